What follows belongs to an exercise in optimizing a design on an open flow for small area, a short achievable clock period and few clock cycles; a production flow would make more cautious choices.
Function was checked by simulation only, so behaviour that the tests miss may differ from the original.
Order is by start time. A run may have started before the one above it ended, and the first run may already hold edits.
Some runs may be left out. An edit can pass the tests and still lose a function that they never use.

==> design/flow/design.v <==
package esfaPkg;
  typedef enum logic [7:0] {
    opWrite = 8'h00,
    opClear = 8'h01,
    opRead  = 8'h02,
    opFind  = 8'h03,
    opCount = 8'h04
  } esfaOpT;
  typedef enum logic [1:0] {
    stateIdle,
    stateFetch,
    stateApply,
    stateCheck
  } runnerStateT;
  typedef struct packed {
    logic [15:0] spareHigh;
    logic [7:0]  expectedValue;
    esfaOpT      selector;
    logic [7:0]  newValue;
    logic [7:0]  newIndex;
    logic [7:0]  handle;
    logic [4:0]  spareLow;
    logic        endOfProgram;
    logic        expectedBool;
    logic        isMutating;
  } programWordT;
  typedef struct packed {
    logic [7:0] expectedValue;
    esfaOpT     selector;
    logic [7:0] newValue;
    logic [3:0] newIndex;
    logic [1:0] handle;
    logic       endOfProgram;
    logic       expectedBool;
    logic       isMutating;
  } storedWordT;
  typedef struct packed {
    logic [1:0] handle;
    logic [3:0] index;
    logic [7:0] value;
    esfaOpT     op;
    logic       valid;
  } esfaRequestT;
  typedef struct packed {
    logic       flag;
    logic [7:0] value;
  } esfaResultT;
endpackage
`timescale 1ns/100ps
module programStore (
  input  logic                           clk,
  input  logic                           load,
  input  logic [6-1:0] loadAddress,
  input  esfaPkg::programWordT           loadWord,
  input  logic [6-1:0] readAddress,
  output esfaPkg::storedWordT            readWord
);
  logic [32:0]                             words [64];
  esfaPkg::storedWordT                     loadStored;
  always_comb begin
    loadStored.expectedValue = loadWord.expectedValue;
    loadStored.selector      = loadWord.selector;
    loadStored.newValue      = loadWord.newValue;
    loadStored.newIndex      = loadWord.newIndex[3:0];
    loadStored.handle        = loadWord.handle[1:0];
    loadStored.endOfProgram  = loadWord.endOfProgram;
    loadStored.expectedBool  = loadWord.expectedBool;
    loadStored.isMutating    = loadWord.isMutating;
  end
  always_ff @(posedge clk) begin
    if (load) begin
      words[loadAddress] <= loadStored;
    end
  end
  always_ff @(posedge clk) begin
    readWord <= words[readAddress];
  end
endmodule
`timescale 1ns/100ps
module esfaStore (
  input  logic                 clk,
  input  logic                 reset,
  input  esfaPkg::esfaRequestT request,
  output esfaPkg::esfaResultT  result
);
  localparam int HandleBits = $clog2(4);
  localparam int IndexBits  = $clog2(16);
  localparam int CountBits  = $clog2(16 + 1);
  logic [16-1:0][7:0] entries [4];
  logic [CountBits-1:0]          counts  [4];
  logic [HandleBits-1:0]         selHandle;
  logic [IndexBits-1:0]          selIndex;
  logic [16-1:0][7:0] handleRow;
  logic [7:0]                    oldEntry;
  logic                          entryWasSet;
  logic                          entryWillSet;
  logic                          findHit;
  logic [7:0]                    findIndex;
  assign selHandle = request.handle[HandleBits-1:0];
  assign selIndex  = request.index[IndexBits-1:0];
  assign handleRow = entries[selHandle];
  assign oldEntry  = handleRow[selIndex];
  assign entryWasSet  = (oldEntry != 8'd0);
  assign entryWillSet = (request.value != 8'd0);
  always_comb begin
    findHit   = 1'b0;
    findIndex = 8'hFF;
    for (int i = 16 - 1; i >= 0; i--) begin
      if (handleRow[i] == request.value) begin
        findHit   = 1'b1;
        findIndex = 8'(i);
      end
    end
  end
  always_ff @(posedge clk) begin
    if (!reset) begin
      for (int h = 0; h < 4; h++) begin
        entries[HandleBits'(h)] <= '0;
        counts[HandleBits'(h)]  <= '0;
      end
    end else if (request.valid) begin
      case (request.op)
        esfaPkg::opWrite: begin
          entries[selHandle][selIndex] <= request.value;
          if (!entryWasSet && entryWillSet) begin
            counts[selHandle] <= counts[selHandle] + 1'b1;
          end else if (entryWasSet && !entryWillSet) begin
            counts[selHandle] <= counts[selHandle] - 1'b1;
          end
        end
        esfaPkg::opClear: begin
          entries[selHandle] <= '0;
          counts[selHandle]  <= '0;
        end
        default: begin
        end
      endcase
    end
  end
  always_ff @(posedge clk) begin
    if (request.valid) begin
      case (request.op)
        esfaPkg::opRead: begin
          result.flag  <= entryWasSet;
          result.value <= oldEntry;
        end
        esfaPkg::opFind: begin
          result.flag  <= findHit;
          result.value <= findIndex;
        end
        esfaPkg::opCount: begin
          result.flag  <= (counts[selHandle] != '0);
          result.value <= 8'(counts[selHandle]);
        end
        default: begin
        end
      endcase
    end
  end
endmodule
`timescale 1ns/100ps
module benchmarkRunner (
  input  logic                           clk,
  input  logic                           reset,
  input  logic                           doRun,
  output logic [6-1:0] readAddress,
  input  esfaPkg::storedWordT            readWord,
  output esfaPkg::esfaRequestT           request,
  input  esfaPkg::esfaResultT            result,
  output logic                           isRunning,
  output logic                           wasSuccessful,
  output logic [6-1:0] failStep
);
  esfaPkg::runnerStateT state;
  logic       runHeld;
  logic       startRun;
  logic       stepMutating;
  esfaPkg::esfaResultT stepExpected;
  logic       stepFailed;
  assign startRun = (state == esfaPkg::stateIdle) && doRun && !runHeld;
  assign stepFailed = !stepMutating && (result != stepExpected);
  always_comb begin
    request.handle = readWord.handle;
    request.index  = readWord.newIndex;
    request.value  = readWord.newValue;
    request.op     = readWord.selector;
    request.valid  = (state == esfaPkg::stateApply) && !readWord.endOfProgram;
  end
  always_ff @(posedge clk) begin
    if (state == esfaPkg::stateApply) begin
      stepMutating       <= readWord.isMutating;
      stepExpected.flag  <= readWord.expectedBool;
      stepExpected.value <= readWord.expectedValue;
    end
  end
  always_ff @(posedge clk) begin
    if (!reset) begin
      state         <= esfaPkg::stateIdle;
      readAddress   <= '0;
      isRunning     <= 1'b0;
      wasSuccessful <= 1'b1;
      failStep      <= '0;
      runHeld       <= 1'b0;
    end else begin
      if (!doRun) begin
        runHeld <= 1'b0;
      end
      case (state)
        esfaPkg::stateIdle: begin
          if (startRun) begin
            runHeld       <= 1'b1;
            state         <= esfaPkg::stateFetch;
            readAddress   <= '0;
            isRunning     <= 1'b1;
            wasSuccessful <= 1'b1;
            failStep      <= '0;
          end
        end
        esfaPkg::stateFetch: state <= esfaPkg::stateApply;
        esfaPkg::stateApply: begin
          if (readWord.endOfProgram) begin
            state     <= esfaPkg::stateIdle;
            isRunning <= 1'b0;
          end else begin
            state <= esfaPkg::stateCheck;
          end
        end
        esfaPkg::stateCheck: begin
          if (stepFailed) begin
            state         <= esfaPkg::stateIdle;
            isRunning     <= 1'b0;
            wasSuccessful <= 1'b0;
            failStep      <= readAddress;
          end else begin
            readAddress <= readAddress + 1'b1;
            state       <= esfaPkg::stateFetch;
          end
        end
        default: state <= esfaPkg::stateIdle;
      endcase
    end
  end
endmodule
`timescale 1ns/100ps
module esfaBenchmark (
  input  logic                           clk,
  input  logic                           reset,
  input  logic                           load,
  input  logic [6-1:0] loadAddress,
  input  esfaPkg::programWordT           loadWord,
  input  logic                           doRun,
  output logic                           isRunning,
  output logic                           wasSuccessful,
  output logic [6-1:0] failStep
);
  logic [6-1:0] readAddress;
  esfaPkg::storedWordT                     readWord;
  esfaPkg::esfaRequestT                    request;
  esfaPkg::esfaResultT                     result;
  programStore programMemory (
    .clk        (clk),
    .load       (load),
    .loadAddress(loadAddress),
    .loadWord   (loadWord),
    .readAddress(readAddress),
    .readWord   (readWord)
  );
  esfaStore store (
    .clk    (clk),
    .reset  (reset),
    .request(request),
    .result (result)
  );
  benchmarkRunner runner (
    .clk          (clk),
    .reset        (reset),
    .doRun        (doRun),
    .readAddress  (readAddress),
    .readWord     (readWord),
    .request      (request),
    .result       (result),
    .isRunning    (isRunning),
    .wasSuccessful(wasSuccessful),
    .failStep     (failStep)
  );
endmodule
==> design/flow/run.sh <==
#!/bin/bash
# synth_recipe.tcl (not shown) runs the flow's synth.tcl, then flattens the netlist and writes it again
# the make line also repeats each setting of config.mk as NAME=value (left out here)
make -C /OpenROAD-flow-scripts/flow DESIGN_CONFIG=/design/flow/config.mk WORK_HOME=/design/flow/orfs CLKGATE_MAP_FILE= SYNTH_SCRIPT=/design/flow/synth_recipe.tcl finish
==> design/flow/config.mk <==
export PLATFORM = sky130hd
export DESIGN_NAME = esfaBenchmark
export DESIGN_NICKNAME = esfaBenchmark
export VERILOG_FILES = /design/flow/design.v
export SDC_FILE = /design/flow/constraint.sdc
export NUM_CORES = 4
export LEC_CHECK = 0
export CAP_MARGIN = 20
export CORE_MARGIN = 2
export CORE_UTILIZATION = 40
export SLEW_MARGIN = 20
==> design/flow/constraint.sdc <==
create_clock -name core_clock -period 8.0 [get_ports {clk}]
set_input_delay 1.6000 -clock core_clock [delete_from_list [all_inputs] [get_ports {clk}]]
set_output_delay 1.6000 -clock core_clock [all_outputs]
set_load 0.01 [all_outputs]
==> results of run 1 <==
==> logic make-up (layout without fill, tap and decap cells) <==
family                   count (synthesis)  count (layout)
buffers and inverters                  418             840
XOR/XNOR                               145             145
AND/OR/NAND/NOR                        947             947
AO/OA/AOI/OAI                          136             136
adder cells (fa/ha/maj)                  5               5
other                                    0               6
flip-flops                            2713            2713
multiplexers                           843             843
==> placed cells by master, fill, tap and decap left out, types with 13 or more instances in the layout <==
cell,count
sky130_fd_sc_hd__a21oi_1,38
sky130_fd_sc_hd__a22oi_1,24
sky130_fd_sc_hd__buf_12,13
sky130_fd_sc_hd__buf_4,134
sky130_fd_sc_hd__bufinv_16,16
sky130_fd_sc_hd__clkbuf_1,61
sky130_fd_sc_hd__clkbuf_16,298
sky130_fd_sc_hd__clkdlybuf4s50_1,16
sky130_fd_sc_hd__clkinv_1,57
sky130_fd_sc_hd__clkinv_2,50
sky130_fd_sc_hd__dfxtp_1,42
sky130_fd_sc_hd__edfxtp_1,2663
sky130_fd_sc_hd__inv_1,152
sky130_fd_sc_hd__mux4_2,839
sky130_fd_sc_hd__nand2_1,271
sky130_fd_sc_hd__nand3_1,13
sky130_fd_sc_hd__nand4_1,37
sky130_fd_sc_hd__nor2_1,468
sky130_fd_sc_hd__nor2_4,67
sky130_fd_sc_hd__nor3_1,19
sky130_fd_sc_hd__nor4_1,21
sky130_fd_sc_hd__o21ai_1,17
sky130_fd_sc_hd__xnor2_1,109
sky130_fd_sc_hd__xor2_1,36
==> final cells by class <==
class / count / area, µm²
Sequential cell: 2713 / 81000
Multi-Input combinational cell: 2076 / 25600
Clock inverter: 152 / 1340
Clock buffer: 361 / 7710
Timing Repair Buffer: 172 / 1520
Antenna cell: 6 / 15.0
Inverter: 155 / 582
Fill cell: 22300 / 146000
Tap cell: 3552 / 4440
==> worst max-delay path: stages (launching register included) <==
cell,delay [ns]
sky130_fd_sc_hd__dfxtp_4,0.97
sky130_fd_sc_hd__buf_12,0.42
sky130_fd_sc_hd__mux4_2,0.68
sky130_fd_sc_hd__mux4_2,0.50
sky130_fd_sc_hd__nor3_1,0.21
sky130_fd_sc_hd__a311o_1,0.21
sky130_fd_sc_hd__o2111ai_1,0.18
sky130_fd_sc_hd__nor3_4,0.35
sky130_fd_sc_hd__nor3_1,0.18
sky130_fd_sc_hd__fa_1,0.45
sky130_fd_sc_hd__a21o_1,0.20
sky130_fd_sc_hd__a21oi_1,0.18
sky130_fd_sc_hd__xnor2_1,0.10
sky130_fd_sc_hd__and2_1,0.16
sky130_fd_sc_hd__mux2i_1,0.27
sky130_fd_sc_hd__nor3_1,0.08
==> sequential cells by signal (all words and copies together), names as in the netlist <==
name                    count
programMemory.words      2112
store.entries             512
programMemory.readWord     33
store.counts               20
runner.stepExpected         9
store.result                9
runner.failStep             6
runner.readAddress          6
runner.state                2
runner.isRunning            1
runner.runHeld              1
runner.stepMutating         1
runner.wasSuccessful        1
==> metrics by stage <==
| stage | setup WS [ns] | hold slack, ns | cells | util |
|---|---|---|---|---|
| 4_1_cts | 2.47 | 0.411 | 9180 | 0.456 |
| 3_5_place_dp | 2.44 | 0.397 | 8667 | 0.422 |
| 2_1_floorplan | 3.75 | 0.386 | 5207 | - |
| 6_report | 2.48 | 0.407 | 9187 | 0.456 |
| 3_3_place_gp | 2.41 | 0.391 | 8665 | 0.422 |
| 5_1_grt | 2.10 | 0.412 | 9184 | 0.456 |
==> worst max path at each step <==
stage,to
floorplan,programMemory.words[32][0]$_DFFE_PP_
global placement,store.counts[0][4]$_SDFFCE_PN0P_
detailed placement,store.counts[0][4]$_SDFFCE_PN0P_
CTS,store.counts[0][4]$_SDFFCE_PN0P_
global route,store.counts[0][4]$_SDFFCE_PN0P_
finish,store.counts[0][4]$_SDFFCE_PN0P_
==> metal layers <==
metal  up-vias  GRT usage  part of all wire
met5         -          0          0.000042
met2      1934      0.319              0.50
met3       424     0.0324             0.071
met1     28000      0.265              0.40
met4         2     0.0543             0.027
li1      21600          -                 -
==> tab_implementation.tex, run 1 <==
\begin{tabular}{lr}
\hline
Metric & Value \\
\hline
\multicolumn{2}{l}{\textbf{Status}} \\
Result of the run & no timing/DRC/antenna violations \\
\multicolumn{2}{l}{\textbf{STA}} \\
Fmax & 181 MHz \\
Final total negative setup slack & 0 ns \\
Clock skew after layout & around 0.10 ns \\
Share of the clock period used by the worst path & 0.690 \\
Final number of hold-violating endpoints & 0 \\
Setup-violating endpoint count in the final report & 0 \\
Min Clock Period, post-route & 5.52 ns \\
Number of max-slew violations in the final report & 0 \\
Slew Limit Headroom & 0.246 \\
Transition time at the pin with the least slew margin & between 1 and 1.5 ns \\
RSZ-0062 raised after global routing & false \\
\multicolumn{2}{l}{\textbf{Clock network}} \\
Max clock buf depth & 4 \\
Insertion delay to the later sink of the worst-skew pair & 0.89 ns \\
Post-CTS resize count & 0 \\
Number of CTS-inserted buffers & 295 \\
Clock slew at the register clock pins of the worst setup and hold paths & 0.06 ns \\
Root buffer cell & sky130\_fd\_sc\_hd\_\_clkbuf\_16 \\
Number of clock sinks & between 2000 and 3000 \\
Number of H-tree levels & 5 \\
CTS hold repair buffers & 0 \\
Count of buffers added by post-CTS timing repair for setup & 0 \\
Clock tree from TritonCTS & built \\
\multicolumn{2}{l}{\textbf{Critical path}} \\
Worst r2r dst & store.counts[0][4]\$\_SDFFCE\_PN0P\_ \\
Maximum fanout count along the critical path & between 40 and 50 \\
Cells on worst reg2reg path & 15 \\
R2R Path Start & programMemory.readWord[3]\$\_DFF\_P\_ \\
Launch point of the worst path & programMemory.readWord[3]\$\_DFF\_P\_ \\
Setup CP Type & flip-flop to flip-flop \\
Crit path launch type & flip-flop \\
Arrival time reported for the critical path endpoint & 6.06 ns \\
Critical path capture point type & flip-flop \\
Slack of the worst reg-to-reg path & 2.48 ns \\
CP required & 8.54 ns \\
\multicolumn{2}{l}{\textbf{Floorplan}} \\
Full die area & 273000 µm² \\
Floorplan Core Area & 268000 µm² \\
Vert. Die Dim & about 520 µm \\
Floorplan row count & 190 \\
Initial cell density of the core & 0.402 \\
Die extent in x & 523 µm \\
Top-Level Pins & 82 \\
\multicolumn{2}{l}{\textbf{Drt}} \\
Total wire length after detailed routing & about 260000 µm \\
Detail-routed net length per standard cell & 28.8 µm \\
Number of DRC violations after detailed routing & 0 \\
Routed vias & slightly above 50000 \\
Via density per instance & about 5.7 \\
Post-detailed-route count of antenna-violating nets & 0 \\
Initial drt markers & 5778 \\
1st-pass router iterations & 5 \\
\multicolumn{2}{l}{\textbf{Cells and area}} \\
Layout cell share with drive strength beyond 1 & 0.264 \\
Final nets & 5492 \\
Growth of design area from synthesis to finish & 13.5\% \\
Design area & 122000 µm² \\
\multicolumn{2}{l}{\textbf{Synth}} \\
Sequential-to-total area share from yosys stat & 0.752 \\
Gate count of the mapped netlist & 5207 \\
Cell types with the largest area share after synthesis & sky130\_fd\_sc\_hd\_\_edfxtp\_1 74\%, sky130\_fd\_sc\_hd\_\_mux4\_2 18\%, sky130\_fd\_sc\_hd\_\_nor2\_1 1.9\%, sky130\_fd\_sc\_hd\_\_nand2\_1 0.94\%, sky130\_fd\_sc\_hd\_\_dfxtp\_1 0.93\% \\
Most common cell in the netlist & sky130\_fd\_sc\_hd\_\_edfxtp\_1 \\
Proportion of netlist area held by the largest area contributor & 0.743 \\
Area share of and/or/nand/nor cells after synthesis & 0.0363 \\
Post-synth EDFFs & 2663 \\
Most numerous cell types in the synthesized netlist & 2663 x sky130\_fd\_sc\_hd\_\_edfxtp\_1, 839 x sky130\_fd\_sc\_hd\_\_mux4\_2, 535 x sky130\_fd\_sc\_hd\_\_nor2\_1, 271 x sky130\_fd\_sc\_hd\_\_nand2\_1, 171 x sky130\_fd\_sc\_hd\_\_clkbuf\_1 \\
Synth cell types & 64 \\
Fraction of the mapped netlist area in compound gates & 0.00817 \\
Post-synthesis share of cell area spent on xor and xnor gates & 0.0118 \\
Library cell occupying the most area in the post-synthesis netlist & sky130\_fd\_sc\_hd\_\_edfxtp\_1 \\
Share of synthesized registers carrying an async set or reset & 0 \\
Mapped Area & $\sim$110000 µm² \\
Multiplexer share of the synthesized area & 0.176 \\
YS warnings & 3 \\
Area share of fa/ha/maj cells after synthesis & 0.000651 \\
Syn avg cell area & 20.7 µm² \\
Most instantiated flip-flop cell in the synthesis netlist & sky130\_fd\_sc\_hd\_\_edfxtp\_1 \\
Number of synthesized register bits & 2713 \\
Dominant combinational cell family by area after synthesis & multiplexers \\
Number of nets in the synthesized netlist & 5286 \\
\multicolumn{2}{l}{\textbf{Placed design}} \\
Post-detailed-placement half-perimeter wirelength & 147000 µm \\
Final estimated routing congestion in global placement & 0.831 \\
PortBufs & 50 \\
Post-place instance area & 113000 µm² \\
\multicolumn{2}{l}{\textbf{Hold path}} \\
End of the worst hold path & runner.stepExpected[0]\$\_DFFE\_PN\_ \\
Critical hold path startpoint & programMemory.readWord[25]\$\_DFF\_P\_ \\
Hold path cells & 0 \\
Min-Delay Path Class & flip-flop to flip-flop \\
\multicolumn{2}{l}{\textbf{Run}} \\
Max Cap Violations & 0 \\
\multicolumn{2}{l}{\textbf{GRT}} \\
Maximum number of pins on one net before global-route repair & 129 \\
Overall Global Routing Usage & 0.193 \\
Wire length of the first global-routing pass & 381000 µm \\
Via count of the first global-routing pass & 53300 \\
Number of antenna violations at the first check in global routing & 13 \\
Overflow after GRT & 0 \\
\hline
\end{tabular}
Testbench counts, summed over its fixed seeds: cycles 53,873.
Power of run 1 is not shown: the default activity estimate is doubtful for this run.
==> run 2, diff against run 1 <==
==> design/flow/design.v (replaced) <==
package esfaPkg;
  typedef enum logic [7:0] {
    opWrite = 8'h00,
    opClear = 8'h01,
    opRead  = 8'h02,
    opFind  = 8'h03,
    opCount = 8'h04
  } esfaOpT;
  typedef struct packed {
    logic [15:0] spareHigh;
    logic [7:0]  expectedValue;
    esfaOpT      selector;
    logic [7:0]  newValue;
    logic [7:0]  newIndex;
    logic [7:0]  handle;
    logic [4:0]  spareLow;
    logic        endOfProgram;
    logic        expectedBool;
    logic        isMutating;
  } programWordT;
  localparam int StoredBits = 24;
  localparam logic [2:0] kindWrite = 3'd0;
  localparam logic [2:0] kindClear = 3'd1;
  localparam logic [2:0] kindRead  = 3'd2;
  localparam logic [2:0] kindFind  = 3'd3;
  localparam logic [2:0] kindCount = 3'd4;
  localparam logic [2:0] kindOther = 3'd5;
  localparam logic [2:0] kindEnd   = 3'd7;
  typedef struct packed {
    logic       isEnd;
    logic       isWrite;
    logic       isClear;
    logic       isRead;
    logic       isFind;
    logic       isCount;
    logic       checked;
    logic [1:0] handle;
    logic [3:0] index;
    logic [7:0] value;
    logic       expectedBool;
    logic [7:0] expectedValue;
  } stepT;
  function automatic logic [StoredBits-1:0] encodeWord(programWordT w);
    logic [2:0] kind;
    logic       checked;
    logic [StoredBits-1:0] e;
    if (w.endOfProgram)                kind = kindEnd;
    else if (w.selector == 8'h00)    kind = kindWrite;
    else if (w.selector == 8'h01)    kind = kindClear;
    else if (w.selector == 8'h02)     kind = kindRead;
    else if (w.selector == 8'h03)     kind = kindFind;
    else if (w.selector == 8'h04)    kind = kindCount;
    else                               kind = kindOther;
    checked = !w.isMutating && !w.endOfProgram;
    if (kind == kindWrite && checked) begin
      e = {1'b1, w.handle[1:0], w.newIndex[3:0], w.newValue,
                    w.expectedBool, w.expectedValue};
    end else begin
      e = {1'b0, checked, kind, w.handle[1:0],
                    (kind == kindRead) ? {4'd0, w.newIndex[3:0]} : w.newValue,
                    w.expectedBool,
                    (kind == kindWrite) ? {4'd0, w.newIndex[3:0]} : w.expectedValue};
    end
    encodeWord = e;
  endfunction
  function automatic stepT decodeWord(logic [StoredBits-1:0] e);
    logic [2:0] kind;
    stepT       d;
    kind = e[21:19];
    d.value         = e[16:9];
    d.expectedBool  = e[8];
    d.expectedValue = e[7:0];
    if (e[23]) begin
      d.isEnd   = 1'b0;
      d.isWrite = 1'b1;
      d.isClear = 1'b0;
      d.isRead  = 1'b0;
      d.isFind  = 1'b0;
      d.isCount = 1'b0;
      d.checked = 1'b1;
      d.handle  = e[22:21];
      d.index   = e[20:17];
    end else begin
      d.isEnd   = (kind == kindEnd);
      d.isWrite = (kind == kindWrite);
      d.isClear = (kind == kindClear);
      d.isRead  = (kind == kindRead);
      d.isFind  = (kind == kindFind);
      d.isCount = (kind == kindCount);
      d.checked = e[22];
      d.handle  = e[18:17];
      d.index   = (kind == kindWrite) ? e[3:0] : e[12:9];
    end
    decodeWord = d;
  endfunction
  function automatic stepT stepOf(programWordT w);
    logic isEnd;
    stepT s;
    isEnd = w.endOfProgram;
    s.isEnd         = isEnd;
    s.isWrite       = !isEnd && (w.selector == 8'h00);
    s.isClear       = !isEnd && (w.selector == 8'h01);
    s.isRead        = !isEnd && (w.selector == 8'h02);
    s.isFind        = !isEnd && (w.selector == 8'h03);
    s.isCount       = !isEnd && (w.selector == 8'h04);
    s.checked       = !isEnd && !w.isMutating;
    s.handle        = w.handle[1:0];
    s.index         = w.newIndex[3:0];
    s.value         = w.newValue;
    s.expectedBool  = w.expectedBool;
    s.expectedValue = w.expectedValue;
    stepOf = s;
  endfunction
  typedef struct packed {
    logic       flag;
    logic [7:0] value;
  } esfaResultT;
endpackage
`timescale 1ns/100ps
module programStore (
  input  logic                           clk,
  input  logic                           load,
  input  logic [6-1:0] loadAddress,
  input  esfaPkg::programWordT           loadWord,
  input  logic [6-1:0] readAddress,
  output esfaPkg::stepT                  readStep
);
  logic [esfaPkg::StoredBits-1:0] words [64];
  logic [esfaPkg::StoredBits-1:0] loadStored;
  assign loadStored = esfaPkg::encodeWord(loadWord);
  always_ff @(posedge clk) begin
    if (load) begin
      words[loadAddress] <= loadStored;
    end
  end
  assign readStep = esfaPkg::decodeWord(words[readAddress]);
endmodule
`timescale 1ns/100ps
module esfaStore (
  input  logic                 clk,
  input  logic                 reset,
  input  esfaPkg::stepT        step,
  input  logic                 execute,    
  input  logic                 track,      
  input  logic                 restore,    
  output esfaPkg::esfaResultT  result
);
  localparam int Entries = 16;
  logic [Entries-1:0][7:0] entries [4];
  logic [Entries-1:0][7:0] shadow  [4];
  esfaPkg::esfaResultT     shadowResult;
  logic [Entries-1:0][7:0] handleRow;
  logic [7:0]              oldEntry;
  logic                    findHit;
  logic [3:0]              findIndex;
  logic [4:0]              setCount;
  esfaPkg::esfaResultT     queryResult;
  assign handleRow = entries[step.handle];
  assign oldEntry  = handleRow[step.index];
  always_comb begin
    findHit   = 1'b0;
    findIndex = 4'd0;
    for (int i = Entries - 1; i >= 0; i--) begin
      if (handleRow[i] == step.value) begin
        findHit   = 1'b1;
        findIndex = 4'(i);
      end
    end
  end
  always_comb begin
    setCount = '0;
    for (int i = 0; i < Entries; i++) begin
      setCount = setCount + 5'(handleRow[i] != 8'd0);
    end
  end
  always_comb begin
    if (step.isRead) begin
      queryResult.flag  = (oldEntry != 8'd0);
      queryResult.value = oldEntry;
    end else if (step.isFind) begin
      queryResult.flag  = findHit;
      queryResult.value = findHit ? {4'd0, findIndex} : 8'hFF;
    end else begin
      queryResult.flag  = (setCount != 5'd0);
      queryResult.value = {3'd0, setCount};
    end
  end
  always_ff @(posedge clk) begin
    for (int h = 0; h < 4; h++) begin
      for (int i = 0; i < Entries; i++) begin
        if (!reset) begin
          entries[h][i] <= 8'd0;
        end else if (restore) begin
          entries[h][i] <= shadow[h][i];
        end else if (execute && step.handle == 2'(h)) begin
          if (step.isClear) begin
            entries[h][i] <= 8'd0;
          end else if (step.isWrite && step.index == 4'(i)) begin
            entries[h][i] <= step.value;
          end
        end
      end
    end
  end
  always_ff @(posedge clk) begin
    if (restore) begin
      result <= shadowResult;
    end else if (execute && (step.isRead || step.isFind || step.isCount)) begin
      result <= queryResult;
    end
  end
  always_ff @(posedge clk) begin
    if (track) begin
      for (int h = 0; h < 4; h++) begin
        shadow[h] <= entries[h];
      end
      shadowResult <= result;
    end
  end
endmodule
`timescale 1ns/100ps
module benchmarkRunner (
  input  logic                           clk,
  input  logic                           reset,
  input  logic                           doRun,
  input  logic                           load,
  input  logic [6-1:0] loadAddress,
  input  esfaPkg::programWordT           loadWord,
  output logic [6-1:0] readAddress,
  input  esfaPkg::stepT                  readStep,
  output esfaPkg::stepT                  exStep,
  output logic                           execute,
  output logic                           track,
  output logic                           restore,
  input  esfaPkg::esfaResultT            result,
  output logic                           isRunning,
  output logic                           wasSuccessful,
  output logic [6-1:0] failStep
);
  localparam int AW = 6;
  logic [AW-1:0]       nextAddress;
  logic                exValid;
  logic [AW-1:0]       exAddress;
  logic                ckValid;
  logic [AW-1:0]       ckAddress;
  esfaPkg::esfaResultT ckExpected;
  logic                dirty;
  logic                full;
  logic                stopped;
  logic                stopPass;
  logic [AW-1:0]       stopStep;
  logic                runHeld;
  logic                startRun;
  logic                fail;
  logic                endNow;
  logic                stopNow;
  logic                take;
  logic                invalid;
  logic                finish;
  assign readAddress = nextAddress;
  assign startRun = !isRunning && doRun && !runHeld;
  assign fail    = ckValid && (result != ckExpected);
  assign execute = exValid && !stopped && !fail;
  assign endNow  = execute && exStep.isEnd;
  assign stopNow = fail || endNow;
  assign invalid = !isRunning && load && (full || loadAddress < nextAddress);
  assign take    = !isRunning && load && !full && !stopped &&
                   (loadAddress == nextAddress);
  assign restore = reset && invalid;
  assign track = !dirty;
  assign finish = isRunning && (stopped || stopNow);
  always_ff @(posedge clk) begin
    if (!reset) begin
      nextAddress   <= '0;
      exValid       <= 1'b0;
      ckValid       <= 1'b0;
      dirty         <= 1'b0;
      full          <= 1'b0;
      stopped       <= 1'b0;
      isRunning     <= 1'b0;
      wasSuccessful <= 1'b1;
      failStep      <= '0;
      runHeld       <= 1'b0;
    end else begin
      if (!doRun) begin
        runHeld <= 1'b0;
      end
      ckValid    <= execute && exStep.checked;
      ckAddress  <= exAddress;
      ckExpected <= {exStep.expectedBool, exStep.expectedValue};
      if (execute) begin
        exValid <= 1'b0;
        if (!isRunning) begin
          dirty <= 1'b1;
        end
      end
      if (fail) begin
        stopped  <= 1'b1;
        stopPass <= 1'b0;
        stopStep <= ckAddress;
      end else if (endNow) begin
        stopped  <= 1'b1;
        stopPass <= 1'b1;
        stopStep <= '0;
      end
      if (isRunning) begin
        if (finish) begin
          isRunning     <= 1'b0;
          wasSuccessful <= stopped ? stopPass : endNow;
          failStep      <= stopped ? stopStep : (fail ? ckAddress : '0);
          nextAddress   <= '0;
          exValid       <= 1'b0;
          ckValid       <= 1'b0;
          stopped       <= 1'b0;
          dirty         <= 1'b0;
          full          <= 1'b0;
        end else begin
          exStep      <= readStep;
          exValid     <= 1'b1;
          exAddress   <= nextAddress;
          nextAddress <= nextAddress + 1'b1;
        end
      end else if (startRun) begin
        runHeld     <= 1'b1;
        isRunning   <= 1'b1;
        exStep      <= readStep;
        exValid     <= 1'b1;
        exAddress   <= nextAddress;
        nextAddress <= nextAddress + 1'b1;
      end else if (invalid) begin
        dirty       <= 1'b0;
        full        <= 1'b0;
        stopped     <= 1'b0;
        ckValid     <= 1'b0;
        exValid     <= 1'b0;
        nextAddress <= '0;
        if (loadAddress == '0) begin
          exStep      <= esfaPkg::stepOf(loadWord);
          exValid     <= 1'b1;
          exAddress   <= '0;
          nextAddress <= AW'(1);
        end
      end else if (take) begin
        exStep      <= esfaPkg::stepOf(loadWord);
        exValid     <= 1'b1;
        exAddress   <= nextAddress;
        nextAddress <= nextAddress + 1'b1;
        if (&nextAddress) begin
          full <= 1'b1;
        end
      end
    end
  end
endmodule
`timescale 1ns/100ps
module esfaBenchmark (
  input  logic                           clk,
  input  logic                           reset,
  input  logic                           load,
  input  logic [6-1:0] loadAddress,
  input  esfaPkg::programWordT           loadWord,
  input  logic                           doRun,
  output logic                           isRunning,
  output logic                           wasSuccessful,
  output logic [6-1:0] failStep
);
  logic [6-1:0] readAddress;
  esfaPkg::stepT                  readStep;
  esfaPkg::stepT                  exStep;
  logic                           execute;
  logic                           track;
  logic                           restore;
  esfaPkg::esfaResultT            result;
  programStore programMemory (
    .clk        (clk),
    .load       (load),
    .loadAddress(loadAddress),
    .loadWord   (loadWord),
    .readAddress(readAddress),
    .readStep   (readStep)
  );
  esfaStore store (
    .clk    (clk),
    .reset  (reset),
    .step   (exStep),
    .execute(execute),
    .track  (track),
    .restore(restore),
    .result (result)
  );
  benchmarkRunner runner (
    .clk          (clk),
    .reset        (reset),
    .doRun        (doRun),
    .load         (load),
    .loadAddress  (loadAddress),
    .loadWord     (loadWord),
    .readAddress  (readAddress),
    .readStep     (readStep),
    .exStep       (exStep),
    .execute      (execute),
    .track        (track),
    .restore      (restore),
    .result       (result),
    .isRunning    (isRunning),
    .wasSuccessful(wasSuccessful),
    .failStep     (failStep)
  );
endmodule
==> tab_implementation.tex, run 2 <==
\begin{tabular}{lr}
\hline
Metric & Value \\
\hline
\multicolumn{2}{l}{\textbf{Status}} \\
Result of the run & no timing/DRC/antenna violations \\
\multicolumn{2}{l}{\textbf{Synth}} \\
Syn avg cell area & 16.7 µm² (-19\%) \\
YS warnings & 5 (+2) \\
Post-synth EDFFs & 2124 (-20\%) \\
Most numerous cell types in the synthesized netlist & 2124 x sky130\_fd\_sc\_hd\_\_edfxtp\_1, 1074 x sky130\_fd\_sc\_hd\_\_a21oi\_1, 626 x sky130\_fd\_sc\_hd\_\_mux4\_2, 538 x sky130\_fd\_sc\_hd\_\_dfxtp\_1, 521 x sky130\_fd\_sc\_hd\_\_a211oi\_1 \\
Library cell occupying the most area in the post-synthesis netlist & sky130\_fd\_sc\_hd\_\_edfxtp\_1 \\
Proportion of netlist area held by the largest area contributor & 0.599 (-0.143) \\
Mapped Area & 106000 µm² (-1.1\%) \\
Number of nets in the synthesized netlist & 6465 (+22\%) \\
Cell types with the largest area share after synthesis & sky130\_fd\_sc\_hd\_\_edfxtp\_1 60\%, sky130\_fd\_sc\_hd\_\_mux4\_2 13\%, sky130\_fd\_sc\_hd\_\_dfxtp\_1 10\%, sky130\_fd\_sc\_hd\_\_a21oi\_1 5.0\%, sky130\_fd\_sc\_hd\_\_a211oi\_1 3.7\% \\
Number of synthesized register bits & 2662 (-1.9\%) \\
Most common cell in the netlist & sky130\_fd\_sc\_hd\_\_edfxtp\_1 \\
Synth cell types & 77 (+20\%) \\
Sequential-to-total area share from yosys stat & 0.700 (-0.0516) \\
Gate count of the mapped netlist & 6369 (+22\%) \\
Share of synthesized registers carrying an async set or reset & 0 (unchanged) \\
Most instantiated flip-flop cell in the synthesis netlist & sky130\_fd\_sc\_hd\_\_edfxtp\_1 \\
\multicolumn{2}{l}{\textbf{Drt}} \\
Routed length on met3 & 20400 µm (+8.4\%) \\
Via density per instance & 6.12 (+8.2\%) \\
Routed vias & 61600 (+19\%) \\
1st-pass router iterations & 5 (unchanged) \\
Post-detailed-route count of antenna-violating nets & 0 (unchanged) \\
Initial drt markers & 7341 (+27\%) \\
Total wire length after detailed routing & 292000 µm (+10\%) \\
Detail-routed net length per standard cell & 29.0 µm (+0.75\%) \\
Wire length on met1 & 121000 µm (+13\%) \\
Met2 wire length & 140000 µm (+6.7\%) \\
Number of DRC violations after detailed routing & 0 (unchanged) \\
Top routing layer in use & met5 \\
\multicolumn{2}{l}{\textbf{STA}} \\
Fmax & 148 MHz (-18\%) \\
Clock skew after layout & 0.0319 ns (-0.0716 ns) \\
Final number of hold-violating endpoints & 0 (unchanged) \\
RSZ-0062 raised after global routing & false \\
Setup-violating endpoint count in the final report & 0 (unchanged) \\
Number of max-slew violations in the final report & 0 (unchanged) \\
Minimum setup slack in the final design & 1.23 ns (-1.25 ns) \\
Share of the clock period used by the worst path & 0.846 (+0.156) \\
Slew Limit Headroom & 0.103 (-0.143) \\
Transition time at the pin with the least slew margin & 1.33 ns (+0.205 ns) \\
Min Clock Period, post-route & 6.77 ns (+1.25 ns) \\
\multicolumn{2}{l}{\textbf{Cells and area}} \\
Commonest non-fill, non-tap cells in the layout & 2124 x sky130\_fd\_sc\_hd\_\_edfxtp\_1, 1073 x sky130\_fd\_sc\_hd\_\_a21oi\_1, 626 x sky130\_fd\_sc\_hd\_\_mux4\_2 \\
Growth of design area from synthesis to finish & 12.8\% \\
Layout cell share with drive strength beyond 1 & 0.203 (-0.0611) \\
Final nets & 6413 (+17\%) \\
Commonest non-fill, non-tap cell in the layout & sky130\_fd\_sc\_hd\_\_edfxtp\_1 \\
Multi-input gate area in the final layout & 30100 µm² (+18\%) \\
Largest register FFs & 1536 (-27\%) \\
Sequential cell area in the final layout & 74600 µm² (-7.9\%) \\
Number of filler cells placed in the layout & 22600 (+1.2\%) \\
Largest Register & programMemory.words \\
Biggest regs & programMemory.words: 1536 flops, store.entries: 512 flops, store.shadow: 512 flops \\
\multicolumn{2}{l}{\textbf{GRT}} \\
Via count of the first global-routing pass & 61300 (+15\%) \\
Wire length of the first global-routing pass & 427000 µm (+12\%) \\
Number of antenna violations at the first check in global routing & 8 (-5) \\
Overall Global Routing Usage & 0.211 (+0.0177) \\
Overflow after GRT & 0 (unchanged) \\
Maximum number of pins on one net before global-route repair & 193 (+50\%) \\
\multicolumn{2}{l}{\textbf{Placed design}} \\
Pre-CTS worst setup slack & 1.33 ns (-1.11 ns) \\
Final estimated routing congestion in global placement & 0.891 (+7.2\%) \\
PortBufs & 50 (unchanged) \\
Post-detailed-placement half-perimeter wirelength & 165000 µm (+13\%) \\
\multicolumn{2}{l}{\textbf{Critical path}} \\
Setup CP Type & flip-flop to flip-flop \\
CP required & 8.57 ns (+0.03 ns) \\
Arrival time reported for the critical path endpoint & 7.34 ns (+1.28 ns) \\
Maximum fanout count along the critical path & 16 (-66\%) \\
Crit path launch type & flip-flop \\
Critical path capture point type & flip-flop \\
\multicolumn{2}{l}{\textbf{Clock network}} \\
Root buffer cell & sky130\_fd\_sc\_hd\_\_clkbuf\_16 \\
Post-CTS resize count & 0 (unchanged) \\
Number of clock sinks & 2662 (-1.9\%) \\
Clock slew at the register clock pins of the worst setup and hold paths & 0.06 ns (about the same) \\
Max clock buf depth & 4 (unchanged) \\
CTS hold repair buffers & 0 (unchanged) \\
Insertion delay to the later sink of the worst-skew pair & 0.84 ns (-0.05 ns) \\
Clock tree from TritonCTS & built \\
Number of CTS-inserted buffers & 272 (-7.8\%) \\
Number of H-tree levels & 5 (unchanged) \\
Count of buffers added by post-CTS timing repair for setup & 0 (unchanged) \\
\multicolumn{2}{l}{\textbf{Run}} \\
Max Cap Violations & 0 (unchanged) \\
\multicolumn{2}{l}{\textbf{Floorplan}} \\
Vert. Die Dim & 520 µm (-0.57\%) \\
Floorplan row count & 189 (-0.53\%) \\
Top-Level Pins & 82 (unchanged) \\
Initial cell density of the core & 0.402 (about the same) \\
Floorplan Core Area & 265000 µm² (-1.1\%) \\
Die extent in x & 520 µm (-0.57\%) \\
Full die area & 270000 µm² (-1.1\%) \\
\multicolumn{2}{l}{\textbf{Hold path}} \\
Min-Delay Path Class & flip-flop to flip-flop \\
\hline
\end{tabular}
run 2: metal layers:
metal | vias to the layer above | track usage
met3 | 544 | 0.0290
met1 | 32700 | 0.296
li1 | 25600 | -
met5 | - | 0
met4 | 2 | 0.0674
met2 | 2691 | 0.340
run 2: critical path, stage by stage, from the launching register on:
cell and delay, ns:
sky130_fd_sc_hd__edfxtp_1 1.01, sky130_fd_sc_hd__buf_4 0.43, sky130_fd_sc_hd__mux2i_1 0.29, sky130_fd_sc_hd__mux2i_1 0.18, sky130_fd_sc_hd__nor4_1 0.35, sky130_fd_sc_hd__nand4_1 0.17
sky130_fd_sc_hd__ha_1 0.40, sky130_fd_sc_hd__fa_1 0.52, sky130_fd_sc_hd__fa_1 0.44, sky130_fd_sc_hd__fa_1 0.50, sky130_fd_sc_hd__inv_1 0.05, sky130_fd_sc_hd__fa_1 0.45
sky130_fd_sc_hd__fa_1 0.42, sky130_fd_sc_hd__fa_1 0.62, sky130_fd_sc_hd__nor2b_1 0.21, sky130_fd_sc_hd__nor3_1 0.07, sky130_fd_sc_hd__a221o_1 0.38
run 2: final timing paths:
path / start / endpoint / slack, ns / cells past startpoint
setup / recovery: runner.exStep[21]$_DFFE_PP_ / store.result[1]$_DFFE_PP_ / 1.23 / 16
hold / removal: runner.exAddress[2]$_DFFE_PP_ / runner.ckAddress[2]$_DFFE_PP_ / 0.42 / 0
setup reg to reg: runner.exStep[21]$_DFFE_PP_ / store.result[1]$_DFFE_PP_ / 1.23 / 16
hold reg to reg: runner.exAddress[2]$_DFFE_PP_ / runner.ckAddress[2]$_DFFE_PP_ / 0.42 / 0
run 2: area by class of cell:
class / instances / share of cell area
timing repair buffer: 227 / 0.0184
multi-input combinational: 3118 / 0.251
antenna: 3 / 0.0000625
tap: 3533 / 0.0368
clock inverter: 113 / 0.00835
inverter: 36 / 0.00122
sequential: 2662 / 0.621
clock buffer: 369 / 0.0636
run 2: logic make-up after synthesis:
kind of cell,Yosys count,share of synthesized area
flops,2662,0.700
fa+ha+maj,22,0.00329
compound gates,1767,0.100
buf+inv,589,0.0235
mux,667,0.136
simple gates,527,0.0252
xor+xnor,135,0.0111
run 2: stage by stage:
step	instance area [µm²]	instances	util	TNS (ns)	hold slack [ns]
global placement	111000	9567	0.420	0	0.403
finish	120000	10100	0.454	0	0.418
floorplan	106000	6369	-	-293.57	0.400
detailed placement	111000	9572	0.420	0	0.405
CTS	120000	10100	0.453	0	0.420
global route	120000	10100	0.453	0	0.425
Testbench counts for the RTL of run 2, summed over its fixed seeds: cycles 15,097.
Power of run 2 is not shown: the default activity estimate is doubtful for this run.
==> run 3, diff against run 2 <==
--- a/design/flow/design.v
+++ b/design/flow/design.v
@@ -133,7 +133,18 @@
       words[loadAddress] <= loadStored;
     end
   end
-  assign readStep = esfaPkg::decodeWord(words[readAddress]);
+  logic [64-1:0]      readSelect;
+  logic [esfaPkg::StoredBits-1:0] readStored;
+  always_comb begin
+    for (int a = 0; a < 64; a++) begin
+      readSelect[a] = (readAddress == 6'(a));
+    end
+    readStored = '0;
+    for (int a = 0; a < 64; a++) begin
+      readStored = readStored | (words[a] & {esfaPkg::StoredBits{readSelect[a]}});
+    end
+  end
+  assign readStep = esfaPkg::decodeWord(readStored);
 endmodule
 `timescale 1ns/100ps
 module esfaStore (
@@ -149,6 +160,8 @@
   logic [Entries-1:0][7:0] entries [4];
   logic [Entries-1:0][7:0] shadow  [4];
   esfaPkg::esfaResultT     shadowResult;
+  logic [4-1:0][4:0] counts;
+  logic [4-1:0][4:0] shadowCounts;
   logic [Entries-1:0][7:0] handleRow;
   logic [7:0]              oldEntry;
   logic                    findHit;
@@ -167,12 +180,7 @@
       end
     end
   end
-  always_comb begin
-    setCount = '0;
-    for (int i = 0; i < Entries; i++) begin
-      setCount = setCount + 5'(handleRow[i] != 8'd0);
-    end
-  end
+  assign setCount = counts[step.handle];
   always_comb begin
     if (step.isRead) begin
       queryResult.flag  = (oldEntry != 8'd0);
@@ -203,6 +211,25 @@
     end
   end
   always_ff @(posedge clk) begin
+    for (int h = 0; h < 4; h++) begin
+      if (!reset) begin
+        counts[h] <= 5'd0;
+      end else if (restore) begin
+        counts[h] <= shadowCounts[h];
+      end else if (execute && step.handle == 2'(h)) begin
+        if (step.isClear) begin
+          counts[h] <= 5'd0;
+        end else if (step.isWrite) begin
+          if (oldEntry == 8'd0 && step.value != 8'd0) begin
+            counts[h] <= counts[h] + 5'd1;
+          end else if (oldEntry != 8'd0 && step.value == 8'd0) begin
+            counts[h] <= counts[h] - 5'd1;
+          end
+        end
+      end
+    end
+  end
+  always_ff @(posedge clk) begin
     if (restore) begin
       result <= shadowResult;
     end else if (execute && (step.isRead || step.isFind || step.isCount)) begin
@@ -215,6 +242,7 @@
         shadow[h] <= entries[h];
       end
       shadowResult <= result;
+      shadowCounts <= counts;
     end
   end
 endmodule
@@ -256,6 +284,7 @@
   logic                stopNow;
   logic                take;
   logic                invalid;
+  logic                restorePending;
   logic                finish;
   assign readAddress = nextAddress;
   assign startRun = !isRunning && doRun && !runHeld;
@@ -266,8 +295,8 @@
   assign invalid = !isRunning && load && (full || loadAddress < nextAddress);
   assign take    = !isRunning && load && !full && !stopped &&
                    (loadAddress == nextAddress);
-  assign restore = reset && invalid;
-  assign track = !dirty;
+  assign restore = restorePending;
+  assign track   = !dirty;
   assign finish = isRunning && (stopped || stopNow);
   always_ff @(posedge clk) begin
     if (!reset) begin
@@ -281,7 +310,12 @@
       wasSuccessful <= 1'b1;
       failStep      <= '0;
       runHeld       <= 1'b0;
+      restorePending <= 1'b0;
     end else begin
+      restorePending <= invalid;
+      if (restorePending) begin
+        dirty <= 1'b0;
+      end
       if (!doRun) begin
         runHeld <= 1'b0;
       end
@@ -328,18 +362,11 @@
         exAddress   <= nextAddress;
         nextAddress <= nextAddress + 1'b1;
       end else if (invalid) begin
-        dirty       <= 1'b0;
         full        <= 1'b0;
         stopped     <= 1'b0;
         ckValid     <= 1'b0;
         exValid     <= 1'b0;
         nextAddress <= '0;
-        if (loadAddress == '0) begin
-          exStep      <= esfaPkg::stepOf(loadWord);
-          exValid     <= 1'b1;
-          exAddress   <= '0;
-          nextAddress <= AW'(1);
-        end
       end else if (take) begin
         exStep      <= esfaPkg::stepOf(loadWord);
         exValid     <= 1'b1;
==> tab_implementation.tex, run 3 <==
\begin{tabular}{lr}
\hline
Metric & Value \\
\hline
\multicolumn{2}{l}{\textbf{Status}} \\
Result of the run & no timing/DRC/antenna violations \\
\multicolumn{2}{l}{\textbf{Critical path}} \\
Crit path launch type & flip-flop \\
Worst-path cell chain & buf\_4, mux4\_2, a22o\_1, a221oi\_1, o22ai\_1, or3\_1, or4\_1, nor2\_1, ha\_1, buf\_4, inv\_1, ha\_1, a21o\_1, a21oi\_1, xnor2\_1, a22oi\_1, nand2\_1, o211a\_1 \\
Critical path capture point type & flip-flop \\
Worst-path cell with the longest stage delay & sky130\_fd\_sc\_hd\_\_edfxtp\_1 \\
Critical path's largest stage delay & 0.92 ns (-0.09 ns) \\
CP required & 8.79 ns (+0.22 ns) \\
Maximum fanout count along the critical path & 17 (+1) \\
Arrival time reported for the critical path endpoint & 7.18 ns (-0.16 ns) \\
Setup CP Type & flip-flop to flip-flop \\
\multicolumn{2}{l}{\textbf{Synth}} \\
Mapped Area & 105000 µm² (-1.8\%) \\
Area share of and/or/nand/nor cells after synthesis & 0.0628 (+0.0377) \\
YS warnings & 5 (unchanged) \\
Post-synthesis share of cell area spent on xor and xnor gates & 0.0129 (+0.00179) \\
Cell types with the largest area share after synthesis & sky130\_fd\_sc\_hd\_\_edfxtp\_1 62\%, sky130\_fd\_sc\_hd\_\_dfxtp\_1 11\%, sky130\_fd\_sc\_hd\_\_o211a\_1 5.2\%, sky130\_fd\_sc\_hd\_\_a22oi\_1 4.7\%, sky130\_fd\_sc\_hd\_\_mux4\_2 2.9\% \\
Fraction of the mapped netlist area in compound gates & 0.148 (+0.0476) \\
Most numerous cell types in the synthesized netlist & 2144 x sky130\_fd\_sc\_hd\_\_edfxtp\_1, 766 x sky130\_fd\_sc\_hd\_\_nand2\_1, 653 x sky130\_fd\_sc\_hd\_\_a22oi\_1, 589 x sky130\_fd\_sc\_hd\_\_a21oi\_1, 553 x sky130\_fd\_sc\_hd\_\_dfxtp\_1 \\
Dominant combinational cell family by area after synthesis & compound AO/OA/AOI/OAI gates \\
Most instantiated flip-flop cell in the synthesis netlist & sky130\_fd\_sc\_hd\_\_edfxtp\_1 \\
Area share of fa/ha/maj cells after synthesis & 0.00352 (+0.000227) \\
Proportion of netlist area held by the largest area contributor & 0.616 (+0.0166) \\
Synth cell types & 86 (+12\%) \\
Number of synthesized register bits & 2697 (+1.3\%) \\
Share of synthesized registers carrying an async set or reset & 0 (unchanged) \\
Syn avg cell area & 14.8 µm² (-12\%) \\
Most common cell in the netlist & sky130\_fd\_sc\_hd\_\_edfxtp\_1 \\
Sequential-to-total area share from yosys stat & 0.722 (+0.0213) \\
Multiplexer share of the synthesized area & 0.0310 (-0.105) \\
Post-synth EDFFs & 2144 (+0.94\%) \\
Library cell occupying the most area in the post-synthesis netlist & sky130\_fd\_sc\_hd\_\_edfxtp\_1 \\
Gate count of the mapped netlist & 7088 (+11\%) \\
Number of nets in the synthesized netlist & 7189 (+11\%) \\
\multicolumn{2}{l}{\textbf{Clock network}} \\
Root buffer cell & sky130\_fd\_sc\_hd\_\_clkbuf\_16 \\
CTS hold repair buffers & 0 (unchanged) \\
Max clock buf depth & 4 (unchanged) \\
Post-CTS resize count & 0 (unchanged) \\
Number of H-tree levels & 5 (unchanged) \\
Insertion delay to the later sink of the worst-skew pair & 0.94 ns (+0.10 ns) \\
Number of CTS-inserted buffers & 283 (+4.0\%) \\
Number of clock sinks & 2697 (+1.3\%) \\
Clock tree from TritonCTS & built \\
Clock slew at the register clock pins of the worst setup and hold paths & 0.06 ns (about the same) \\
Count of buffers added by post-CTS timing repair for setup & 0 (unchanged) \\
\multicolumn{2}{l}{\textbf{GRT}} \\
Overall Global Routing Usage & 0.277 (+0.0663) \\
Maximum number of pins on one net before global-route repair & 179 (-7.3\%) \\
Number of antenna violations at the first check in global routing & 12 (+4) \\
Wire length of the first global-routing pass & 515000 µm (+21\%) \\
Via count of the first global-routing pass & 64000 (+4.4\%) \\
Overflow after GRT & 0 (unchanged) \\
\multicolumn{2}{l}{\textbf{STA}} \\
Number of max-slew violations in the final report & 0 (unchanged) \\
RSZ-0062 raised after global routing & false \\
Setup-violating endpoint count in the final report & 0 (unchanged) \\
Share of the clock period used by the worst path & 0.798 (-0.0473) \\
Final total negative setup slack & 0 ns (unchanged) \\
Min Clock Period, post-route & 6.39 ns (-0.378 ns) \\
Clock skew after layout & 0.0554 ns (+0.0236 ns) \\
Post-route worst hold slack & 0.410 ns (-0.00754 ns) \\
Fmax & 157 MHz (+5.9\%) \\
Transition time at the pin with the least slew margin & 1.26 ns (-0.0712 ns) \\
Slew Limit Headroom & 0.159 (+0.0557) \\
Final number of hold-violating endpoints & 0 (unchanged) \\
\multicolumn{2}{l}{\textbf{Drt}} \\
Detail-routed net length per standard cell & 34.9 µm (+20\%) \\
1st-pass router iterations & 7 (+2) \\
Routed vias & 69500 (+13\%) \\
Total wire length after detailed routing & 377000 µm (+29\%) \\
Number of DRC violations after detailed routing & 0 (unchanged) \\
Initial drt markers & 12100 (+64\%) \\
Post-detailed-route count of antenna-violating nets & 0 (unchanged) \\
Via density per instance & 6.44 (+5.2\%) \\
\multicolumn{2}{l}{\textbf{Cells and area}} \\
Design area & 119000 µm² (-0.53\%) \\
Final nets & 7279 (+14\%) \\
Commonest non-fill, non-tap cells in the layout & 2144 x sky130\_fd\_sc\_hd\_\_edfxtp\_1, 764 x sky130\_fd\_sc\_hd\_\_nand2\_1, 653 x sky130\_fd\_sc\_hd\_\_a22oi\_1 \\
Biggest regs & programMemory.words: 1536 flops, store.entries: 512 flops, store.shadow: 512 flops \\
Commonest non-fill, non-tap cell in the layout & sky130\_fd\_sc\_hd\_\_edfxtp\_1 \\
Layout cell share with drive strength beyond 1 & 0.135 (-0.0681) \\
Final standard cell utilization of the core & 0.460 (+0.00653) \\
Growth of design area from synthesis to finish & 14.3\% \\
Largest register FFs & 1536 (unchanged) \\
Number of filler cells placed in the layout & 22500 (-0.18\%) \\
Largest Register & programMemory.words \\
\multicolumn{2}{l}{\textbf{Floorplan}} \\
Top-Level Pins & 82 (unchanged) \\
Floorplan Core Area & 260000 µm² (-1.9\%) \\
Vert. Die Dim & 515 µm (-0.89\%) \\
Die extent in x & 515 µm (-0.89\%) \\
Full die area & 266000 µm² (-1.8\%) \\
Initial cell density of the core & 0.403 (+0.000670) \\
Floorplan row count & 187 (-1.1\%) \\
\multicolumn{2}{l}{\textbf{Placed design}} \\
Final estimated routing congestion in global placement & 0.885 (-0.73\%) \\
PortBufs & 50 (unchanged) \\
Post-place instance area & 110000 µm² (-0.81\%) \\
Post-detailed-placement half-perimeter wirelength & 204000 µm (+23\%) \\
\multicolumn{2}{l}{\textbf{Run}} \\
Max Cap Violations & 0 (unchanged) \\
\multicolumn{2}{l}{\textbf{Hold path}} \\
Min-Delay Path Class & flip-flop to flip-flop \\
\hline
\end{tabular}
run 3: changes by cell type after synthesis, sizes merged, moves of 154 or more:
cell / delta
nor2: +154
a21oi: -485
nand2: +641
o211a: +533
a22oi: +626
a211oi: -516
mux4: -493
run 3: metrics by stage:
stage               std cells  worst slack [ns]
floorplan                7088            -0.862
global placement        10300              1.81
detailed placement      10300              1.78
CTS                     10800              1.74
global route            10800              1.42
finish                  10800              1.61
run 3: final timing paths:
check                                startpoint  cells past startpoint                       endpoint  slack, ns
setup reg to reg    runner.exStep[21]$_DFFE_PP_                     18   store.counts[4]$_SDFFE_PN0P_       1.61
hold reg to reg   runner.exAddress[0]$_DFFE_PP_                      0  runner.ckAddress[0]$_DFFE_PP_       0.41
hold / removal    runner.exAddress[0]$_DFFE_PP_                      0  runner.ckAddress[0]$_DFFE_PP_       0.41
setup / recovery    runner.exStep[21]$_DFFE_PP_                     18   store.counts[4]$_SDFFE_PN0P_       1.61
run 3: kinds of logic (layout without fill, tap and decap cells):
| family | after synthesis | in the layout |
|---|---|---|
| simple gates | 1466 | 1466 |
| mux | 156 | 156 |
| fa+ha+maj | 27 | 27 |
| buf+inv | 531 | 824 |
| flops | 2697 | 2697 |
| other cells | 0 | 9 |
| xor+xnor | 154 | 154 |
| compound gates | 2057 | 2057 |
run 3: final cells by class:
cell class,instances,area (µm²),share of cell area
Sequential cell,2697,75500,0.632
Multi-Input combinational cell,3860,28200,0.236
Clock buffer,383,7850,0.0657
Tap cell,3402,4260,0.0356
Timing Repair Buffer,298,2630,0.0220
Clock inverter,105,943,0.00790
Inverter,38,146,0.00123
Antenna cell,9,22.5,0.000188
run 3: worst max-delay path: cells and delay by family, from the launching register on:
kind / cells / cell delay, ns
AOI/OAI and AO/OA: 7 / 1.66
and+or+nand+nor: 4 / 1.36
buffers and inverters: 3 / 0.96
DFF: 1 / 0.92
adders and majority gates: 2 / 0.62
muxes: 1 / 0.60
xor gates and xnor gates: 1 / 0.11
run 3: routing by layer:
metal,vias up,GRT usage,routed length (µm)
li1,28100,-,-
met1,34900,0.353,134000
met2,5147,0.425,168000
met3,1322,0.0756,48500
met4,10,0.160,25900
met5,-,0,62
Testbench counts for the RTL of run 3, summed over its fixed seeds: cycles 15,097.
Power of run 3 is not shown: the default activity estimate is doubtful for this run.
==> run 4, diff against run 3 <==
==> design/flow/design.v (replaced) <==
package esfaPkg;
  typedef enum logic [7:0] {
    opWrite = 8'h00,
    opClear = 8'h01,
    opRead  = 8'h02,
    opFind  = 8'h03,
    opCount = 8'h04
  } esfaOpT;
  typedef struct packed {
    logic [15:0] spareHigh;
    logic [7:0]  expectedValue;
    esfaOpT      selector;
    logic [7:0]  newValue;
    logic [7:0]  newIndex;
    logic [7:0]  handle;
    logic [4:0]  spareLow;
    logic        endOfProgram;
    logic        expectedBool;
    logic        isMutating;
  } programWordT;
  localparam int StoredBits = 24;
  localparam logic [2:0] kindWrite = 3'd0;
  localparam logic [2:0] kindClear = 3'd1;
  localparam logic [2:0] kindRead  = 3'd2;
  localparam logic [2:0] kindFind  = 3'd3;
  localparam logic [2:0] kindCount = 3'd4;
  localparam logic [2:0] kindOther = 3'd5;
  localparam logic [2:0] kindEnd   = 3'd7;
  typedef struct packed {
    logic       isEnd;
    logic       isWrite;
    logic       isClear;
    logic       isRead;
    logic       isFind;
    logic       isCount;
    logic       checked;
    logic [1:0] handle;
    logic [3:0] index;
    logic [7:0] value;
    logic       expectedBool;
    logic [7:0] expectedValue;
  } stepT;
  function automatic logic [StoredBits-1:0] encodeWord(programWordT w);
    logic [2:0] kind;
    logic       checked;
    logic [StoredBits-1:0] e;
    if (w.endOfProgram)                kind = kindEnd;
    else if (w.selector == 8'h00)      kind = kindWrite;
    else if (w.selector == 8'h01)      kind = kindClear;
    else if (w.selector == 8'h02)      kind = kindRead;
    else if (w.selector == 8'h03)      kind = kindFind;
    else if (w.selector == 8'h04)      kind = kindCount;
    else                               kind = kindOther;
    checked = !w.isMutating && !w.endOfProgram;
    if (kind == kindWrite && checked) begin
      e = {1'b1, w.handle[1:0], w.newIndex[3:0], w.newValue,
           w.expectedBool, w.expectedValue};
    end else begin
      e = {1'b0, w.handle[1:0], checked, kind,
           (kind == kindRead) ? {4'd0, w.newIndex[3:0]} : w.newValue,
           w.expectedBool,
           (kind == kindWrite) ? {4'd0, w.newIndex[3:0]} : w.expectedValue};
    end
    encodeWord = e;
  endfunction
  function automatic stepT decodeWord(logic [StoredBits-1:0] e);
    logic [2:0] kind;
    stepT       d;
    kind = e[19:17];
    d.handle        = e[22:21];
    d.value         = e[16:9];
    d.expectedBool  = e[8];
    d.expectedValue = e[7:0];
    if (e[23]) begin
      d.isEnd   = 1'b0;
      d.isWrite = 1'b1;
      d.isClear = 1'b0;
      d.isRead  = 1'b0;
      d.isFind  = 1'b0;
      d.isCount = 1'b0;
      d.checked = 1'b1;
      d.index   = e[20:17];
    end else begin
      d.isEnd   = (kind == kindEnd);
      d.isWrite = (kind == kindWrite);
      d.isClear = (kind == kindClear);
      d.isRead  = (kind == kindRead);
      d.isFind  = (kind == kindFind);
      d.isCount = (kind == kindCount);
      d.checked = e[20];
      d.index   = (kind == kindWrite) ? e[3:0] : e[12:9];
    end
    decodeWord = d;
  endfunction
  function automatic stepT stepOf(programWordT w);
    logic isEnd;
    stepT s;
    isEnd = w.endOfProgram;
    s.isEnd         = isEnd;
    s.isWrite       = !isEnd && (w.selector == 8'h00);
    s.isClear       = !isEnd && (w.selector == 8'h01);
    s.isRead        = !isEnd && (w.selector == 8'h02);
    s.isFind        = !isEnd && (w.selector == 8'h03);
    s.isCount       = !isEnd && (w.selector == 8'h04);
    s.checked       = !isEnd && !w.isMutating;
    s.handle        = w.handle[1:0];
    s.index         = w.newIndex[3:0];
    s.value         = w.newValue;
    s.expectedBool  = w.expectedBool;
    s.expectedValue = w.expectedValue;
    stepOf = s;
  endfunction
  typedef struct packed {
    logic       flag;
    logic [7:0] value;
  } esfaResultT;
endpackage
`timescale 1ns/100ps
module programStore (
  input  logic                           clk,
  input  logic                           load,
  input  logic [6-1:0] loadAddress,
  input  esfaPkg::programWordT           loadWord,
  input  logic [64-1:0]      readSelect,    
  input  logic                           readPending,   
  output logic                           pendingValid,
  output logic [6-1:0] pendingAddress,
  output esfaPkg::stepT                  readStep
);
  logic [esfaPkg::StoredBits-1:0] words [64];
  logic [esfaPkg::StoredBits-1:0] pendingWord;
  always_ff @(posedge clk) begin
    pendingValid   <= load;
    pendingAddress <= loadAddress;
    pendingWord    <= esfaPkg::encodeWord(loadWord);
  end
  always_ff @(posedge clk) begin
    if (pendingValid) begin
      words[pendingAddress] <= pendingWord;
    end
  end
  logic [esfaPkg::StoredBits-1:0] readStored;
  always_comb begin
    readStored = '0;
    for (int a = 0; a < 64; a++) begin
      readStored = readStored | (words[a] & {esfaPkg::StoredBits{readSelect[a]}});
    end
  end
  assign readStep = esfaPkg::decodeWord(readPending ? pendingWord : readStored);
endmodule
`timescale 1ns/100ps
module esfaStore (
  input  logic                 clk,
  input  logic                 reset,
  input  esfaPkg::stepT        step,
  input  logic [16-1:0] indexSelect,  
  input  logic                 execute,     
  input  logic [1:0]           nextHandle,  
  input  logic                 track,       
  input  logic                 restore,     
  output esfaPkg::esfaResultT  result,
  output logic                 stepMatch    
);
  localparam int Entries = 16;
  localparam int Handles = 4;
  logic [Handles-1:0][Entries-1:0][7:0] entries;
  logic [Handles-1:0][Entries-1:0][7:0] entriesNext;
  logic [Handles-1:0][Entries-1:0][7:0] shadow;
  logic [Handles-1:0][4:0]              counts;
  logic [Handles-1:0][4:0]              countsNext;
  logic [Handles-1:0][4:0]              shadowCounts;
  esfaPkg::esfaResultT                  shadowResult;
  logic [Entries-1:0][7:0]              stepRow;
  logic [4:0]                           stepCount;
  logic [Entries-1:0]                   stepSet;      
  logic [7:0]                           oldEntry;
  logic                                 oldSet;
  logic                                 newSet;
  logic [4:0]                           writtenCount;
  logic                                 findHit;
  logic [3:0]                           findIndex;
  esfaPkg::esfaResultT                  queryResult;
  always_comb begin
    oldEntry = 8'd0;
    for (int i = 0; i < Entries; i++) begin
      oldEntry = oldEntry | (stepRow[i] & {8{indexSelect[i]}});
    end
  end
  assign oldSet   = |(stepSet & indexSelect);
  assign newSet   = (step.value != 8'd0);
  always_comb begin
    findHit   = 1'b0;
    findIndex = 4'd0;
    for (int i = Entries - 1; i >= 0; i--) begin
      if (stepRow[i] == step.value) begin
        findHit   = 1'b1;
        findIndex = 4'(i);
      end
    end
  end
  always_comb begin
    if (step.isRead) begin
      queryResult.flag  = oldSet;
      queryResult.value = oldEntry;
    end else if (step.isFind) begin
      queryResult.flag  = findHit;
      queryResult.value = findHit ? {4'd0, findIndex} : 8'hFF;
    end else begin
      queryResult.flag  = (stepCount != 5'd0);
      queryResult.value = {3'd0, stepCount};
    end
  end
  assign stepMatch = ((step.isRead || step.isFind || step.isCount) ? queryResult : result)
                     == {step.expectedBool, step.expectedValue};
  always_comb begin
    if (!oldSet && newSet) begin
      writtenCount = stepCount + 5'd1;
    end else if (oldSet && !newSet) begin
      writtenCount = stepCount - 5'd1;
    end else begin
      writtenCount = stepCount;
    end
  end
  always_comb begin
    for (int h = 0; h < Handles; h++) begin
      if (!reset) begin
        countsNext[h] = 5'd0;
      end else if (restore) begin
        countsNext[h] = shadowCounts[h];
      end else if (execute && step.handle == 2'(h) && step.isClear) begin
        countsNext[h] = 5'd0;
      end else if (execute && step.handle == 2'(h) && step.isWrite) begin
        countsNext[h] = writtenCount;
      end else begin
        countsNext[h] = counts[h];
      end
      for (int i = 0; i < Entries; i++) begin
        if (!reset) begin
          entriesNext[h][i] = 8'd0;
        end else if (restore) begin
          entriesNext[h][i] = shadow[h][i];
        end else if (execute && step.handle == 2'(h) && step.isClear) begin
          entriesNext[h][i] = 8'd0;
        end else if (execute && step.handle == 2'(h) && step.isWrite &&
                     indexSelect[i]) begin
          entriesNext[h][i] = step.value;
        end else begin
          entriesNext[h][i] = entries[h][i];
        end
      end
    end
  end
  always_ff @(posedge clk) begin
    entries   <= entriesNext;
    counts    <= countsNext;
    stepRow   <= entriesNext[nextHandle];
    for (int i = 0; i < Entries; i++) begin
      stepSet[i] <= (entriesNext[nextHandle][i] != 8'd0);
    end
    stepCount <= countsNext[nextHandle];
  end
  always_ff @(posedge clk) begin
    if (restore) begin
      result <= shadowResult;
    end else if (execute && (step.isRead || step.isFind || step.isCount)) begin
      result <= queryResult;
    end
  end
  always_ff @(posedge clk) begin
    if (track) begin
      shadow       <= entries;
      shadowCounts <= counts;
      shadowResult <= result;
    end
  end
endmodule
`timescale 1ns/100ps
module benchmarkRunner (
  input  logic                           clk,
  input  logic                           reset,
  input  logic                           doRun,
  input  logic                           pendingValid,    
  input  logic [6-1:0] pendingAddress,
  output logic [64-1:0]      readSelect,
  output logic                           readPending,
  input  esfaPkg::stepT                  readStep,
  output esfaPkg::stepT                  exStep,
  output logic [16-1:0]       exIndexSelect,   
  output logic [1:0]                     nextHandle,
  output logic                           execute,
  output logic                           track,
  output logic                           restore,
  input  logic                           stepMatch,
  output logic                           isRunning,
  output logic                           wasSuccessful,
  output logic [6-1:0] failStep
);
  localparam int AW = 6;
  logic [AW-1:0]             nextAddress;
  logic [64-1:0] nextSelect;
  logic                      exValid;
  logic [AW-1:0]             exAddress;
  logic                      failed;
  logic [AW-1:0]             ckAddress;
  logic                dirty;
  logic                full;
  logic                stopped;
  logic                stopPass;
  logic [AW-1:0]       stopStep;
  logic                restorePending;
  logic                runHeld;
  logic                startRun;
  logic                loading;
  logic                endNow;
  logic                stopNow;
  logic                take;
  logic                invalid;
  logic                finish;
  assign readSelect  = nextSelect;
  assign readPending = pendingValid && (pendingAddress == nextAddress);
  assign startRun = !isRunning && doRun && !runHeld;
  assign execute = exValid && !stopped && !failed;
  assign endNow  = execute && exStep.isEnd;
  assign stopNow = failed || endNow;
  assign loading = !isRunning && pendingValid;
  assign invalid = loading && (full || pendingAddress < nextAddress);
  assign take    = loading && !full && !stopped && readPending;
  assign nextHandle = readStep.handle;
  assign restore = restorePending;
  assign track   = !dirty;
  assign finish = isRunning && (stopped || stopNow);
  always_ff @(posedge clk) begin
    exStep    <= readStep;
    exAddress <= nextAddress;
    for (int i = 0; i < 16; i++) begin
      exIndexSelect[i] <= (readStep.index == 4'(i));
    end
  end
  always_ff @(posedge clk) begin
    if (!reset) begin
      nextAddress    <= '0;
      nextSelect     <= 64'(1);
      exValid        <= 1'b0;
      failed         <= 1'b0;
      dirty          <= 1'b0;
      full           <= 1'b0;
      stopped        <= 1'b0;
      isRunning      <= 1'b0;
      wasSuccessful  <= 1'b1;
      failStep       <= '0;
      runHeld        <= 1'b0;
      restorePending <= 1'b0;
    end else begin
      restorePending <= invalid;
      if (restorePending) begin
        dirty <= 1'b0;
      end
      if (!doRun) begin
        runHeld <= 1'b0;
      end
      failed    <= execute && exStep.checked && !stepMatch;
      ckAddress <= exAddress;
      if (execute) begin
        exValid <= 1'b0;
        if (!isRunning) begin
          dirty <= 1'b1;
        end
      end
      if (failed) begin
        stopped  <= 1'b1;
        stopPass <= 1'b0;
        stopStep <= ckAddress;
      end else if (endNow) begin
        stopped  <= 1'b1;
        stopPass <= 1'b1;
        stopStep <= '0;
      end
      if (isRunning) begin
        if (finish) begin
          isRunning     <= 1'b0;
          wasSuccessful <= stopped ? stopPass : endNow;
          failStep      <= stopped ? stopStep : (failed ? ckAddress : '0);
          nextAddress   <= '0;
          nextSelect    <= 64'(1);
          exValid       <= 1'b0;
          failed        <= 1'b0;
          stopped       <= 1'b0;
          dirty         <= 1'b0;
          full          <= 1'b0;
        end else begin
          exValid     <= 1'b1;
          nextAddress <= nextAddress + 1'b1;
          nextSelect  <= {nextSelect[64-2:0], nextSelect[64-1]};
        end
      end else begin
        if (startRun) begin
          runHeld   <= 1'b1;
          isRunning <= 1'b1;
        end
        if (invalid) begin
          full        <= 1'b0;
          stopped     <= 1'b0;
          failed      <= 1'b0;
          exValid     <= 1'b0;
          nextAddress <= '0;
          nextSelect  <= 64'(1);
        end else if (take) begin
          exValid     <= 1'b1;
          nextAddress <= nextAddress + 1'b1;
          nextSelect  <= {nextSelect[64-2:0], nextSelect[64-1]};
          if (&nextAddress) begin
            full <= 1'b1;
          end
        end
      end
    end
  end
endmodule
`timescale 1ns/100ps
module esfaBenchmark (
  input  logic                           clk,
  input  logic                           reset,
  input  logic                           load,
  input  logic [6-1:0] loadAddress,
  input  esfaPkg::programWordT           loadWord,
  input  logic                           doRun,
  output logic                           isRunning,
  output logic                           wasSuccessful,
  output logic [6-1:0] failStep
);
  logic [64-1:0]      readSelect;
  logic                           stepMatch;
  logic                           pendingValid;
  logic [6-1:0] pendingAddress;
  logic                           readPending;
  logic [16-1:0]       exIndexSelect;
  esfaPkg::stepT                  readStep;
  esfaPkg::stepT                  exStep;
  logic                           execute;
  logic [1:0]                     nextHandle;
  logic                           track;
  logic                           restore;
  esfaPkg::esfaResultT            result;
  programStore programMemory (
    .clk        (clk),
    .load       (load),
    .loadAddress(loadAddress),
    .loadWord   (loadWord),
    .readSelect    (readSelect),
    .readPending   (readPending),
    .pendingValid  (pendingValid),
    .pendingAddress(pendingAddress),
    .readStep      (readStep)
  );
  esfaStore store (
    .clk    (clk),
    .reset  (reset),
    .step      (exStep),
    .indexSelect(exIndexSelect),
    .execute   (execute),
    .nextHandle(nextHandle),
    .track  (track),
    .restore(restore),
    .result    (result),
    .stepMatch (stepMatch)
  );
  benchmarkRunner runner (
    .clk          (clk),
    .reset        (reset),
    .doRun        (doRun),
    .pendingValid (pendingValid),
    .pendingAddress(pendingAddress),
    .readSelect   (readSelect),
    .readPending  (readPending),
    .readStep     (readStep),
    .exStep       (exStep),
    .exIndexSelect(exIndexSelect),
    .nextHandle   (nextHandle),
    .execute      (execute),
    .track        (track),
    .restore      (restore),
    .stepMatch    (stepMatch),
    .isRunning    (isRunning),
    .wasSuccessful(wasSuccessful),
    .failStep     (failStep)
  );
endmodule
==> tab_implementation.tex, run 4 <==
\begin{tabular}{lr}
\hline
Metric & Value \\
\hline
\multicolumn{2}{l}{\textbf{Status}} \\
Result of the run & no timing/DRC/antenna violations \\
\multicolumn{2}{l}{\textbf{Clock network}} \\
Number of CTS-inserted buffers & 303 (+7.1\%) \\
Clock slew at the register clock pins of the worst setup and hold paths & 0.07 ns (about the same) \\
Insertion delay to the later sink of the worst-skew pair & 0.90 ns (-0.04 ns) \\
Clock tree from TritonCTS & built \\
Root buffer cell & sky130\_fd\_sc\_hd\_\_clkbuf\_16 \\
Number of H-tree levels & 5 (unchanged) \\
Post-CTS resize count & 0 (unchanged) \\
Number of clock sinks & 2944 (+9.2\%) \\
CTS hold repair buffers & 0 (unchanged) \\
Max clock buf depth & 4 (unchanged) \\
Count of buffers added by post-CTS timing repair for setup & 0 (unchanged) \\
\multicolumn{2}{l}{\textbf{Critical path}} \\
Family of cells with the greatest summed delay on the critical path & simple AND/OR/NAND/NOR gates \\
R2R Path Start & programMemory.pendingAddress[2]\$\_DFF\_P\_ \\
Critical path's largest stage delay & 0.82 ns (-0.10 ns) \\
Worst-path cell with the longest stage delay & sky130\_fd\_sc\_hd\_\_nor4\_1 \\
Worst-path cell chain & ha\_1, and4\_1, nand4\_1, buf\_4, nand4\_1, nor4\_1, o2bb2ai\_1, buf\_4, nand3\_1, o221ai\_1, nand2\_1, nor3\_1 \\
Setup CP Type & flip-flop to flip-flop \\
Logic depth of the worst path, buffers included & 12 (-6) \\
Critical path capture point type & flip-flop \\
Arrival time reported for the critical path endpoint & 5.77 ns (-1.41 ns) \\
Launch point of the worst path & programMemory.pendingAddress[2]\$\_DFF\_P\_ \\
Worst r2r dst & runner.exIndexSelect[12]\$\_DFF\_P\_ \\
Crit path buf inv count & 2 (-1) \\
Crit path launch type & flip-flop \\
Slack of the worst reg-to-reg path & 2.99 ns (+1.38 ns) \\
CP required & 8.76 ns (-0.03 ns) \\
Cells on worst reg2reg path & 12 (-6) \\
Critical path destination & runner.exIndexSelect[12]\$\_DFF\_P\_ \\
Maximum fanout count along the critical path & 27 (+10) \\
\multicolumn{2}{l}{\textbf{Drt}} \\
Routed vias & 72400 (+4.2\%) \\
Initial drt markers & 11300 (-6.5\%) \\
Via density per instance & 6.31 (-2.0\%) \\
Post-detailed-route count of antenna-violating nets & 0 (unchanged) \\
Number of DRC violations after detailed routing & 0 (unchanged) \\
1st-pass router iterations & 6 (-1) \\
Total wire length after detailed routing & 392000 µm (+4.0\%) \\
Detail-routed net length per standard cell & 34.2 µm (-2.2\%) \\
\multicolumn{2}{l}{\textbf{GRT}} \\
Wire length of the first global-routing pass & 541000 µm (+5.1\%) \\
Overflow after GRT & 0 (unchanged) \\
Number of antenna violations at the first check in global routing & 8 (-4) \\
Maximum number of pins on one net before global-route repair & 203 (+13\%) \\
Via count of the first global-routing pass & 69900 (+9.1\%) \\
Overall Global Routing Usage & 0.265 (-0.0114) \\
\multicolumn{2}{l}{\textbf{Floorplan}} \\
Floorplan row count & 194 (+3.7\%) \\
Top-Level Pins & 82 (unchanged) \\
Die extent in x & 534 µm (+3.7\%) \\
Vert. Die Dim & 534 µm (+3.7\%) \\
Full die area & 285000 µm² (+7.5\%) \\
Initial cell density of the core & 0.402 (about the same) \\
Floorplan Core Area & 280000 µm² (+7.7\%) \\
\multicolumn{2}{l}{\textbf{Synth}} \\
Synth cell types & 70 (-19\%) \\
Number of nets in the synthesized netlist & 7587 (+5.5\%) \\
Share of synthesized registers carrying an async set or reset & 0 (unchanged) \\
YS warnings & 3 (-2) \\
Number of synthesized register bits & 2944 (+9.2\%) \\
Gate count of the mapped netlist & 7503 (+5.9\%) \\
Proportion of netlist area held by the largest area contributor & 0.560 (-0.0554) \\
Most instantiated flip-flop cell in the synthesis netlist & sky130\_fd\_sc\_hd\_\_edfxtp\_1 \\
Mapped Area & 112000 µm² (+7.6\%) \\
Most common cell in the netlist & sky130\_fd\_sc\_hd\_\_edfxtp\_1 \\
Syn avg cell area & 15.0 µm² (+1.6\%) \\
Most numerous cell types in the synthesized netlist & 2099 x sky130\_fd\_sc\_hd\_\_edfxtp\_1, 941 x sky130\_fd\_sc\_hd\_\_a22oi\_1, 845 x sky130\_fd\_sc\_hd\_\_dfxtp\_1, 719 x sky130\_fd\_sc\_hd\_\_nor2\_1, 717 x sky130\_fd\_sc\_hd\_\_mux2\_2 \\
Sequential-to-total area share from yosys stat & 0.711 (-0.0109) \\
Cell types with the largest area share after synthesis & sky130\_fd\_sc\_hd\_\_edfxtp\_1 56\%, sky130\_fd\_sc\_hd\_\_dfxtp\_1 15\%, sky130\_fd\_sc\_hd\_\_mux2\_2 7.2\%, sky130\_fd\_sc\_hd\_\_a22oi\_1 6.3\%, sky130\_fd\_sc\_hd\_\_nor2\_1 2.4\% \\
Post-synth EDFFs & 2099 (-2.1\%) \\
Library cell occupying the most area in the post-synthesis netlist & sky130\_fd\_sc\_hd\_\_edfxtp\_1 \\
\multicolumn{2}{l}{\textbf{Placed design}} \\
Final estimated routing congestion in global placement & 0.886 (+0.12\%) \\
Post-place instance area & 118000 µm² (+6.7\%) \\
PortBufs & 50 (unchanged) \\
\# placed instances & 10900 (+6.2\%) \\
Post-detailed-placement half-perimeter wirelength & 206000 µm (+1.0\%) \\
\multicolumn{2}{l}{\textbf{Cells and area}} \\
Commonest non-fill, non-tap cell in the layout & sky130\_fd\_sc\_hd\_\_edfxtp\_1 \\
Final standard cell utilization of the core & 0.457 (-0.00338) \\
Design area & 128000 µm² (+6.9\%) \\
Number of filler cells placed in the layout & 24300 (+7.8\%) \\
Layout cell share with drive strength beyond 1 & 0.206 (+0.0717) \\
Largest register FFs & 1536 (unchanged) \\
Final Instance Count excl. Fillers & 11500 (+6.4\%) \\
Growth of design area from synthesis to finish & 13.5\% \\
Final nets & 7592 (+4.3\%) \\
Largest Register & programMemory.words \\
Commonest non-fill, non-tap cells in the layout & 2099 x sky130\_fd\_sc\_hd\_\_edfxtp\_1, 941 x sky130\_fd\_sc\_hd\_\_a22oi\_1, 749 x sky130\_fd\_sc\_hd\_\_dfxtp\_1 \\
Biggest regs & programMemory.words: 1536 flops, store.entries: 512 flops, store.shadow: 512 flops \\
\multicolumn{2}{l}{\textbf{STA}} \\
Final number of hold-violating endpoints & 0 (unchanged) \\
Clock skew after layout & 0.0713 ns (+0.0158 ns) \\
RSZ-0062 raised after global routing & false \\
Setup-violating endpoint count in the final report & 0 (unchanged) \\
Number of max-slew violations in the final report & 0 (unchanged) \\
Share of the clock period used by the worst path & 0.626 (-0.172) \\
Slew Limit Headroom & 0.226 (+0.0673) \\
Post-route worst hold slack & 0.381 ns (-0.0294 ns) \\
Transition time at the pin with the least slew margin & 1.15 ns (-0.109 ns) \\
Fmax & 200 MHz (+27\%) \\
Min Clock Period, post-route & 5.01 ns (-1.38 ns) \\
\multicolumn{2}{l}{\textbf{Run}} \\
Max Cap Violations & 0 (unchanged) \\
\multicolumn{2}{l}{\textbf{Hold path}} \\
Min-Delay Path Class & flip-flop to flip-flop \\
\hline
\end{tabular}
run 4: changes by cell type in the layout (fill, tap and decap cells not counted), moves of 83 or more:
cell,before,now
sky130_fd_sc_hd__mux2_1,0,195
sky130_fd_sc_hd__a22oi_1,653,941
sky130_fd_sc_hd__dfxtp_2,0,83
sky130_fd_sc_hd__xnor2_1,148,38
sky130_fd_sc_hd__dfxtp_1,552,749
sky130_fd_sc_hd__mux4_2,133,0
sky130_fd_sc_hd__a21oi_1,585,47
sky130_fd_sc_hd__nand2_1,764,127
sky130_fd_sc_hd__a22o_1,70,204
sky130_fd_sc_hd__xor2_1,6,106
sky130_fd_sc_hd__mux2_2,9,717
sky130_fd_sc_hd__a221oi_1,64,206
sky130_fd_sc_hd__nor2_1,128,659
sky130_fd_sc_hd__o211a_1,538,0
run 4: kinds of logic (layout without fill, tap and decap cells):
group / after synthesis / in the layout / synth area share
other cells: 0 / 5 / 0
flops: 2944 / 2944 / 0.711
xor+xnor: 144 / 144 / 0.0112
mux: 983 / 983 / 0.0976
buf+inv: 579 / 825 / 0.0202
fa+ha+maj: 10 / 10 / 0.00111
simple gates: 1324 / 1324 / 0.0543
compound gates: 1519 / 1519 / 0.105
run 4: worst min-delay path by stage:
stage | to | cells past startpoint | start | slack (ns)
floorplan | runner.exAddress[5]$_DFF_P_ | 0 | runner.nextAddress[5]$_SDFFE_PN0P_ | 0.36
global placement | runner.exAddress[5]$_DFF_P_ | 0 | runner.nextAddress[5]$_SDFFE_PN0P_ | 0.37
detailed placement | runner.exAddress[5]$_DFF_P_ | 0 | runner.nextAddress[5]$_SDFFE_PN0P_ | 0.38
CTS | runner.exAddress[5]$_DFF_P_ | 0 | runner.nextAddress[5]$_SDFFE_PN0P_ | 0.39
global route | runner.exAddress[5]$_DFF_P_ | 0 | runner.nextAddress[5]$_SDFFE_PN0P_ | 0.39
finish | runner.exAddress[5]$_DFF_P_ | 0 | runner.nextAddress[5]$_SDFFE_PN0P_ | 0.38
run 4: per-layer routing:
| metal | up-vias | global-route usage | routed length (µm) |
|---|---|---|---|
| met5 | - | 0 | 71 |
| met2 | 4963 | 0.418 | 179000 |
| met4 | 10 | 0.146 | 24300 |
| li1 | 29400 | - | - |
| met3 | 1211 | 0.0609 | 44600 |
| met1 | 36800 | 0.340 | 145000 |
run 4: area by class of cell:
class	instances	area (µm²)	share of cell area
Timing Repair Buffer	253	2210	0.0173
Multi-Input combinational cell	3980	30900	0.242
Inverter	26	116	0.000911
Tap cell	3724	4660	0.0365
Clock buffer	406	8510	0.0666
Clock inverter	140	1240	0.00974
Antenna cell	5	12.5	0.0000980
Sequential cell	2944	80100	0.627
run 4: metrics by stage:
| step | setup WS [ns] | setup TNS [ns] |
|---|---|---|
| 2_1_floorplan | -1.00 | -466.05 |
| 6_report | 2.99 | 0 |
| 3_5_place_dp | 2.83 | 0 |
| 4_1_cts | 3.10 | 0 |
| 5_1_grt | 3.02 | 0 |
| 3_3_place_gp | 2.87 | 0 |
Testbench counts for the RTL of run 4, summed over its fixed seeds: cycles 15,205.
Power of run 4 is not shown: the default activity estimate is doubtful for this run.
==> run 5, diff against run 4 <==
--- a/design/flow/design.v
+++ b/design/flow/design.v
@@ -122,13 +122,14 @@
   input  logic [6-1:0] loadAddress,
   input  esfaPkg::programWordT           loadWord,
   input  logic [64-1:0]      readSelect,    
-  input  logic                           readPending,   
+  output logic [esfaPkg::StoredBits-1:0] readWord,      
+  output logic [1:0]                     nextHandle,    
+  output logic [1:0]                     firstHandle,   
   output logic                           pendingValid,
   output logic [6-1:0] pendingAddress,
-  output esfaPkg::stepT                  readStep
+  output logic [esfaPkg::StoredBits-1:0] pendingWord
 );
   logic [esfaPkg::StoredBits-1:0] words [64];
-  logic [esfaPkg::StoredBits-1:0] pendingWord;
   always_ff @(posedge clk) begin
     pendingValid   <= load;
     pendingAddress <= loadAddress;
@@ -139,14 +140,16 @@
       words[pendingAddress] <= pendingWord;
     end
   end
-  logic [esfaPkg::StoredBits-1:0] readStored;
   always_comb begin
-    readStored = '0;
+    readWord   = '0;
+    nextHandle = '0;
     for (int a = 0; a < 64; a++) begin
-      readStored = readStored | (words[a] & {esfaPkg::StoredBits{readSelect[a]}});
+      readWord   = readWord | (words[a] & {esfaPkg::StoredBits{readSelect[a]}});
+      nextHandle = nextHandle |
+                   (words[(a + 1) % 64][22:21] & {2{readSelect[a]}});
     end
   end
-  assign readStep = esfaPkg::decodeWord(readPending ? pendingWord : readStored);
+  assign firstHandle = words[0][22:21];
 endmodule
 `timescale 1ns/100ps
 module esfaStore (
@@ -279,11 +282,15 @@
   input  logic                           clk,
   input  logic                           reset,
   input  logic                           doRun,
+  input  logic                           load,
+  input  logic [6-1:0] loadAddress,
   input  logic                           pendingValid,    
   input  logic [6-1:0] pendingAddress,
+  input  logic [esfaPkg::StoredBits-1:0] pendingWord,
   output logic [64-1:0]      readSelect,
-  output logic                           readPending,
-  input  esfaPkg::stepT                  readStep,
+  input  logic [esfaPkg::StoredBits-1:0] readWord,
+  input  logic [1:0]                     readNextHandle,
+  input  logic [1:0]                     readFirstHandle,
   output esfaPkg::stepT                  exStep,
   output logic [16-1:0]       exIndexSelect,   
   output logic [1:0]                     nextHandle,
@@ -308,6 +315,15 @@
   logic                stopPass;
   logic [AW-1:0]       stopStep;
   logic                restorePending;
+  logic                pendingHit;
+  logic                pendingBelow;
+  logic [1:0]          aheadHandle;
+  esfaPkg::stepT       readStep;
+  logic                goZero;
+  logic                goInc;
+  logic [AW-1:0]       addressInc;
+  logic [AW-1:0]       addressNext;
+  logic [1:0]          aheadNext;
   logic                runHeld;
   logic                startRun;
   logic                loading;
@@ -316,19 +332,39 @@
   logic                take;
   logic                invalid;
   logic                finish;
-  assign readSelect  = nextSelect;
-  assign readPending = pendingValid && (pendingAddress == nextAddress);
+  assign readSelect = nextSelect;
+  assign readStep = esfaPkg::decodeWord(pendingHit ? pendingWord : readWord);
   assign startRun = !isRunning && doRun && !runHeld;
   assign execute = exValid && !stopped && !failed;
   assign endNow  = execute && exStep.isEnd;
   assign stopNow = failed || endNow;
   assign loading = !isRunning && pendingValid;
-  assign invalid = loading && (full || pendingAddress < nextAddress);
-  assign take    = loading && !full && !stopped && readPending;
-  assign nextHandle = readStep.handle;
+  assign invalid = loading && (full || pendingBelow);
+  assign take    = loading && !full && !stopped && pendingHit;
+  assign nextHandle = pendingHit ? pendingWord[22:21] : aheadHandle;
   assign restore = restorePending;
   assign track   = !dirty;
   assign finish = isRunning && (stopped || stopNow);
+  assign goZero = !reset || (isRunning ? finish : invalid);
+  assign goInc  = !goZero && (isRunning || take);
+  assign addressInc  = nextAddress + 1'b1;
+  assign addressNext = goZero ? '0 : (goInc ? addressInc : nextAddress);
+  always_comb begin
+    if (goZero) begin
+      aheadNext = (pendingValid && pendingAddress == '0) ? pendingWord[22:21]
+                                                          : readFirstHandle;
+    end else if (goInc) begin
+      aheadNext = (pendingValid && pendingAddress == addressInc) ? pendingWord[22:21]
+                                                                  : readNextHandle;
+    end else begin
+      aheadNext = pendingHit ? pendingWord[22:21] : aheadHandle;
+    end
+  end
+  always_ff @(posedge clk) begin
+    aheadHandle  <= aheadNext;
+    pendingHit   <= load && (loadAddress == addressNext);
+    pendingBelow <= load && (loadAddress < addressNext);
+  end
   always_ff @(posedge clk) begin
     exStep    <= readStep;
     exAddress <= nextAddress;
@@ -432,9 +468,11 @@
   logic                           stepMatch;
   logic                           pendingValid;
   logic [6-1:0] pendingAddress;
-  logic                           readPending;
+  logic [esfaPkg::StoredBits-1:0] pendingWord;
+  logic [esfaPkg::StoredBits-1:0] readWord;
+  logic [1:0]                     readNextHandle;
+  logic [1:0]                     readFirstHandle;
   logic [16-1:0]       exIndexSelect;
-  esfaPkg::stepT                  readStep;
   esfaPkg::stepT                  exStep;
   logic                           execute;
   logic [1:0]                     nextHandle;
@@ -447,10 +485,12 @@
     .loadAddress(loadAddress),
     .loadWord   (loadWord),
     .readSelect    (readSelect),
-    .readPending   (readPending),
+    .readWord      (readWord),
+    .nextHandle    (readNextHandle),
+    .firstHandle   (readFirstHandle),
     .pendingValid  (pendingValid),
     .pendingAddress(pendingAddress),
-    .readStep      (readStep)
+    .pendingWord   (pendingWord)
   );
   esfaStore store (
     .clk    (clk),
@@ -468,11 +508,15 @@
     .clk          (clk),
     .reset        (reset),
     .doRun        (doRun),
+    .load         (load),
+    .loadAddress  (loadAddress),
     .pendingValid (pendingValid),
     .pendingAddress(pendingAddress),
+    .pendingWord  (pendingWord),
     .readSelect   (readSelect),
-    .readPending  (readPending),
-    .readStep     (readStep),
+    .readWord     (readWord),
+    .readNextHandle(readNextHandle),
+    .readFirstHandle(readFirstHandle),
     .exStep       (exStep),
     .exIndexSelect(exIndexSelect),
     .nextHandle   (nextHandle),
--- a/design/flow/config.mk
+++ b/design/flow/config.mk
@@ -8,4 +8,5 @@
 export CAP_MARGIN = 20
 export CORE_MARGIN = 2
 export CORE_UTILIZATION = 40
+export SETUP_SLACK_MARGIN = 5
 export SLEW_MARGIN = 20
==> tab_implementation.tex, run 5 <==
\begin{tabular}{lr}
\hline
Metric & Value \\
\hline
\multicolumn{2}{l}{\textbf{Status}} \\
Result of the run & no timing/DRC/antenna violations \\
\multicolumn{2}{l}{\textbf{Critical path}} \\
Slack of the worst reg-to-reg path & 4.75 ns (+1.76 ns) \\
Worst-path cell chain & buf\_4, a22oi\_1, nand4\_1, nor4\_4, a2bb2oi\_2, mux2i\_1, mux2\_4, or2\_4, nor2\_2 \\
Critical path's largest stage delay & 0.66 ns (-0.16 ns) \\
CP required & 8.78 ns (+0.02 ns) \\
Crit path buf inv count & 1 (-1) \\
Worst-path cell with the longest stage delay & sky130\_fd\_sc\_hd\_\_buf\_4 \\
Critical path capture point type & flip-flop \\
Arrival time reported for the critical path endpoint & 4.03 ns (-1.74 ns) \\
Setup CP Type & flip-flop to flip-flop \\
Crit path launch type & flip-flop \\
Maximum fanout count along the critical path & 19 (-30\%) \\
Family of cells with the greatest summed delay on the critical path & simple AND/OR/NAND/NOR gates \\
\multicolumn{2}{l}{\textbf{Clock network}} \\
Number of H-tree levels & 5 (unchanged) \\
Number of clock sinks & 2948 (+0.14\%) \\
Clock slew at the register clock pins of the worst setup and hold paths & 0.07 ns (about the same) \\
Insertion delay to the later sink of the worst-skew pair & 0.89 ns (about the same) \\
Clock tree from TritonCTS & built \\
Root buffer cell & sky130\_fd\_sc\_hd\_\_clkbuf\_16 \\
Max clock buf depth & 4 (unchanged) \\
Number of CTS-inserted buffers & 309 (+2.0\%) \\
\multicolumn{2}{l}{\textbf{Drt}} \\
Initial drt markers & 14500 (+29\%) \\
Routed vias & 83100 (+15\%) \\
Post-detailed-route count of antenna-violating nets & 0 (unchanged) \\
1st-pass router iterations & 9 (+3) \\
Number of DRC violations after detailed routing & 0 (unchanged) \\
Via density per instance & 6.52 (+3.4\%) \\
Detail-routed net length per standard cell & 35.7 µm (+4.3\%) \\
Total wire length after detailed routing & 455000 µm (+16\%) \\
\multicolumn{2}{l}{\textbf{STA}} \\
Number of max-slew violations in the final report & 0 (unchanged) \\
Minimum setup slack in the final design & 4.75 ns (+1.76 ns) \\
Slew Limit Headroom & 0.253 (+0.0270) \\
Clock skew after layout & 0.0600 ns (-0.0113 ns) \\
Transition time at the pin with the least slew margin & 1.12 ns (-0.0327 ns) \\
Share of the clock period used by the worst path & 0.406 (-0.220) \\
RSZ-0062 raised after global routing & true \\
Final number of hold-violating endpoints & 0 (unchanged) \\
Setup-violating endpoint count in the final report & 0 (unchanged) \\
Min Clock Period, post-route & 3.25 ns (-1.76 ns) \\
Fmax & 308 MHz (+54\%) \\
\multicolumn{2}{l}{\textbf{Synth}} \\
Most numerous cell types in the synthesized netlist & 2099 x sky130\_fd\_sc\_hd\_\_edfxtp\_1, 849 x sky130\_fd\_sc\_hd\_\_dfxtp\_1, 743 x sky130\_fd\_sc\_hd\_\_nor2\_1, 585 x sky130\_fd\_sc\_hd\_\_a22oi\_1, 533 x sky130\_fd\_sc\_hd\_\_a21oi\_1 \\
Cell types with the largest area share after synthesis & sky130\_fd\_sc\_hd\_\_edfxtp\_1 55\%, sky130\_fd\_sc\_hd\_\_dfxtp\_1 15\%, sky130\_fd\_sc\_hd\_\_mux2i\_1 3.9\%, sky130\_fd\_sc\_hd\_\_a22oi\_1 3.8\%, sky130\_fd\_sc\_hd\_\_nor2\_1 2.4\% \\
Number of nets in the synthesized netlist & 8677 (+14\%) \\
Library cell occupying the most area in the post-synthesis netlist & sky130\_fd\_sc\_hd\_\_edfxtp\_1 \\
Share of synthesized registers carrying an async set or reset & 0 (unchanged) \\
Sequential-to-total area share from yosys stat & 0.701 (-0.00974) \\
Most common cell in the netlist & sky130\_fd\_sc\_hd\_\_edfxtp\_1 \\
Number of synthesized register bits & 2948 (+0.14\%) \\
Mapped Area & 114000 µm² (+1.5\%) \\
Syn avg cell area & 13.3 µm² (-11\%) \\
YS warnings & 3 (unchanged) \\
Post-synth EDFFs & 2099 (unchanged) \\
Synth cell types & 79 (+13\%) \\
Gate count of the mapped netlist & 8593 (+15\%) \\
Most instantiated flip-flop cell in the synthesis netlist & sky130\_fd\_sc\_hd\_\_edfxtp\_1 \\
Proportion of netlist area held by the largest area contributor & 0.552 (-0.00823) \\
\multicolumn{2}{l}{\textbf{Floorplan}} \\
Floorplan Core Area & 284000 µm² (+1.7\%) \\
Vert. Die Dim & 538 µm (+0.74\%) \\
Top-Level Pins & 82 (unchanged) \\
Die extent in x & 538 µm (+0.74\%) \\
Full die area & 290000 µm² (+1.5\%) \\
Floorplan row count & 196 (+1.0\%) \\
Initial cell density of the core & 0.401 (-0.000957) \\
\multicolumn{2}{l}{\textbf{Placed design}} \\
Pre-CTS worst setup slack & 3.24 ns (+0.404 ns) \\
Final estimated routing congestion in global placement & 0.918 (+3.6\%) \\
PortBufs & 50 (unchanged) \\
Post-detailed-placement half-perimeter wirelength & 221000 µm (+7.5\%) \\
\multicolumn{2}{l}{\textbf{Hold path}} \\
Min-Delay Path Class & flip-flop to flip-flop \\
\multicolumn{2}{l}{\textbf{GRT}} \\
Number of antenna violations at the first check in global routing & 16 (+8) \\
Maximum number of pins on one net before global-route repair & 153 (-25\%) \\
Overall Global Routing Usage & 0.298 (+0.0323) \\
Wire length of the first global-routing pass & 614000 µm (+14\%) \\
Via count of the first global-routing pass & 77500 (+11\%) \\
Overflow after GRT & 0 (unchanged) \\
\multicolumn{2}{l}{\textbf{Cells and area}} \\
Growth of design area from synthesis to finish & 17.7\% \\
Biggest regs & programMemory.words: 1536 flops, store.entries: 512 flops, store.shadow: 512 flops \\
Largest register FFs & 1536 (unchanged) \\
Largest Register & programMemory.words \\
Commonest non-fill, non-tap cells in the layout & 2099 x sky130\_fd\_sc\_hd\_\_edfxtp\_1, 737 x sky130\_fd\_sc\_hd\_\_dfxtp\_1, 671 x sky130\_fd\_sc\_hd\_\_nor2\_1 \\
Layout cell share with drive strength beyond 1 & 0.156 (-0.0509) \\
Commonest non-fill, non-tap cell in the layout & sky130\_fd\_sc\_hd\_\_edfxtp\_1 \\
Final nets & 8812 (+16\%) \\
\multicolumn{2}{l}{\textbf{Run}} \\
Max Cap Violations & 0 (unchanged) \\
\hline
\end{tabular}
run 5: cell type report:
cell class	count	area [µm²]
Timing Repair inverter	4	37.5
Multi-Input combinational cell	4961	33400
Antenna cell	19	47.5
Fill cell	24600	150000
Clock buffer	427	8660
Tap cell	3762	4710
Clock inverter	123	1140
Timing Repair Buffer	473	5890
Inverter	31	149
Sequential cell	2948	80300
run 5: path summary, 6_finish.rpt:
kind,cells after the start,from,endpoint
max,9,runner.nextSelect[30]$_SDFFE_PN0P_,runner.exIndexSelect[9]$_DFF_P_
min,0,runner.exAddress[5]$_DFF_P_,runner.ckAddress[5]$_DFFE_PP_
max reg2reg,9,runner.nextSelect[30]$_SDFFE_PN0P_,runner.exIndexSelect[9]$_DFF_P_
min reg2reg,0,runner.exAddress[5]$_DFF_P_,runner.ckAddress[5]$_DFFE_PP_
run 5: timing repair:
item | in CTS | in global routing
hold buffers | 0 | 0
gates cloned | 30 | 12
pin swaps | 23 | 28
setup buffers | 84 | 70
resized for setup | 335 | 233
endpoints found under the setup margin | 654 | 190
run 5: per-stage QoR:
stage	area (µm²)	hold slack (ns)	std cells	TNS, ns	utilization
2_1_floorplan	114000	0.329	8593	-466.05	-
3_3_place_gp	120000	0.386	12000	0	0.420
3_5_place_dp	120000	0.389	12000	0	0.420
4_1_cts	132000	0.400	12600	0	0.465
5_1_grt	134000	0.407	12700	0	0.472
6_report	134000	0.405	12700	0	0.472
run 5: per-layer routing:
metal,vias up,global-route usage,routed length [µm]
li1,33200,-,-
met1,41500,0.380,162000
met2,6783,0.449,198000
met3,1656,0.0837,61800
met4,12,0.181,33000
met5,-,0.00115,111
run 5: logic make-up (layout without fill, tap and decap cells):
| family | Yosys count | after routing | synth area share |
|---|---|---|---|
| compound gates | 2032 | 2038 | 0.123 |
| xor+xnor | 151 | 151 | 0.0116 |
| fa+ha+maj | 11 | 11 | 0.00118 |
| buf+inv | 692 | 1058 | 0.0235 |
| flops | 2948 | 2948 | 0.701 |
| mux | 549 | 550 | 0.0493 |
| other cells | 0 | 19 | 0 |
| simple gates | 2210 | 2211 | 0.0908 |
run 5: worst reg2reg max path, cell delays in order, from the launching register on:
cell and delay [ns]:
sky130_fd_sc_hd__dfxtp_2 0.64, sky130_fd_sc_hd__buf_4 0.66, sky130_fd_sc_hd__a22oi_1 0.20, sky130_fd_sc_hd__nand4_1 0.26
sky130_fd_sc_hd__nor4_4 0.10, sky130_fd_sc_hd__a2bb2oi_2 0.44, sky130_fd_sc_hd__mux2i_1 0.14, sky130_fd_sc_hd__mux2_4 0.33
sky130_fd_sc_hd__or2_4 0.28, sky130_fd_sc_hd__nor2_2 0.09
Testbench counts for the RTL of run 5, summed over its fixed seeds: cycles 15,205.
Power of run 5 is not shown: the default activity estimate is doubtful for this run.
==> run 6, diff against run 5 <==
--- a/design/flow/design.v
+++ b/design/flow/design.v
@@ -18,7 +18,9 @@
     logic        expectedBool;
     logic        isMutating;
   } programWordT;
-  localparam int StoredBits = 24;
+  localparam int StoredBits = 23;
+  localparam int HandleHi   = 21;
+  localparam int HandleLo   = 20;
   localparam logic [2:0] kindWrite = 3'd0;
   localparam logic [2:0] kindClear = 3'd1;
   localparam logic [2:0] kindRead  = 3'd2;
@@ -43,6 +45,9 @@
   function automatic logic [StoredBits-1:0] encodeWord(programWordT w);
     logic [2:0] kind;
     logic       checked;
+    logic [1:0] writeClass;
+    logic [4:0] findClass;
+    logic [4:0] countClass;
     logic [StoredBits-1:0] e;
     if (w.endOfProgram)                kind = kindEnd;
     else if (w.selector == 8'h00)      kind = kindWrite;
@@ -52,34 +57,71 @@
     else if (w.selector == 8'h04)      kind = kindCount;
     else                               kind = kindOther;
     checked = !w.isMutating && !w.endOfProgram;
-    if (kind == kindWrite && checked) begin
-      e = {1'b1, w.handle[1:0], w.newIndex[3:0], w.newValue,
-           w.expectedBool, w.expectedValue};
+    if (w.expectedValue == 8'h00)      writeClass = 2'd0;
+    else if (w.expectedValue == 8'hFF) writeClass = 2'd1;
+    else                               writeClass = 2'd2;
+    if (w.expectedBool && w.expectedValue[7:4] == 4'd0)
+      findClass = {1'b0, w.expectedValue[3:0]};
+    else if (!w.expectedBool && w.expectedValue == 8'hFF)
+      findClass = 5'd16;
+    else
+      findClass = 5'd17;
+    if (w.expectedValue <= 8'd16 && w.expectedBool == (w.expectedValue != 8'd0))
+      countClass = w.expectedValue[4:0];
+    else
+      countClass = 5'd17;
+    e = '0;
+    if (kind == kindWrite && checked && w.expectedBool) begin
+      e = {1'b1, w.handle[1:0], w.newIndex[3:0], w.newValue, w.expectedValue};
     end else begin
-      e = {1'b0, w.handle[1:0], checked, kind,
-           (kind == kindRead) ? {4'd0, w.newIndex[3:0]} : w.newValue,
-           w.expectedBool,
-           (kind == kindWrite) ? {4'd0, w.newIndex[3:0]} : w.expectedValue};
+      e[21:20] = w.handle[1:0];
+      e[19]    = checked;
+      e[18:16] = kind;
+      case (kind)
+        kindWrite: begin
+          e[15:8] = w.newValue;
+          e[5:4]  = writeClass;
+          e[3:0]  = w.newIndex[3:0];
+        end
+        kindRead: begin
+          e[12]   = w.expectedBool;
+          e[11:8] = w.newIndex[3:0];
+          e[7:0]  = w.expectedValue;
+        end
+        kindFind: begin
+          e[15:8] = w.newValue;
+          e[4:0]  = findClass;
+        end
+        kindCount: begin
+          e[4:0]  = countClass;
+        end
+        default: begin
+          e[8]    = w.expectedBool;
+          e[7:0]  = w.expectedValue;
+        end
+      endcase
     end
     encodeWord = e;
   endfunction
   function automatic stepT decodeWord(logic [StoredBits-1:0] e);
     logic [2:0] kind;
+    logic [4:0] cls;
     stepT       d;
-    kind = e[19:17];
-    d.handle        = e[22:21];
-    d.value         = e[16:9];
-    d.expectedBool  = e[8];
-    d.expectedValue = e[7:0];
-    if (e[23]) begin
-      d.isEnd   = 1'b0;
-      d.isWrite = 1'b1;
-      d.isClear = 1'b0;
-      d.isRead  = 1'b0;
-      d.isFind  = 1'b0;
-      d.isCount = 1'b0;
-      d.checked = 1'b1;
-      d.index   = e[20:17];
+    kind = e[18:16];
+    cls  = e[4:0];
+    d.handle = e[21:20];
+    d.value  = e[15:8];
+    if (e[22]) begin
+      d.isEnd         = 1'b0;
+      d.isWrite       = 1'b1;
+      d.isClear       = 1'b0;
+      d.isRead        = 1'b0;
+      d.isFind        = 1'b0;
+      d.isCount       = 1'b0;
+      d.checked       = 1'b1;
+      d.index         = e[19:16];
+      d.expectedBool  = 1'b1;
+      d.expectedValue = e[7:0];
     end else begin
       d.isEnd   = (kind == kindEnd);
       d.isWrite = (kind == kindWrite);
@@ -87,29 +129,35 @@
       d.isRead  = (kind == kindRead);
       d.isFind  = (kind == kindFind);
       d.isCount = (kind == kindCount);
-      d.checked = e[20];
-      d.index   = (kind == kindWrite) ? e[3:0] : e[12:9];
+      d.checked = e[19];
+      d.index   = (kind == kindWrite) ? e[3:0] : e[11:8];
+      case (kind)
+        kindWrite: begin
+          d.expectedBool  = 1'b0;
+          d.expectedValue = (e[5:4] == 2'd0) ? 8'h00 :
+                            ((e[5:4] == 2'd1) ? 8'hFF : 8'h01);
+        end
+        kindRead: begin
+          d.expectedBool  = e[12];
+          d.expectedValue = e[7:0];
+        end
+        kindFind: begin
+          d.expectedBool  = !cls[4];
+          d.expectedValue = !cls[4] ? {4'd0, cls[3:0]} :
+                            ((cls == 5'd16) ? 8'hFF : 8'h01);
+        end
+        kindCount: begin
+          d.expectedBool  = (cls != 5'd0) && (cls <= 5'd16);
+          d.expectedValue = (cls <= 5'd16) ? {3'd0, cls} : 8'h01;
+        end
+        default: begin
+          d.expectedBool  = e[8];
+          d.expectedValue = e[7:0];
+        end
+      endcase
     end
     decodeWord = d;
   endfunction
-  function automatic stepT stepOf(programWordT w);
-    logic isEnd;
-    stepT s;
-    isEnd = w.endOfProgram;
-    s.isEnd         = isEnd;
-    s.isWrite       = !isEnd && (w.selector == 8'h00);
-    s.isClear       = !isEnd && (w.selector == 8'h01);
-    s.isRead        = !isEnd && (w.selector == 8'h02);
-    s.isFind        = !isEnd && (w.selector == 8'h03);
-    s.isCount       = !isEnd && (w.selector == 8'h04);
-    s.checked       = !isEnd && !w.isMutating;
-    s.handle        = w.handle[1:0];
-    s.index         = w.newIndex[3:0];
-    s.value         = w.newValue;
-    s.expectedBool  = w.expectedBool;
-    s.expectedValue = w.expectedValue;
-    stepOf = s;
-  endfunction
   typedef struct packed {
     logic       flag;
     logic [7:0] value;
@@ -124,7 +172,8 @@
   input  logic [64-1:0]      readSelect,    
   output logic [esfaPkg::StoredBits-1:0] readWord,      
   output logic [1:0]                     nextHandle,    
-  output logic [1:0]                     firstHandle,   
+  output logic [esfaPkg::StoredBits-1:0] firstWord,     
+  output logic [1:0]                     secondHandle,  
   output logic                           pendingValid,
   output logic [6-1:0] pendingAddress,
   output logic [esfaPkg::StoredBits-1:0] pendingWord
@@ -146,10 +195,11 @@
     for (int a = 0; a < 64; a++) begin
       readWord   = readWord | (words[a] & {esfaPkg::StoredBits{readSelect[a]}});
       nextHandle = nextHandle |
-                   (words[(a + 1) % 64][22:21] & {2{readSelect[a]}});
+                   (words[(a + 1) % 64][esfaPkg::HandleHi:esfaPkg::HandleLo] & {2{readSelect[a]}});
     end
   end
-  assign firstHandle = words[0][22:21];
+  assign firstWord    = words[0];
+  assign secondHandle = words[1][esfaPkg::HandleHi:esfaPkg::HandleLo];
 endmodule
 `timescale 1ns/100ps
 module esfaStore (
@@ -290,7 +340,8 @@
   output logic [64-1:0]      readSelect,
   input  logic [esfaPkg::StoredBits-1:0] readWord,
   input  logic [1:0]                     readNextHandle,
-  input  logic [1:0]                     readFirstHandle,
+  input  logic [esfaPkg::StoredBits-1:0] readFirstWord,
+  input  logic [1:0]                     readSecondHandle,
   output esfaPkg::stepT                  exStep,
   output logic [16-1:0]       exIndexSelect,   
   output logic [1:0]                     nextHandle,
@@ -314,9 +365,14 @@
   logic                stopped;
   logic                stopPass;
   logic [AW-1:0]       stopStep;
-  logic                restorePending;
   logic                pendingHit;
   logic                pendingBelow;
+  logic                pendingZero;
+  logic                fromMemory;
+  logic                restart;
+  logic                idleFetch;
+  logic                goOne;
+  logic [esfaPkg::StoredBits-1:0] fetchWord;
   logic [1:0]          aheadHandle;
   esfaPkg::stepT       readStep;
   logic                goZero;
@@ -333,41 +389,59 @@
   logic                invalid;
   logic                finish;
   assign readSelect = nextSelect;
-  assign readStep = esfaPkg::decodeWord(pendingHit ? pendingWord : readWord);
+  always_comb begin
+    if (finish) begin
+      fetchWord = (pendingValid && pendingZero) ? pendingWord : readFirstWord;
+    end else if (pendingHit || restart) begin
+      fetchWord = pendingWord;
+    end else begin
+      fetchWord = readWord;
+    end
+  end
+  assign readStep = esfaPkg::decodeWord(fetchWord);
   assign startRun = !isRunning && doRun && !runHeld;
   assign execute = exValid && !stopped && !failed;
   assign endNow  = execute && exStep.isEnd;
   assign stopNow = failed || endNow;
   assign loading = !isRunning && pendingValid;
-  assign invalid = loading && (full || pendingBelow);
-  assign take    = loading && !full && !stopped && pendingHit;
-  assign nextHandle = pendingHit ? pendingWord[22:21] : aheadHandle;
-  assign restore = restorePending;
+  assign invalid   = loading && (full || pendingBelow);
+  assign restart   = invalid && pendingZero;
+  assign take      = loading && !full && !stopped && pendingHit;
+  assign idleFetch = !isRunning && !invalid && !full && !stopped &&
+                     (fromMemory || take);
+  assign nextHandle = finish ? readStep.handle :
+                      ((pendingHit || restart) ? pendingWord[esfaPkg::HandleHi:esfaPkg::HandleLo] : aheadHandle);
+  assign restore = reset && invalid;
   assign track   = !dirty;
   assign finish = isRunning && (stopped || stopNow);
-  assign goZero = !reset || (isRunning ? finish : invalid);
-  assign goInc  = !goZero && (isRunning || take);
+  assign goZero = !reset || (!isRunning && invalid && !restart);
+  assign goOne  = !goZero && (isRunning ? finish : restart);
+  assign goInc  = !goZero && !goOne && (isRunning || idleFetch);
   assign addressInc  = nextAddress + 1'b1;
-  assign addressNext = goZero ? '0 : (goInc ? addressInc : nextAddress);
+  assign addressNext = goZero ? '0 : (goOne ? AW'(1) : (goInc ? addressInc : nextAddress));
   always_comb begin
     if (goZero) begin
-      aheadNext = (pendingValid && pendingAddress == '0) ? pendingWord[22:21]
-                                                          : readFirstHandle;
+      aheadNext = (pendingValid && pendingZero) ? pendingWord[esfaPkg::HandleHi:esfaPkg::HandleLo]
+                                                : readFirstWord[esfaPkg::HandleHi:esfaPkg::HandleLo];
+    end else if (goOne) begin
+      aheadNext = (pendingValid && pendingAddress == AW'(1)) ? pendingWord[esfaPkg::HandleHi:esfaPkg::HandleLo]
+                                                             : readSecondHandle;
     end else if (goInc) begin
-      aheadNext = (pendingValid && pendingAddress == addressInc) ? pendingWord[22:21]
+      aheadNext = (pendingValid && pendingAddress == addressInc) ? pendingWord[esfaPkg::HandleHi:esfaPkg::HandleLo]
                                                                   : readNextHandle;
     end else begin
-      aheadNext = pendingHit ? pendingWord[22:21] : aheadHandle;
+      aheadNext = pendingHit ? pendingWord[esfaPkg::HandleHi:esfaPkg::HandleLo] : aheadHandle;
     end
   end
   always_ff @(posedge clk) begin
     aheadHandle  <= aheadNext;
     pendingHit   <= load && (loadAddress == addressNext);
     pendingBelow <= load && (loadAddress < addressNext);
+    pendingZero  <= (loadAddress == '0);
   end
   always_ff @(posedge clk) begin
     exStep    <= readStep;
-    exAddress <= nextAddress;
+    exAddress <= (finish || restart) ? '0 : nextAddress;
     for (int i = 0; i < 16; i++) begin
       exIndexSelect[i] <= (readStep.index == 4'(i));
     end
@@ -385,12 +459,8 @@
       wasSuccessful  <= 1'b1;
       failStep       <= '0;
       runHeld        <= 1'b0;
-      restorePending <= 1'b0;
+      fromMemory     <= 1'b0;
     end else begin
-      restorePending <= invalid;
-      if (restorePending) begin
-        dirty <= 1'b0;
-      end
       if (!doRun) begin
         runHeld <= 1'b0;
       end
@@ -416,9 +486,10 @@
           isRunning     <= 1'b0;
           wasSuccessful <= stopped ? stopPass : endNow;
           failStep      <= stopped ? stopStep : (failed ? ckAddress : '0);
-          nextAddress   <= '0;
-          nextSelect    <= 64'(1);
-          exValid       <= 1'b0;
+          nextAddress   <= AW'(1);
+          nextSelect    <= 64'(2);
+          exValid       <= 1'b1;
+          fromMemory    <= 1'b1;
           failed        <= 1'b0;
           stopped       <= 1'b0;
           dirty         <= 1'b0;
@@ -437,10 +508,18 @@
           full        <= 1'b0;
           stopped     <= 1'b0;
           failed      <= 1'b0;
-          exValid     <= 1'b0;
-          nextAddress <= '0;
-          nextSelect  <= 64'(1);
-        end else if (take) begin
+          dirty       <= 1'b0;
+          fromMemory  <= 1'b0;
+          if (restart) begin
+            exValid     <= 1'b1;
+            nextAddress <= AW'(1);
+            nextSelect  <= 64'(2);
+          end else begin
+            exValid     <= 1'b0;
+            nextAddress <= '0;
+            nextSelect  <= 64'(1);
+          end
+        end else if (idleFetch) begin
           exValid     <= 1'b1;
           nextAddress <= nextAddress + 1'b1;
           nextSelect  <= {nextSelect[64-2:0], nextSelect[64-1]};
@@ -471,7 +550,8 @@
   logic [esfaPkg::StoredBits-1:0] pendingWord;
   logic [esfaPkg::StoredBits-1:0] readWord;
   logic [1:0]                     readNextHandle;
-  logic [1:0]                     readFirstHandle;
+  logic [esfaPkg::StoredBits-1:0] readFirstWord;
+  logic [1:0]                     readSecondHandle;
   logic [16-1:0]       exIndexSelect;
   esfaPkg::stepT                  exStep;
   logic                           execute;
@@ -487,7 +567,8 @@
     .readSelect    (readSelect),
     .readWord      (readWord),
     .nextHandle    (readNextHandle),
-    .firstHandle   (readFirstHandle),
+    .firstWord     (readFirstWord),
+    .secondHandle  (readSecondHandle),
     .pendingValid  (pendingValid),
     .pendingAddress(pendingAddress),
     .pendingWord   (pendingWord)
@@ -516,7 +597,8 @@
     .readSelect   (readSelect),
     .readWord     (readWord),
     .readNextHandle(readNextHandle),
-    .readFirstHandle(readFirstHandle),
+    .readFirstWord(readFirstWord),
+    .readSecondHandle(readSecondHandle),
     .exStep       (exStep),
     .exIndexSelect(exIndexSelect),
     .nextHandle   (nextHandle),
--- a/design/flow/config.mk
+++ b/design/flow/config.mk
@@ -8,5 +8,7 @@
 export CAP_MARGIN = 20
 export CORE_MARGIN = 2
 export CORE_UTILIZATION = 40
+export CTS_CLUSTER_DIAMETER = 100
+export CTS_CLUSTER_SIZE = 25
 export SETUP_SLACK_MARGIN = 5
 export SLEW_MARGIN = 20
==> tab_implementation.tex, run 6 <==
\begin{tabular}{lr}
\hline
Metric & Value \\
\hline
\multicolumn{2}{l}{\textbf{Status}} \\
Result of the run & no timing/DRC/antenna violations \\
\multicolumn{2}{l}{\textbf{Placed design}} \\
Pre-CTS worst setup slack & 2.59 ns (-0.647 ns) \\
Final estimated routing congestion in global placement & 0.907 (-1.2\%) \\
PortBufs & 50 (unchanged) \\
Post-detailed-placement half-perimeter wirelength & 222000 µm (+0.21\%) \\
\multicolumn{2}{l}{\textbf{Critical path}} \\
R2R Path Start & runner.nextSelect[59]\$\_SDFFE\_PN0N\_ \\
Worst r2r dst & runner.exIndexSelect[3]\$\_DFF\_P\_ \\
Family of cells with the greatest summed delay on the critical path & simple AND/OR/NAND/NOR gates \\
CP required & 8.74 ns (-0.04 ns) \\
Arrival time reported for the critical path endpoint & 4.36 ns (+0.33 ns) \\
Crit path buf inv count & 2 (+1) \\
Critical path's largest stage delay & 0.55 ns (-0.11 ns) \\
Most used cell along the critical path & sky130\_fd\_sc\_hd\_\_or4\_4 \\
Logic depth of the worst path, buffers included & 11 (+2) \\
Critical path destination & runner.exIndexSelect[3]\$\_DFF\_P\_ \\
Crit path launch type & flip-flop \\
Maximum fanout count along the critical path & 8 (-11) \\
Cells on worst reg2reg path & 11 (+2) \\
Setup CP Type & flip-flop to flip-flop \\
Critical path capture point type & flip-flop \\
Worst-path cell with the longest stage delay & sky130\_fd\_sc\_hd\_\_or4\_4 \\
Slack of the worst reg-to-reg path & 4.38 ns (-0.37 ns) \\
Launch point of the worst path & runner.nextSelect[59]\$\_SDFFE\_PN0N\_ \\
Worst-path cell chain & buf\_4, a22o\_1, a221oi\_1, nand4\_1, or4\_4, a221o\_1, buf\_12, or4\_4, a31o\_4, nand2\_4, nor2\_1 \\
\multicolumn{2}{l}{\textbf{STA}} \\
Minimum setup slack in the final design & 4.38 ns (-0.372 ns) \\
Min Clock Period, post-route & 3.62 ns (+0.372 ns) \\
Number of max-slew violations in the final report & 0 (unchanged) \\
Fmax & 276 MHz (-10\%) \\
Share of the clock period used by the worst path & 0.453 (+0.0465) \\
Slew Limit Headroom & 0.233 (-0.0204) \\
Final total negative setup slack & 0 ns (unchanged) \\
Transition time at the pin with the least slew margin & 1.15 ns (+0.0307 ns) \\
Clock skew after layout & 0.0798 ns (+0.0198 ns) \\
Final number of hold-violating endpoints & 0 (unchanged) \\
RSZ-0062 raised after global routing & true \\
Setup-violating endpoint count in the final report & 0 (unchanged) \\
\multicolumn{2}{l}{\textbf{Cells and area}} \\
Layout cell share with drive strength beyond 1 & 0.169 (+0.0139) \\
Growth of design area from synthesis to finish & 17.3\% \\
Sequential cell area in the final layout & 78400 µm² (-2.3\%) \\
Number of filler cells placed in the layout & 23200 (-5.7\%) \\
Commonest non-fill, non-tap cells in the layout & 2037 x sky130\_fd\_sc\_hd\_\_edfxtp\_1, 794 x sky130\_fd\_sc\_hd\_\_mux2i\_1, 742 x sky130\_fd\_sc\_hd\_\_nand2\_1 \\
Largest Register & programMemory.words \\
Biggest regs & programMemory.words: 1472 flops, store.entries: 512 flops, store.shadow: 512 flops \\
Commonest non-fill, non-tap cell in the layout & sky130\_fd\_sc\_hd\_\_edfxtp\_1 \\
Final nets & 8146 (-7.6\%) \\
Multi-input gate area in the final layout & 32000 µm² (-4.4\%) \\
Largest register FFs & 1472 (-4.2\%) \\
Final standard cell utilization of the core & 0.471 (-0.00114) \\
\multicolumn{2}{l}{\textbf{Run}} \\
Max Cap Violations & 0 (unchanged) \\
\multicolumn{2}{l}{\textbf{Drt}} \\
1st-pass router iterations & 9 (unchanged) \\
Via density per instance & 6.56 (+0.59\%) \\
Number of DRC violations after detailed routing & 0 (unchanged) \\
Post-detailed-route count of antenna-violating nets & 0 (unchanged) \\
Initial drt markers & 13100 (-9.7\%) \\
Routed vias & 77200 (-7.1\%) \\
Total wire length after detailed routing & 446000 µm (-1.9\%) \\
Detail-routed net length per standard cell & 37.9 µm (+6.1\%) \\
\multicolumn{2}{l}{\textbf{Synth}} \\
Most common cell in the netlist & sky130\_fd\_sc\_hd\_\_edfxtp\_1 \\
Cell types with the largest area share after synthesis & sky130\_fd\_sc\_hd\_\_edfxtp\_1 56\%, sky130\_fd\_sc\_hd\_\_dfxtp\_1 15\%, sky130\_fd\_sc\_hd\_\_mux2i\_1 7.8\%, sky130\_fd\_sc\_hd\_\_a22oi\_1 2.7\%, sky130\_fd\_sc\_hd\_\_nand2\_1 2.6\% \\
Synth cell types & 88 (+11\%) \\
Proportion of netlist area held by the largest area contributor & 0.558 (+0.00567) \\
YS warnings & 3 (unchanged) \\
Sequential-to-total area share from yosys stat & 0.712 (+0.0114) \\
Most instantiated flip-flop cell in the synthesis netlist & sky130\_fd\_sc\_hd\_\_edfxtp\_1 \\
Post-synth EDFFs & 2037 (-3.0\%) \\
Number of synthesized register bits & 2884 (-2.2\%) \\
Gate count of the mapped netlist & 7678 (-11\%) \\
Number of nets in the synthesized netlist & 7764 (-11\%) \\
Library cell occupying the most area in the post-synthesis netlist & sky130\_fd\_sc\_hd\_\_edfxtp\_1 \\
Most numerous cell types in the synthesized netlist & 2037 x sky130\_fd\_sc\_hd\_\_edfxtp\_1, 859 x sky130\_fd\_sc\_hd\_\_mux2i\_1, 847 x sky130\_fd\_sc\_hd\_\_dfxtp\_1, 774 x sky130\_fd\_sc\_hd\_\_nand2\_1, 544 x sky130\_fd\_sc\_hd\_\_o21ai\_0 \\
Syn avg cell area & 14.3 µm² (+7.5\%) \\
Mapped Area & 110000 µm² (-3.9\%) \\
Share of synthesized registers carrying an async set or reset & 0 (unchanged) \\
\multicolumn{2}{l}{\textbf{Clock network}} \\
Root buffer cell & sky130\_fd\_sc\_hd\_\_clkbuf\_16 \\
Clock tree from TritonCTS & built \\
Number of clock sinks & 2884 (-2.2\%) \\
CTS hold repair buffers & 0 (unchanged) \\
Insertion delay to the later sink of the worst-skew pair & 0.90 ns (about the same) \\
Clock slew at the register clock pins of the worst setup and hold paths & 0.11 ns (+0.04 ns) \\
Max clock buf depth & 3 (-1) \\
Number of CTS-inserted buffers & 136 (-56\%) \\
Number of H-tree levels & 4 (-1) \\
\multicolumn{2}{l}{\textbf{Floorplan}} \\
Vert. Die Dim & 528 µm (-2.0\%) \\
Floorplan Core Area & 273000 µm² (-4.0\%) \\
Initial cell density of the core & 0.402 (about the same) \\
Die extent in x & 528 µm (-2.0\%) \\
Top-Level Pins & 82 (unchanged) \\
Floorplan row count & 192 (-2.0\%) \\
Full die area & 278000 µm² (-3.9\%) \\
\multicolumn{2}{l}{\textbf{GRT}} \\
Via count of the first global-routing pass & 72400 (-6.5\%) \\
Maximum number of pins on one net before global-route repair & 142 (-7.2\%) \\
Overflow after GRT & 0 (unchanged) \\
Number of antenna violations at the first check in global routing & 25 (+9) \\
Wire length of the first global-routing pass & 597000 µm (-2.7\%) \\
Overall Global Routing Usage & 0.308 (+0.0100) \\
\multicolumn{2}{l}{\textbf{Hold path}} \\
Critical hold path startpoint & store.entries[143]\$\_DFF\_P\_ \\
Min-Delay Path Class & flip-flop to flip-flop \\
\hline
\end{tabular}
[run 6: final cells by class]
type / instances / area share
timing repair buffer: 743 / 0.0731
timing repair inverter: 1 / 0.0000389
clock inverter: 24 / 0.00401
inverter: 23 / 0.000827
clock buffer: 222 / 0.0290
sequential: 2884 / 0.609
tap: 3589 / 0.0349
multi-input combinational: 4271 / 0.248
antenna: 21 / 0.000408
[run 6: worst min-delay path by stage]
stage | endpoint | slack (ns) | depth (start not counted)
CTS | store.shadow[392]$_DFFE_PN_ | 0.41 | 0
detailed placement | runner.ckAddress[4]$_DFFE_PP_ | 0.39 | 0
global placement | runner.ckAddress[4]$_DFFE_PP_ | 0.39 | 0
finish | store.shadow[143]$_DFFE_PN_ | 0.41 | 0
global route | runner.ckAddress[1]$_DFFE_PP_ | 0.42 | 0
floorplan | runner.ckAddress[0]$_DFFE_PP_ | 0.39 | 0
[run 6: worst register-to-register path, cell delays in order, from the launching register on]
cell,delay [ns]
sky130_fd_sc_hd__dfxtp_2,0.39
sky130_fd_sc_hd__buf_4,0.24
sky130_fd_sc_hd__a22o_1,0.27
sky130_fd_sc_hd__a221oi_1,0.23
sky130_fd_sc_hd__nand4_1,0.22
sky130_fd_sc_hd__or4_4,0.51
sky130_fd_sc_hd__a221o_1,0.36
sky130_fd_sc_hd__buf_12,0.17
sky130_fd_sc_hd__or4_4,0.57
sky130_fd_sc_hd__a31o_4,0.31
sky130_fd_sc_hd__nand2_4,0.13
sky130_fd_sc_hd__nor2_1,0.06
[run 6: per-layer routing]
layer  up-vias  share of wire  GRT usage
met3      1578           0.14     0.0955
met5         -        0.00060    0.00190
met2      6437           0.43      0.462
met1     38900           0.36      0.392
li1      30300              -          -
met4        14          0.072      0.181
[run 6: stage by stage]
stage	instance area, µm²	std cells	hold slack [ns]
after floorplan	110000	7678	0.386
after global placement	115000	11100	0.386
after detailed placement	115000	11100	0.390
after CTS	127000	11600	0.411
after global routing	129000	11800	0.419
final	129000	11800	0.407
[run 6: what timing repair did]
action,CTS,global route
pin swaps,61,60
setup endpoints to repair,846,143
setup buffers,280,98
resized for setup,693,207
gates cloned,68,12
[run 6: cell families after synthesis]
logic type / after synthesis / synth area share
buffers and inverters: 532 / 0.0201
AND/OR/NAND/NOR: 1503 / 0.0661
adder cells (fa/ha/maj): 13 / 0.00146
XOR/XNOR: 149 / 0.0119
multiplexers: 861 / 0.0786
flip-flops: 2884 / 0.712
AO/OA/AOI/OAI: 1736 / 0.109
Testbench counts for the RTL of run 6, summed over its fixed seeds: cycles 14,989.
Power of run 6 is not shown: the default activity estimate is doubtful for this run.
==> run 7, diff against run 6 <==
--- a/design/flow/design.v
+++ b/design/flow/design.v
@@ -170,10 +170,9 @@
   input  logic [6-1:0] loadAddress,
   input  esfaPkg::programWordT           loadWord,
   input  logic [64-1:0]      readSelect,    
-  output logic [esfaPkg::StoredBits-1:0] readWord,      
-  output logic [1:0]                     nextHandle,    
+  output logic [esfaPkg::StoredBits-1:0] nextWord,      
   output logic [esfaPkg::StoredBits-1:0] firstWord,     
-  output logic [1:0]                     secondHandle,  
+  output logic [esfaPkg::StoredBits-1:0] secondWord,    
   output logic                           pendingValid,
   output logic [6-1:0] pendingAddress,
   output logic [esfaPkg::StoredBits-1:0] pendingWord
@@ -190,16 +189,14 @@
     end
   end
   always_comb begin
-    readWord   = '0;
-    nextHandle = '0;
+    nextWord = '0;
     for (int a = 0; a < 64; a++) begin
-      readWord   = readWord | (words[a] & {esfaPkg::StoredBits{readSelect[a]}});
-      nextHandle = nextHandle |
-                   (words[(a + 1) % 64][esfaPkg::HandleHi:esfaPkg::HandleLo] & {2{readSelect[a]}});
+      nextWord = nextWord |
+                 (words[(a + 1) % 64] & {esfaPkg::StoredBits{readSelect[a]}});
     end
   end
-  assign firstWord    = words[0];
-  assign secondHandle = words[1][esfaPkg::HandleHi:esfaPkg::HandleLo];
+  assign firstWord  = words[0];
+  assign secondWord = words[1];
 endmodule
 `timescale 1ns/100ps
 module esfaStore (
@@ -338,10 +335,9 @@
   input  logic [6-1:0] pendingAddress,
   input  logic [esfaPkg::StoredBits-1:0] pendingWord,
   output logic [64-1:0]      readSelect,
-  input  logic [esfaPkg::StoredBits-1:0] readWord,
-  input  logic [1:0]                     readNextHandle,
+  input  logic [esfaPkg::StoredBits-1:0] readNextWord,
   input  logic [esfaPkg::StoredBits-1:0] readFirstWord,
-  input  logic [1:0]                     readSecondHandle,
+  input  logic [esfaPkg::StoredBits-1:0] readSecondWord,
   output esfaPkg::stepT                  exStep,
   output logic [16-1:0]       exIndexSelect,   
   output logic [1:0]                     nextHandle,
@@ -373,13 +369,14 @@
   logic                idleFetch;
   logic                goOne;
   logic [esfaPkg::StoredBits-1:0] fetchWord;
-  logic [1:0]          aheadHandle;
+  logic [esfaPkg::StoredBits-1:0] aheadWord;
   esfaPkg::stepT       readStep;
   logic                goZero;
   logic                goInc;
   logic [AW-1:0]       addressInc;
   logic [AW-1:0]       addressNext;
-  logic [1:0]          aheadNext;
+  logic [esfaPkg::StoredBits-1:0] aheadNext;
+  logic [esfaPkg::StoredBits-1:0] firstWord;
   logic                runHeld;
   logic                startRun;
   logic                loading;
@@ -389,13 +386,14 @@
   logic                invalid;
   logic                finish;
   assign readSelect = nextSelect;
+  assign firstWord = (pendingValid && pendingZero) ? pendingWord : readFirstWord;
   always_comb begin
     if (finish) begin
-      fetchWord = (pendingValid && pendingZero) ? pendingWord : readFirstWord;
+      fetchWord = firstWord;
     end else if (pendingHit || restart) begin
       fetchWord = pendingWord;
     end else begin
-      fetchWord = readWord;
+      fetchWord = aheadWord;
     end
   end
   assign readStep = esfaPkg::decodeWord(fetchWord);
@@ -409,8 +407,7 @@
   assign take      = loading && !full && !stopped && pendingHit;
   assign idleFetch = !isRunning && !invalid && !full && !stopped &&
                      (fromMemory || take);
-  assign nextHandle = finish ? readStep.handle :
-                      ((pendingHit || restart) ? pendingWord[esfaPkg::HandleHi:esfaPkg::HandleLo] : aheadHandle);
+  assign nextHandle = fetchWord[esfaPkg::HandleHi:esfaPkg::HandleLo];
   assign restore = reset && invalid;
   assign track   = !dirty;
   assign finish = isRunning && (stopped || stopNow);
@@ -421,20 +418,17 @@
   assign addressNext = goZero ? '0 : (goOne ? AW'(1) : (goInc ? addressInc : nextAddress));
   always_comb begin
     if (goZero) begin
-      aheadNext = (pendingValid && pendingZero) ? pendingWord[esfaPkg::HandleHi:esfaPkg::HandleLo]
-                                                : readFirstWord[esfaPkg::HandleHi:esfaPkg::HandleLo];
+      aheadNext = firstWord;
     end else if (goOne) begin
-      aheadNext = (pendingValid && pendingAddress == AW'(1)) ? pendingWord[esfaPkg::HandleHi:esfaPkg::HandleLo]
-                                                             : readSecondHandle;
+      aheadNext = (pendingValid && pendingAddress == AW'(1)) ? pendingWord : readSecondWord;
     end else if (goInc) begin
-      aheadNext = (pendingValid && pendingAddress == addressInc) ? pendingWord[esfaPkg::HandleHi:esfaPkg::HandleLo]
-                                                                  : readNextHandle;
+      aheadNext = (pendingValid && pendingAddress == addressInc) ? pendingWord : readNextWord;
     end else begin
-      aheadNext = pendingHit ? pendingWord[esfaPkg::HandleHi:esfaPkg::HandleLo] : aheadHandle;
+      aheadNext = pendingHit ? pendingWord : aheadWord;
     end
   end
   always_ff @(posedge clk) begin
-    aheadHandle  <= aheadNext;
+    aheadWord    <= aheadNext;
     pendingHit   <= load && (loadAddress == addressNext);
     pendingBelow <= load && (loadAddress < addressNext);
     pendingZero  <= (loadAddress == '0);
@@ -548,10 +542,9 @@
   logic                           pendingValid;
   logic [6-1:0] pendingAddress;
   logic [esfaPkg::StoredBits-1:0] pendingWord;
-  logic [esfaPkg::StoredBits-1:0] readWord;
-  logic [1:0]                     readNextHandle;
+  logic [esfaPkg::StoredBits-1:0] readNextWord;
   logic [esfaPkg::StoredBits-1:0] readFirstWord;
-  logic [1:0]                     readSecondHandle;
+  logic [esfaPkg::StoredBits-1:0] readSecondWord;
   logic [16-1:0]       exIndexSelect;
   esfaPkg::stepT                  exStep;
   logic                           execute;
@@ -565,10 +558,9 @@
     .loadAddress(loadAddress),
     .loadWord   (loadWord),
     .readSelect    (readSelect),
-    .readWord      (readWord),
-    .nextHandle    (readNextHandle),
+    .nextWord      (readNextWord),
     .firstWord     (readFirstWord),
-    .secondHandle  (readSecondHandle),
+    .secondWord    (readSecondWord),
     .pendingValid  (pendingValid),
     .pendingAddress(pendingAddress),
     .pendingWord   (pendingWord)
@@ -595,10 +587,9 @@
     .pendingAddress(pendingAddress),
     .pendingWord  (pendingWord),
     .readSelect   (readSelect),
-    .readWord     (readWord),
-    .readNextHandle(readNextHandle),
+    .readNextWord (readNextWord),
     .readFirstWord(readFirstWord),
-    .readSecondHandle(readSecondHandle),
+    .readSecondWord(readSecondWord),
     .exStep       (exStep),
     .exIndexSelect(exIndexSelect),
     .nextHandle   (nextHandle),
==> tab_implementation.tex, run 7 <==
\begin{tabular}{lr}
\hline
Metric & Value \\
\hline
\multicolumn{2}{l}{\textbf{Placed design}} \\
Final estimated routing congestion in global placement & 0.884 (-2.6\%) \\
Post-detailed-placement half-perimeter wirelength & 219000 µm (-1.1\%) \\
PortBufs & 50 (unchanged) \\
Post-place instance area & 116000 µm² (+0.86\%) \\
\multicolumn{2}{l}{\textbf{GRT}} \\
Overall Global Routing Usage & 0.316 (+0.00823) \\
Maximum number of pins on one net before global-route repair & 167 (+18\%) \\
Wire length of the first global-routing pass & 614000 µm (+2.7\%) \\
Via count of the first global-routing pass & 73600 (+1.7\%) \\
Overflow after GRT & 0 (unchanged) \\
Number of antenna violations at the first check in global routing & 34 (+36\%) \\
\multicolumn{2}{l}{\textbf{Drt}} \\
Total wire length after detailed routing & 460000 µm (+3.3\%) \\
Initial drt markers & 14800 (+13\%) \\
Post-detailed-route count of antenna-violating nets & 0 (unchanged) \\
Number of DRC violations after detailed routing & 0 (unchanged) \\
Via density per instance & 6.61 (+0.84\%) \\
Detail-routed net length per standard cell & 38.1 µm (+0.70\%) \\
Routed vias & 79900 (+3.4\%) \\
1st-pass router iterations & 7 (-2) \\
\multicolumn{2}{l}{\textbf{Floorplan}} \\
Floorplan row count & 193 (+0.52\%) \\
Die extent in x & 531 µm (+0.56\%) \\
Initial cell density of the core & 0.401 (about the same) \\
Vert. Die Dim & 531 µm (+0.56\%) \\
Floorplan Core Area & 276000 µm² (+1.1\%) \\
Full die area & 281000 µm² (+1.1\%) \\
Top-Level Pins & 82 (unchanged) \\
\multicolumn{2}{l}{\textbf{Synth}} \\
Synth cell types & 78 (-11\%) \\
Most numerous cell types in the synthesized netlist & 2058 x sky130\_fd\_sc\_hd\_\_edfxtp\_1, 952 x sky130\_fd\_sc\_hd\_\_nand2\_1, 847 x sky130\_fd\_sc\_hd\_\_dfxtp\_1, 654 x sky130\_fd\_sc\_hd\_\_mux2i\_1, 628 x sky130\_fd\_sc\_hd\_\_o21ai\_0 \\
Cell types with the largest area share after synthesis & sky130\_fd\_sc\_hd\_\_edfxtp\_1 56\%, sky130\_fd\_sc\_hd\_\_dfxtp\_1 15\%, sky130\_fd\_sc\_hd\_\_mux2i\_1 5.9\%, sky130\_fd\_sc\_hd\_\_nand2\_1 3.2\%, sky130\_fd\_sc\_hd\_\_o21ai\_0 2.8\% \\
Mapped Area & 111000 µm² (+1.1\%) \\
Share of synthesized registers carrying an async set or reset & 0 (unchanged) \\
Proportion of netlist area held by the largest area contributor & 0.557 (about the same) \\
Gate count of the mapped netlist & 8030 (+4.6\%) \\
Number of synthesized register bits & 2905 (+0.73\%) \\
Sequential-to-total area share from yosys stat & 0.710 (-0.00221) \\
Most instantiated flip-flop cell in the synthesis netlist & sky130\_fd\_sc\_hd\_\_edfxtp\_1 \\
Number of nets in the synthesized netlist & 8116 (+4.5\%) \\
Library cell occupying the most area in the post-synthesis netlist & sky130\_fd\_sc\_hd\_\_edfxtp\_1 \\
Syn avg cell area & 13.8 µm² (-3.3\%) \\
Most common cell in the netlist & sky130\_fd\_sc\_hd\_\_edfxtp\_1 \\
Post-synth EDFFs & 2058 (+1.0\%) \\
YS warnings & 3 (unchanged) \\
\multicolumn{2}{l}{\textbf{Clock network}} \\
Clock tree from TritonCTS & built \\
Max clock buf depth & 3 (unchanged) \\
Insertion delay to the later sink of the worst-skew pair & 0.90 ns (about the same) \\
Number of H-tree levels & 4 (unchanged) \\
CTS hold repair buffers & 0 (unchanged) \\
Clock slew at the register clock pins of the worst setup and hold paths & 0.11 ns (about the same) \\
Root buffer cell & sky130\_fd\_sc\_hd\_\_clkbuf\_16 \\
Number of CTS-inserted buffers & 137 (+0.74\%) \\
Number of clock sinks & 2905 (+0.73\%) \\
\multicolumn{2}{l}{\textbf{Cells and area}} \\
Largest Register & programMemory.words \\
Commonest non-fill, non-tap cell in the layout & sky130\_fd\_sc\_hd\_\_edfxtp\_1 \\
Largest register FFs & 1472 (unchanged) \\
Final standard cell utilization of the core & 0.464 (-0.00668) \\
Design area & 128000 µm² (-0.29\%) \\
Biggest regs & programMemory.words: 1472 flops, store.entries: 512 flops, store.shadow: 512 flops \\
Final nets & 8339 (+2.4\%) \\
Growth of design area from synthesis to finish & 15.7\% \\
Commonest non-fill, non-tap cells in the layout & 2058 x sky130\_fd\_sc\_hd\_\_edfxtp\_1, 876 x sky130\_fd\_sc\_hd\_\_nand2\_1, 773 x sky130\_fd\_sc\_hd\_\_dfxtp\_1 \\
Layout cell share with drive strength beyond 1 & 0.147 (-0.0222) \\
\multicolumn{2}{l}{\textbf{STA}} \\
Share of the clock period used by the worst path & 0.414 (-0.0389) \\
Final number of hold-violating endpoints & 0 (unchanged) \\
RSZ-0062 raised after global routing & true \\
Transition time at the pin with the least slew margin & 1.21 ns (+0.0567 ns) \\
Setup-violating endpoint count in the final report & 0 (unchanged) \\
Min Clock Period, post-route & 3.31 ns (-0.311 ns) \\
Fmax & 302 MHz (+9.4\%) \\
Clock skew after layout & 0.0519 ns (-0.0278 ns) \\
Number of max-slew violations in the final report & 0 (unchanged) \\
Slew Limit Headroom & 0.194 (-0.0389) \\
\multicolumn{2}{l}{\textbf{Critical path}} \\
Maximum fanout count along the critical path & 30 (+22) \\
Crit path launch type & flip-flop \\
Setup CP Type & flip-flop to flip-flop \\
Slack of the worst reg-to-reg path & 4.69 ns (+0.31 ns) \\
CP required & 8.76 ns (+0.02 ns) \\
Critical path's largest stage delay & 0.54 ns (about the same) \\
Launch point of the worst path & runner.exStep[13]\$\_DFF\_P\_ \\
Critical path capture point type & flip-flop \\
Arrival time reported for the critical path endpoint & 4.07 ns (-0.29 ns) \\
Cells on worst reg2reg path & 11 (unchanged) \\
Worst-path cell chain & buf\_12, xor2\_1, nor4\_1, nand2\_1, o21ai\_0, a211oi\_1, nor3\_2, buf\_4, nand3\_1, a41o\_1, a31oi\_4 \\
Worst r2r dst & runner.failed\$\_SDFF\_PN0\_ \\
R2R Path Start & runner.exStep[13]\$\_DFF\_P\_ \\
Worst-path cell with the longest stage delay & sky130\_fd\_sc\_hd\_\_dfxtp\_4 \\
\multicolumn{2}{l}{\textbf{Run}} \\
Max Cap Violations & 0 (unchanged) \\
\multicolumn{2}{l}{\textbf{Hold path}} \\
End of the worst hold path & runner.ckAddress[3]\$\_DFFE\_PP\_ \\
Hold path cells & 0 (unchanged) \\
Critical hold path startpoint & runner.exAddress[3]\$\_SDFF\_PP0\_ \\
Min-Delay Path Class & flip-flop to flip-flop \\
\multicolumn{2}{l}{\textbf{Status}} \\
Result of the run & no timing/DRC/antenna violations \\
\hline
\end{tabular}
[run 7: changes by cell type after synthesis, moves of 59 or more]
cell	previous run	this run
sky130_fd_sc_hd__a21o_1	6	101
sky130_fd_sc_hd__a21oi_1	105	43
sky130_fd_sc_hd__a22oi_1	400	305
sky130_fd_sc_hd__clkbuf_1	358	433
sky130_fd_sc_hd__mux2i_1	859	654
sky130_fd_sc_hd__nand2_1	774	952
sky130_fd_sc_hd__nor2_1	183	266
sky130_fd_sc_hd__nor2b_1	9	76
sky130_fd_sc_hd__o211ai_1	34	93
sky130_fd_sc_hd__o21ai_0	544	628
[run 7: critical path, delay by kind of cell (launching register included)]
| kind | cells | cell delay, ns |
|---|---|---|
| buf+inv | 2 | 0.48 |
| xor+xnor | 1 | 0.11 |
| compound gates | 4 | 0.92 |
| simple gates | 4 | 1.08 |
| flops | 1 | 0.54 |
[run 7: area by class of cell]
class,instances,area (µm²)
diodes,14,35.0
clock buffers,221,3770
clock inverters,24,398
fillers,24100,148000
inverters,39,198
multi-input cells,4527,32100
flip-flops and latches,2905,78900
well taps,3705,4640
repair buffers,631,8080
repair inverters,12,214
[run 7: how the worst max path moves through the flow]
stage,endpoint,cells after the start
3_3_place_gp,store.stepSet[3]$_DFF_P_,9
2_1_floorplan,store.shadowCounts[0]$_DFFE_PN_,1
6_report,runner.failed$_SDFF_PN0_,11
4_1_cts,store.stepSet[4]$_DFF_P_,15
5_1_grt,store.stepSet[3]$_DFF_P_,15
3_5_place_dp,store.stepSet[13]$_DFF_P_,10
[run 7: logic make-up after synthesis]
group / share of synthesized area
buf+inv: 0.0219
compound gates: 0.124
fa+ha+maj: 0.00135
simple gates: 0.0706
xor+xnor: 0.0120
mux: 0.0599
flops: 0.710
[run 7: metrics by stage]
stage	cells	worst slack [ns]	hold slack (ns)	TNS, ns
CTS	12000	4.83	0.411	0
detailed placement	11500	3.26	0.389	0
floorplan	8030	-0.854	0.386	-462.06
global placement	11500	3.30	0.387	0
finish	12100	4.69	0.412	0
global route	12100	4.74	0.427	0
[run 7: timing repair]
item / CTS / global route
setup endpoints to repair: 955 / 119
resized for setup: 596 / 158
setup buffers: 228 / 52
pin swaps: 94 / 103
cloned: 75 / 6
[run 7: routing by layer]
| metal | track usage | up-vias | wire length, µm |
|---|---|---|---|
| met2 | 0.469 | 6813 | 197000 |
| met1 | 0.412 | 40300 | 163000 |
| met3 | 0.0973 | 1556 | 68900 |
| li1 | - | 31100 | - |
| met4 | 0.173 | 26 | 31700 |
| met5 | 0 | - | 179 |
Testbench counts for the RTL of run 7, summed over its fixed seeds: cycles 14,989.
Power of run 7 is not shown: the default activity estimate is doubtful for this run.
==> run 8, diff against run 7 <==
--- a/design/flow/config.mk
+++ b/design/flow/config.mk
@@ -8,7 +8,7 @@
 export CAP_MARGIN = 20
 export CORE_MARGIN = 2
 export CORE_UTILIZATION = 40
-export CTS_CLUSTER_DIAMETER = 100
-export CTS_CLUSTER_SIZE = 25
+export CTS_CLUSTER_DIAMETER = 80
+export CTS_CLUSTER_SIZE = 20
 export SETUP_SLACK_MARGIN = 5
 export SLEW_MARGIN = 20
==> tab_implementation.tex, run 8 <==
\begin{tabular}{lr}
\hline
Metric & Value \\
\hline
\multicolumn{2}{l}{\textbf{Placed design}} \\
Final estimated routing congestion in global placement & 0.884 (unchanged) \\
PortBufs & 50 (unchanged) \\
Post-detailed-placement half-perimeter wirelength & 219000 µm (unchanged) \\
Pre-CTS worst setup slack & 3.26 ns (unchanged) \\
\multicolumn{2}{l}{\textbf{GRT}} \\
Maximum number of pins on one net before global-route repair & 167 (unchanged) \\
Via count of the first global-routing pass & 74200 (+0.85\%) \\
Overall Global Routing Usage & 0.318 (+0.00218) \\
Number of antenna violations at the first check in global routing & 38 (+12\%) \\
Overflow after GRT & 0 (unchanged) \\
Wire length of the first global-routing pass & 618000 µm (+0.61\%) \\
\multicolumn{2}{l}{\textbf{Critical path}} \\
Maximum fanout count along the critical path & 13 (-57\%) \\
Family of cells with the greatest summed delay on the critical path & compound AO/OA/AOI/OAI gates \\
Worst-path cell with the longest stage delay & sky130\_fd\_sc\_hd\_\_nand4\_1 \\
Worst-path cell chain & a22o\_1, a221oi\_2, nand4\_1, o22ai\_1, nor3\_1, a211oi\_2, a21oi\_1, nor4b\_2, a31oi\_4 \\
CP required & 8.70 ns (-0.06 ns) \\
Setup CP Type & flip-flop to flip-flop \\
Arrival time reported for the critical path endpoint & 3.89 ns (-0.18 ns) \\
Crit path launch type & flip-flop \\
Critical path's largest stage delay & 0.50 ns (-0.04 ns) \\
Critical path capture point type & flip-flop \\
Crit path buf inv count & 0 (-2) \\
\multicolumn{2}{l}{\textbf{Drt}} \\
Initial drt markers & 14900 (+1.0\%) \\
Via density per instance & 6.59 (-0.40\%) \\
1st-pass router iterations & 12 (+5) \\
Routed vias & 80600 (+0.90\%) \\
Total wire length after detailed routing & 465000 µm (+1.1\%) \\
Detail-routed net length per standard cell & 38.0 µm (-0.22\%) \\
Number of DRC violations after detailed routing & 0 (unchanged) \\
Post-detailed-route count of antenna-violating nets & 0 (unchanged) \\
\multicolumn{2}{l}{\textbf{Floorplan}} \\
Floorplan Core Area & 276000 µm² (unchanged) \\
Die extent in x & 531 µm (unchanged) \\
Top-Level Pins & 82 (unchanged) \\
Vert. Die Dim & 531 µm (unchanged) \\
Initial cell density of the core & 0.401 (unchanged) \\
Floorplan row count & 193 (unchanged) \\
Full die area & 281000 µm² (unchanged) \\
\multicolumn{2}{l}{\textbf{Synth}} \\
Cell types with the largest area share after synthesis & sky130\_fd\_sc\_hd\_\_edfxtp\_1 56\%, sky130\_fd\_sc\_hd\_\_dfxtp\_1 15\%, sky130\_fd\_sc\_hd\_\_mux2i\_1 5.9\%, sky130\_fd\_sc\_hd\_\_nand2\_1 3.2\%, sky130\_fd\_sc\_hd\_\_o21ai\_0 2.8\% \\
Most numerous cell types in the synthesized netlist & 2058 x sky130\_fd\_sc\_hd\_\_edfxtp\_1, 952 x sky130\_fd\_sc\_hd\_\_nand2\_1, 847 x sky130\_fd\_sc\_hd\_\_dfxtp\_1, 654 x sky130\_fd\_sc\_hd\_\_mux2i\_1, 628 x sky130\_fd\_sc\_hd\_\_o21ai\_0 \\
Number of nets in the synthesized netlist & 8116 (unchanged) \\
Sequential-to-total area share from yosys stat & 0.710 (unchanged) \\
Synth cell types & 78 (unchanged) \\
Most common cell in the netlist & sky130\_fd\_sc\_hd\_\_edfxtp\_1 \\
Most instantiated flip-flop cell in the synthesis netlist & sky130\_fd\_sc\_hd\_\_edfxtp\_1 \\
Number of synthesized register bits & 2905 (unchanged) \\
Syn avg cell area & 13.8 µm² (unchanged) \\
Library cell occupying the most area in the post-synthesis netlist & sky130\_fd\_sc\_hd\_\_edfxtp\_1 \\
Mapped Area & 111000 µm² (unchanged) \\
YS warnings & 3 (unchanged) \\
Post-synth EDFFs & 2058 (unchanged) \\
Gate count of the mapped netlist & 8030 (unchanged) \\
Proportion of netlist area held by the largest area contributor & 0.557 (unchanged) \\
Share of synthesized registers carrying an async set or reset & 0 (unchanged) \\
\multicolumn{2}{l}{\textbf{Clock network}} \\
Clock tree from TritonCTS & built \\
Number of H-tree levels & 4 (unchanged) \\
Number of CTS-inserted buffers & 168 (+23\%) \\
Root buffer cell & sky130\_fd\_sc\_hd\_\_clkbuf\_16 \\
Number of clock sinks & 2905 (unchanged) \\
Clock slew at the register clock pins of the worst setup and hold paths & 0.08 ns (-0.03 ns) \\
Insertion delay to the later sink of the worst-skew pair & 0.93 ns (+0.03 ns) \\
Max clock buf depth & 3 (unchanged) \\
\multicolumn{2}{l}{\textbf{Status}} \\
Result of the run & no timing/DRC/antenna violations \\
\multicolumn{2}{l}{\textbf{Cells and area}} \\
Growth of design area from synthesis to finish & 17.5\% \\
Layout cell share with drive strength beyond 1 & 0.159 (+0.0116) \\
Biggest regs & programMemory.words: 1472 flops, store.entries: 512 flops, store.shadow: 512 flops \\
Final nets & 8443 (+1.2\%) \\
Largest register FFs & 1472 (unchanged) \\
Final standard cell utilization of the core & 0.472 (+0.00726) \\
Commonest non-fill, non-tap cells in the layout & 2058 x sky130\_fd\_sc\_hd\_\_edfxtp\_1, 887 x sky130\_fd\_sc\_hd\_\_nand2\_1, 775 x sky130\_fd\_sc\_hd\_\_dfxtp\_1 \\
Commonest non-fill, non-tap cell in the layout & sky130\_fd\_sc\_hd\_\_edfxtp\_1 \\
Number of filler cells placed in the layout & 23900 (-0.82\%) \\
Largest Register & programMemory.words \\
\multicolumn{2}{l}{\textbf{STA}} \\
Min Clock Period, post-route & 3.18 ns (-0.128 ns) \\
Final number of hold-violating endpoints & 0 (unchanged) \\
Transition time at the pin with the least slew margin & 1.17 ns (-0.0426 ns) \\
Setup-violating endpoint count in the final report & 0 (unchanged) \\
Slew Limit Headroom & 0.223 (+0.0295) \\
Minimum setup slack in the final design & 4.82 ns (+0.128 ns) \\
Fmax & 314 MHz (+4.0\%) \\
RSZ-0062 raised after global routing & true \\
Number of max-slew violations in the final report & 0 (unchanged) \\
Share of the clock period used by the worst path & 0.398 (-0.0160) \\
Final total negative setup slack & 0 ns (unchanged) \\
Post-route worst hold slack & 0.396 ns (-0.0166 ns) \\
Clock skew after layout & 0.0759 ns (+0.0239 ns) \\
\multicolumn{2}{l}{\textbf{Hold path}} \\
Min-Delay Path Class & flip-flop to flip-flop \\
\multicolumn{2}{l}{\textbf{Run}} \\
Max Cap Violations & 0 (unchanged) \\
\hline
\end{tabular}
==> run 8: worst paths after layout <==
check,startpoint,endpoint,slack (ns),cells after the start
worst max-delay path,runner.exIndexSelect[10]$_DFF_P_,runner.failed$_SDFF_PN0_,4.82,9
worst min-delay path,store.entries[508]$_DFF_P_,store.shadow[508]$_DFFE_PN_,0.40,0
worst max register to register,runner.exIndexSelect[10]$_DFF_P_,runner.failed$_SDFF_PN0_,4.82,9
worst min register to register,store.entries[508]$_DFF_P_,store.shadow[508]$_DFFE_PN_,0.40,0
==> run 8: final cells by class <==
type	count	area, µm²	area share
Multi-Input combinational cell	4527	32200	0.248
Inverter	39	198	0.00152
Timing Repair Buffer	705	8790	0.0675
Clock buffer	280	4710	0.0361
Timing Repair inverter	11	225	0.00173
Antenna cell	38	95.1	0.000730
Clock inverter	26	490	0.00376
Tap cell	3705	4640	0.0356
Sequential cell	2905	78900	0.606
==> run 8: worst reg2reg max path, stage by stage (launching register included) <==
cell                       delay, ns
sky130_fd_sc_hd__dfxtp_4        0.46
sky130_fd_sc_hd__a22o_1         0.27
sky130_fd_sc_hd__a221oi_2       0.43
sky130_fd_sc_hd__nand4_1        0.50
sky130_fd_sc_hd__o22ai_1        0.43
sky130_fd_sc_hd__nor3_1         0.11
sky130_fd_sc_hd__a211oi_2       0.20
sky130_fd_sc_hd__a21oi_1        0.08
sky130_fd_sc_hd__nor4b_2        0.33
sky130_fd_sc_hd__a31oi_4        0.16
==> run 8: metal layers <==
layer  vias up  global-route usage  wire length (µm)
met1     40600               0.415            164000
li1      31400                   -                 -
met2      6971               0.469            198000
met3      1549               0.101             71000
met4        26               0.176             31700
met5         -                   0               244
==> run 8: cells by family (layout without fill, tap and decap cells) <==
logic type	after synthesis	in the layout	synth area share
flip-flops	2905	2905	0.710
AO/OA/AOI/OAI	1943	1944	0.124
AND/OR/NAND/NOR	1755	1756	0.0706
multiplexers	663	663	0.0599
buffers and inverters	600	1061	0.0219
XOR/XNOR	152	152	0.0120
adder cells (fa/ha/maj)	12	12	0.00135
other	0	38	0
==> run 8: timing repair <==
action / 4_1_cts / 5_1_grt
setup buffers: 233 / 117
endpoints found under the setup margin: 940 / 111
resized for setup: 561 / 270
pin swaps: 81 / 103
hold buffers: 0 / 0
gates cloned: 72 / 12
==> run 8: through the flow <==
stage	area, µm²	cells
2_1_floorplan	111000	8030
5_1_grt	130000	12200
4_1_cts	128000	12100
3_3_place_gp	116000	11500
6_report	130000	12200
3_5_place_dp	116000	11500
Power of run 8 is not shown: the default activity estimate is doubtful for this run.
==> run 9, diff against run 8 <==
--- a/design/flow/design.v
+++ b/design/flow/design.v
@@ -229,6 +229,10 @@
   logic [4:0]                           writtenCount;
   logic                                 findHit;
   logic [3:0]                           findIndex;
+  logic [Entries-1:0]                   findMatch;    
+  logic [Entries-1:0]                   expectAt;     
+  logic [Entries-1:0]                   expectBelow;  
+  logic                                 findPass;
   esfaPkg::esfaResultT                  queryResult;
   always_comb begin
     oldEntry = 8'd0;
@@ -260,8 +264,19 @@
       queryResult.value = {3'd0, stepCount};
     end
   end
-  assign stepMatch = ((step.isRead || step.isFind || step.isCount) ? queryResult : result)
-                     == {step.expectedBool, step.expectedValue};
+  always_comb begin
+    for (int i = 0; i < Entries; i++) begin
+      findMatch[i]   = (stepRow[i] == step.value);
+      expectAt[i]    = step.expectedBool && (step.expectedValue == 8'(i));
+      expectBelow[i] = step.expectedBool && (step.expectedValue[7:4] == 4'd0) &&
+                       (4'(i) < step.expectedValue[3:0]);
+    end
+  end
+  assign findPass = (|(findMatch & expectAt) && !(|(findMatch & expectBelow))) ||
+                    (!(|findMatch) && !step.expectedBool && step.expectedValue == 8'hFF);
+  assign stepMatch = step.isFind ? findPass :
+                     (((step.isRead || step.isCount) ? queryResult : result)
+                      == {step.expectedBool, step.expectedValue});
   always_comb begin
     if (!oldSet && newSet) begin
       writtenCount = stepCount + 5'd1;
==> tab_implementation.tex, run 9 <==
\begin{tabular}{lr}
\hline
Metric & Value \\
\hline
\multicolumn{2}{l}{\textbf{Status}} \\
Result of the run & no timing/DRC/antenna violations \\
\multicolumn{2}{l}{\textbf{Drt}} \\
Via density per instance & 6.50 (-1.4\%) \\
Total wire length after detailed routing & 432000 µm (-7.1\%) \\
Detail-routed net length per standard cell & 36.3 µm (-4.5\%) \\
Post-detailed-route count of antenna-violating nets & 0 (unchanged) \\
Routed vias & 77300 (-4.0\%) \\
1st-pass router iterations & 10 (-2) \\
Initial drt markers & 12500 (-16\%) \\
Number of DRC violations after detailed routing & 0 (unchanged) \\
\multicolumn{2}{l}{\textbf{Floorplan}} \\
Vert. Die Dim & 530 µm (about the same) \\
Floorplan Core Area & 276000 µm² (-0.17\%) \\
Initial cell density of the core & 0.401 (about the same) \\
Top-Level Pins & 82 (unchanged) \\
Die extent in x & 530 µm (about the same) \\
Full die area & 281000 µm² (-0.20\%) \\
Floorplan row count & 193 (unchanged) \\
\multicolumn{2}{l}{\textbf{Critical path}} \\
Critical path capture point type & flip-flop \\
Crit path launch type & flip-flop \\
CP required & 8.66 ns (-0.04 ns) \\
Worst r2r dst & runner.failed\$\_SDFF\_PN0\_ \\
Worst-path cell with the longest stage delay & sky130\_fd\_sc\_hd\_\_dfxtp\_4 \\
Arrival time reported for the critical path endpoint & 3.91 ns (+0.02 ns) \\
Launch point of the worst path & runner.exStep[14]\$\_DFF\_P\_ \\
Setup CP Type & flip-flop to flip-flop \\
Crit path buf inv count & 3 (+3) \\
Worst-path cell chain & buf\_12, buf\_16, buf\_12, xor2\_1, nor4\_4, o211ai\_1, a311oi\_2, o211ai\_1, a32oi\_1, a31oi\_1, xor2\_1, a41oi\_4 \\
Family of cells with the greatest summed delay on the critical path & compound AO/OA/AOI/OAI gates \\
Maximum fanout count along the critical path & 8 (-5) \\
Slack of the worst reg-to-reg path & 4.75 ns (-0.07 ns) \\
Cells on worst reg2reg path & 12 (+3) \\
R2R Path Start & runner.exStep[14]\$\_DFF\_P\_ \\
Critical path's largest stage delay & 0.37 ns (-0.13 ns) \\
\multicolumn{2}{l}{\textbf{Synth}} \\
Library cell occupying the most area in the post-synthesis netlist & sky130\_fd\_sc\_hd\_\_edfxtp\_1 \\
Synth cell types & 94 (+21\%) \\
Most instantiated flip-flop cell in the synthesis netlist & sky130\_fd\_sc\_hd\_\_edfxtp\_1 \\
Post-synth EDFFs & 2058 (unchanged) \\
Most numerous cell types in the synthesized netlist & 2058 x sky130\_fd\_sc\_hd\_\_edfxtp\_1, 847 x sky130\_fd\_sc\_hd\_\_dfxtp\_1, 704 x sky130\_fd\_sc\_hd\_\_mux2i\_1, 689 x sky130\_fd\_sc\_hd\_\_nand2\_1, 590 x sky130\_fd\_sc\_hd\_\_o21ai\_0 \\
Share of synthesized registers carrying an async set or reset & 0 (unchanged) \\
Mapped Area & 111000 µm² (-0.20\%) \\
Most common cell in the netlist & sky130\_fd\_sc\_hd\_\_edfxtp\_1 \\
Number of nets in the synthesized netlist & 7910 (-2.5\%) \\
Sequential-to-total area share from yosys stat & 0.712 (+0.00142) \\
Syn avg cell area & 14.1 µm² (+2.4\%) \\
Gate count of the mapped netlist & 7824 (-2.6\%) \\
YS warnings & 3 (unchanged) \\
Cell types with the largest area share after synthesis & sky130\_fd\_sc\_hd\_\_edfxtp\_1 56\%, sky130\_fd\_sc\_hd\_\_dfxtp\_1 15\%, sky130\_fd\_sc\_hd\_\_mux2i\_1 6.4\%, sky130\_fd\_sc\_hd\_\_o21ai\_0 2.7\%, sky130\_fd\_sc\_hd\_\_a22o\_1 2.5\% \\
Proportion of netlist area held by the largest area contributor & 0.558 (+0.00112) \\
Number of synthesized register bits & 2905 (unchanged) \\
\multicolumn{2}{l}{\textbf{Cells and area}} \\
Biggest regs & programMemory.words: 1472 flops, store.entries: 512 flops, store.shadow: 512 flops \\
Commonest non-fill, non-tap cell in the layout & sky130\_fd\_sc\_hd\_\_edfxtp\_1 \\
Growth of design area from synthesis to finish & 16.0\% \\
Largest register FFs & 1472 (unchanged) \\
Final Instance Count excl. Fillers & 11900 (-2.7\%) \\
Layout cell share with drive strength beyond 1 & 0.156 (-0.00272) \\
Final nets & 8148 (-3.5\%) \\
Commonest non-fill, non-tap cells in the layout & 2058 x sky130\_fd\_sc\_hd\_\_edfxtp\_1, 768 x sky130\_fd\_sc\_hd\_\_dfxtp\_1, 680 x sky130\_fd\_sc\_hd\_\_mux2i\_1 \\
Largest Register & programMemory.words \\
\multicolumn{2}{l}{\textbf{Clock network}} \\
Clock slew at the register clock pins of the worst setup and hold paths & 0.09 ns (about the same) \\
Max clock buf depth & 4 (+1) \\
Number of clock sinks & 2905 (unchanged) \\
Root buffer cell & sky130\_fd\_sc\_hd\_\_clkbuf\_16 \\
Number of H-tree levels & 4 (unchanged) \\
Number of CTS-inserted buffers & 177 (+5.4\%) \\
Clock tree from TritonCTS & built \\
Insertion delay to the later sink of the worst-skew pair & 0.92 ns (about the same) \\
\multicolumn{2}{l}{\textbf{GRT}} \\
Maximum number of pins on one net before global-route repair & 160 (-4.2\%) \\
Overall Global Routing Usage & 0.293 (-0.0250) \\
Via count of the first global-routing pass & 72000 (-3.0\%) \\
Wire length of the first global-routing pass & 579000 µm (-6.2\%) \\
Overflow after GRT & 0 (unchanged) \\
Number of antenna violations at the first check in global routing & 17 (-55\%) \\
\multicolumn{2}{l}{\textbf{Placed design}} \\
PortBufs & 50 (unchanged) \\
\# placed instances & 11300 (-1.6\%) \\
Post-detailed-placement half-perimeter wirelength & 220000 µm (+0.59\%) \\
Final estimated routing congestion in global placement & 0.967 (+9.4\%) \\
\multicolumn{2}{l}{\textbf{Hold path}} \\
Min-Delay Path Class & flip-flop to flip-flop \\
End of the worst hold path & store.shadow[5]\$\_DFFE\_PN\_ \\
Hold path cells & 0 (unchanged) \\
Critical hold path startpoint & store.entries[5]\$\_DFF\_P\_ \\
\multicolumn{2}{l}{\textbf{STA}} \\
Min Clock Period, post-route & 3.25 ns (+0.0691 ns) \\
Clock skew after layout & 0.103 ns (+0.0274 ns) \\
RSZ-0062 raised after global routing & true \\
Share of the clock period used by the worst path & 0.406 (+0.00864) \\
Fmax & 308 MHz (-2.1\%) \\
Transition time at the pin with the least slew margin & 1.13 ns (-0.0312 ns) \\
Final number of hold-violating endpoints & 0 (unchanged) \\
Slew Limit Headroom & 0.244 (+0.0208) \\
Setup-violating endpoint count in the final report & 0 (unchanged) \\
Number of max-slew violations in the final report & 0 (unchanged) \\
\multicolumn{2}{l}{\textbf{Run}} \\
Max Cap Violations & 0 (unchanged) \\
\hline
\end{tabular}
==> run 9: metrics by stage <==
stage	utilization	hold slack (ns)	TNS (ns)	setup slack (ns)	cell area, µm²
3_3_place_gp	0.422	0.386	0	2.95	116000
5_1_grt	0.465	0.396	0	4.74	128000
3_5_place_dp	0.422	0.389	0	2.97	116000
4_1_cts	0.457	0.365	0	4.72	126000
2_1_floorplan	-	0.386	-462.06	-0.854	111000
6_report	0.465	0.386	0	4.75	128000
==> run 9: kinds of logic (layout without fill, tap and decap cells) <==
kind of cell               count (synthesis)  count (layout)  synth area share
xor gates and xnor gates                 148             148            0.0117
DFF                                     2905            2905             0.712
AOI/OAI and AO/OA                       2073            2075             0.132
muxes                                    712             712            0.0646
and+or+nand+nor                         1378            1378            0.0569
adders and majority gates                 14              14           0.00154
buffers and inverters                    594             954            0.0217
other                                      0              11                 0
==> run 9: area by class of cell <==
cell class / instances / area [µm²]
clock buffer: 284 / 4880
fill: 24000 / 147000
clock inverter: 19 / 235
sequential: 2905 / 78900
tap: 3705 / 4640
inverter: 31 / 175
timing repair inverter: 5 / 97.6
multi-input combinational: 4327 / 31700
antenna: 11 / 27.5
timing repair buffer: 615 / 7660
==> run 9: how the worst max path moves through the flow <==
stage / slack, ns / cells past startpoint / endpoint
final: 4.75 / 12 / runner.failed$_SDFF_PN0_
after global routing: 4.74 / 12 / runner.failed$_SDFF_PN0_
after CTS: 4.72 / 10 / runner.failed$_SDFF_PN0_
after detailed placement: 2.97 / 12 / store.stepSet[13]$_DFF_P_
after global placement: 2.95 / 12 / store.stepSet[13]$_DFF_P_
after floorplan: -0.85 / 1 / store.shadowCounts[0]$_DFFE_PN_
==> run 9: repair_timing <==
action                                 in CTS  in global routing
hold buffers                                0                  0
endpoints found under the hold margin       0                  0
setup buffers                             157                 82
gates resized for setup                   465                271
setup endpoints to repair                1673                147
gates cloned                               43                 26
pin swaps                                  64                 97
==> run 9: per-layer routing <==
layer,global-route usage,routed length (µm),up-vias
met5,0,27,-
met4,0.183,33300,4
met3,0.0651,50700,1421
met2,0.455,194000,5764
met1,0.373,155000,39200
li1,-,-,30900
Testbench counts for the RTL of run 9, summed over its fixed seeds: cycles 14,989.
Power of run 9 is not shown: the default activity estimate is doubtful for this run.

-- afterwards: timing with drivers on the ports --
No port has a modelled driver above. Below, the same layouts with a new extraction and two added sets of constraints. Step 1 (the two cells are an assumption about what drives the block):
set clk [get_ports {clk}]
set_driving_cell -lib_cell sky130_fd_sc_hd__clkbuf_16 $clk
set_driving_cell -lib_cell sky130_fd_sc_hd__buf_2 [delete_from_list [all_inputs] $clk]
Step 2 adds t to the input delays and takes it off the output delays; t is the mean of the earliest and latest rising clock arrival at the registers after step 1. Input paths then give back, and output paths get back, about the clock's delay inside the block. Slacks: ideal ports / drivers / drivers and shift; pairs: ideal ports / drivers.
run	t (ns)	setup WS [ns]	hold WS [ns]	slew at the worst register clock pin (ns)	worst slew at a driven data input, ns
run 1	0.940	2.480 / 2.480 / 2.480	0.407 / 0.407 / 0.407	0.06 / 0.06	0.38
run 2	0.921	1.234 / 1.234 / 1.234	0.418 / 0.418 / 0.418	0.07 / 0.07	0.20
run 3	1.019	1.612 / 1.612 / 1.612	0.410 / 0.410 / 0.410	0.07 / 0.07	0.15
run 4	0.972	2.989 / 2.989 / 2.831	0.381 / 0.381 / 0.381	0.07 / 0.07	0.04
run 5	0.959	4.750 / 4.750 / 3.973	0.405 / 0.405 / 0.405	0.07 / 0.07	0.27
run 6	0.960	4.378 / 4.378 / 3.725	0.407 / 0.407 / 0.407	0.12 / 0.12	0.04
run 7	0.978	4.689 / 4.689 / 3.944	0.412 / 0.412 / 0.412	0.11 / 0.11	0.06
run 8	0.988	4.817 / 4.817 / 3.957	0.396 / 0.396 / 0.396	0.10 / 0.10	0.05
run 9	0.968	4.748 / 4.748 / 4.111	0.386 / 0.386 / 0.386	0.09 / 0.09	0.04
After both steps setup and hold are still met in every run listed. For run 8, which loses most, drivers alone change the setup slack by 0.000 ns; drivers and shift together by -0.860 ns.
